From an optimization exercise on the open Yosys and OpenROAD flow, aimed at small area, a short achievable clock period and few clock cycles per item; shortcuts taken in it are not production practice.
RTL that was checked went through simulation tests only; none was proved equivalent to the original.
Runs are listed by start time; runs that overlapped did not see each other's results, and the first one shown may already differ from the original design.
The series may have gaps, and a smaller design here may also do less where the tests do not look.
The RTL of run 2 was laid out without a check of its function.
No activity file was given, so power comes from the tool's default toggle rates.

==> design/flow/design.v <==
localparam logic [4:0] ALU_NOP   = 5'd0;
localparam logic [4:0] ALU_PA    = 5'd1;    
localparam logic [4:0] ALU_PB    = 5'd2;    
localparam logic [4:0] ALU_ADD   = 5'd3;
localparam logic [4:0] ALU_SUB   = 5'd4;
localparam logic [4:0] ALU_AND   = 5'd5;
localparam logic [4:0] ALU_OR    = 5'd6;
localparam logic [4:0] ALU_XOR   = 5'd7;
localparam logic [4:0] ALU_NOR   = 5'd8;
localparam logic [4:0] ALU_SLT   = 5'd9;
localparam logic [4:0] ALU_SLTU  = 5'd10;
localparam logic [4:0] ALU_SLL   = 5'd11;   
localparam logic [4:0] ALU_SRL   = 5'd12;
localparam logic [4:0] ALU_SRA   = 5'd13;
localparam logic [4:0] ALU_MULT  = 5'd16;   
localparam logic [4:0] ALU_MULTU = 5'd17;
localparam logic [4:0] ALU_DIV   = 5'd18;
localparam logic [4:0] ALU_DIVU  = 5'd19;
localparam logic [4:0] ALU_MFHI  = 5'd20;
localparam logic [4:0] ALU_MFLO  = 5'd21;
localparam logic [4:0] ALU_MTHI  = 5'd22;
localparam logic [4:0] ALU_MTLO  = 5'd23;
localparam logic OPA_RS  = 1'b0;
localparam logic OPA_EXT = 1'b1;
localparam logic OPB_RT  = 1'b0;
localparam logic OPB_EXT = 1'b1;
localparam logic [1:0] FWD_NONE = 2'd0;
localparam logic [1:0] FWD_ALU  = 2'd1;     
localparam logic [1:0] FWD_MEM  = 2'd2;     
`timescale 1ns/1ps
module operand_sel (
    input  logic [1:0]       rs_fwd_i,
    input  logic [1:0]       rt_fwd_i,
    input  logic             opa_sel_i,
    input  logic             opb_sel_i,
    input  logic [32-1:0] rs_i,
    input  logic [32-1:0] rt_i,
    input  logic [32-1:0] ext_i,
    input  logic [32-1:0] fwd_alu_i,
    input  logic [32-1:0] fwd_mem_i,
    output logic [32-1:0] opa_o,
    output logic [32-1:0] opb_o,
    output logic [32-1:0] store_data_o
);
localparam logic [4:0] ALU_NOP   = 5'd0;
localparam logic [4:0] ALU_PA    = 5'd1;    
localparam logic [4:0] ALU_PB    = 5'd2;    
localparam logic [4:0] ALU_ADD   = 5'd3;
localparam logic [4:0] ALU_SUB   = 5'd4;
localparam logic [4:0] ALU_AND   = 5'd5;
localparam logic [4:0] ALU_OR    = 5'd6;
localparam logic [4:0] ALU_XOR   = 5'd7;
localparam logic [4:0] ALU_NOR   = 5'd8;
localparam logic [4:0] ALU_SLT   = 5'd9;
localparam logic [4:0] ALU_SLTU  = 5'd10;
localparam logic [4:0] ALU_SLL   = 5'd11;   
localparam logic [4:0] ALU_SRL   = 5'd12;
localparam logic [4:0] ALU_SRA   = 5'd13;
localparam logic [4:0] ALU_MULT  = 5'd16;   
localparam logic [4:0] ALU_MULTU = 5'd17;
localparam logic [4:0] ALU_DIV   = 5'd18;
localparam logic [4:0] ALU_DIVU  = 5'd19;
localparam logic [4:0] ALU_MFHI  = 5'd20;
localparam logic [4:0] ALU_MFLO  = 5'd21;
localparam logic [4:0] ALU_MTHI  = 5'd22;
localparam logic [4:0] ALU_MTLO  = 5'd23;
localparam logic OPA_RS  = 1'b0;
localparam logic OPA_EXT = 1'b1;
localparam logic OPB_RT  = 1'b0;
localparam logic OPB_EXT = 1'b1;
localparam logic [1:0] FWD_NONE = 2'd0;
localparam logic [1:0] FWD_ALU  = 2'd1;     
localparam logic [1:0] FWD_MEM  = 2'd2;     
    logic [32-1:0] rs_fresh;
    logic [32-1:0] rt_fresh;
    always_comb
    begin
        case (rs_fwd_i)
            FWD_ALU: rs_fresh = fwd_alu_i;
            FWD_MEM: rs_fresh = fwd_mem_i;
            default: rs_fresh = rs_i;        
        endcase
        case (rt_fwd_i)
            FWD_ALU: rt_fresh = fwd_alu_i;
            FWD_MEM: rt_fresh = fwd_mem_i;
            default: rt_fresh = rt_i;
        endcase
    end
    assign opa_o = (opa_sel_i == OPA_EXT) ? ext_i : rs_fresh;
    assign opb_o = (opb_sel_i == OPB_EXT) ? ext_i : rt_fresh;
    assign store_data_o = rt_fresh;
endmodule
`timescale 1ns/1ps
module int_alu (
    input  logic [4:0]       func_i,
    input  logic [32-1:0] opa_i,
    input  logic [32-1:0] opb_i,
    output logic [32-1:0] res_o
);
localparam logic [4:0] ALU_NOP   = 5'd0;
localparam logic [4:0] ALU_PA    = 5'd1;    
localparam logic [4:0] ALU_PB    = 5'd2;    
localparam logic [4:0] ALU_ADD   = 5'd3;
localparam logic [4:0] ALU_SUB   = 5'd4;
localparam logic [4:0] ALU_AND   = 5'd5;
localparam logic [4:0] ALU_OR    = 5'd6;
localparam logic [4:0] ALU_XOR   = 5'd7;
localparam logic [4:0] ALU_NOR   = 5'd8;
localparam logic [4:0] ALU_SLT   = 5'd9;
localparam logic [4:0] ALU_SLTU  = 5'd10;
localparam logic [4:0] ALU_SLL   = 5'd11;   
localparam logic [4:0] ALU_SRL   = 5'd12;
localparam logic [4:0] ALU_SRA   = 5'd13;
localparam logic [4:0] ALU_MULT  = 5'd16;   
localparam logic [4:0] ALU_MULTU = 5'd17;
localparam logic [4:0] ALU_DIV   = 5'd18;
localparam logic [4:0] ALU_DIVU  = 5'd19;
localparam logic [4:0] ALU_MFHI  = 5'd20;
localparam logic [4:0] ALU_MFLO  = 5'd21;
localparam logic [4:0] ALU_MTHI  = 5'd22;
localparam logic [4:0] ALU_MTLO  = 5'd23;
localparam logic OPA_RS  = 1'b0;
localparam logic OPA_EXT = 1'b1;
localparam logic OPB_RT  = 1'b0;
localparam logic OPB_EXT = 1'b1;
localparam logic [1:0] FWD_NONE = 2'd0;
localparam logic [1:0] FWD_ALU  = 2'd1;     
localparam logic [1:0] FWD_MEM  = 2'd2;     
    logic [5-1:0] shamt;
    logic                sh_fill;
    logic [32-1:0]    opb_rev;
    logic [32-1:0]    sh_in;
    logic [2*32-1:0]  sh_wide;
    logic [32-1:0]    sh_out;
    logic [32-1:0]    sll_res;
    logic                lt_s;
    logic                lt_u;
    assign shamt = opa_i[5-1:0];
    always_comb
    begin
        for (int i = 0; i < 32; i++)
        begin
            opb_rev[i] = opb_i[32-1-i];
            sll_res[i] = sh_out[32-1-i];
        end
    end
    assign sh_in   = (func_i == ALU_SLL) ? opb_rev : opb_i;
    assign sh_fill = (func_i == ALU_SRA) && opb_i[32-1];
    assign sh_wide = {{32{sh_fill}}, sh_in} >> shamt;    
    assign sh_out  = sh_wide[32-1:0];
    assign lt_s = $signed(opa_i) < $signed(opb_i);
    assign lt_u = opa_i < opb_i;
    always_comb
    begin
        case (func_i)
            ALU_PA:   res_o = opa_i;
            ALU_PB:   res_o = opb_i;
            ALU_ADD:  res_o = opa_i + opb_i;
            ALU_SUB:  res_o = opa_i - opb_i;
            ALU_AND:  res_o = opa_i & opb_i;
            ALU_OR:   res_o = opa_i | opb_i;
            ALU_XOR:  res_o = opa_i ^ opb_i;
            ALU_NOR:  res_o = ~(opa_i | opb_i);
            ALU_SLT:  res_o = {{(32-1){1'b0}}, lt_s};
            ALU_SLTU: res_o = {{(32-1){1'b0}}, lt_u};
            ALU_SLL:  res_o = sll_res;
            ALU_SRL,
            ALU_SRA:  res_o = sh_out;
            default:  res_o = '0;    
        endcase
    end
endmodule
`timescale 1ns/1ps
module hilo_muldiv (
    input  logic             clk,
    input  logic             rst,
    input  logic             start_i,
    input  logic [4:0]       func_i,
    input  logic [32-1:0] opa_i,
    input  logic [32-1:0] opb_i,
    output logic [32-1:0] hilo_o,
    output logic             busy_o
);
localparam logic [4:0] ALU_NOP   = 5'd0;
localparam logic [4:0] ALU_PA    = 5'd1;    
localparam logic [4:0] ALU_PB    = 5'd2;    
localparam logic [4:0] ALU_ADD   = 5'd3;
localparam logic [4:0] ALU_SUB   = 5'd4;
localparam logic [4:0] ALU_AND   = 5'd5;
localparam logic [4:0] ALU_OR    = 5'd6;
localparam logic [4:0] ALU_XOR   = 5'd7;
localparam logic [4:0] ALU_NOR   = 5'd8;
localparam logic [4:0] ALU_SLT   = 5'd9;
localparam logic [4:0] ALU_SLTU  = 5'd10;
localparam logic [4:0] ALU_SLL   = 5'd11;   
localparam logic [4:0] ALU_SRL   = 5'd12;
localparam logic [4:0] ALU_SRA   = 5'd13;
localparam logic [4:0] ALU_MULT  = 5'd16;   
localparam logic [4:0] ALU_MULTU = 5'd17;
localparam logic [4:0] ALU_DIV   = 5'd18;
localparam logic [4:0] ALU_DIVU  = 5'd19;
localparam logic [4:0] ALU_MFHI  = 5'd20;
localparam logic [4:0] ALU_MFLO  = 5'd21;
localparam logic [4:0] ALU_MTHI  = 5'd22;
localparam logic [4:0] ALU_MTLO  = 5'd23;
localparam logic OPA_RS  = 1'b0;
localparam logic OPA_EXT = 1'b1;
localparam logic OPB_RT  = 1'b0;
localparam logic OPB_EXT = 1'b1;
localparam logic [1:0] FWD_NONE = 2'd0;
localparam logic [1:0] FWD_ALU  = 2'd1;     
localparam logic [1:0] FWD_MEM  = 2'd2;     
    localparam int CNT_W = $clog2(32 + 1);
    logic               busy;
    logic [CNT_W-1:0]   cnt;
    logic               last;
    logic [32-1:0]   hi;
    logic [32-1:0]   lo;
    logic [32-1:0]   work_hi;     
    logic [32-1:0]   work_lo;     
    logic [32-1:0]   b_mag;
    logic               is_mul;
    logic               neg_q;
    logic               neg_r;
    logic               md_op;
    logic               op_mul;
    logic               op_signed;
    logic               a_neg;
    logic               b_neg;
    logic [32-1:0]   a_abs;
    logic [32-1:0]   b_abs;
    logic [32:0]     mul_sum;
    logic [32:0]     div_shift;
    logic [32:0]     div_diff;
    logic [2*32-1:0] prod;
    logic [2*32-1:0] prod_fix;
    assign md_op     = (func_i == ALU_MULT) || (func_i == ALU_MULTU) ||
                       (func_i == ALU_DIV)  || (func_i == ALU_DIVU);
    assign op_mul    = (func_i == ALU_MULT) || (func_i == ALU_MULTU);
    assign op_signed = (func_i == ALU_MULT) || (func_i == ALU_DIV);
    assign a_neg     = op_signed && opa_i[32-1];
    assign b_neg     = op_signed && opb_i[32-1];
    assign a_abs     = a_neg ? -opa_i : opa_i;
    assign b_abs     = b_neg ? -opb_i : opb_i;
    assign mul_sum   = {1'b0, work_hi} + (work_lo[0] ? {1'b0, b_mag} : '0);
    assign div_shift = {work_hi, work_lo[32-1]};
    assign div_diff  = div_shift - {1'b0, b_mag};
    assign last     = (cnt == CNT_W'(32));
    assign prod     = {work_hi, work_lo};
    assign prod_fix = neg_q ? -prod : prod;
    always_ff @(posedge clk)
    begin
        if (!busy && start_i && md_op)
        begin
            work_hi <= '0;
            work_lo <= a_abs;
            b_mag   <= b_abs;
            is_mul  <= op_mul;
            neg_q   <= a_neg ^ b_neg;
            neg_r   <= a_neg;        
        end
        else if (busy && !last)
        begin
            if (is_mul)
            begin
                work_hi <= mul_sum[32:1];
                work_lo <= {mul_sum[0], work_lo[32-1:1]};
            end
            else
            begin
                work_hi <= div_diff[32] ? div_shift[32-1:0] : div_diff[32-1:0];
                work_lo <= {work_lo[32-2:0], ~div_diff[32]};
            end
        end
    end
    always_ff @(posedge clk)
    begin
        if (!rst)
        begin
            busy <= 1'b0;
            cnt  <= '0;
            hi   <= '0;
            lo   <= '0;
        end
        else if (busy)
        begin
            if (last)
            begin
                busy <= 1'b0;    
                if (is_mul)
                    {hi, lo} <= prod_fix;
                else
                begin
                    lo <= neg_q ? -work_lo : work_lo;
                    hi <= neg_r ? -work_hi : work_hi;
                end
            end
            else
                cnt <= cnt + 1'b1;
        end
        else if (start_i)
        begin
            if (md_op)
            begin
                busy <= 1'b1;
                cnt  <= '0;
            end
            else if (func_i == ALU_MTHI)
                hi <= opa_i;
            else if (func_i == ALU_MTLO)
                lo <= opa_i;
        end
    end
    always_comb
    begin
        case (func_i)
            ALU_MFHI: hilo_o = hi;
            ALU_MFLO: hilo_o = lo;
            default:  hilo_o = '0;
        endcase
    end
    assign busy_o = busy;
endmodule
`timescale 1ns/1ps
module exec_stage (
    input  logic             clk,
    input  logic             rst,            
    input  logic             req_valid,
    input  logic [4:0]       req_func,
    input  logic             req_opa_sel,
    input  logic             req_opb_sel,
    input  logic [1:0]       req_rs_fwd,
    input  logic [1:0]       req_rt_fwd,
    input  logic [32-1:0] req_rs,         
    input  logic [32-1:0] req_rt,
    input  logic [32-1:0] req_ext,        
    input  logic [32-1:0] fwd_alu_res,
    input  logic [32-1:0] fwd_mem_res,
    output logic             rsp_valid,
    output logic [32-1:0] rsp_result,
    output logic [32-1:0] store_data_o,
    output logic             md_busy_o
);
localparam logic [4:0] ALU_NOP   = 5'd0;
localparam logic [4:0] ALU_PA    = 5'd1;    
localparam logic [4:0] ALU_PB    = 5'd2;    
localparam logic [4:0] ALU_ADD   = 5'd3;
localparam logic [4:0] ALU_SUB   = 5'd4;
localparam logic [4:0] ALU_AND   = 5'd5;
localparam logic [4:0] ALU_OR    = 5'd6;
localparam logic [4:0] ALU_XOR   = 5'd7;
localparam logic [4:0] ALU_NOR   = 5'd8;
localparam logic [4:0] ALU_SLT   = 5'd9;
localparam logic [4:0] ALU_SLTU  = 5'd10;
localparam logic [4:0] ALU_SLL   = 5'd11;   
localparam logic [4:0] ALU_SRL   = 5'd12;
localparam logic [4:0] ALU_SRA   = 5'd13;
localparam logic [4:0] ALU_MULT  = 5'd16;   
localparam logic [4:0] ALU_MULTU = 5'd17;
localparam logic [4:0] ALU_DIV   = 5'd18;
localparam logic [4:0] ALU_DIVU  = 5'd19;
localparam logic [4:0] ALU_MFHI  = 5'd20;
localparam logic [4:0] ALU_MFLO  = 5'd21;
localparam logic [4:0] ALU_MTHI  = 5'd22;
localparam logic [4:0] ALU_MTLO  = 5'd23;
localparam logic OPA_RS  = 1'b0;
localparam logic OPA_EXT = 1'b1;
localparam logic OPB_RT  = 1'b0;
localparam logic OPB_EXT = 1'b1;
localparam logic [1:0] FWD_NONE = 2'd0;
localparam logic [1:0] FWD_ALU  = 2'd1;     
localparam logic [1:0] FWD_MEM  = 2'd2;     
    logic [32-1:0] opa;
    logic [32-1:0] opb;
    logic [32-1:0] alu_res;
    logic [32-1:0] hilo_res;
    logic [32-1:0] res_d;
    logic             hilo_wr;      
    logic             md_start;
    assign hilo_wr  = (req_func == ALU_MULT) || (req_func == ALU_MULTU) ||
                      (req_func == ALU_DIV)  || (req_func == ALU_DIVU)  ||
                      (req_func == ALU_MTHI) || (req_func == ALU_MTLO);
    assign md_start = req_valid && hilo_wr;
    operand_sel u_operand_sel (
        .rs_fwd_i     (req_rs_fwd),
        .rt_fwd_i     (req_rt_fwd),
        .opa_sel_i    (req_opa_sel),
        .opb_sel_i    (req_opb_sel),
        .rs_i         (req_rs),
        .rt_i         (req_rt),
        .ext_i        (req_ext),
        .fwd_alu_i    (fwd_alu_res),
        .fwd_mem_i    (fwd_mem_res),
        .opa_o        (opa),
        .opb_o        (opb),
        .store_data_o (store_data_o)
    );
    int_alu u_int_alu (
        .func_i (req_func),
        .opa_i  (opa),
        .opb_i  (opb),
        .res_o  (alu_res)
    );
    hilo_muldiv u_hilo_muldiv (
        .clk     (clk),
        .rst     (rst),
        .start_i (md_start),
        .func_i  (req_func),
        .opa_i   (opa),
        .opb_i   (opb),
        .hilo_o  (hilo_res),
        .busy_o  (md_busy_o)
    );
    assign res_d = ((req_func == ALU_MFHI) || (req_func == ALU_MFLO)) ? hilo_res : alu_res;
    always_ff @(posedge clk)
    begin
        if (!rst)
            rsp_valid <= 1'b0;
        else
            rsp_valid <= req_valid && !hilo_wr;   
    end
    always_ff @(posedge clk)
    begin
        if (req_valid)
            rsp_result <= res_d;
    end
endmodule
==> design/flow/run.sh <==
#!/bin/bash
# synth_recipe.tcl (not shown) runs the flow's synth.tcl, then flattens the netlist and writes it again
# the make line also repeats each setting of config.mk as NAME=value (left out here)
make -C /OpenROAD-flow-scripts/flow DESIGN_CONFIG=/design/flow/config.mk WORK_HOME=/design/flow/orfs CLKGATE_MAP_FILE= SYNTH_SCRIPT=/design/flow/synth_recipe.tcl finish
==> design/flow/config.mk <==
export PLATFORM = sky130hd
export DESIGN_NAME = exec_stage
export DESIGN_NICKNAME = exec_stage
export VERILOG_FILES = /design/flow/design.v
export SDC_FILE = /design/flow/constraint.sdc
export NUM_CORES = 4
export LEC_CHECK = 0
export CAP_MARGIN = 20
export CORE_MARGIN = 2
export CORE_UTILIZATION = 40
export SLEW_MARGIN = 20
==> design/flow/constraint.sdc <==
create_clock -name core_clock -period 6.5 [get_ports {clk}]
set_input_delay 1.3000 -clock core_clock [delete_from_list [all_inputs] [get_ports {clk}]]
set_output_delay 1.3000 -clock core_clock [all_outputs]
set_load 0.01 [all_outputs]
==> impl_metrics.xml, run 1 <==
<?xml version="1.0" encoding="UTF-8"?>
<metrics>
  <group name="sta">
    <metric name="layout_setup_ws" unit="ns">0.226</metric>
    <metric name="timing.final.setup_violations" unit="">0</metric>
    <metric name="fin_setup_tns" unit="ns">0</metric>
    <metric name="max_clock_freq" unit="MHz">159</metric>
    <metric name="worst_clock_skew" unit="ns">0.0230</metric>
    <metric name="final_hold_viol_count" unit="">0</metric>
    <metric name="setup_repair_after_global_routing_missed_its_margin" unit="">no</metric>
    <metric name="min_period_over_period" unit="">0.965</metric>
    <metric name="tightest_slew" unit="ns">1.18</metric>
    <metric name="timing.final.max_slew_violations" unit="">0</metric>
    <metric name="timing.final.crit_period" unit="ns">6.27</metric>
    <metric name="relSlewSlack" unit="">0.205</metric>
  </group>
  <group name="routing">
    <metric name="m1WireLength" unit="mm">52.9</metric>
    <metric name="met3_wirelength" unit="mm">12.8</metric>
    <metric name="drt-vias-per-instance" unit="">6.35</metric>
    <metric name="route.vias.total" unit="">28800</metric>
    <metric name="drt-total-wl" unit="mm">125</metric>
    <metric name="drtAntennaViolNets" unit="">0</metric>
    <metric name="initialDrtViolationCount" unit="">3865</metric>
    <metric name="drt_drc_violations_left" unit="">0</metric>
    <metric name="routed_wire_length_per_instance" unit="um">27.7</metric>
    <metric name="detailedRoute.firstPassIterationCount" unit="">6</metric>
    <metric name="wl_met2" unit="mm">53.1</metric>
    <metric name="top_layer" unit="">met5</metric>
  </group>
  <group name="synthesis">
    <metric name="syn-mean-instance-area" unit="um^2">7.58</metric>
    <metric name="syn_inst" unit="">3326</metric>
    <metric name="synth_area" unit="um^2">25200</metric>
    <metric name="synth_area_leader_cell" unit="">sky130_fd_sc_hd__edfxtp_1</metric>
    <metric name="ys.warnings.count" unit="">4</metric>
    <metric name="postSynth.topFlopCell" unit="">sky130_fd_sc_hd__dfxtp_1</metric>
    <metric name="mappedNetlistNets" unit="">3681</metric>
    <metric name="ys_seq_elements" unit="">203</metric>
    <metric name="synth_top_area_share" unit="">0.118</metric>
    <metric name="ys_async_sr_fraction" unit="">0</metric>
    <metric name="sequential_to_total_area_share_from_yosys_stat" unit="">0.201</metric>
    <metric name="edff_count_synth" unit="">99</metric>
    <metric name="synthDistinctLibCells" unit="">108</metric>
    <metric name="netlist_top_cells_area" unit="">sky130_fd_sc_hd__edfxtp_1 (12%), sky130_fd_sc_hd__ha_1 (8.8%), sky130_fd_sc_hd__dfxtp_1 (8.3%)</metric>
  </group>
  <group name="clock_network">
    <metric name="htree_depth" unit="">1</metric>
    <metric name="tritoncts" unit="">built</metric>
    <metric name="worstSkewPairLatency" unit="ns">0.62</metric>
    <metric name="ctsResizeCount" unit="">0</metric>
    <metric name="cts-hold-fix-buffers" unit="">0</metric>
    <metric name="worst_setup_hold_path_clk_slew" unit="ns">0.06</metric>
    <metric name="cts-buffers-inserted" unit="">29</metric>
    <metric name="cts_setup_buffers" unit="">0</metric>
    <metric name="clk_root_buffer_cell" unit="">sky130_fd_sc_hd__clkbuf_16</metric>
    <metric name="cts_sinks" unit="">203</metric>
    <metric name="clockBufferDepth" unit="">3</metric>
  </group>
  <group name="floorplanning">
    <metric name="die_h" unit="um">255</metric>
    <metric name="fp.dieW" unit="um">255</metric>
    <metric name="floorplan.rows" unit="">92</metric>
    <metric name="initial_utilization" unit="">0.402</metric>
    <metric name="ios" unit="">240</metric>
    <metric name="floorplan.die_area" unit="um^2">65000</metric>
    <metric name="core" unit="um^2">62700</metric>
  </group>
  <group name="run_status">
    <metric name="result_of_the_run" unit="">complete, no violations</metric>
  </group>
  <group name="power_and_ir_drop">
    <metric name="power_per_unit_of_standard_cell_area" unit="nW/um^2">240</metric>
    <metric name="vdd_drop_max" unit="mV">0.228</metric>
    <metric name="p_total" unit="mW">7.46</metric>
    <metric name="p_leak" unit="nW">12.8</metric>
  </group>
  <group name="critical_path">
    <metric name="crit_chain" unit="">clkdlybuf4s50_1 &gt; inv_1 &gt; ha_1 &gt; buf_12 &gt; buf_4 &gt; a221oi_1 &gt; o31ai_2 &gt; ha_1 &gt; a21oi_1 &gt; nor3_1 &gt; a211oi_1 &gt; o221ai_1 &gt; o31ai_1 &gt; o31ai_1 &gt; a31oi_1 &gt; o21ai_1 &gt; xor2_1 &gt; a211o_1</metric>
    <metric name="req_time_crit_path" unit="ns">6.86</metric>
    <metric name="reg2reg_slack" unit="ns">1.68</metric>
    <metric name="setup.worst_path.start_class" unit="">input pin</metric>
    <metric name="critical_path.max_stage_delay" unit="ns">0.73</metric>
    <metric name="critPathSlowestCell" unit="">sky130_fd_sc_hd__o31ai_1</metric>
    <metric name="timing.setup.critical_path_class" unit="">in2reg</metric>
    <metric name="end_kind" unit="">register</metric>
    <metric name="arrival" unit="ns">6.63</metric>
    <metric name="critPathMaxFanout" unit="">39</metric>
  </group>
  <group name="placement">
    <metric name="detailed_place_hpwl" unit="mm">101</metric>
    <metric name="final_gp_congestion" unit="">1.08</metric>
    <metric name="placed_cell_area" unit="um^2">30100</metric>
    <metric name="io_buffer_count" unit="">239</metric>
    <metric name="dp.cells" unit="">4472</metric>
    <metric name="preCtsSetupSlack" unit="ns">-0.128</metric>
  </group>
  <group name="flow_run">
    <metric name="maxCapViolations" unit="">0</metric>
  </group>
  <group name="layout">
    <metric name="post_route_cells_drive_above_1_share" unit="">0.124</metric>
    <metric name="fillerInstances" unit="">6239</metric>
    <metric name="antenna-diode-count" unit="">0</metric>
    <metric name="final_nets" unit="">4012</metric>
    <metric name="post-route-cell-area" unit="um^2">31100</metric>
    <metric name="area_growth_syn_to_layout" unit="%">23.3</metric>
    <metric name="final_cell_count_no_fill" unit="">4526</metric>
  </group>
  <group name="worst_hold_path">
    <metric name="holdCritPathClass" unit="">reg2reg</metric>
  </group>
  <group name="global_routing">
    <metric name="largest_net_degree_at_the_start_of_global_routing" unit="">78</metric>
    <metric name="via_count_of_the_first_global_routing_pass" unit="">26700</metric>
    <metric name="grt.overflow.total" unit="">0</metric>
    <metric name="antenna_found_initial" unit="">4</metric>
    <metric name="grt_pass1_wl" unit="mm">181</metric>
    <metric name="global_route.usage.total" unit="">0.374</metric>
  </group>
</metrics>
[sequential cells by signal, summed over array words and instances, names as in the netlist]
| name | count |
|---|---|
| rsp_result | 32 |
| rsp_valid | 1 |
| u_hilo_muldiv.b_mag | 32 |
| u_hilo_muldiv.busy | 1 |
| u_hilo_muldiv.cnt | 6 |
| u_hilo_muldiv.hi | 32 |
| u_hilo_muldiv.is_mul | 1 |
| u_hilo_muldiv.lo | 32 |
| u_hilo_muldiv.neg_q | 1 |
| u_hilo_muldiv.neg_r | 1 |
| u_hilo_muldiv.work_hi | 32 |
| u_hilo_muldiv.work_lo | 32 |
[cells in the final DEF (no fill, tap or decap), types with 99 or more instances in the layout]
cell	synthesis	layout
sky130_fd_sc_hd__nor2_1	350	346
sky130_fd_sc_hd__nand2_1	309	309
sky130_fd_sc_hd__buf_4	4	281
sky130_fd_sc_hd__a21oi_1	255	255
sky130_fd_sc_hd__clkdlybuf4s50_1	0	237
sky130_fd_sc_hd__o21ai_0	205	205
sky130_fd_sc_hd__ha_1	177	176
sky130_fd_sc_hd__inv_1	158	157
sky130_fd_sc_hd__mux2i_1	130	130
sky130_fd_sc_hd__xnor2_1	111	111
sky130_fd_sc_hd__dfxtp_1	104	103
sky130_fd_sc_hd__edfxtp_1	99	99
[kinds of logic (layout without fill, tap and decap cells)]
| logic type | after synthesis | in the layout | share of synthesized area |
|---|---|---|---|
| buf+inv | 392 | 746 | 0.0627 |
| xor+xnor | 177 | 177 | 0.0615 |
| compound gates | 1137 | 1137 | 0.308 |
| flops | 203 | 203 | 0.201 |
| mux | 171 | 171 | 0.0795 |
| fa+ha+maj | 181 | 181 | 0.0910 |
| simple gates | 1065 | 1065 | 0.196 |
[synth_stat cells (78+ instances only)]
| cell type | count |
|---|---|
| sky130_fd_sc_hd__nor2_1 | 350 |
| sky130_fd_sc_hd__xnor2_1 | 111 |
| sky130_fd_sc_hd__inv_1 | 158 |
| sky130_fd_sc_hd__dfxtp_1 | 104 |
| sky130_fd_sc_hd__edfxtp_1 | 99 |
| sky130_fd_sc_hd__nand2_1 | 309 |
| sky130_fd_sc_hd__mux2i_1 | 130 |
| sky130_fd_sc_hd__a21oi_1 | 255 |
| sky130_fd_sc_hd__o21ai_0 | 205 |
| sky130_fd_sc_hd__nor3_1 | 78 |
| sky130_fd_sc_hd__a221oi_1 | 92 |
| sky130_fd_sc_hd__ha_1 | 177 |
| sky130_fd_sc_hd__clkbuf_1 | 162 |
[per-layer routing]
| layer | vias to the layer above | GRT usage |
|---|---|---|
| li1 | 13100 | - |
| met1 | 13600 | 0.517 |
| met2 | 1753 | 0.563 |
| met3 | 322 | 0.0759 |
| met4 | 8 | 0.161 |
| met5 | - | 0 |
[final timing paths]
| path | start | cells after the start | end |
|---|---|---|---|
| max | req_rs_fwd[0] | 18 | rsp_result[30] |
| min | u_hilo_muldiv.cnt[1] | 2 | u_hilo_muldiv.cnt[1] |
| max reg2reg | u_hilo_muldiv.work_lo[31] | 15 | u_hilo_muldiv.work_hi[5] |
| min reg2reg | u_hilo_muldiv.cnt[1] | 2 | u_hilo_muldiv.cnt[1] |
[per-stage QoR]
stage | hold WS (ns) | utilization
final | 0.489 | 0.495
after global routing | 0.508 | 0.495
after CTS | 0.494 | 0.495
after detailed placement | 0.481 | 0.479
after global placement | 0.474 | 0.479
after floorplan | 0.454 | -
[where the power goes]
group          switching (mW)  internal [mW]  total, mW
Combinational            2.38           1.65       4.03
Sequential              0.215           1.50       1.72
Clock                   0.730          0.988       1.72
Total                    3.32           4.14       7.46
[critical path: cells and delay by family]
| kind | cells | cell delay (ns) |
|---|---|---|
| adder cells (fa/ha/maj) | 2 | 0.78 |
| buffers and inverters | 4 | 1.03 |
| XOR/XNOR | 1 | 0.16 |
| AO/OA/AOI/OAI | 10 | 3.25 |
| AND/OR/NAND/NOR | 1 | 0.08 |
[cell type report]
| cell class | count | area (um^2) | area share |
|---|---|---|---|
| clock inverters | 22 | 258 | 0.00829 |
| clock buffers | 32 | 737 | 0.0237 |
| multi-input cells | 2731 | 18700 | 0.602 |
| repair buffers | 527 | 4630 | 0.149 |
| inverters | 165 | 619 | 0.0199 |
| flip-flops and latches | 203 | 5060 | 0.163 |
| well taps | 846 | 1060 | 0.0341 |
Testbench counts, summed over its fixed seeds: cycles 136,317, items 24,016.
==> run 2, diff against run 1 <==
--- a/design/flow/design.v
+++ b/design/flow/design.v
@@ -211,16 +211,13 @@
 localparam logic [1:0] FWD_ALU  = 2'd1;     
 localparam logic [1:0] FWD_MEM  = 2'd2;     
-    localparam int CNT_W = $clog2(32 + 1);
     logic               busy;
-    logic [CNT_W-1:0]   cnt;
-    logic               last;
+    logic [3:0]         cnt;
+    logic               is_mul;
+    logic               sgn;         
+    logic               neg_hi;      
+    logic               neg_lo;
     logic [32-1:0]   hi;
     logic [32-1:0]   lo;
-    logic [32-1:0]   work_hi;     
-    logic [32-1:0]   work_lo;     
-    logic [32-1:0]   b_mag;
-    logic               is_mul;
-    logic               neg_q;
-    logic               neg_r;
+    logic [32:0]     md_d;        
     logic               md_op;
     logic               op_mul;
@@ -228,48 +225,41 @@
     logic               a_neg;
     logic               b_neg;
-    logic [32-1:0]   a_abs;
-    logic [32-1:0]   b_abs;
-    logic [32:0]     mul_sum;
-    logic [32:0]     div_shift;
-    logic [32:0]     div_diff;
-    logic [2*32-1:0] prod;
-    logic [2*32-1:0] prod_fix;
+    logic [32-1:0]   a_load;
+    logic [32-1:0]   b_load;
     assign md_op     = (func_i == ALU_MULT) || (func_i == ALU_MULTU) ||
                        (func_i == ALU_DIV)  || (func_i == ALU_DIVU);
     assign op_mul    = (func_i == ALU_MULT) || (func_i == ALU_MULTU);
     assign op_signed = (func_i == ALU_MULT) || (func_i == ALU_DIV);
-    assign a_neg     = op_signed && opa_i[32-1];
-    assign b_neg     = op_signed && opb_i[32-1];
-    assign a_abs     = a_neg ? -opa_i : opa_i;
-    assign b_abs     = b_neg ? -opb_i : opb_i;
-    assign mul_sum   = {1'b0, work_hi} + (work_lo[0] ? {1'b0, b_mag} : '0);
-    assign div_shift = {work_hi, work_lo[32-1]};
-    assign div_diff  = div_shift - {1'b0, b_mag};
-    assign last     = (cnt == CNT_W'(32));
-    assign prod     = {work_hi, work_lo};
-    assign prod_fix = neg_q ? -prod : prod;
+    assign a_neg     = (func_i == ALU_DIV) && opa_i[32-1];
+    assign b_neg     = (func_i == ALU_DIV) && opb_i[32-1];
+    assign a_load    = a_neg ? -opa_i : opa_i;
+    assign b_load    = b_neg ? -opb_i : opb_i;
+    logic               mul_last;
+    logic signed [8:0]  mul_chunk;
+    logic signed [32:0] mul_acc;
+    logic signed [41:0] mul_sum;
+    assign mul_last  = (cnt[1:0] == 2'd3);
+    assign mul_chunk = {mul_last && sgn && lo[7], lo[7:0]};
+    assign mul_acc   = {sgn && hi[32-1], hi};
+    assign mul_sum   = mul_acc + $signed(md_d) * mul_chunk;
+    logic [32:0]     div_sh1;
+    logic [32+1:0]   div_df1;
+    logic [32-1:0]   div_r1;
+    logic [32:0]     div_sh2;
+    logic [32+1:0]   div_df2;
+    logic [32-1:0]   div_r2;
+    assign div_sh1 = {hi, lo[32-1]};
+    assign div_df1 = {1'b0, div_sh1} - {1'b0, md_d};
+    assign div_r1  = div_df1[32+1] ? div_sh1[32-1:0] : div_df1[32-1:0];
+    assign div_sh2 = {div_r1, lo[32-2]};
+    assign div_df2 = {1'b0, div_sh2} - {1'b0, md_d};
+    assign div_r2  = div_df2[32+1] ? div_sh2[32-1:0] : div_df2[32-1:0];
     always_ff @(posedge clk)
     begin
         if (!busy && start_i && md_op)
         begin
-            work_hi <= '0;
-            work_lo <= a_abs;
-            b_mag   <= b_abs;
-            is_mul  <= op_mul;
-            neg_q   <= a_neg ^ b_neg;
-            neg_r   <= a_neg;        
-        end
-        else if (busy && !last)
-        begin
-            if (is_mul)
-            begin
-                work_hi <= mul_sum[32:1];
-                work_lo <= {mul_sum[0], work_lo[32-1:1]};
-            end
-            else
-            begin
-                work_hi <= div_diff[32] ? div_shift[32-1:0] : div_diff[32-1:0];
-                work_lo <= {work_lo[32-2:0], ~div_diff[32]};
-            end
+            md_d   <= {op_signed && opb_i[32-1] && op_mul, b_load};
+            is_mul <= op_mul;
+            sgn    <= op_signed;
         end
     end
@@ -278,24 +268,28 @@
         if (!rst)
         begin
-            busy <= 1'b0;
-            cnt  <= '0;
-            hi   <= '0;
-            lo   <= '0;
+            busy   <= 1'b0;
+            cnt    <= '0;
+            hi     <= '0;
+            lo     <= '0;
+            neg_hi <= 1'b0;
+            neg_lo <= 1'b0;
         end
         else if (busy)
         begin
-            if (last)
+            cnt <= cnt + 1'b1;
+            if (is_mul)
             begin
-                busy <= 1'b0;    
-                if (is_mul)
-                    {hi, lo} <= prod_fix;
-                else
-                begin
-                    lo <= neg_q ? -work_lo : work_lo;
-                    hi <= neg_r ? -work_hi : work_hi;
-                end
+                hi <= mul_sum[39:8];
+                lo <= {mul_sum[7:0], lo[32-1:8]};
+                if (mul_last)
+                    busy <= 1'b0;
             end
             else
-                cnt <= cnt + 1'b1;
+            begin
+                hi <= div_r2;
+                lo <= {lo[32-3:0], ~div_df1[32+1], ~div_df2[32+1]};
+                if (cnt == 4'd15)
+                    busy <= 1'b0;
+            end
         end
         else if (start_i)
@@ -303,21 +297,30 @@
             if (md_op)
             begin
-                busy <= 1'b1;
-                cnt  <= '0;
+                busy   <= 1'b1;
+                cnt    <= '0;
+                hi     <= '0;
+                lo     <= a_load;
+                neg_hi <= a_neg;              
+                neg_lo <= a_neg ^ b_neg;
             end
             else if (func_i == ALU_MTHI)
-                hi <= opa_i;
+            begin
+                hi     <= opa_i;
+                neg_hi <= 1'b0;
+            end
             else if (func_i == ALU_MTLO)
-                lo <= opa_i;
+            begin
+                lo     <= opa_i;
+                neg_lo <= 1'b0;
+            end
         end
     end
-    always_comb
-    begin
-        case (func_i)
-            ALU_MFHI: hilo_o = hi;
-            ALU_MFLO: hilo_o = lo;
-            default:  hilo_o = '0;
-        endcase
-    end
+    logic               rd_hi;
+    logic [32-1:0]   rd_raw;
+    logic               rd_neg;
+    assign rd_hi  = (func_i == ALU_MFHI);
+    assign rd_raw = rd_hi ? hi : lo;
+    assign rd_neg = rd_hi ? neg_hi : neg_lo;
+    assign hilo_o = rd_neg ? -rd_raw : rd_raw;
     assign busy_o = busy;
 endmodule
@@ -422,6 +425,5 @@
     always_ff @(posedge clk)
     begin
-        if (req_valid)
-            rsp_result <= res_d;
+        rsp_result <= res_d;
     end
 endmodule
==> impl_metrics.xml, run 2 <==
<?xml version="1.0" encoding="UTF-8"?>
<metrics>
  <group name="clock_network">
    <metric name="cts_setup_buffers" unit="">0</metric>
    <metric name="worstSkewPairLatency" unit="ns">0.49</metric>
    <metric name="htree_depth" unit="">4</metric>
    <metric name="worst_setup_hold_path_clk_slew" unit="ns">0.07</metric>
    <metric name="cts-buffers-inserted" unit="">17</metric>
    <metric name="cts_sinks" unit="">139</metric>
    <metric name="tritoncts" unit="">built</metric>
    <metric name="clk_root_buffer_cell" unit="">sky130_fd_sc_hd__clkbuf_16</metric>
    <metric name="clockBufferDepth" unit="">2</metric>
    <metric name="cts-hold-fix-buffers" unit="">0</metric>
  </group>
  <group name="critical_path">
    <metric name="timing.setup.critical_path_class" unit="">reg2reg</metric>
    <metric name="r2r_cells" unit="">25</metric>
    <metric name="arrival" unit="ns">6.68</metric>
    <metric name="end_kind" unit="">register</metric>
    <metric name="r2r-end" unit="">u_hilo_muldiv.hi[30]</metric>
    <metric name="reg2reg_slack" unit="ns">0.20</metric>
    <metric name="critPathMaxFanout" unit="">14</metric>
    <metric name="worst_r2r_startpoint" unit="">u_hilo_muldiv.cnt[0]</metric>
    <metric name="req_time_crit_path" unit="ns">6.88</metric>
    <metric name="setup.worst_path.start_class" unit="">register</metric>
  </group>
  <group name="layout">
    <metric name="post_route_cells_drive_above_1_share" unit="">0.148</metric>
    <metric name="fin_util" unit="">0.498</metric>
    <metric name="layout.cells.most_common" unit="">sky130_fd_sc_hd__buf_4</metric>
    <metric name="registers.top_by_ff_count" unit="">u_hilo_muldiv.md_d</metric>
    <metric name="layout_common_cells" unit="">sky130_fd_sc_hd__buf_4 (506), sky130_fd_sc_hd__nand2_1 (468), sky130_fd_sc_hd__inv_1 (450), sky130_fd_sc_hd__a21oi_1 (293), sky130_fd_sc_hd__fa_1 (270)</metric>
    <metric name="fillerInstances" unit="">7980</metric>
    <metric name="final_nets" unit="">5402</metric>
    <metric name="post-route-cell-area" unit="um^2">39900</metric>
    <metric name="area_growth_syn_to_layout" unit="%">23.7</metric>
    <metric name="register_area" unit="um^2">3140</metric>
    <metric name="total_area_of_multi_input_combinational_cells" unit="um^2">26700</metric>
    <metric name="largest_reg_flops" unit="">33</metric>
  </group>
  <group name="synthesis">
    <metric name="synth_top_area_share" unit="">0.167</metric>
    <metric name="mappedNetlistNets" unit="">4885</metric>
    <metric name="syn_inst" unit="">4180</metric>
    <metric name="sequential_to_total_area_share_from_yosys_stat" unit="">0.0970</metric>
    <metric name="synthDistinctLibCells" unit="">92</metric>
    <metric name="netlist_top_cells_count" unit="">sky130_fd_sc_hd__nand2_1 (468), sky130_fd_sc_hd__inv_1 (450), sky130_fd_sc_hd__a21oi_1 (299)</metric>
    <metric name="netlist_top_cells_area" unit="">sky130_fd_sc_hd__fa_1 (17%), sky130_fd_sc_hd__ha_1 (10%), sky130_fd_sc_hd__dfxtp_1 (6.4%)</metric>
    <metric name="edff_count_synth" unit="">35</metric>
    <metric name="synth.most_common_cell" unit="">sky130_fd_sc_hd__nand2_1</metric>
    <metric name="syn-mean-instance-area" unit="um^2">7.72</metric>
    <metric name="synth_area" unit="um^2">32300</metric>
    <metric name="postSynth.topFlopCell" unit="">sky130_fd_sc_hd__dfxtp_1</metric>
    <metric name="ys.warnings.count" unit="">4</metric>
    <metric name="ys_async_sr_fraction" unit="">0</metric>
    <metric name="ys_seq_elements" unit="">139</metric>
    <metric name="synth_area_leader_cell" unit="">sky130_fd_sc_hd__fa_1</metric>
  </group>
  <group name="worst_hold_path">
    <metric name="worst_hold_path.num_cells" unit="">1</metric>
    <metric name="holdCritPathClass" unit="">reg2reg</metric>
    <metric name="hold-path-endpoint" unit="">u_hilo_muldiv.cnt[3]</metric>
    <metric name="hold_path_startpoint" unit="">u_hilo_muldiv.cnt[3]</metric>
  </group>
  <group name="sta">
    <metric name="worst_clock_skew" unit="ns">0.0127</metric>
    <metric name="timing.final.crit_period" unit="ns">6.30</metric>
    <metric name="min_period_over_period" unit="">0.969</metric>
    <metric name="timing.final.setup_violations" unit="">0</metric>
    <metric name="tightest_slew" unit="ns">1.14</metric>
    <metric name="relSlewSlack" unit="">0.233</metric>
    <metric name="setup_repair_after_global_routing_missed_its_margin" unit="">yes</metric>
    <metric name="fin_setup_tns" unit="ns">0</metric>
    <metric name="layout_setup_ws" unit="ns">0.204</metric>
    <metric name="max_clock_freq" unit="MHz">159</metric>
    <metric name="timing.final.max_slew_violations" unit="">0</metric>
    <metric name="final_hold_viol_count" unit="">0</metric>
  </group>
  <group name="placement">
    <metric name="io_buffer_count" unit="">239</metric>
    <metric name="detailed_place_hpwl" unit="mm">121</metric>
    <metric name="preCtsSetupSlack" unit="ns">-0.123</metric>
    <metric name="final_gp_congestion" unit="">1.04</metric>
    <metric name="placed_cell_area" unit="um^2">39200</metric>
  </group>
  <group name="run_status">
    <metric name="result_of_the_run" unit="">complete, no violations</metric>
  </group>
  <group name="power_and_ir_drop">
    <metric name="power_per_unit_of_standard_cell_area" unit="nW/um^2">154</metric>
    <metric name="vdd_drop_max" unit="mV">0.150</metric>
    <metric name="p_total" unit="mW">6.16</metric>
    <metric name="p_leak" unit="nW">17.6</metric>
  </group>
  <group name="routing">
    <metric name="drt_drc_violations_left" unit="">0</metric>
    <metric name="drtAntennaViolNets" unit="">0</metric>
    <metric name="detailedRoute.firstPassIterationCount" unit="">7</metric>
    <metric name="initialDrtViolationCount" unit="">3777</metric>
    <metric name="routed_wire_length_per_instance" unit="um">25.2</metric>
    <metric name="route.vias.total" unit="">34600</metric>
    <metric name="drt-total-wl" unit="mm">145</metric>
    <metric name="drt-vias-per-instance" unit="">6.00</metric>
  </group>
  <group name="global_routing">
    <metric name="grt_pass1_wl" unit="mm">216</metric>
    <metric name="antenna_found_initial" unit="">4</metric>
    <metric name="grt.overflow.total" unit="">0</metric>
    <metric name="global_route.usage.total" unit="">0.347</metric>
    <metric name="via_count_of_the_first_global_routing_pass" unit="">33700</metric>
    <metric name="largest_net_degree_at_the_start_of_global_routing" unit="">65</metric>
  </group>
  <group name="floorplanning">
    <metric name="fp.dieW" unit="um">288</metric>
    <metric name="ios" unit="">240</metric>
    <metric name="die_h" unit="um">288</metric>
    <metric name="floorplan.rows" unit="">104</metric>
    <metric name="floorplan.die_area" unit="um^2">83000</metric>
    <metric name="initial_utilization" unit="">0.403</metric>
    <metric name="core" unit="um^2">80200</metric>
  </group>
  <group name="flow_run">
    <metric name="maxCapViolations" unit="">0</metric>
  </group>
</metrics>
## run 2: cell types whose count changed after synthesis, sizes merged, moves of 64 or more
cell and delta:
edfxtp -64, o21ai +72, nand2 +158, fa +266
nor2 -84, ha +84, and2 +120, inv +293
## run 2: critical path, cell delays in order (launching register included)
cell                       delay, ns
sky130_fd_sc_hd__dfxtp_1        0.32
sky130_fd_sc_hd__ha_1           0.21
sky130_fd_sc_hd__nand3_1        0.13
sky130_fd_sc_hd__buf_12         0.16
sky130_fd_sc_hd__buf_6          0.18
sky130_fd_sc_hd__nor2_1         0.07
sky130_fd_sc_hd__fa_1           0.49
sky130_fd_sc_hd__inv_1          0.05
sky130_fd_sc_hd__fa_1           0.46
sky130_fd_sc_hd__fa_1           0.51
sky130_fd_sc_hd__fa_1           0.43
sky130_fd_sc_hd__fa_1           0.49
sky130_fd_sc_hd__inv_1          0.04
sky130_fd_sc_hd__ha_1           0.31
sky130_fd_sc_hd__a21oi_1        0.23
sky130_fd_sc_hd__o21a_1         0.17
sky130_fd_sc_hd__o21ai_0        0.08
sky130_fd_sc_hd__a31oi_1        0.22
sky130_fd_sc_hd__o31ai_2        0.13
sky130_fd_sc_hd__buf_4          0.18
sky130_fd_sc_hd__a311oi_4       0.34
sky130_fd_sc_hd__o21bai_2       0.13
sky130_fd_sc_hd__a41oi_2        0.23
sky130_fd_sc_hd__xor2_1         0.18
sky130_fd_sc_hd__o221ai_1       0.12
sky130_fd_sc_hd__a221o_1        0.31
## run 2: cell families (layout without fill, tap and decap cells)
| logic type | after synthesis | in the layout | synth area share |
|---|---|---|---|
| xor gates and xnor gates | 192 | 192 | 0.0521 |
| adders and majority gates | 531 | 531 | 0.269 |
| AOI/OAI and AO/OA | 1187 | 1187 | 0.242 |
| muxes | 225 | 225 | 0.0819 |
| and+or+nand+nor | 1186 | 1186 | 0.171 |
| DFF | 139 | 139 | 0.0970 |
| other | 0 | 1 | 0 |
| buffers and inverters | 720 | 1250 | 0.0868 |
## run 2: metal layers
| layer | share of wire | GRT usage | up-vias |
|---|---|---|---|
| li1 | - | - | 15700 |
| met3 | 0.077 | 0.0457 | 342 |
| met2 | 0.45 | 0.552 | 1693 |
| met1 | 0.42 | 0.460 | 16900 |
| met4 | 0.061 | 0.180 | 4 |
| met5 | 0.00019 | 0 | - |
## run 2: how the worst max path moves through the flow
stage	end	start	slack, ns
finish	u_hilo_muldiv.hi[30]	u_hilo_muldiv.cnt[0]	0.20
floorplan	u_hilo_muldiv.hi[30]	u_hilo_muldiv.cnt[0]	0.32
CTS	u_hilo_muldiv.hi[30]	u_hilo_muldiv.cnt[0]	0.03
global placement	rsp_result[18]	req_rs_fwd[0]	-0.15
global route	u_hilo_muldiv.hi[31]	u_hilo_muldiv.cnt[0]	-0.02
detailed placement	rsp_result[18]	req_rs_fwd[0]	-0.12
## run 2: through the flow
stage | hold WS, ns | cells
floorplan | 0.427 | 4180
global placement | 0.448 | 5738
detailed placement | 0.460 | 5738
CTS | 0.469 | 5770
global route | 0.498 | 5770
finish | 0.473 | 5771
## run 2: layout make-up
cell class / count / area share
antenna: 1 / 0.0000626
timing repair buffer: 762 / 0.163
sequential: 139 / 0.0786
inverter: 456 / 0.0429
tap: 1060 / 0.0332
clock inverter: 15 / 0.00448
clock buffer: 17 / 0.0106
multi-input combinational: 3321 / 0.667
## run 2: repair_timing
item	CTS	global route
setup endpoints to repair	3	22
resized for setup	4	36
pin swaps	0	4
## run 2: power breakdown
| group | internal, mW | switching, mW | leakage, nW |
|---|---|---|---|
| Sequential | 0.970 | 0.0808 | 1.17 |
| Clock | 0.633 | 0.454 | 0.294 |
| Combinational | 1.64 | 2.37 | 16.1 |
| Total | 3.25 | 2.91 | 17.6 |
==> run 3, diff against run 2 <==
--- a/design/flow/design.v
+++ b/design/flow/design.v
@@ -127,28 +127,37 @@
 localparam logic [1:0] FWD_ALU  = 2'd1;     
 localparam logic [1:0] FWD_MEM  = 2'd2;     
+    logic             sub;
+    logic [32-1:0] opb_x;
+    logic [32:0]   sum;
+    logic             lt_s;
+    logic             lt_u;
+    assign sub   = (func_i == ALU_SUB) || (func_i == ALU_SLT) || (func_i == ALU_SLTU);
+    assign opb_x = opb_i ^ {32{sub}};
+    assign sum   = {1'b0, opa_i} + {1'b0, opb_x} + {{32{1'b0}}, sub};
+    assign lt_u  = !sum[32];                               
+    assign lt_s  = (opa_i[32-1] ^ opb_i[32-1]) ? opa_i[32-1] : sum[32-1];
     logic [5-1:0] shamt;
+    logic                sh_left;
     logic                sh_fill;
     logic [32-1:0]    opb_rev;
-    logic [32-1:0]    sh_in;
-    logic [2*32-1:0]  sh_wide;
+    logic [32-1:0]    sh_st [5+1];
     logic [32-1:0]    sh_out;
     logic [32-1:0]    sll_res;
-    logic                lt_s;
-    logic                lt_u;
-    assign shamt = opa_i[5-1:0];
+    assign shamt   = opa_i[5-1:0];
+    assign sh_left = (func_i == ALU_SLL);
+    assign sh_fill = (func_i == ALU_SRA) && opb_i[32-1];
     always_comb
     begin
         for (int i = 0; i < 32; i++)
-        begin
             opb_rev[i] = opb_i[32-1-i];
+        sh_st[0] = sh_left ? opb_rev : opb_i;
+        for (int s = 0; s < 5; s++)
+            for (int i = 0; i < 32; i++)
+                sh_st[s+1][i] = !shamt[s] ? sh_st[s][i] :
+                                (i + (1 << s) < 32) ? sh_st[s][i + (1 << s)] : sh_fill;
+        sh_out = sh_st[5];
+        for (int i = 0; i < 32; i++)
             sll_res[i] = sh_out[32-1-i];
-        end
     end
-    assign sh_in   = (func_i == ALU_SLL) ? opb_rev : opb_i;
-    assign sh_fill = (func_i == ALU_SRA) && opb_i[32-1];
-    assign sh_wide = {{32{sh_fill}}, sh_in} >> shamt;    
-    assign sh_out  = sh_wide[32-1:0];
-    assign lt_s = $signed(opa_i) < $signed(opb_i);
-    assign lt_u = opa_i < opb_i;
     always_comb
     begin
@@ -156,6 +165,6 @@
             ALU_PA:   res_o = opa_i;
             ALU_PB:   res_o = opb_i;
-            ALU_ADD:  res_o = opa_i + opb_i;
-            ALU_SUB:  res_o = opa_i - opb_i;
+            ALU_ADD,
+            ALU_SUB:  res_o = sum[32-1:0];
             ALU_AND:  res_o = opa_i & opb_i;
             ALU_OR:   res_o = opa_i | opb_i;
@@ -236,11 +245,36 @@
     assign b_load    = b_neg ? -opb_i : opb_i;
     logic               mul_last;
-    logic signed [8:0]  mul_chunk;
-    logic signed [32:0] mul_acc;
+    logic               mul_prev;
+    logic [8:0]         mul_bits;
+    logic [3:0]         bth_neg;
+    logic [34:0]        bth_pp [4];
+    logic signed [41:0] mul_cor;
     logic signed [41:0] mul_sum;
-    assign mul_last  = (cnt[1:0] == 2'd3);
-    assign mul_chunk = {mul_last && sgn && lo[7], lo[7:0]};
-    assign mul_acc   = {sgn && hi[32-1], hi};
-    assign mul_sum   = mul_acc + $signed(md_d) * mul_chunk;
+    assign mul_last = (cnt[1:0] == 2'd3);
+    assign mul_bits = {lo[7:0], mul_prev};
+    always_comb
+    begin
+        for (int i = 0; i < 4; i++)
+        begin
+            logic [2:0]  g;
+            logic [34:0] mag;
+            g = mul_bits[2*i +: 3];
+            case (g)
+                3'b001, 3'b010, 3'b101, 3'b110: mag = {md_d[32], md_d[32], md_d};
+                3'b011, 3'b100:                 mag = {md_d[32], md_d, 1'b0};
+                default:                        mag = '0;
+            endcase
+            bth_neg[i] = g[2] && !(g[1] && g[0]);
+            bth_pp[i]  = bth_neg[i] ? ~mag : mag;
+        end
+    end
+    assign mul_cor = (mul_last && !sgn && lo[7]) ? 42'($signed({md_d, 8'd0})) : '0;
+    assign mul_sum = $signed({hi[32-1], hi})
+                   + $signed(bth_pp[0])
+                   + $signed({bth_pp[1], 2'b0})
+                   + $signed({bth_pp[2], 4'b0})
+                   + $signed({bth_pp[3], 6'b0})
+                   + $signed({1'b0, bth_neg[3], 1'b0, bth_neg[2], 1'b0, bth_neg[1], 1'b0, bth_neg[0]})
+                   + mul_cor;
     logic [32:0]     div_sh1;
     logic [32+1:0]   div_df1;
@@ -260,7 +294,10 @@
         begin
             md_d   <= {op_signed && opb_i[32-1] && op_mul, b_load};
+            mul_prev <= 1'b0;
             is_mul <= op_mul;
             sgn    <= op_signed;
         end
+        else if (busy)
+            mul_prev <= lo[7];
     end
     always_ff @(posedge clk)
==> impl_metrics.xml, run 3 <==
<?xml version="1.0" encoding="UTF-8"?>
<metrics>
  <group name="synthesis">
    <metric name="postSynth.topFlopCell" unit="">sky130_fd_sc_hd__dfxtp_1</metric>
    <metric name="synth_area" unit="um^2">31500</metric>
    <metric name="mappedNetlistNets" unit="">4832</metric>
    <metric name="synth_area_leader_cell" unit="">sky130_fd_sc_hd__ha_1</metric>
    <metric name="sequential_to_total_area_share_from_yosys_stat" unit="">0.100</metric>
    <metric name="edff_count_synth" unit="">35</metric>
    <metric name="ys_seq_elements" unit="">140</metric>
    <metric name="ys_async_sr_fraction" unit="">0</metric>
    <metric name="synthDistinctLibCells" unit="">93</metric>
    <metric name="netlist_top_cells_count" unit="">sky130_fd_sc_hd__nor2_1 (476), sky130_fd_sc_hd__nand2_1 (358), sky130_fd_sc_hd__a21oi_1 (330)</metric>
    <metric name="synth_top_area_share" unit="">0.0994</metric>
    <metric name="syn_inst" unit="">4305</metric>
    <metric name="syn-mean-instance-area" unit="um^2">7.31</metric>
    <metric name="netlist_top_cells_area" unit="">sky130_fd_sc_hd__ha_1 (9.9%), sky130_fd_sc_hd__xnor2_1 (8.1%), sky130_fd_sc_hd__dfxtp_1 (6.7%)</metric>
    <metric name="ys.warnings.count" unit="">6</metric>
    <metric name="synth.most_common_cell" unit="">sky130_fd_sc_hd__nor2_1</metric>
  </group>
  <group name="routing">
    <metric name="drt_drc_violations_left" unit="">0</metric>
    <metric name="initialDrtViolationCount" unit="">3858</metric>
    <metric name="detailedRoute.firstPassIterationCount" unit="">8</metric>
    <metric name="route.vias.total" unit="">37600</metric>
    <metric name="drt-total-wl" unit="mm">169</metric>
    <metric name="routed_wire_length_per_instance" unit="um">27.7</metric>
    <metric name="drt-vias-per-instance" unit="">6.17</metric>
    <metric name="drtAntennaViolNets" unit="">0</metric>
  </group>
  <group name="power_and_ir_drop">
    <metric name="power.internal" unit="mW">4.29</metric>
    <metric name="switching_power_as_a_share_of_total_power" unit="">0.493</metric>
    <metric name="sequentialPowerShare" unit="">0.124</metric>
    <metric name="power.switching" unit="mW">4.16</metric>
    <metric name="power_frac_clock" unit="">0.121</metric>
    <metric name="p_comb_frac" unit="">0.755</metric>
    <metric name="vdd_drop_max" unit="mV">0.152</metric>
    <metric name="p_total" unit="mW">8.45</metric>
    <metric name="power_per_unit_of_standard_cell_area" unit="nW/um^2">198</metric>
    <metric name="p_leak" unit="nW">18.5</metric>
  </group>
  <group name="clock_network">
    <metric name="worstSkewPairLatency" unit="ns">0.48</metric>
    <metric name="clockBufferDepth" unit="">2</metric>
    <metric name="cts-buffers-inserted" unit="">17</metric>
    <metric name="worst_setup_hold_path_clk_slew" unit="ns">0.07</metric>
    <metric name="clk_root_buffer_cell" unit="">sky130_fd_sc_hd__clkbuf_16</metric>
    <metric name="cts_sinks" unit="">140</metric>
    <metric name="tritoncts" unit="">built</metric>
    <metric name="cts-hold-fix-buffers" unit="">0</metric>
    <metric name="htree_depth" unit="">4</metric>
  </group>
  <group name="critical_path">
    <metric name="setup.worst_path.start_class" unit="">register</metric>
    <metric name="critical_path.max_stage_delay" unit="ns">0.58</metric>
    <metric name="critical_path_cell_count" unit="">31</metric>
    <metric name="timing.setup.critical_path_class" unit="">reg2reg</metric>
    <metric name="endpoint" unit="">u_hilo_muldiv.hi[31]</metric>
    <metric name="crit_start" unit="">u_hilo_muldiv.lo[1]</metric>
    <metric name="critPathMaxFanout" unit="">7</metric>
    <metric name="req_time_crit_path" unit="ns">6.90</metric>
    <metric name="r2r_cells" unit="">31</metric>
    <metric name="critical_path_buf_inv_count" unit="">5</metric>
    <metric name="worst_r2r_startpoint" unit="">u_hilo_muldiv.lo[1]</metric>
    <metric name="cpMostUsedCell" unit="">sky130_fd_sc_hd__fa_1</metric>
    <metric name="r2r-end" unit="">u_hilo_muldiv.hi[31]</metric>
    <metric name="end_kind" unit="">register</metric>
    <metric name="arrival" unit="ns">7.58</metric>
    <metric name="reg2reg_slack" unit="ns">-0.68</metric>
    <metric name="path_delay_family" unit="">compound AO/OA/AOI/OAI gates</metric>
    <metric name="critPathSlowestCell" unit="">sky130_fd_sc_hd__fa_1</metric>
  </group>
  <group name="layout">
    <metric name="area_growth_syn_to_layout" unit="%">35.8</metric>
    <metric name="fillerInstances" unit="">7442</metric>
    <metric name="final_nets" unit="">5566</metric>
    <metric name="layout_common_cells" unit="">sky130_fd_sc_hd__buf_4 (752), sky130_fd_sc_hd__nor2_1 (452), sky130_fd_sc_hd__nand2_1 (350), sky130_fd_sc_hd__a21oi_1 (296), sky130_fd_sc_hd__inv_1 (286)</metric>
    <metric name="layout.cells.most_common" unit="">sky130_fd_sc_hd__buf_4</metric>
    <metric name="post_route_cells_drive_above_1_share" unit="">0.238</metric>
    <metric name="fin_util" unit="">0.550</metric>
    <metric name="post-route-cell-area" unit="um^2">42700</metric>
    <metric name="final_cell_count_no_fill" unit="">6099</metric>
    <metric name="registers.top_by_ff_count" unit="">u_hilo_muldiv.md_d</metric>
    <metric name="largest_reg_flops" unit="">33</metric>
  </group>
  <group name="placement">
    <metric name="detailed_place_hpwl" unit="mm">138</metric>
    <metric name="preCtsSetupSlack" unit="ns">-0.909</metric>
    <metric name="final_gp_congestion" unit="">1.07</metric>
    <metric name="placed_cell_area" unit="um^2">40300</metric>
    <metric name="io_buffer_count" unit="">239</metric>
    <metric name="dp.cells" unit="">6028</metric>
  </group>
  <group name="sta">
    <metric name="timing.final.max_slew_violations" unit="">0</metric>
    <metric name="min_period_over_period" unit="">1.10</metric>
    <metric name="timing.final.setup_violations" unit="">22</metric>
    <metric name="timing.final.crit_period" unit="ns">7.18</metric>
    <metric name="relSlewSlack" unit="">0.188</metric>
    <metric name="tightest_slew" unit="ns">1.21</metric>
    <metric name="max_clock_freq" unit="MHz">139</metric>
    <metric name="worst_clock_skew" unit="ns">0.0144</metric>
    <metric name="layout_setup_ws" unit="ns">-0.679</metric>
    <metric name="final_hold_viol_count" unit="">0</metric>
    <metric name="setup_repair_after_global_routing_missed_its_margin" unit="">yes</metric>
  </group>
  <group name="floorplanning">
    <metric name="floorplan.rows" unit="">102</metric>
    <metric name="core" unit="um^2">77700</metric>
    <metric name="floorplan.die_area" unit="um^2">80900</metric>
    <metric name="ios" unit="">240</metric>
    <metric name="fp.dieW" unit="um">284</metric>
    <metric name="die_h" unit="um">284</metric>
    <metric name="initial_utilization" unit="">0.405</metric>
  </group>
  <group name="worst_hold_path">
    <metric name="holdCritPathClass" unit="">reg2reg</metric>
  </group>
  <group name="global_routing">
    <metric name="antenna_found_initial" unit="">10</metric>
    <metric name="grt.overflow.total" unit="">0</metric>
    <metric name="global_route.usage.total" unit="">0.404</metric>
    <metric name="via_count_of_the_first_global_routing_pass" unit="">36200</metric>
    <metric name="grt_pass1_wl" unit="mm">243</metric>
    <metric name="largest_net_degree_at_the_start_of_global_routing" unit="">66</metric>
  </group>
  <group name="run_status">
    <metric name="check-failures" unit="">negative setup slack</metric>
    <metric name="result_of_the_run" unit="">complete, but fails checks</metric>
  </group>
  <group name="flow_run">
    <metric name="maxCapViolations" unit="">0</metric>
  </group>
</metrics>
==> run 3: what timing repair did <==
item | 4_1_cts | 5_1_grt
endpoints found under the hold margin | 0 | 0
pin swaps | 106 | 75
gates cloned | 5 | 1
setup buffers | 22 | 10
endpoints found under the setup margin | 33 | 34
gates resized for setup | 159 | 118
==> run 3: final cells by class <==
cell class                 count  area (um^2)  area share
tap                         1040         1300      0.0305
sequential                   140         3170      0.0742
clock buffer                  18          429      0.0100
inverter                     306         1160      0.0271
multi-input combinational   3532        27600       0.645
clock inverter                14          146     0.00343
antenna                        7         17.5    0.000410
timing repair buffer        1042         8940       0.209
==> run 3: kinds of logic after synthesis <==
logic type               after synthesis  synth area share
AO/OA/AOI/OAI                       1361             0.292
XOR/XNOR                             387             0.108
adder cells (fa/ha/maj)              353             0.165
buffers and inverters                633            0.0778
flip-flops                           140             0.100
multiplexers                         232            0.0865
AND/OR/NAND/NOR                     1199             0.171
==> run 3: per-stage QoR <==
step	setup TNS [ns]	hold WS [ns]
final	-8.48	0.498
after global routing	-15.66	0.515
after CTS	-7.27	0.492
after detailed placement	-15.26	0.482
after global placement	-13.73	0.472
after floorplan	-1.54	0.451
==> run 3: worst min path at each step <==
stage	from	to	cells past startpoint
6_report	u_hilo_muldiv.cnt[3]	u_hilo_muldiv.cnt[3]	1
5_1_grt	u_hilo_muldiv.cnt[3]	u_hilo_muldiv.cnt[3]	1
4_1_cts	u_hilo_muldiv.neg_hi	u_hilo_muldiv.neg_hi	2
3_5_place_dp	u_hilo_muldiv.neg_hi	u_hilo_muldiv.neg_hi	2
3_3_place_gp	u_hilo_muldiv.cnt[3]	u_hilo_muldiv.cnt[3]	1
2_1_floorplan	u_hilo_muldiv.cnt[3]	u_hilo_muldiv.cnt[3]	1
==> run 3: routing by layer <==
layer  vias up  GRT usage  wire, um
li1      17000          -         -
met1     17900      0.477     63600
met2      2154      0.645     74400
met3       567     0.0828     15400
met4         8      0.308     15800
met5         -          0        55
==> run 3: power by group through the flow <==
stage / logic [mW] / registers (mW) / clock network, mW
2_1_floorplan: 3.12 / 1.05 / 0
6_report: 6.38 / 1.05 / 1.03
3_3_place_gp: 5.82 / 1.06 / 0
3_5_place_dp: 5.83 / 1.06 / 0
4_1_cts: 6.05 / 1.04 / 1.02
5_1_grt: 6.81 / 1.05 / 1.05
Testbench counts for the RTL of run 3, summed over its fixed seeds: cycles 48,424, items 24,016.
==> run 4, diff against run 3 <==
--- a/design/flow/config.mk
+++ b/design/flow/config.mk
@@ -6,6 +6,8 @@
 export NUM_CORES = 4
 export LEC_CHECK = 0
+export ABC_CLOCK_PERIOD_IN_PS = 4500
 export CAP_MARGIN = 20
 export CORE_MARGIN = 2
 export CORE_UTILIZATION = 40
+export SETUP_SLACK_MARGIN = 1.5
 export SLEW_MARGIN = 20
==> impl_metrics.xml, run 4 <==
<?xml version="1.0" encoding="UTF-8"?>
<metrics>
  <group name="floorplanning">
    <metric name="core" unit="um^2">77700</metric>
    <metric name="initial_utilization" unit="">0.405</metric>
    <metric name="fp.dieW" unit="um">284</metric>
    <metric name="ios" unit="">240</metric>
    <metric name="floorplan.die_area" unit="um^2">80900</metric>
    <metric name="die_h" unit="um">284</metric>
    <metric name="floorplan.rows" unit="">102</metric>
  </group>
  <group name="global_routing">
    <metric name="via_count_of_the_first_global_routing_pass" unit="">37300</metric>
    <metric name="antenna_found_initial" unit="">4</metric>
    <metric name="global_route.usage.total" unit="">0.420</metric>
    <metric name="grt_pass1_wl" unit="mm">252</metric>
    <metric name="grt.overflow.total" unit="">0</metric>
    <metric name="largest_net_degree_at_the_start_of_global_routing" unit="">58</metric>
  </group>
  <group name="sta">
    <metric name="timing.final.setup_violations" unit="">22</metric>
    <metric name="worst_clock_skew" unit="ns">0.0160</metric>
    <metric name="relSlewSlack" unit="">0.242</metric>
    <metric name="final_hold_viol_count" unit="">0</metric>
    <metric name="min_period_over_period" unit="">1.12</metric>
    <metric name="max_clock_freq" unit="MHz">138</metric>
    <metric name="layout_setup_ws" unit="ns">-0.762</metric>
    <metric name="timing.final.max_slew_violations" unit="">0</metric>
    <metric name="timing.final.crit_period" unit="ns">7.26</metric>
    <metric name="tightest_slew" unit="ns">1.12</metric>
    <metric name="setup_repair_after_global_routing_missed_its_margin" unit="">yes</metric>
  </group>
  <group name="synthesis">
    <metric name="synthDistinctLibCells" unit="">93</metric>
    <metric name="mappedNetlistNets" unit="">4832</metric>
    <metric name="synth_area" unit="um^2">31500</metric>
    <metric name="ys_seq_elements" unit="">140</metric>
    <metric name="ys_async_sr_fraction" unit="">0</metric>
    <metric name="netlist_top_cells_count" unit="">sky130_fd_sc_hd__nor2_1 (476), sky130_fd_sc_hd__nand2_1 (358), sky130_fd_sc_hd__a21oi_1 (330)</metric>
    <metric name="netlist_top_cells_area" unit="">sky130_fd_sc_hd__ha_1 (9.9%), sky130_fd_sc_hd__xnor2_1 (8.1%), sky130_fd_sc_hd__dfxtp_1 (6.7%)</metric>
    <metric name="ys.warnings.count" unit="">6</metric>
    <metric name="syn-mean-instance-area" unit="um^2">7.31</metric>
    <metric name="synth_top_area_share" unit="">0.0994</metric>
    <metric name="syn_inst" unit="">4305</metric>
    <metric name="sequential_to_total_area_share_from_yosys_stat" unit="">0.100</metric>
    <metric name="synth_area_leader_cell" unit="">sky130_fd_sc_hd__ha_1</metric>
    <metric name="synth.most_common_cell" unit="">sky130_fd_sc_hd__nor2_1</metric>
    <metric name="edff_count_synth" unit="">35</metric>
    <metric name="postSynth.topFlopCell" unit="">sky130_fd_sc_hd__dfxtp_1</metric>
  </group>
  <group name="routing">
    <metric name="initialDrtViolationCount" unit="">3672</metric>
    <metric name="routed_wire_length_per_instance" unit="um">27.9</metric>
    <metric name="drtAntennaViolNets" unit="">0</metric>
    <metric name="detailedRoute.firstPassIterationCount" unit="">6</metric>
    <metric name="drt-vias-per-instance" unit="">6.09</metric>
    <metric name="drt_drc_violations_left" unit="">0</metric>
    <metric name="route.vias.total" unit="">38300</metric>
    <metric name="drt-total-wl" unit="mm">176</metric>
  </group>
  <group name="worst_hold_path">
    <metric name="holdCritPathClass" unit="">reg2reg</metric>
  </group>
  <group name="clock_network">
    <metric name="clockBufferDepth" unit="">2</metric>
    <metric name="worst_setup_hold_path_clk_slew" unit="ns">0.07</metric>
    <metric name="clk_root_buffer_cell" unit="">sky130_fd_sc_hd__clkbuf_16</metric>
    <metric name="cts_sinks" unit="">140</metric>
    <metric name="cts-buffers-inserted" unit="">17</metric>
    <metric name="tritoncts" unit="">built</metric>
    <metric name="worstSkewPairLatency" unit="ns">0.51</metric>
    <metric name="htree_depth" unit="">4</metric>
    <metric name="cts-hold-fix-buffers" unit="">0</metric>
  </group>
  <group name="critical_path">
    <metric name="timing.setup.critical_path_class" unit="">reg2reg</metric>
    <metric name="setup.worst_path.start_class" unit="">register</metric>
    <metric name="req_time_crit_path" unit="ns">6.91</metric>
    <metric name="arrival" unit="ns">7.67</metric>
    <metric name="end_kind" unit="">register</metric>
    <metric name="critPathMaxFanout" unit="">7</metric>
    <metric name="critPathSlowestCell" unit="">sky130_fd_sc_hd__fa_1</metric>
    <metric name="cpMostUsedCell" unit="">sky130_fd_sc_hd__fa_1</metric>
    <metric name="critical_path.max_stage_delay" unit="ns">0.55</metric>
  </group>
  <group name="layout">
    <metric name="layout.cells.most_common" unit="">sky130_fd_sc_hd__buf_4</metric>
    <metric name="total_area_of_multi_input_combinational_cells" unit="um^2">28300</metric>
    <metric name="post-route-cell-area" unit="um^2">45200</metric>
    <metric name="fillerInstances" unit="">7277</metric>
    <metric name="area_growth_syn_to_layout" unit="%">43.6</metric>
    <metric name="layout_common_cells" unit="">sky130_fd_sc_hd__buf_4 (908), sky130_fd_sc_hd__nor2_1 (446), sky130_fd_sc_hd__nand2_1 (340), sky130_fd_sc_hd__a21oi_1 (282), sky130_fd_sc_hd__inv_1 (274)</metric>
    <metric name="largest_reg_flops" unit="">33</metric>
    <metric name="register_area" unit="um^2">3180</metric>
    <metric name="registers.top_by_ff_count" unit="">u_hilo_muldiv.md_d</metric>
    <metric name="fin_util" unit="">0.581</metric>
    <metric name="post_route_cells_drive_above_1_share" unit="">0.290</metric>
    <metric name="final_nets" unit="">5764</metric>
  </group>
  <group name="power_and_ir_drop">
    <metric name="power_per_unit_of_standard_cell_area" unit="nW/um^2">196</metric>
    <metric name="vdd_drop_max" unit="mV">0.117</metric>
    <metric name="p_leak" unit="nW">19.7</metric>
  </group>
  <group name="run_status">
    <metric name="check-failures" unit="">negative setup slack</metric>
    <metric name="result_of_the_run" unit="">complete, but fails checks</metric>
  </group>
  <group name="flow_run">
    <metric name="maxCapViolations" unit="">0</metric>
  </group>
  <group name="placement">
    <metric name="placed_cell_area" unit="um^2">41700</metric>
    <metric name="detailed_place_hpwl" unit="mm">143</metric>
    <metric name="io_buffer_count" unit="">239</metric>
    <metric name="final_gp_congestion" unit="">1.11</metric>
  </group>
</metrics>
run 4: through the flow:
step / worst slack [ns] / power [mW] / cells / hold WS [ns] / setup TNS (ns)
detailed placement: -1.06 / 7.10 / 6168 / 0.479 / -16.03
CTS: -0.686 / 8.47 / 6259 / 0.491 / -8.73
global route: -1.09 / 9.33 / 6291 / 0.515 / -17.21
finish: -0.762 / 8.87 / 6293 / 0.496 / -10.01
floorplan: -0.423 / 4.23 / 4305 / 0.451 / -1.36
global placement: -0.953 / 7.08 / 6168 / 0.474 / -14.34
run 4: metal layers:
metal | vias to the layer above | GRT usage | part of all wire
met3 | 560 | 0.0871 | 0.084
met5 | - | 0 | 0.000097
li1 | 17400 | - | -
met1 | 18300 | 0.485 | 0.37
met4 | 2 | 0.339 | 0.098
met2 | 2026 | 0.673 | 0.44
run 4: worst max-delay path, delay by kind of cell (launching register included):
family | cells | cell delay, ns
XOR/XNOR | 2 | 0.52
multiplexers | 1 | 0.15
adder cells (fa/ha/maj) | 5 | 2.02
flip-flops | 1 | 0.40
AND/OR/NAND/NOR | 7 | 1.36
buffers and inverters | 4 | 0.45
AO/OA/AOI/OAI | 10 | 2.30
run 4: final timing paths:
kind / from / endpoint / slack (ns) / cells after the start
setup / recovery: u_hilo_muldiv.lo[1] / u_hilo_muldiv.hi[28] / -0.76 / 29
hold / removal: u_hilo_muldiv.neg_hi / u_hilo_muldiv.neg_hi / 0.50 / 2
setup reg to reg: u_hilo_muldiv.lo[1] / u_hilo_muldiv.hi[28] / -0.76 / 29
hold reg to reg: u_hilo_muldiv.neg_hi / u_hilo_muldiv.neg_hi / 0.50 / 2
run 4: cell families after synthesis:
kind of cell,share of synthesized area
buffers and inverters,0.0778
DFF,0.100
AOI/OAI and AO/OA,0.292
and+or+nand+nor,0.171
adders and majority gates,0.165
muxes,0.0865
xor gates and xnor gates,0.108
run 4: what timing repair did:
action | 4_1_cts | 5_1_grt
cloned | 2 | 0
setup buffers | 57 | 31
gates resized for setup | 291 | 205
setup endpoints to repair | 79 | 62
pin swaps | 129 | 93
run 4: area by class of cell:
type / instances / area share
multi-input cells: 3532 / 0.627
repair buffers: 1240 / 0.235
flip-flops and latches: 140 / 0.0703
well taps: 1040 / 0.0288
inverters: 306 / 0.0259
clock buffers: 18 / 0.00997
clock inverters: 14 / 0.00319
diodes: 3 / 0.000166
run 4: where the power goes:
part	leakage [nW]	switching [mW]	total, mW	internal [mW]
logic	18.3	3.76	6.75	2.99
registers	1.18	0.0811	1.05	0.973
clock network	0.291	0.494	1.06	0.563
==> run 5, diff against run 4 <==
--- a/design/flow/design.v
+++ b/design/flow/design.v
@@ -134,5 +134,11 @@
     assign sub   = (func_i == ALU_SUB) || (func_i == ALU_SLT) || (func_i == ALU_SLTU);
     assign opb_x = opb_i ^ {32{sub}};
-    assign sum   = {1'b0, opa_i} + {1'b0, opb_x} + {{32{1'b0}}, sub};
+    fast_add #(.W(32)) u_add (
+        .a_i    (opa_i),
+        .b_i    (opb_x),
+        .cin_i  (sub),
+        .sum_o  (sum[32-1:0]),
+        .cout_o (sum[32])
+    );
     assign lt_u  = !sum[32];                               
     assign lt_s  = (opa_i[32-1] ^ opb_i[32-1]) ? opa_i[32-1] : sum[32-1];
@@ -180,4 +186,35 @@
     end
 endmodule
+module fast_add #(
+    parameter int W = 32
+) (
+    input  logic [W-1:0] a_i,
+    input  logic [W-1:0] b_i,
+    input  logic         cin_i,
+    output logic [W-1:0] sum_o,
+    output logic         cout_o
+);
+    logic [W-1:0] p;
+    logic [W-1:0] gp;    
+    logic [W-1:0] pp;    
+    always_comb
+    begin
+        int j;
+        p     = a_i ^ b_i;
+        gp    = a_i & b_i;
+        pp    = p;
+        gp[0] = gp[0] | (p[0] & cin_i);
+        for (int l = 0; l < $clog2(W); l++)
+            for (int i = 0; i < W; i++)
+                if (((i >> l) & 1) == 1)
+                begin
+                    j     = ((i >> l) << l) - 1;
+                    gp[i] = gp[i] | (pp[i] & gp[j]);
+                    pp[i] = pp[i] & pp[j];
+                end
+    end
+    assign sum_o  = p ^ {gp[W-2:0], cin_i};
+    assign cout_o = gp[W-1];
+endmodule
 `timescale 1ns/1ps
 module hilo_muldiv (
@@ -249,6 +286,7 @@
     logic [3:0]         bth_neg;
     logic [34:0]        bth_pp [4];
-    logic signed [41:0] mul_cor;
-    logic signed [41:0] mul_sum;
+    logic [39:0]        mul_op [6];
+    logic [39:0]        csa_s1, csa_c1, csa_s2, csa_c2, csa_s3, csa_c3, csa_s4, csa_c4;
+    logic [39:0]        mul_sum;
     assign mul_last = (cnt[1:0] == 2'd3);
     assign mul_bits = {lo[7:0], mul_prev};
@@ -269,24 +307,58 @@
         end
     end
-    assign mul_cor = (mul_last && !sgn && lo[7]) ? 42'($signed({md_d, 8'd0})) : '0;
-    assign mul_sum = $signed({hi[32-1], hi})
-                   + $signed(bth_pp[0])
-                   + $signed({bth_pp[1], 2'b0})
-                   + $signed({bth_pp[2], 4'b0})
-                   + $signed({bth_pp[3], 6'b0})
-                   + $signed({1'b0, bth_neg[3], 1'b0, bth_neg[2], 1'b0, bth_neg[1], 1'b0, bth_neg[0]})
-                   + mul_cor;
+    assign mul_op[0] = {{8{hi[32-1]}}, hi};
+    assign mul_op[1] = {{5{bth_pp[0][34]}}, bth_pp[0]};
+    assign mul_op[2] = {{3{bth_pp[1][34]}}, bth_pp[1], 1'b0, bth_neg[0]};
+    assign mul_op[3] = {bth_pp[2][34], bth_pp[2], 1'b0, bth_neg[1], 2'b0};
+    assign mul_op[4] = {bth_pp[3][33:0], 1'b0, bth_neg[2], 4'b0};
+    assign mul_op[5] = {((mul_last && !sgn && lo[7]) ? md_d[32-1:0] : 32'd0),
+                        1'b0, bth_neg[3], 6'b0};
+    assign csa_s1 = mul_op[0] ^ mul_op[1] ^ mul_op[2];
+    assign csa_c1 = {(mul_op[0][38:0] & mul_op[1][38:0]) | (mul_op[0][38:0] & mul_op[2][38:0]) |
+                     (mul_op[1][38:0] & mul_op[2][38:0]), 1'b0};
+    assign csa_s2 = mul_op[3] ^ mul_op[4] ^ mul_op[5];
+    assign csa_c2 = {(mul_op[3][38:0] & mul_op[4][38:0]) | (mul_op[3][38:0] & mul_op[5][38:0]) |
+                     (mul_op[4][38:0] & mul_op[5][38:0]), 1'b0};
+    assign csa_s3 = csa_s1 ^ csa_c1 ^ csa_s2;
+    assign csa_c3 = {(csa_s1[38:0] & csa_c1[38:0]) | (csa_s1[38:0] & csa_s2[38:0]) |
+                     (csa_c1[38:0] & csa_s2[38:0]), 1'b0};
+    assign csa_s4 = csa_s3 ^ csa_c3 ^ csa_c2;
+    assign csa_c4 = {(csa_s3[38:0] & csa_c3[38:0]) | (csa_s3[38:0] & csa_c2[38:0]) |
+                     (csa_c3[38:0] & csa_c2[38:0]), 1'b0};
+    fast_add #(.W(40)) u_mul_add (
+        .a_i    (csa_s4),
+        .b_i    (csa_c4),
+        .cin_i  (1'b0),
+        .sum_o  (mul_sum),
+        .cout_o ()
+    );
     logic [32:0]     div_sh1;
-    logic [32+1:0]   div_df1;
+    logic [32:0]     div_df1;
     logic [32-1:0]   div_r1;
     logic [32:0]     div_sh2;
-    logic [32+1:0]   div_df2;
+    logic [32:0]     div_df2;
     logic [32-1:0]   div_r2;
+    logic               div_ok1;     
+    logic               div_ok2;
     assign div_sh1 = {hi, lo[32-1]};
-    assign div_df1 = {1'b0, div_sh1} - {1'b0, md_d};
-    assign div_r1  = div_df1[32+1] ? div_sh1[32-1:0] : div_df1[32-1:0];
+    fast_add #(.W(32+1)) u_div_sub1 (
+        .a_i    (div_sh1),
+        .b_i    (~md_d),
+        .cin_i  (1'b1),
+        .sum_o  (div_df1[32:0]),
+        .cout_o (div_ok1)
+    );
+    assign div_r1  = div_ok1 ? div_df1[32-1:0] : div_sh1[32-1:0];
     assign div_sh2 = {div_r1, lo[32-2]};
-    assign div_df2 = {1'b0, div_sh2} - {1'b0, md_d};
-    assign div_r2  = div_df2[32+1] ? div_sh2[32-1:0] : div_df2[32-1:0];
+    fast_add #(.W(32+1)) u_div_sub2 (
+        .a_i    (div_sh2),
+        .b_i    (~md_d),
+        .cin_i  (1'b1),
+        .sum_o  (div_df2[32:0]),
+        .cout_o (div_ok2)
+    );
+    assign div_r2  = div_ok2 ? div_df2[32-1:0] : div_sh2[32-1:0];
+    logic               div_skip;
+    assign div_skip = (cnt == 4'd0) && (md_d != '0) && (lo[32-1:24] == '0);
     always_ff @(posedge clk)
     begin
@@ -322,8 +394,26 @@
                     busy <= 1'b0;
             end
+            else if (div_skip)
+            begin
+                if (lo[32-1:8] == '0)
+                begin
+                    lo  <= {lo[7:0], 24'd0};
+                    cnt <= 4'd12;
+                end
+                else if (lo[32-1:16] == '0)
+                begin
+                    lo  <= {lo[15:0], 16'd0};
+                    cnt <= 4'd8;
+                end
+                else
+                begin
+                    lo  <= {lo[23:0], 8'd0};
+                    cnt <= 4'd4;
+                end
+            end
             else
             begin
                 hi <= div_r2;
-                lo <= {lo[32-3:0], ~div_df1[32+1], ~div_df2[32+1]};
+                lo <= {lo[32-3:0], div_ok1, div_ok2};
                 if (cnt == 4'd15)
                     busy <= 1'b0;
--- a/design/flow/config.mk
+++ b/design/flow/config.mk
@@ -6,8 +6,6 @@
 export NUM_CORES = 4
 export LEC_CHECK = 0
-export ABC_CLOCK_PERIOD_IN_PS = 4500
 export CAP_MARGIN = 20
 export CORE_MARGIN = 2
 export CORE_UTILIZATION = 40
-export SETUP_SLACK_MARGIN = 1.5
 export SLEW_MARGIN = 20
==> impl_metrics.xml, run 5 <==
<?xml version="1.0" encoding="UTF-8"?>
<metrics>
  <group name="run_status">
    <metric name="result_of_the_run" unit="">complete, no violations</metric>
  </group>
  <group name="sta">
    <metric name="timing.final.setup_violations" unit="">0</metric>
    <metric name="layout_setup_ws" unit="ns">0.197</metric>
    <metric name="min_period_over_period" unit="">0.970</metric>
    <metric name="timing.final.max_slew_violations" unit="">0</metric>
    <metric name="timing.final.crit_period" unit="ns">6.30</metric>
    <metric name="max_clock_freq" unit="MHz">159</metric>
    <metric name="relSlewSlack" unit="">0.205</metric>
    <metric name="setup_repair_after_global_routing_missed_its_margin" unit="">no</metric>
    <metric name="fin_setup_tns" unit="ns">0</metric>
    <metric name="worst_clock_skew" unit="ns">0.0222</metric>
    <metric name="tightest_slew" unit="ns">1.19</metric>
    <metric name="holdWs" unit="ns">0.554</metric>
    <metric name="final_hold_viol_count" unit="">0</metric>
  </group>
  <group name="routing">
    <metric name="met3_wirelength" unit="mm">14.2</metric>
    <metric name="drt-total-wl" unit="mm">150</metric>
    <metric name="top_layer" unit="">met5</metric>
    <metric name="drtAntennaViolNets" unit="">0</metric>
    <metric name="route.vias.total" unit="">34000</metric>
    <metric name="drt-vias-per-instance" unit="">6.52</metric>
    <metric name="wl_met2" unit="mm">65.1</metric>
    <metric name="initialDrtViolationCount" unit="">4511</metric>
    <metric name="m1WireLength" unit="mm">57.5</metric>
    <metric name="drt_drc_violations_left" unit="">0</metric>
    <metric name="detailedRoute.firstPassIterationCount" unit="">9</metric>
    <metric name="routed_wire_length_per_instance" unit="um">28.7</metric>
  </group>
  <group name="clock_network">
    <metric name="clockBufferDepth" unit="">2</metric>
    <metric name="htree_depth" unit="">4</metric>
    <metric name="clk_root_buffer_cell" unit="">sky130_fd_sc_hd__clkbuf_16</metric>
    <metric name="cts-hold-fix-buffers" unit="">0</metric>
    <metric name="cts_sinks" unit="">140</metric>
    <metric name="worst_setup_hold_path_clk_slew" unit="ns">0.07</metric>
    <metric name="cts-buffers-inserted" unit="">17</metric>
    <metric name="worstSkewPairLatency" unit="ns">0.51</metric>
    <metric name="tritoncts" unit="">built</metric>
  </group>
  <group name="layout">
    <metric name="fillerInstances" unit="">7463</metric>
    <metric name="area_growth_syn_to_layout" unit="%">19.8</metric>
    <metric name="layout_common_cells" unit="">sky130_fd_sc_hd__nor2_1 (323), sky130_fd_sc_hd__nand2_1 (317), sky130_fd_sc_hd__buf_4 (315), sky130_fd_sc_hd__inv_1 (285), sky130_fd_sc_hd__a21oi_1 (246)</metric>
    <metric name="layout.cells.most_common" unit="">sky130_fd_sc_hd__nor2_1</metric>
    <metric name="registers.top_by_ff_count" unit="">u_hilo_muldiv.md_d</metric>
    <metric name="largest_reg_flops" unit="">33</metric>
    <metric name="post_route_cells_drive_above_1_share" unit="">0.122</metric>
    <metric name="post-route-cell-area" unit="um^2">35900</metric>
    <metric name="final_cell_count_no_fill" unit="">5222</metric>
    <metric name="fin_util" unit="">0.483</metric>
    <metric name="final_nets" unit="">4778</metric>
  </group>
  <group name="critical_path">
    <metric name="setup.worst_path.start_class" unit="">register</metric>
    <metric name="critPathSlowestCell" unit="">sky130_fd_sc_hd__fa_1</metric>
    <metric name="path_delay_family" unit="">compound AO/OA/AOI/OAI gates</metric>
    <metric name="arrival" unit="ns">6.67</metric>
    <metric name="critPathMaxFanout" unit="">14</metric>
    <metric name="critical_path_buf_inv_count" unit="">8</metric>
    <metric name="end_kind" unit="">register</metric>
    <metric name="req_time_crit_path" unit="ns">6.87</metric>
    <metric name="timing.setup.critical_path_class" unit="">reg2reg</metric>
    <metric name="critical_path.max_stage_delay" unit="ns">0.44</metric>
  </group>
  <group name="global_routing">
    <metric name="largest_net_degree_at_the_start_of_global_routing" unit="">64</metric>
    <metric name="antenna_found_initial" unit="">3</metric>
    <metric name="global_route.usage.total" unit="">0.382</metric>
    <metric name="via_count_of_the_first_global_routing_pass" unit="">32600</metric>
    <metric name="grt.overflow.total" unit="">0</metric>
    <metric name="grt_pass1_wl" unit="mm">220</metric>
  </group>
  <group name="placement">
    <metric name="detailed_place_hpwl" unit="mm">120</metric>
    <metric name="final_gp_congestion" unit="">1.07</metric>
    <metric name="dp.cells" unit="">5187</metric>
    <metric name="io_buffer_count" unit="">239</metric>
    <metric name="placed_cell_area" unit="um^2">35200</metric>
    <metric name="preCtsSetupSlack" unit="ns">0.0868</metric>
  </group>
  <group name="floorplanning">
    <metric name="floorplan.rows" unit="">100</metric>
    <metric name="floorplan.die_area" unit="um^2">77000</metric>
    <metric name="die_h" unit="um">277</metric>
    <metric name="core" unit="um^2">74200</metric>
    <metric name="fp.dieW" unit="um">277</metric>
    <metric name="initial_utilization" unit="">0.403</metric>
    <metric name="ios" unit="">240</metric>
  </group>
  <group name="synthesis">
    <metric name="postSynth.topFlopCell" unit="">sky130_fd_sc_hd__dfxtp_1</metric>
    <metric name="netlist_top_cells_area" unit="">sky130_fd_sc_hd__fa_1 (10%), sky130_fd_sc_hd__ha_1 (8.9%), sky130_fd_sc_hd__dfxtp_1 (7.0%)</metric>
    <metric name="synth_area" unit="um^2">29900</metric>
    <metric name="sequential_to_total_area_share_from_yosys_stat" unit="">0.105</metric>
    <metric name="ys_seq_elements" unit="">140</metric>
    <metric name="edff_count_synth" unit="">35</metric>
    <metric name="netlist_top_cells_count" unit="">sky130_fd_sc_hd__nor2_1 (331), sky130_fd_sc_hd__nand2_1 (317), sky130_fd_sc_hd__inv_1 (285)</metric>
    <metric name="syn_inst" unit="">3976</metric>
    <metric name="synthDistinctLibCells" unit="">100</metric>
    <metric name="mappedNetlistNets" unit="">4516</metric>
    <metric name="syn-mean-instance-area" unit="um^2">7.52</metric>
    <metric name="ys_async_sr_fraction" unit="">0</metric>
    <metric name="synth_area_leader_cell" unit="">sky130_fd_sc_hd__fa_1</metric>
    <metric name="synth_top_area_share" unit="">0.102</metric>
    <metric name="synth.most_common_cell" unit="">sky130_fd_sc_hd__nor2_1</metric>
    <metric name="ys.warnings.count" unit="">10</metric>
  </group>
  <group name="flow_run">
    <metric name="maxCapViolations" unit="">0</metric>
  </group>
  <group name="power_and_ir_drop">
    <metric name="p_leak" unit="nW">14.6</metric>
    <metric name="power_per_unit_of_standard_cell_area" unit="nW/um^2">181</metric>
    <metric name="p_total" unit="mW">6.48</metric>
    <metric name="vdd_drop_max" unit="mV">0.186</metric>
  </group>
  <group name="worst_hold_path">
    <metric name="holdCritPathClass" unit="">reg2reg</metric>
  </group>
</metrics>
[run 5: cell count changes after synthesis, sizes merged, moves of 41 or more]
cell | previous run | this run
a21o | 84 | 36
fa | 103 | 153
xor2 | 95 | 156
a21oi | 331 | 248
a221oi | 106 | 171
xnor2 | 292 | 179
nor2 | 476 | 331
mux2i | 164 | 92
a211oi | 175 | 90
o211ai | 33 | 81
nand2 | 358 | 317
[run 5: path summary, 6_finish.rpt]
kind	startpoint	end	slack, ns	depth (start not counted)
max	u_hilo_muldiv.lo[31]	u_hilo_muldiv.lo[0]	0.20	26
min	u_hilo_muldiv.neg_hi	u_hilo_muldiv.neg_hi	0.55	2
max reg2reg	u_hilo_muldiv.lo[31]	u_hilo_muldiv.lo[0]	0.20	26
min reg2reg	u_hilo_muldiv.neg_hi	u_hilo_muldiv.neg_hi	0.55	2
[run 5: worst min-delay path, cell delays in order, from the launching register on]
cell and delay [ns]:
sky130_fd_sc_hd__dfxtp_1 0.33, sky130_fd_sc_hd__mux2i_1 0.13, sky130_fd_sc_hd__nor2_1 0.05
[run 5: what timing repair did]
item                       in CTS  in global routing
setup endpoints to repair       0                 13
setup buffers                   0                  1
gates resized for setup         0                 15
[run 5: cell families (layout without fill, tap and decap cells)]
kind of cell,count (synthesis),count (layout),synth area share
AOI/OAI and AO/OA,1324,1324,0.314
xor gates and xnor gates,335,335,0.0981
adders and majority gates,366,366,0.191
buffers and inverters,631,906,0.0819
DFF,140,140,0.105
muxes,129,129,0.0458
other,0,2,0
and+or+nand+nor,1051,1051,0.164
[run 5: layer usage]
metal | GRT usage | vias to the layer above
met2 | 0.595 | 2184
met3 | 0.0729 | 520
met5 | 0 | -
met4 | 0.279 | 4
li1 | - | 15100
met1 | 0.470 | 16200
[run 5: cell type report]
cell class,instances,area (um^2),area share
clock inverters,15,150,0.00419
inverters,299,1120,0.0313
diodes,2,5.00,0.000140
flip-flops and latches,140,3160,0.0882
well taps,969,1210,0.0338
repair buffers,575,5140,0.144
clock buffers,17,425,0.0119
multi-input cells,3205,24600,0.687
[run 5: power breakdown]
group          switching, mW  leakage (nW)  internal, mW
combinational           2.68          13.2          1.71
sequential            0.0857          1.18         0.961
clock                  0.503         0.287         0.538
Testbench counts for the RTL of run 5, summed over its fixed seeds: cycles 44,261, items 24,016.
==> run 6, diff against run 5 <==
--- a/design/flow/config.mk
+++ b/design/flow/config.mk
@@ -9,3 +9,4 @@
 export CORE_MARGIN = 2
 export CORE_UTILIZATION = 40
+export SETUP_SLACK_MARGIN = 1.0
 export SLEW_MARGIN = 20
==> impl_metrics.xml, run 6 <==
<?xml version="1.0" encoding="UTF-8"?>
<metrics>
  <group name="synthesis">
    <metric name="edff_count_synth" unit="">35</metric>
    <metric name="ys_async_sr_fraction" unit="">0</metric>
    <metric name="synthDistinctLibCells" unit="">100</metric>
    <metric name="synth_area_leader_cell" unit="">sky130_fd_sc_hd__fa_1</metric>
    <metric name="synth_top_area_share" unit="">0.102</metric>
    <metric name="sequential_to_total_area_share_from_yosys_stat" unit="">0.105</metric>
    <metric name="synth_area" unit="um^2">29900</metric>
    <metric name="ys.warnings.count" unit="">10</metric>
    <metric name="ys_seq_elements" unit="">140</metric>
    <metric name="mappedNetlistNets" unit="">4516</metric>
    <metric name="syn-mean-instance-area" unit="um^2">7.52</metric>
    <metric name="syn_inst" unit="">3976</metric>
    <metric name="netlist_top_cells_count" unit="">sky130_fd_sc_hd__nor2_1 (331), sky130_fd_sc_hd__nand2_1 (317), sky130_fd_sc_hd__inv_1 (285)</metric>
    <metric name="synth.most_common_cell" unit="">sky130_fd_sc_hd__nor2_1</metric>
    <metric name="netlist_top_cells_area" unit="">sky130_fd_sc_hd__fa_1 (10%), sky130_fd_sc_hd__ha_1 (8.9%), sky130_fd_sc_hd__dfxtp_1 (7.0%)</metric>
    <metric name="postSynth.topFlopCell" unit="">sky130_fd_sc_hd__dfxtp_1</metric>
  </group>
  <group name="clock_network">
    <metric name="clk_root_buffer_cell" unit="">sky130_fd_sc_hd__clkbuf_16</metric>
    <metric name="cts_sinks" unit="">140</metric>
    <metric name="cts-buffers-inserted" unit="">17</metric>
    <metric name="worst_setup_hold_path_clk_slew" unit="ns">0.07</metric>
    <metric name="tritoncts" unit="">built</metric>
    <metric name="clockBufferDepth" unit="">2</metric>
    <metric name="htree_depth" unit="">4</metric>
    <metric name="worstSkewPairLatency" unit="ns">0.51</metric>
  </group>
  <group name="floorplanning">
    <metric name="ios" unit="">240</metric>
    <metric name="floorplan.die_area" unit="um^2">77000</metric>
    <metric name="core" unit="um^2">74200</metric>
    <metric name="floorplan.rows" unit="">100</metric>
    <metric name="fp.dieW" unit="um">277</metric>
    <metric name="initial_utilization" unit="">0.403</metric>
    <metric name="die_h" unit="um">277</metric>
  </group>
  <group name="sta">
    <metric name="worst_clock_skew" unit="ns">0.0232</metric>
    <metric name="max_clock_freq" unit="MHz">173</metric>
    <metric name="timing.final.max_slew_violations" unit="">0</metric>
    <metric name="final_hold_viol_count" unit="">0</metric>
    <metric name="fin_setup_tns" unit="ns">0</metric>
    <metric name="relSlewSlack" unit="">0.167</metric>
    <metric name="tightest_slew" unit="ns">1.24</metric>
    <metric name="setup_repair_after_global_routing_missed_its_margin" unit="">yes</metric>
    <metric name="min_period_over_period" unit="">0.889</metric>
    <metric name="layout_setup_ws" unit="ns">0.721</metric>
    <metric name="timing.final.setup_violations" unit="">0</metric>
    <metric name="timing.final.crit_period" unit="ns">5.78</metric>
  </group>
  <group name="layout">
    <metric name="area_growth_syn_to_layout" unit="%">28.9</metric>
    <metric name="post-route-cell-area" unit="um^2">38600</metric>
    <metric name="largest_reg_flops" unit="">33</metric>
    <metric name="total_area_of_multi_input_combinational_cells" unit="um^2">26200</metric>
    <metric name="antenna-diode-count" unit="">0</metric>
    <metric name="final_nets" unit="">4871</metric>
    <metric name="layout_common_cells" unit="">sky130_fd_sc_hd__buf_4 (347), sky130_fd_sc_hd__nor2_1 (307), sky130_fd_sc_hd__nand2_1 (303), sky130_fd_sc_hd__inv_1 (276)</metric>
    <metric name="registers.top_by_ff_count" unit="">u_hilo_muldiv.md_d</metric>
    <metric name="layout.cells.most_common" unit="">sky130_fd_sc_hd__buf_4</metric>
    <metric name="register_area" unit="um^2">3180</metric>
    <metric name="fillerInstances" unit="">7201</metric>
    <metric name="final_cell_count_no_fill" unit="">5313</metric>
    <metric name="post_route_cells_drive_above_1_share" unit="">0.194</metric>
  </group>
  <group name="routing">
    <metric name="drt-total-wl" unit="mm">158</metric>
    <metric name="routed_wire_length_per_instance" unit="um">29.8</metric>
    <metric name="drt-vias-per-instance" unit="">6.55</metric>
    <metric name="drtAntennaViolNets" unit="">0</metric>
    <metric name="initialDrtViolationCount" unit="">4823</metric>
    <metric name="route.vias.total" unit="">34800</metric>
    <metric name="drt_drc_violations_left" unit="">0</metric>
    <metric name="detailedRoute.firstPassIterationCount" unit="">6</metric>
  </group>
  <group name="global_routing">
    <metric name="via_count_of_the_first_global_routing_pass" unit="">33300</metric>
    <metric name="grt_pass1_wl" unit="mm">227</metric>
    <metric name="global_route.usage.total" unit="">0.396</metric>
    <metric name="largest_net_degree_at_the_start_of_global_routing" unit="">56</metric>
    <metric name="antenna_found_initial" unit="">2</metric>
    <metric name="grt.overflow.total" unit="">0</metric>
  </group>
  <group name="worst_hold_path">
    <metric name="hold_path_startpoint" unit="">u_hilo_muldiv.cnt[2]</metric>
    <metric name="hold-path-endpoint" unit="">u_hilo_muldiv.cnt[2]</metric>
    <metric name="worst_hold_path.num_cells" unit="">2</metric>
    <metric name="holdCritPathClass" unit="">reg2reg</metric>
  </group>
  <group name="critical_path">
    <metric name="r2r_cells" unit="">26</metric>
    <metric name="arrival" unit="ns">6.15</metric>
    <metric name="r2r-end" unit="">u_hilo_muldiv.hi[12]</metric>
    <metric name="reg2reg_slack" unit="ns">0.72</metric>
    <metric name="critPathMaxFanout" unit="">7</metric>
    <metric name="req_time_crit_path" unit="ns">6.87</metric>
    <metric name="end_kind" unit="">register</metric>
    <metric name="timing.setup.critical_path_class" unit="">reg2reg</metric>
    <metric name="worst_r2r_startpoint" unit="">u_hilo_muldiv.hi[17]</metric>
    <metric name="setup.worst_path.start_class" unit="">register</metric>
  </group>
  <group name="placement">
    <metric name="final_gp_congestion" unit="">1.05</metric>
    <metric name="placed_cell_area" unit="um^2">35400</metric>
    <metric name="preCtsSetupSlack" unit="ns">0.0755</metric>
    <metric name="dp.cells" unit="">5195</metric>
    <metric name="io_buffer_count" unit="">239</metric>
    <metric name="detailed_place_hpwl" unit="mm">122</metric>
  </group>
  <group name="power_and_ir_drop">
    <metric name="p_total" unit="mW">7.00</metric>
    <metric name="vdd_drop_max" unit="mV">0.160</metric>
    <metric name="p_leak" unit="nW">15.6</metric>
    <metric name="power_per_unit_of_standard_cell_area" unit="nW/um^2">181</metric>
  </group>
  <group name="run_status">
    <metric name="result_of_the_run" unit="">complete, no violations</metric>
  </group>
  <group name="flow_run">
    <metric name="maxCapViolations" unit="">0</metric>
  </group>
</metrics>
[run 6: layout make-up]
type / count / area share
multi-input combinational: 3205 / 0.679
timing repair buffer: 668 / 0.164
sequential: 140 / 0.0825
tap: 969 / 0.0314
inverter: 299 / 0.0292
clock buffer: 19 / 0.0112
clock inverter: 13 / 0.00276
[run 6: layer usage]
metal,track usage,vias to the layer above,share of wire
met1,0.488,16800,0.38
met5,0,-,0.000063
met4,0.287,2,0.089
met2,0.626,2220,0.44
met3,0.0665,567,0.090
li1,-,15300,-
[run 6: where the power goes]
| group | leakage, nW | total [mW] | switching (mW) | internal, mW |
|---|---|---|---|---|
| logic | 14.1 | 4.97 | 2.97 | 2.00 |
| registers | 1.18 | 1.04 | 0.0823 | 0.961 |
| clock network | 0.263 | 0.979 | 0.484 | 0.495 |
[run 6: how the worst max path moves through the flow]
| stage | startpoint | end | cells past startpoint |
|---|---|---|---|
| floorplan | u_hilo_muldiv.md_d[6] | u_hilo_muldiv.hi[1] | 24 |
| global placement | req_func[1] | rsp_result[8] | 19 |
| detailed placement | req_rt_fwd[0] | rsp_result[8] | 19 |
| CTS | u_hilo_muldiv.md_d[0] | u_hilo_muldiv.hi[1] | 27 |
| global route | u_hilo_muldiv.md_d[0] | u_hilo_muldiv.hi[10] | 30 |
| finish | u_hilo_muldiv.hi[17] | u_hilo_muldiv.hi[12] | 26 |
[run 6: cells by family after synthesis]
| logic type | after synthesis | share of synthesized area |
|---|---|---|
| AO/OA/AOI/OAI | 1324 | 0.314 |
| AND/OR/NAND/NOR | 1051 | 0.164 |
| buffers and inverters | 631 | 0.0819 |
| adder cells (fa/ha/maj) | 366 | 0.191 |
| XOR/XNOR | 335 | 0.0981 |
| flip-flops | 140 | 0.105 |
| multiplexers | 129 | 0.0458 |
[run 6: timing repair]
| action | in CTS | in global routing |
|---|---|---|
| cloned | 4 | 3 |
| hold buffers | 0 | 0 |
| setup buffers | 48 | 31 |
| endpoints found under the setup margin | 46 | 56 |
| endpoints found under the hold margin | 0 | 0 |
| pin swaps | 84 | 70 |
| resized for setup | 209 | 178 |
[run 6: worst max-delay path, cell delays in order, from the launching register on]
cell and delay, ns:
sky130_fd_sc_hd__dfxtp_1 0.51, sky130_fd_sc_hd__ha_1 0.33, sky130_fd_sc_hd__and3_1 0.27, sky130_fd_sc_hd__and3_1 0.20
sky130_fd_sc_hd__a32oi_1 0.17, sky130_fd_sc_hd__buf_4 0.22, sky130_fd_sc_hd__a21oi_1 0.10, sky130_fd_sc_hd__a211o_1 0.31
sky130_fd_sc_hd__buf_12 0.16, sky130_fd_sc_hd__buf_4 0.20, sky130_fd_sc_hd__nor2_1 0.14, sky130_fd_sc_hd__a21oi_2 0.07
sky130_fd_sc_hd__ha_1 0.31, sky130_fd_sc_hd__nand4_1 0.18, sky130_fd_sc_hd__nor2_1 0.16, sky130_fd_sc_hd__buf_4 0.16
sky130_fd_sc_hd__o311ai_2 0.10, sky130_fd_sc_hd__buf_4 0.19, sky130_fd_sc_hd__o211ai_1 0.28, sky130_fd_sc_hd__nand2_1 0.15
sky130_fd_sc_hd__buf_4 0.16, sky130_fd_sc_hd__buf_6 0.11, sky130_fd_sc_hd__o31ai_4 0.26, sky130_fd_sc_hd__buf_12 0.18
sky130_fd_sc_hd__mux2_4 0.33, sky130_fd_sc_hd__a221oi_4 0.25, sky130_fd_sc_hd__a21oi_1 0.10
[run 6: through the flow]
| stage | util | hold slack, ns |
|---|---|---|
| floorplan | - | 0.460 |
| global placement | 0.477 | 0.533 |
| detailed placement | 0.477 | 0.526 |
| CTS | 0.504 | 0.540 |
| global route | 0.520 | 0.573 |
| finish | 0.520 | 0.541 |
==> run 7, diff against run 6 <==
--- a/design/flow/design.v
+++ b/design/flow/design.v
@@ -195,25 +195,30 @@
     output logic         cout_o
 );
-    logic [W-1:0] p;
-    logic [W-1:0] gp;    
-    logic [W-1:0] pp;    
-    always_comb
-    begin
-        int j;
-        p     = a_i ^ b_i;
-        gp    = a_i & b_i;
-        pp    = p;
-        gp[0] = gp[0] | (p[0] & cin_i);
-        for (int l = 0; l < $clog2(W); l++)
-            for (int i = 0; i < W; i++)
-                if (((i >> l) & 1) == 1)
-                begin
-                    j     = ((i >> l) << l) - 1;
-                    gp[i] = gp[i] | (pp[i] & gp[j]);
-                    pp[i] = pp[i] & pp[j];
-                end
+    localparam int L = $clog2(W);
+    logic [L:0][W-1:0] gg;
+    logic [L:0][W-1:0] pg;
+    logic [W-1:0]      p;
+    assign p     = a_i ^ b_i;
+    assign gg[0] = (a_i & b_i) | {{(W-1){1'b0}}, p[0] & cin_i};
+    assign pg[0] = p;
+    for (genvar l = 0; l < L; l++)
+    begin : g_lvl
+        for (genvar i = 0; i < W; i++)
+        begin : g_bit
+            if (((i >> l) & 1) == 1)
+            begin : g_join
+                localparam int J = ((i >> l) << l) - 1;
+                assign gg[l+1][i] = gg[l][i] | (pg[l][i] & gg[l][J]);
+                assign pg[l+1][i] = pg[l][i] & pg[l][J];
+            end
+            else
+            begin : g_pass
+                assign gg[l+1][i] = gg[l][i];
+                assign pg[l+1][i] = pg[l][i];
+            end
+        end
     end
-    assign sum_o  = p ^ {gp[W-2:0], cin_i};
-    assign cout_o = gp[W-1];
+    assign sum_o  = p ^ {gg[L][W-2:0], cin_i};
+    assign cout_o = gg[L][W-1];
 endmodule
 `timescale 1ns/1ps
@@ -266,4 +271,5 @@
     logic [32-1:0]   lo;
     logic [32:0]     md_d;        
+    logic               div_cin;     
     logic               md_op;
     logic               op_mul;
@@ -280,5 +286,5 @@
     assign b_neg     = (func_i == ALU_DIV) && opb_i[32-1];
     assign a_load    = a_neg ? -opa_i : opa_i;
-    assign b_load    = b_neg ? -opb_i : opb_i;
+    assign b_load    = op_mul ? opb_i : (b_neg ? opb_i : ~opb_i);
     logic               mul_last;
     logic               mul_prev;
@@ -344,6 +350,6 @@
     fast_add #(.W(32+1)) u_div_sub1 (
         .a_i    (div_sh1),
-        .b_i    (~md_d),
-        .cin_i  (1'b1),
+        .b_i    (md_d),
+        .cin_i  (div_cin),
         .sum_o  (div_df1[32:0]),
         .cout_o (div_ok1)
@@ -353,6 +359,6 @@
     fast_add #(.W(32+1)) u_div_sub2 (
         .a_i    (div_sh2),
-        .b_i    (~md_d),
-        .cin_i  (1'b1),
+        .b_i    (md_d),
+        .cin_i  (div_cin),
         .sum_o  (div_df2[32:0]),
         .cout_o (div_ok2)
@@ -360,10 +366,11 @@
     assign div_r2  = div_ok2 ? div_df2[32-1:0] : div_sh2[32-1:0];
     logic               div_skip;
-    assign div_skip = (cnt == 4'd0) && (md_d != '0) && (lo[32-1:24] == '0);
+    assign div_skip = (cnt == 4'd0) && !(div_cin && md_d[32-1:0] == '1) && (lo[32-1:24] == '0);
     always_ff @(posedge clk)
     begin
         if (!busy && start_i && md_op)
         begin
-            md_d   <= {op_signed && opb_i[32-1] && op_mul, b_load};
+            md_d   <= {op_mul ? (op_signed && opb_i[32-1]) : 1'b1, b_load};
+            div_cin <= !b_neg;
             mul_prev <= 1'b0;
             is_mul <= op_mul;
--- a/design/flow/config.mk
+++ b/design/flow/config.mk
@@ -9,4 +9,3 @@
 export CORE_MARGIN = 2
 export CORE_UTILIZATION = 40
-export SETUP_SLACK_MARGIN = 1.0
 export SLEW_MARGIN = 20
==> impl_metrics.xml, run 7 <==
<?xml version="1.0" encoding="UTF-8"?>
<metrics>
  <group name="run_status">
    <metric name="result_of_the_run" unit="">complete, no violations</metric>
  </group>
  <group name="synthesis">
    <metric name="ys.warnings.count" unit="">7</metric>
    <metric name="ys_seq_elements" unit="">141</metric>
    <metric name="sequential_to_total_area_share_from_yosys_stat" unit="">0.105</metric>
    <metric name="netlist_top_cells_count" unit="">sky130_fd_sc_hd__nor2_1 (336), sky130_fd_sc_hd__nand2_1 (306), sky130_fd_sc_hd__inv_1 (302)</metric>
    <metric name="synth_area_leader_cell" unit="">sky130_fd_sc_hd__fa_1</metric>
    <metric name="syn-mean-instance-area" unit="um^2">7.60</metric>
    <metric name="mappedNetlistNets" unit="">4521</metric>
    <metric name="synth.most_common_cell" unit="">sky130_fd_sc_hd__nor2_1</metric>
    <metric name="ys_async_sr_fraction" unit="">0</metric>
    <metric name="syn_inst" unit="">3982</metric>
    <metric name="postSynth.topFlopCell" unit="">sky130_fd_sc_hd__dfxtp_1</metric>
    <metric name="synthDistinctLibCells" unit="">107</metric>
    <metric name="edff_count_synth" unit="">36</metric>
    <metric name="netlist_top_cells_area" unit="">sky130_fd_sc_hd__fa_1 (10%), sky130_fd_sc_hd__ha_1 (8.7%), sky130_fd_sc_hd__dfxtp_1 (6.9%)</metric>
    <metric name="synth_area" unit="um^2">30300</metric>
    <metric name="synth_top_area_share" unit="">0.103</metric>
  </group>
  <group name="layout">
    <metric name="final_nets" unit="">4789</metric>
    <metric name="layout.cells.most_common" unit="">sky130_fd_sc_hd__buf_4</metric>
    <metric name="registers.top_by_ff_count" unit="">u_hilo_muldiv.md_d</metric>
    <metric name="post_route_cells_drive_above_1_share" unit="">0.125</metric>
    <metric name="area_growth_syn_to_layout" unit="%">19.1</metric>
    <metric name="post-route-cell-area" unit="um^2">36000</metric>
    <metric name="largest_reg_flops" unit="">33</metric>
    <metric name="layout_common_cells" unit="">sky130_fd_sc_hd__buf_4 (335), sky130_fd_sc_hd__nor2_1 (328), sky130_fd_sc_hd__nand2_1 (305), sky130_fd_sc_hd__inv_1 (302), sky130_fd_sc_hd__o21ai_0 (239)</metric>
  </group>
  <group name="clock_network">
    <metric name="cts-hold-fix-buffers" unit="">0</metric>
    <metric name="ctsResizeCount" unit="">0</metric>
    <metric name="cts_setup_buffers" unit="">0</metric>
    <metric name="cts-buffers-inserted" unit="">17</metric>
    <metric name="worst_setup_hold_path_clk_slew" unit="ns">0.07</metric>
    <metric name="worstSkewPairLatency" unit="ns">0.52</metric>
    <metric name="clk_root_buffer_cell" unit="">sky130_fd_sc_hd__clkbuf_16</metric>
    <metric name="htree_depth" unit="">4</metric>
    <metric name="tritoncts" unit="">built</metric>
    <metric name="clockBufferDepth" unit="">2</metric>
    <metric name="cts_sinks" unit="">141</metric>
  </group>
  <group name="floorplanning">
    <metric name="floorplan.rows" unit="">100</metric>
    <metric name="floorplan.die_area" unit="um^2">77900</metric>
    <metric name="initial_utilization" unit="">0.405</metric>
    <metric name="core" unit="um^2">74700</metric>
    <metric name="die_h" unit="um">279</metric>
    <metric name="ios" unit="">240</metric>
    <metric name="fp.dieW" unit="um">279</metric>
  </group>
  <group name="sta">
    <metric name="layout_setup_ws" unit="ns">0.135</metric>
    <metric name="fin_setup_tns" unit="ns">0</metric>
    <metric name="final_hold_viol_count" unit="">0</metric>
    <metric name="min_period_over_period" unit="">0.979</metric>
    <metric name="timing.final.setup_violations" unit="">0</metric>
    <metric name="max_clock_freq" unit="MHz">157</metric>
    <metric name="setup_repair_after_global_routing_missed_its_margin" unit="">no</metric>
    <metric name="tightest_slew" unit="ns">1.19</metric>
    <metric name="timing.final.crit_period" unit="ns">6.36</metric>
    <metric name="timing.final.max_slew_violations" unit="">0</metric>
    <metric name="worst_clock_skew" unit="ns">0.0210</metric>
    <metric name="relSlewSlack" unit="">0.209</metric>
  </group>
  <group name="routing">
    <metric name="route.vias.total" unit="">33900</metric>
    <metric name="detailedRoute.firstPassIterationCount" unit="">9</metric>
    <metric name="drt-vias-per-instance" unit="">6.48</metric>
    <metric name="drt-total-wl" unit="mm">157</metric>
    <metric name="drtAntennaViolNets" unit="">0</metric>
    <metric name="routed_wire_length_per_instance" unit="um">30.0</metric>
    <metric name="initialDrtViolationCount" unit="">4181</metric>
    <metric name="drt_drc_violations_left" unit="">0</metric>
  </group>
  <group name="flow_run">
    <metric name="maxCapViolations" unit="">0</metric>
  </group>
  <group name="power_and_ir_drop">
    <metric name="power.switching" unit="mW">3.48</metric>
    <metric name="power_frac_clock" unit="">0.160</metric>
    <metric name="p_leak" unit="nW">15.0</metric>
    <metric name="p_comb_frac" unit="">0.682</metric>
    <metric name="vdd_drop_max" unit="mV">0.246</metric>
    <metric name="power.internal" unit="mW">3.36</metric>
    <metric name="power_per_unit_of_standard_cell_area" unit="nW/um^2">190</metric>
    <metric name="p_total" unit="mW">6.84</metric>
    <metric name="switching_power_as_a_share_of_total_power" unit="">0.508</metric>
    <metric name="sequentialPowerShare" unit="">0.158</metric>
  </group>
  <group name="placement">
    <metric name="detailed_place_hpwl" unit="mm">127</metric>
    <metric name="io_buffer_count" unit="">239</metric>
    <metric name="placed_cell_area" unit="um^2">35400</metric>
    <metric name="preCtsSetupSlack" unit="ns">0.168</metric>
    <metric name="final_gp_congestion" unit="">1.06</metric>
  </group>
  <group name="global_routing">
    <metric name="global_route.usage.total" unit="">0.398</metric>
    <metric name="largest_net_degree_at_the_start_of_global_routing" unit="">60</metric>
    <metric name="grt.overflow.total" unit="">0</metric>
    <metric name="grt_pass1_wl" unit="mm">228</metric>
    <metric name="antenna_found_initial" unit="">3</metric>
    <metric name="via_count_of_the_first_global_routing_pass" unit="">33000</metric>
  </group>
  <group name="critical_path">
    <metric name="worst_r2r_startpoint" unit="">u_hilo_muldiv.lo[1]</metric>
    <metric name="crit_start" unit="">u_hilo_muldiv.lo[1]</metric>
    <metric name="critical_path.max_stage_delay" unit="ns">0.70</metric>
    <metric name="setup.worst_path.start_class" unit="">register</metric>
    <metric name="critPathMaxFanout" unit="">11</metric>
    <metric name="crit_chain" unit="">xnor2_2 &gt; buf_4 &gt; nor2_1 &gt; a211oi_1 &gt; fa_1 &gt; fa_1 &gt; inv_1 &gt; fa_1 &gt; ha_1 &gt; o21ai_0 &gt; nor3_1 &gt; nor3_1 &gt; nor4bb_1 &gt; a21bo_2 &gt; inv_1 &gt; fa_1 &gt; o221ai_1 &gt; o21a_1 &gt; a31o_2</metric>
    <metric name="critPathSlowestCell" unit="">sky130_fd_sc_hd__nor4bb_1</metric>
    <metric name="end_kind" unit="">register</metric>
    <metric name="arrival" unit="ns">6.77</metric>
    <metric name="cpMostUsedCell" unit="">sky130_fd_sc_hd__fa_1</metric>
    <metric name="timing.setup.critical_path_class" unit="">reg2reg</metric>
    <metric name="req_time_crit_path" unit="ns">6.91</metric>
  </group>
  <group name="worst_hold_path">
    <metric name="holdCritPathClass" unit="">reg2reg</metric>
    <metric name="hold_path_startpoint" unit="">u_hilo_muldiv.neg_lo</metric>
  </group>
</metrics>
-- run 7: cell types whose count changed in the layout (fill, tap and decap cells not counted), sizes merged, moves of 23 or more --
cell / previous run / this run
a211oi: 90 / 64
a222oi: 17 / 40
a31oi: 24 / 56
buf: 426 / 355
nand3: 56 / 89
o21ai: 225 / 254
-- run 7: cell type report --
type	count	area (um^2)
antenna	2	5.00
clock buffer	17	425
clock inverter	15	171
fill	7478	38700
inverter	312	1170
multi-input combinational	3187	24600
sequential	141	3190
tap	969	1210
timing repair buffer	591	5230
-- run 7: final timing paths --
| path | depth (start not counted) | slack [ns] | endpoint |
|---|---|---|---|
| worst min-delay path | 2 | 0.45 | u_hilo_muldiv.neg_lo |
| worst min register to register | 2 | 0.45 | u_hilo_muldiv.neg_lo |
| worst max register to register | 19 | 0.14 | u_hilo_muldiv.hi[24] |
| worst max-delay path | 19 | 0.14 | u_hilo_muldiv.hi[24] |
-- run 7: cells by family after synthesis --
group,count (synthesis),share of synthesized area
multiplexers,152,0.0567
buffers and inverters,654,0.0871
AO/OA/AOI/OAI,1268,0.295
AND/OR/NAND/NOR,1054,0.166
XOR/XNOR,348,0.101
flip-flops,141,0.105
adder cells (fa/ha/maj),365,0.189
-- run 7: metrics by stage --
| stage | util | hold WS (ns) | instances |
|---|---|---|---|
| 5_1_grt | 0.482 | 0.483 | 5232 |
| 3_5_place_dp | 0.474 | 0.443 | 5200 |
| 4_1_cts | 0.482 | 0.451 | 5232 |
| 2_1_floorplan | - | 0.428 | 3982 |
| 3_3_place_gp | 0.474 | 0.437 | 5200 |
| 6_report | 0.482 | 0.450 | 5234 |
-- run 7: power by group through the flow --
stage / registers [mW] / clock network [mW] / logic, mW
after floorplan: 1.05 / 0 / 2.74
after global placement: 1.09 / 0 / 4.55
after detailed placement: 1.09 / 0 / 4.53
after CTS: 1.07 / 1.10 / 4.57
after global routing: 1.08 / 1.12 / 4.99
final: 1.08 / 1.09 / 4.67
-- run 7: worst max-delay path, delay by kind of cell (launching register included) --
family | cells | cell delay [ns]
buffers and inverters | 3 | 0.41
flip-flops | 1 | 0.42
AND/OR/NAND/NOR | 4 | 1.24
AO/OA/AOI/OAI | 6 | 1.28
XOR/XNOR | 1 | 0.54
adder cells (fa/ha/maj) | 5 | 2.36
-- run 7: layer usage --
layer | global-route usage | up-vias | part of all wire | routed length [um]
met4 | 0.279 | 2 | 0.084 | 13200
met2 | 0.655 | 1931 | 0.46 | 71900
met1 | 0.468 | 16500 | 0.38 | 59400
li1 | - | 15000 | - | -
met3 | 0.0729 | 510 | 0.081 | 12800
met5 | 0 | - | 0.000057 | 9
Testbench counts for the RTL of run 7, summed over its fixed seeds: cycles 44,261, items 24,016.
==> run 8, diff against run 7 <==
==> design/flow/flow/run.sh (new file) <==
#!/bin/bash
set -o pipefail
cp standard.sh standard_sh_copy.log
export BUFFER_PORTS_ARGS="-buffer_cell sky130_fd_sc_hd__buf_2"
bash standard.sh > standard.log 2>&1
==> design/flow/standard.sh (new file) <==
#!/bin/bash
# synth_recipe.tcl (not shown) runs the flow's synth.tcl, then flattens the netlist and writes it again
# the make line also repeats each setting of config.mk as NAME=value (left out here)
make -C /OpenROAD-flow-scripts/flow DESIGN_CONFIG=/design/flow/config.mk WORK_HOME=/design/flow/orfs CLKGATE_MAP_FILE= SYNTH_SCRIPT=/design/flow/synth_recipe.tcl "${@:-finish}"
removed: design/flow/run.sh
==> impl_metrics.xml, run 8 <==
<?xml version="1.0" encoding="UTF-8"?>
<metrics>
  <group name="synthesis">
    <metric name="netlist_top_cells_area" unit="">sky130_fd_sc_hd__fa_1 (10%), sky130_fd_sc_hd__ha_1 (8.7%), sky130_fd_sc_hd__dfxtp_1 (6.9%)</metric>
    <metric name="synthDistinctLibCells" unit="">107</metric>
    <metric name="synth_area" unit="um^2">30300</metric>
    <metric name="ys_seq_elements" unit="">141</metric>
    <metric name="sequential_to_total_area_share_from_yosys_stat" unit="">0.105</metric>
    <metric name="postSynth.topFlopCell" unit="">sky130_fd_sc_hd__dfxtp_1</metric>
    <metric name="synth.most_common_cell" unit="">sky130_fd_sc_hd__nor2_1</metric>
    <metric name="synth_area_leader_cell" unit="">sky130_fd_sc_hd__fa_1</metric>
    <metric name="netlist_top_cells_count" unit="">sky130_fd_sc_hd__nor2_1 (336), sky130_fd_sc_hd__nand2_1 (306), sky130_fd_sc_hd__inv_1 (302)</metric>
    <metric name="ys.warnings.count" unit="">7</metric>
    <metric name="syn-mean-instance-area" unit="um^2">7.60</metric>
    <metric name="syn_inst" unit="">3982</metric>
    <metric name="synth_top_area_share" unit="">0.103</metric>
    <metric name="edff_count_synth" unit="">36</metric>
    <metric name="mappedNetlistNets" unit="">4521</metric>
    <metric name="ys_async_sr_fraction" unit="">0</metric>
  </group>
  <group name="layout">
    <metric name="post_route_cells_drive_above_1_share" unit="">0.169</metric>
    <metric name="fillerInstances" unit="">7659</metric>
    <metric name="layout_common_cells" unit="">sky130_fd_sc_hd__nor2_1 (328), sky130_fd_sc_hd__nand2_1 (305), sky130_fd_sc_hd__inv_1 (302), sky130_fd_sc_hd__buf_4 (281), sky130_fd_sc_hd__buf_2 (239)</metric>
    <metric name="final_cell_count_no_fill" unit="">5171</metric>
    <metric name="largest_reg_flops" unit="">33</metric>
    <metric name="final_nets" unit="">4726</metric>
    <metric name="register_area" unit="um^2">3190</metric>
    <metric name="layout.cells.most_common" unit="">sky130_fd_sc_hd__nor2_1</metric>
    <metric name="total_area_of_multi_input_combinational_cells" unit="um^2">24700</metric>
    <metric name="registers.top_by_ff_count" unit="">u_hilo_muldiv.md_d</metric>
    <metric name="area_growth_syn_to_layout" unit="%">13.4</metric>
    <metric name="fin_util" unit="">0.459</metric>
  </group>
  <group name="routing">
    <metric name="drt-total-wl" unit="mm">153</metric>
    <metric name="detailedRoute.firstPassIterationCount" unit="">8</metric>
    <metric name="drt_drc_violations_left" unit="">0</metric>
    <metric name="drt-vias-per-instance" unit="">6.55</metric>
    <metric name="route.vias.total" unit="">33800</metric>
    <metric name="initialDrtViolationCount" unit="">4581</metric>
    <metric name="routed_wire_length_per_instance" unit="um">29.6</metric>
    <metric name="drtAntennaViolNets" unit="">0</metric>
  </group>
  <group name="clock_network">
    <metric name="clockBufferDepth" unit="">2</metric>
    <metric name="cts-buffers-inserted" unit="">17</metric>
    <metric name="tritoncts" unit="">built</metric>
    <metric name="clk_root_buffer_cell" unit="">sky130_fd_sc_hd__clkbuf_16</metric>
    <metric name="cts_setup_buffers" unit="">0</metric>
    <metric name="htree_depth" unit="">4</metric>
    <metric name="worstSkewPairLatency" unit="ns">0.51</metric>
    <metric name="worst_setup_hold_path_clk_slew" unit="ns">0.07</metric>
    <metric name="cts_sinks" unit="">141</metric>
  </group>
  <group name="floorplanning">
    <metric name="fp.dieW" unit="um">279</metric>
    <metric name="floorplan.rows" unit="">100</metric>
    <metric name="floorplan.die_area" unit="um^2">77900</metric>
    <metric name="die_h" unit="um">279</metric>
    <metric name="initial_utilization" unit="">0.405</metric>
    <metric name="ios" unit="">240</metric>
    <metric name="core" unit="um^2">74700</metric>
  </group>
  <group name="power_and_ir_drop">
    <metric name="power.switching" unit="mW">3.41</metric>
    <metric name="sequentialPowerShare" unit="">0.161</metric>
    <metric name="power_per_unit_of_standard_cell_area" unit="nW/um^2">193</metric>
    <metric name="switching_power_as_a_share_of_total_power" unit="">0.514</metric>
    <metric name="p_leak" unit="nW">14.8</metric>
    <metric name="vdd_drop_max" unit="mV">0.245</metric>
    <metric name="power.internal" unit="mW">3.22</metric>
    <metric name="power_frac_clock" unit="">0.165</metric>
    <metric name="p_comb_frac" unit="">0.674</metric>
  </group>
  <group name="critical_path">
    <metric name="critical_path_cell_count" unit="">20</metric>
    <metric name="crit_chain" unit="">buf_4 &gt; xor2_1 &gt; a221oi_1 &gt; fa_1 &gt; fa_1 &gt; inv_1 &gt; fa_1 &gt; ha_1 &gt; a21oi_1 &gt; o21ai_0 &gt; a21oi_1 &gt; o21bai_1 &gt; a21oi_1 &gt; o21bai_1 &gt; a21o_1 &gt; fa_1 &gt; xnor2_1 &gt; o32ai_1 &gt; a21oi_1 &gt; a21oi_1</metric>
    <metric name="arrival" unit="ns">6.56</metric>
    <metric name="cpMostUsedCell" unit="">sky130_fd_sc_hd__a21oi_1</metric>
    <metric name="critPathSlowestCell" unit="">sky130_fd_sc_hd__fa_1</metric>
    <metric name="path_delay_family" unit="">adder cells</metric>
    <metric name="r2r_cells" unit="">20</metric>
    <metric name="critical_path_buf_inv_count" unit="">2</metric>
    <metric name="req_time_crit_path" unit="ns">6.88</metric>
    <metric name="timing.setup.critical_path_class" unit="">reg2reg</metric>
    <metric name="critical_path.max_stage_delay" unit="ns">0.56</metric>
    <metric name="setup.worst_path.start_class" unit="">register</metric>
    <metric name="critPathMaxFanout" unit="">26</metric>
    <metric name="end_kind" unit="">register</metric>
  </group>
  <group name="global_routing">
    <metric name="grt.overflow.total" unit="">0</metric>
    <metric name="global_route.usage.total" unit="">0.385</metric>
    <metric name="antenna_found_initial" unit="">5</metric>
    <metric name="via_count_of_the_first_global_routing_pass" unit="">32600</metric>
    <metric name="grt_pass1_wl" unit="mm">223</metric>
    <metric name="largest_net_degree_at_the_start_of_global_routing" unit="">69</metric>
  </group>
  <group name="flow_run">
    <metric name="maxCapViolations" unit="">0</metric>
  </group>
  <group name="sta">
    <metric name="timing.final.max_slew_violations" unit="">0</metric>
    <metric name="holdWs" unit="ns">0.471</metric>
    <metric name="layout_setup_ws" unit="ns">0.325</metric>
    <metric name="timing.final.setup_violations" unit="">0</metric>
    <metric name="worst_clock_skew" unit="ns">0.0187</metric>
    <metric name="relSlewSlack" unit="">0.145</metric>
    <metric name="final_hold_viol_count" unit="">0</metric>
    <metric name="max_clock_freq" unit="MHz">162</metric>
    <metric name="min_period_over_period" unit="">0.950</metric>
    <metric name="tightest_slew" unit="ns">1.27</metric>
    <metric name="timing.final.crit_period" unit="ns">6.17</metric>
    <metric name="fin_setup_tns" unit="ns">0</metric>
  </group>
  <group name="placement">
    <metric name="io_buffer_count" unit="">239</metric>
    <metric name="dp.cells" unit="">5137</metric>
    <metric name="detailed_place_hpwl" unit="mm">122</metric>
    <metric name="final_gp_congestion" unit="">1.08</metric>
    <metric name="preCtsSetupSlack" unit="ns">0.213</metric>
  </group>
  <group name="worst_hold_path">
    <metric name="worst_hold_path.num_cells" unit="">2</metric>
    <metric name="holdCritPathClass" unit="">reg2reg</metric>
  </group>
  <group name="run_status">
    <metric name="result_of_the_run" unit="">complete, no violations</metric>
  </group>
</metrics>
==> run 8: cell families after synthesis <==
kind of cell               share of synthesized area
AOI/OAI and AO/OA                              0.295
muxes                                         0.0567
buffers and inverters                         0.0871
xor gates and xnor gates                       0.101
adders and majority gates                      0.189
DFF                                            0.105
and+or+nand+nor                                0.166
==> run 8: timing repair <==
action	in CTS	in global routing
resized for setup	0	9
hold buffers	0	0
setup endpoints to repair	0	7
==> run 8: worst paths after layout <==
| path | from | endpoint | slack, ns |
|---|---|---|---|
| worst max-delay path | u_hilo_muldiv.lo[7] | u_hilo_muldiv.hi[9] | 0.33 |
| worst min-delay path | u_hilo_muldiv.neg_lo | u_hilo_muldiv.neg_lo | 0.47 |
| worst max register to register | u_hilo_muldiv.lo[7] | u_hilo_muldiv.hi[9] | 0.33 |
| worst min register to register | u_hilo_muldiv.neg_lo | u_hilo_muldiv.neg_lo | 0.47 |
==> run 8: area by class of cell <==
cell class / count / area share
multi-input cells: 3187 / 0.719
repair buffers: 528 / 0.101
flip-flops and latches: 141 / 0.0931
well taps: 969 / 0.0353
inverters: 312 / 0.0341
clock buffers: 23 / 0.0149
clock inverters: 9 / 0.00306
diodes: 2 / 0.000146
==> run 8: metrics by stage <==
stage,total power [mW],cell area (um^2)
after floorplan,3.79,30300
after global placement,5.39,33600
after detailed placement,5.38,33600
after CTS,6.50,34300
after global routing,6.97,34300
final,6.63,34300
==> run 8: metal layers <==
layer  global-route usage  wire length [um]  vias up
li1                     -                 -    14900
met1                0.461             57800    16200
met2                0.605             67200     2224
met3               0.0822             14500      573
met4                0.293             13800        6
met5                    0                45        -
==> run 8: tightest hold or removal path, delay by kind of cell, from the launching register on <==
kind / cells / cell delay (ns)
AOI/OAI and AO/OA: 1 / 0.05
and+or+nand+nor: 1 / 0.06
DFF: 1 / 0.31
==> run 8: power by group through the flow <==
stage / Clock, mW / Combinational [mW] / Sequential [mW]
3_5_place_dp: 0 / 4.30 / 1.08
5_1_grt: 1.13 / 4.78 / 1.07
4_1_cts: 1.10 / 4.33 / 1.06
2_1_floorplan: 0 / 2.74 / 1.05
6_report: 1.09 / 4.47 / 1.07
3_3_place_gp: 0 / 4.31 / 1.08
==> run 9, diff against run 8 <==
--- a/design/flow/config.mk
+++ b/design/flow/config.mk
@@ -6,4 +6,5 @@
 export NUM_CORES = 4
 export LEC_CHECK = 0
+export ABC_AREA = 1
 export CAP_MARGIN = 20
 export CORE_MARGIN = 2
==> impl_metrics.xml, run 9 <==
<?xml version="1.0" encoding="UTF-8"?>
<metrics>
  <group name="routing">
    <metric name="drt-total-wl" unit="mm">140</metric>
    <metric name="drtAntennaViolNets" unit="">0</metric>
    <metric name="route.vias.total" unit="">34400</metric>
    <metric name="detailedRoute.firstPassIterationCount" unit="">7</metric>
    <metric name="drt_drc_violations_left" unit="">0</metric>
    <metric name="initialDrtViolationCount" unit="">4073</metric>
    <metric name="drt-vias-per-instance" unit="">5.88</metric>
    <metric name="routed_wire_length_per_instance" unit="um">24.0</metric>
  </group>
  <group name="synthesis">
    <metric name="synth_top_area_share" unit="">0.152</metric>
    <metric name="synth.most_common_cell" unit="">sky130_fd_sc_hd__nand2_1</metric>
    <metric name="sequential_to_total_area_share_from_yosys_stat" unit="">0.109</metric>
    <metric name="edff_count_synth" unit="">36</metric>
    <metric name="netlist_top_cells_count" unit="">sky130_fd_sc_hd__nand2_1 (1,182), sky130_fd_sc_hd__nand3_1 (643), sky130_fd_sc_hd__inv_1 (548)</metric>
    <metric name="ys_seq_elements" unit="">141</metric>
    <metric name="syn_inst" unit="">4722</metric>
    <metric name="netlist_top_cells_area" unit="">sky130_fd_sc_hd__nand2_1 (15%), sky130_fd_sc_hd__nand3_1 (11%), sky130_fd_sc_hd__fa_1 (11%)</metric>
    <metric name="ys_async_sr_fraction" unit="">0</metric>
    <metric name="syn-mean-instance-area" unit="um^2">6.19</metric>
    <metric name="synth_area_leader_cell" unit="">sky130_fd_sc_hd__nand2_1</metric>
    <metric name="mappedNetlistNets" unit="">5261</metric>
    <metric name="synthDistinctLibCells" unit="">54</metric>
    <metric name="synth_area" unit="um^2">29200</metric>
    <metric name="ys.warnings.count" unit="">7</metric>
    <metric name="postSynth.topFlopCell" unit="">sky130_fd_sc_hd__dfxtp_1</metric>
  </group>
  <group name="worst_hold_path">
    <metric name="holdCritPathClass" unit="">reg2reg</metric>
    <metric name="worst_hold_path.num_cells" unit="">2</metric>
  </group>
  <group name="placement">
    <metric name="placed_cell_area" unit="um^2">31700</metric>
    <metric name="final_gp_congestion" unit="">1.06</metric>
    <metric name="dp.cells" unit="">5814</metric>
    <metric name="io_buffer_count" unit="">239</metric>
    <metric name="preCtsSetupSlack" unit="ns">0.471</metric>
    <metric name="detailed_place_hpwl" unit="mm">114</metric>
  </group>
  <group name="power_and_ir_drop">
    <metric name="p_total" unit="mW">7.34</metric>
    <metric name="p_leak" unit="nW">16.2</metric>
    <metric name="power.internal" unit="mW">3.32</metric>
    <metric name="power_frac_clock" unit="">0.143</metric>
    <metric name="sequentialPowerShare" unit="">0.143</metric>
    <metric name="p_comb_frac" unit="">0.714</metric>
    <metric name="power_per_unit_of_standard_cell_area" unit="nW/um^2">227</metric>
    <metric name="power.switching" unit="mW">4.01</metric>
    <metric name="switching_power_as_a_share_of_total_power" unit="">0.547</metric>
    <metric name="vdd_drop_max" unit="mV">0.230</metric>
  </group>
  <group name="sta">
    <metric name="min_period_over_period" unit="">0.918</metric>
    <metric name="holdWs" unit="ns">0.511</metric>
    <metric name="setup_repair_after_global_routing_missed_its_margin" unit="">no</metric>
    <metric name="relSlewSlack" unit="">0.171</metric>
    <metric name="fin_setup_tns" unit="ns">0</metric>
    <metric name="timing.final.setup_violations" unit="">0</metric>
    <metric name="timing.final.crit_period" unit="ns">5.97</metric>
    <metric name="tightest_slew" unit="ns">1.21</metric>
    <metric name="max_clock_freq" unit="MHz">168</metric>
    <metric name="final_hold_viol_count" unit="">0</metric>
    <metric name="worst_clock_skew" unit="ns">0.0234</metric>
    <metric name="timing.final.max_slew_violations" unit="">0</metric>
    <metric name="layout_setup_ws" unit="ns">0.533</metric>
  </group>
  <group name="clock_network">
    <metric name="cts_sinks" unit="">141</metric>
    <metric name="ctsResizeCount" unit="">0</metric>
    <metric name="htree_depth" unit="">4</metric>
    <metric name="cts-hold-fix-buffers" unit="">0</metric>
    <metric name="cts_setup_buffers" unit="">0</metric>
    <metric name="tritoncts" unit="">built</metric>
    <metric name="worst_setup_hold_path_clk_slew" unit="ns">0.08</metric>
    <metric name="clockBufferDepth" unit="">2</metric>
    <metric name="cts-buffers-inserted" unit="">17</metric>
    <metric name="worstSkewPairLatency" unit="ns">0.48</metric>
    <metric name="clk_root_buffer_cell" unit="">sky130_fd_sc_hd__clkbuf_16</metric>
  </group>
  <group name="critical_path">
    <metric name="end_kind" unit="">register</metric>
    <metric name="r2r_cells" unit="">25</metric>
    <metric name="arrival" unit="ns">6.32</metric>
    <metric name="timing.setup.critical_path_class" unit="">reg2reg</metric>
    <metric name="critPathMaxFanout" unit="">14</metric>
    <metric name="req_time_crit_path" unit="ns">6.85</metric>
    <metric name="setup.worst_path.start_class" unit="">register</metric>
  </group>
  <group name="layout">
    <metric name="registers.top_by_ff_count" unit="">u_hilo_muldiv.md_d</metric>
    <metric name="fin_util" unit="">0.444</metric>
    <metric name="fillerInstances" unit="">7850</metric>
    <metric name="largest_reg_flops" unit="">33</metric>
    <metric name="final_cell_count_no_fill" unit="">5847</metric>
    <metric name="post_route_cells_drive_above_1_share" unit="">0.103</metric>
    <metric name="final_nets" unit="">5413</metric>
    <metric name="post-route-cell-area" unit="um^2">32300</metric>
    <metric name="layout_common_cells" unit="">sky130_fd_sc_hd__nand2_1 (1,181), sky130_fd_sc_hd__nand3_1 (643), sky130_fd_sc_hd__inv_1 (548), sky130_fd_sc_hd__nor2_1 (282), sky130_fd_sc_hd__a21oi_1 (245)</metric>
    <metric name="area_growth_syn_to_layout" unit="%">10.4</metric>
    <metric name="layout.cells.most_common" unit="">sky130_fd_sc_hd__nand2_1</metric>
  </group>
  <group name="global_routing">
    <metric name="grt_pass1_wl" unit="mm">206</metric>
    <metric name="largest_net_degree_at_the_start_of_global_routing" unit="">73</metric>
    <metric name="via_count_of_the_first_global_routing_pass" unit="">31900</metric>
    <metric name="antenna_found_initial" unit="">5</metric>
    <metric name="grt.overflow.total" unit="">0</metric>
    <metric name="global_route.usage.total" unit="">0.367</metric>
  </group>
  <group name="floorplanning">
    <metric name="floorplan.die_area" unit="um^2">75300</metric>
    <metric name="ios" unit="">240</metric>
    <metric name="fp.dieW" unit="um">274</metric>
    <metric name="core" unit="um^2">72700</metric>
    <metric name="floorplan.rows" unit="">99</metric>
    <metric name="initial_utilization" unit="">0.402</metric>
    <metric name="die_h" unit="um">274</metric>
  </group>
  <group name="run_status">
    <metric name="result_of_the_run" unit="">complete, no violations</metric>
  </group>
  <group name="flow_run">
    <metric name="maxCapViolations" unit="">0</metric>
  </group>
</metrics>
## run 9: changes by cell type in the layout (fill, tap and decap cells not counted), sizes merged, moves of 40 or more
cell and change:
nand2 +875, inv +267, nand3 +555, mux2i -114, o31ai -42, a222oi -40, buf -166, xnor2 -175
a211oi -60, a22oi -61, nor2 -40, a221oi -143, o22ai +128, xor2 +77
## run 9: critical path, cell delays in order, from the launching register on
cell and delay [ns]:
sky130_fd_sc_hd__dfxtp_1 0.39, sky130_fd_sc_hd__nor2_1 0.27, sky130_fd_sc_hd__nor2_1 0.11, sky130_fd_sc_hd__inv_1 0.39, sky130_fd_sc_hd__o22ai_1 0.16, sky130_fd_sc_hd__xor2_1 0.19
sky130_fd_sc_hd__fa_1 0.53, sky130_fd_sc_hd__inv_1 0.05, sky130_fd_sc_hd__fa_1 0.49, sky130_fd_sc_hd__fa_1 0.45, sky130_fd_sc_hd__ha_1 0.36, sky130_fd_sc_hd__nand3_1 0.09
sky130_fd_sc_hd__nand2_1 0.17, sky130_fd_sc_hd__nand3_1 0.11, sky130_fd_sc_hd__nand2_1 0.13, sky130_fd_sc_hd__nand3_1 0.09, sky130_fd_sc_hd__nand2_1 0.33, sky130_fd_sc_hd__nand3_1 0.12
sky130_fd_sc_hd__nand2_1 0.22, sky130_fd_sc_hd__inv_1 0.10, sky130_fd_sc_hd__fa_1 0.44, sky130_fd_sc_hd__xnor2_1 0.13, sky130_fd_sc_hd__o21ai_0 0.28, sky130_fd_sc_hd__inv_1 0.08
sky130_fd_sc_hd__nand2_1 0.09, sky130_fd_sc_hd__a21oi_1 0.06
## run 9: metal layers
| layer | track usage | vias up | share of wire |
|---|---|---|---|
| li1 | - | 16000 | - |
| met1 | 0.457 | 16100 | 0.39 |
| met2 | 0.580 | 1882 | 0.44 |
| met3 | 0.0698 | 444 | 0.094 |
| met4 | 0.233 | 2 | 0.074 |
| met5 | 0 | - | 0.00011 |
## run 9: final timing paths
path	from	to	slack, ns
min reg2reg	u_hilo_muldiv.mul_prev	u_hilo_muldiv.mul_prev	0.51
max reg2reg	u_hilo_muldiv.lo[2]	u_hilo_muldiv.hi[25]	0.53
min	u_hilo_muldiv.mul_prev	u_hilo_muldiv.mul_prev	0.51
max	u_hilo_muldiv.lo[2]	u_hilo_muldiv.hi[25]	0.53
## run 9: final cells by class
class                           count  area (um^2)  area share
Antenna cell                        1         2.50   0.0000775
Clock buffer                       18          429      0.0133
Clock inverter                     14          158     0.00488
Inverter                          601         2260      0.0699
Multi-Input combinational cell   3751        22900       0.709
Sequential cell                   141         3180      0.0987
Tap cell                          959         1200      0.0372
Timing Repair Buffer              362         2170      0.0672
## run 9: logic make-up after synthesis
logic type / Yosys count / synth area share
AND/OR/NAND/NOR: 2271 / 0.333
AO/OA/AOI/OAI: 865 / 0.176
buffers and inverters: 830 / 0.111
adder cells (fa/ha/maj): 365 / 0.196
XOR/XNOR: 250 / 0.0749
flip-flops: 141 / 0.109
## run 9: power groups by stage
| stage | registers [mW] | clock network (mW) | logic [mW] |
|---|---|---|---|
| after global routing | 1.05 | 1.09 | 5.85 |
| after global placement | 1.06 | 0 | 5.10 |
| final | 1.05 | 1.05 | 5.24 |
| after floorplan | 1.04 | 0 | 3.53 |
| after detailed placement | 1.06 | 0 | 5.13 |
| after CTS | 1.04 | 1.05 | 5.17 |
==> run 10, diff against run 9 <==
--- a/design/flow/design.v
+++ b/design/flow/design.v
@@ -288,6 +288,4 @@
     assign b_load    = op_mul ? opb_i : (b_neg ? opb_i : ~opb_i);
     logic               mul_last;
-    logic               mul_prev;
-    logic [8:0]         mul_bits;
     logic [3:0]         bth_neg;
     logic [34:0]        bth_pp [4];
@@ -296,19 +294,29 @@
     logic [39:0]        mul_sum;
     assign mul_last = (cnt[1:0] == 2'd3);
-    assign mul_bits = {lo[7:0], mul_prev};
+    logic [3:0]         bd_one;
+    logic [3:0]         bd_two;
+    logic [3:0]         bd_neg;
+    logic [8:0]         bd_next;
+    logic [3:0]         bd_one_d;
+    logic [3:0]         bd_two_d;
+    logic [3:0]         bd_neg_d;
+    assign bd_next = busy ? {lo[15:8], lo[7]} : {opa_i[7:0], 1'b0};
     always_comb
     begin
         for (int i = 0; i < 4; i++)
         begin
-            logic [2:0]  g;
-            logic [34:0] mag;
-            g = mul_bits[2*i +: 3];
-            case (g)
-                3'b001, 3'b010, 3'b101, 3'b110: mag = {md_d[32], md_d[32], md_d};
-                3'b011, 3'b100:                 mag = {md_d[32], md_d, 1'b0};
-                default:                        mag = '0;
-            endcase
-            bth_neg[i] = g[2] && !(g[1] && g[0]);
-            bth_pp[i]  = bth_neg[i] ? ~mag : mag;
+            bd_one_d[i] = bd_next[2*i] ^ bd_next[2*i+1];
+            bd_two_d[i] = (bd_next[2*i+2] && !bd_next[2*i+1] && !bd_next[2*i]) ||
+                          (!bd_next[2*i+2] && bd_next[2*i+1] && bd_next[2*i]);
+            bd_neg_d[i] = bd_next[2*i+2] && !(bd_next[2*i+1] && bd_next[2*i]);
+        end
+    end
+    always_comb
+    begin
+        for (int i = 0; i < 4; i++)
+        begin
+            bth_neg[i] = bd_neg[i];
+            bth_pp[i]  = (({35{bd_one[i]}} & {md_d[32], md_d[32], md_d}) |
+                          ({35{bd_two[i]}} & {md_d[32], md_d, 1'b0})) ^ {35{bd_neg[i]}};
         end
     end
@@ -373,10 +381,13 @@
             md_d   <= {op_mul ? (op_signed && opb_i[32-1]) : 1'b1, b_load};
             div_cin <= !b_neg;
-            mul_prev <= 1'b0;
             is_mul <= op_mul;
             sgn    <= op_signed;
         end
-        else if (busy)
-            mul_prev <= lo[7];
+    end
+    always_ff @(posedge clk)
+    begin
+        bd_one <= bd_one_d;
+        bd_two <= bd_two_d;
+        bd_neg <= bd_neg_d;
     end
     always_ff @(posedge clk)
==> impl_metrics.xml, run 10 <==
<?xml version="1.0" encoding="UTF-8"?>
<metrics>
  <group name="clock_network">
    <metric name="cts_setup_buffers" unit="">0</metric>
    <metric name="ctsResizeCount" unit="">0</metric>
    <metric name="htree_depth" unit="">4</metric>
    <metric name="cts_sinks" unit="">152</metric>
    <metric name="worst_setup_hold_path_clk_slew" unit="ns">0.08</metric>
    <metric name="clk_root_buffer_cell" unit="">sky130_fd_sc_hd__clkbuf_16</metric>
    <metric name="cts-buffers-inserted" unit="">17</metric>
    <metric name="cts-hold-fix-buffers" unit="">0</metric>
    <metric name="tritoncts" unit="">built</metric>
    <metric name="clockBufferDepth" unit="">2</metric>
    <metric name="worstSkewPairLatency" unit="ns">0.50</metric>
  </group>
  <group name="synthesis">
    <metric name="synth_top_area_share" unit="">0.144</metric>
    <metric name="ys.warnings.count" unit="">7</metric>
    <metric name="syn-mean-instance-area" unit="um^2">6.20</metric>
    <metric name="postSynth.topFlopCell" unit="">sky130_fd_sc_hd__dfxtp_1</metric>
    <metric name="syn_inst" unit="">4898</metric>
    <metric name="ys_async_sr_fraction" unit="">0</metric>
    <metric name="synth_area" unit="um^2">30400</metric>
    <metric name="synth_area_leader_cell" unit="">sky130_fd_sc_hd__nand2_1</metric>
    <metric name="mappedNetlistNets" unit="">5440</metric>
    <metric name="synthDistinctLibCells" unit="">65</metric>
    <metric name="netlist_top_cells_area" unit="">sky130_fd_sc_hd__nand2_1 (14%), sky130_fd_sc_hd__nand3_1 (11%), sky130_fd_sc_hd__fa_1 (10%)</metric>
    <metric name="netlist_top_cells_count" unit="">sky130_fd_sc_hd__nand2_1 (1,165), sky130_fd_sc_hd__nand3_1 (688), sky130_fd_sc_hd__inv_1 (641)</metric>
    <metric name="ys_seq_elements" unit="">152</metric>
    <metric name="edff_count_synth" unit="">36</metric>
    <metric name="synth.most_common_cell" unit="">sky130_fd_sc_hd__nand2_1</metric>
    <metric name="sequential_to_total_area_share_from_yosys_stat" unit="">0.112</metric>
  </group>
  <group name="routing">
    <metric name="drt-total-wl" unit="mm">139</metric>
    <metric name="drt_drc_violations_left" unit="">0</metric>
    <metric name="drtAntennaViolNets" unit="">0</metric>
    <metric name="m1WireLength" unit="mm">55.5</metric>
    <metric name="route.vias.total" unit="">35000</metric>
    <metric name="routed_wire_length_per_instance" unit="um">23.2</metric>
    <metric name="initialDrtViolationCount" unit="">4191</metric>
    <metric name="top_layer" unit="">met4</metric>
    <metric name="detailedRoute.firstPassIterationCount" unit="">9</metric>
    <metric name="drt-vias-per-instance" unit="">5.83</metric>
    <metric name="met3_wirelength" unit="mm">12.1</metric>
    <metric name="wl_met2" unit="mm">61.0</metric>
  </group>
  <group name="global_routing">
    <metric name="antenna_found_initial" unit="">8</metric>
    <metric name="grt_pass1_wl" unit="mm">207</metric>
    <metric name="grt.overflow.total" unit="">0</metric>
    <metric name="global_route.usage.total" unit="">0.351</metric>
    <metric name="largest_net_degree_at_the_start_of_global_routing" unit="">66</metric>
    <metric name="via_count_of_the_first_global_routing_pass" unit="">32400</metric>
  </group>
  <group name="critical_path">
    <metric name="setup.worst_path.start_class" unit="">register</metric>
    <metric name="req_time_crit_path" unit="ns">6.87</metric>
    <metric name="crit_start" unit="">u_hilo_muldiv.cnt[1]</metric>
    <metric name="timing.setup.critical_path_class" unit="">reg2reg</metric>
    <metric name="critPathMaxFanout" unit="">19</metric>
    <metric name="r2r-end" unit="">u_hilo_muldiv.hi[27]</metric>
    <metric name="reg2reg_slack" unit="ns">0.67</metric>
    <metric name="worst_r2r_startpoint" unit="">u_hilo_muldiv.cnt[1]</metric>
    <metric name="r2r_cells" unit="">25</metric>
    <metric name="end_kind" unit="">register</metric>
    <metric name="arrival" unit="ns">6.20</metric>
  </group>
  <group name="layout">
    <metric name="largest_reg_flops" unit="">33</metric>
    <metric name="fin_util" unit="">0.437</metric>
    <metric name="final_nets" unit="">5551</metric>
    <metric name="register_area" unit="um^2">3410</metric>
    <metric name="registers.top_by_ff_count" unit="">u_hilo_muldiv.md_d</metric>
    <metric name="layout.cells.most_common" unit="">sky130_fd_sc_hd__nand2_1</metric>
    <metric name="final_cell_count_no_fill" unit="">6008</metric>
    <metric name="layout_common_cells" unit="">sky130_fd_sc_hd__nand2_1 (1,164), sky130_fd_sc_hd__nand3_1 (688), sky130_fd_sc_hd__inv_1 (641), sky130_fd_sc_hd__nor2_1 (300), sky130_fd_sc_hd__a21oi_1 (286)</metric>
    <metric name="area_growth_syn_to_layout" unit="%">8.67</metric>
    <metric name="post-route-cell-area" unit="um^2">33000</metric>
    <metric name="total_area_of_multi_input_combinational_cells" unit="um^2">23300</metric>
    <metric name="post_route_cells_drive_above_1_share" unit="">0.0994</metric>
    <metric name="fillerInstances" unit="">8219</metric>
  </group>
  <group name="floorplanning">
    <metric name="floorplan.die_area" unit="um^2">78200</metric>
    <metric name="initial_utilization" unit="">0.402</metric>
    <metric name="fp.dieW" unit="um">280</metric>
    <metric name="ios" unit="">240</metric>
    <metric name="die_h" unit="um">280</metric>
    <metric name="floorplan.rows" unit="">101</metric>
    <metric name="core" unit="um^2">75600</metric>
  </group>
  <group name="sta">
    <metric name="min_period_over_period" unit="">0.896</metric>
    <metric name="fin_setup_tns" unit="ns">0</metric>
    <metric name="timing.final.crit_period" unit="ns">5.83</metric>
    <metric name="holdWs" unit="ns">0.525</metric>
    <metric name="timing.final.setup_violations" unit="">0</metric>
    <metric name="setup_repair_after_global_routing_missed_its_margin" unit="">no</metric>
    <metric name="tightest_slew" unit="ns">1.05</metric>
    <metric name="final_hold_viol_count" unit="">0</metric>
    <metric name="worst_clock_skew" unit="ns">0.0176</metric>
    <metric name="relSlewSlack" unit="">0.295</metric>
    <metric name="timing.final.max_slew_violations" unit="">0</metric>
    <metric name="max_clock_freq" unit="MHz">172</metric>
  </group>
  <group name="placement">
    <metric name="placed_cell_area" unit="um^2">32400</metric>
    <metric name="dp.cells" unit="">5968</metric>
    <metric name="final_gp_congestion" unit="">1.06</metric>
    <metric name="io_buffer_count" unit="">239</metric>
    <metric name="detailed_place_hpwl" unit="mm">110</metric>
  </group>
  <group name="worst_hold_path">
    <metric name="hold-path-endpoint" unit="">u_hilo_muldiv.neg_lo</metric>
    <metric name="hold_path_startpoint" unit="">u_hilo_muldiv.neg_lo</metric>
    <metric name="holdCritPathClass" unit="">reg2reg</metric>
    <metric name="worst_hold_path.num_cells" unit="">2</metric>
  </group>
  <group name="power_and_ir_drop">
    <metric name="vdd_drop_max" unit="mV">0.363</metric>
    <metric name="p_leak" unit="nW">16.9</metric>
    <metric name="power_per_unit_of_standard_cell_area" unit="nW/um^2">386</metric>
  </group>
  <group name="run_status">
    <metric name="result_of_the_run" unit="">complete, no violations</metric>
  </group>
  <group name="flow_run">
    <metric name="maxCapViolations" unit="">0</metric>
  </group>
</metrics>
[run 10: cell count changes in the layout (fill, tap and decap cells not counted), sizes merged, moves of 14 or more]
cell | before | now
nand4 | 32 | 46
inv | 578 | 677
nor2 | 296 | 325
a31oi | 49 | 12
nand3 | 644 | 691
buf | 362 | 322
o21ai | 257 | 239
a21oi | 248 | 287
[run 10: worst max-delay path by stage]
stage / endpoint / slack (ns) / cells after the start
after floorplan: rsp_result[17] / 1.63 / 23
after global placement: u_hilo_muldiv.hi[24] / 0.82 / 23
after detailed placement: rsp_result[17] / 0.75 / 22
after CTS: u_hilo_muldiv.hi[27] / 0.74 / 25
after global routing: u_hilo_muldiv.hi[27] / 0.19 / 25
final: u_hilo_muldiv.hi[27] / 0.67 / 25
[run 10: where the power goes]
part / internal [mW] / switching, mW
Combinational: 3.60 / 6.94
Sequential: 1.05 / 0.122
Clock: 0.518 / 0.516
[run 10: kinds of logic after synthesis]
| logic type | share of synthesized area |
|---|---|
| flip-flops | 0.112 |
| AO/OA/AOI/OAI | 0.164 |
| buffers and inverters | 0.122 |
| AND/OR/NAND/NOR | 0.342 |
| XOR/XNOR | 0.0698 |
| adder cells (fa/ha/maj) | 0.190 |
[run 10: critical path: stages, from the launching register on]
cell and delay, ns:
sky130_fd_sc_hd__dfxtp_1 0.35, sky130_fd_sc_hd__ha_1 0.24, sky130_fd_sc_hd__nand2_1 0.08, sky130_fd_sc_hd__nor2_1 0.06, sky130_fd_sc_hd__inv_1 0.64, sky130_fd_sc_hd__buf_4 0.35, sky130_fd_sc_hd__nor2_1 0.09, sky130_fd_sc_hd__fa_1 0.51
sky130_fd_sc_hd__fa_1 0.55, sky130_fd_sc_hd__inv_1 0.05, sky130_fd_sc_hd__fa_1 0.47, sky130_fd_sc_hd__inv_1 0.04, sky130_fd_sc_hd__ha_1 0.32, sky130_fd_sc_hd__nand2_1 0.07, sky130_fd_sc_hd__nor2_1 0.34, sky130_fd_sc_hd__nand3_1 0.22
sky130_fd_sc_hd__a21oi_1 0.18, sky130_fd_sc_hd__nor2_1 0.05, sky130_fd_sc_hd__nand2_1 0.28, sky130_fd_sc_hd__nand2_1 0.13, sky130_fd_sc_hd__nand3_1 0.09, sky130_fd_sc_hd__nand2_1 0.05, sky130_fd_sc_hd__nor2_1 0.28, sky130_fd_sc_hd__nor2_1 0.07
sky130_fd_sc_hd__nand2_1 0.11, sky130_fd_sc_hd__a21oi_1 0.06
[run 10: cell type report]
type,instances,area share
clock buffer,19,0.0137
sequential,152,0.103
tap,978,0.0371
timing repair buffer,322,0.0566
antenna,8,0.000606
inverter,699,0.0795
clock inverter,13,0.00341
multi-input combinational,3817,0.706
[run 10: routing by layer]
| metal | GRT usage | up-vias |
|---|---|---|
| li1 | - | 16300 |
| met1 | 0.446 | 16400 |
| met2 | 0.556 | 1912 |
| met3 | 0.0580 | 409 |
| met4 | 0.216 | 0 |
| met5 | 0 | - |
[run 10: per-stage QoR]
stage | setup WS [ns] | power [mW]
2_1_floorplan | 1.63 | 8.43
3_3_place_gp | 0.818 | 11.5
3_5_place_dp | 0.753 | 11.5
4_1_cts | 0.740 | 12.6
5_1_grt | 0.185 | 14.2
6_report | 0.675 | 12.7
Testbench counts for the RTL of run 10, summed over its fixed seeds: cycles 44,261, items 24,016.
==> run 11, diff against run 10 <==
--- a/design/flow/design.v
+++ b/design/flow/design.v
@@ -285,5 +285,4 @@
     assign a_neg     = (func_i == ALU_DIV) && opa_i[32-1];
     assign b_neg     = (func_i == ALU_DIV) && opb_i[32-1];
-    assign a_load    = a_neg ? -opa_i : opa_i;
     assign b_load    = op_mul ? opb_i : (b_neg ? opb_i : ~opb_i);
     logic               mul_last;
@@ -461,11 +460,16 @@
         end
     end
+    logic               rd_op;
     logic               rd_hi;
-    logic [32-1:0]   rd_raw;
-    logic               rd_neg;
+    logic [32-1:0]   ng_src;
+    logic               ng_en;
+    logic [32-1:0]   ng_res;
+    assign rd_op  = (func_i == ALU_MFHI) || (func_i == ALU_MFLO);
     assign rd_hi  = (func_i == ALU_MFHI);
-    assign rd_raw = rd_hi ? hi : lo;
-    assign rd_neg = rd_hi ? neg_hi : neg_lo;
-    assign hilo_o = rd_neg ? -rd_raw : rd_raw;
+    assign ng_src = !rd_op ? opa_i  : (rd_hi ? hi : lo);
+    assign ng_en  = !rd_op ? a_neg  : (rd_hi ? neg_hi : neg_lo);
+    assign ng_res = ng_en ? -ng_src : ng_src;
+    assign a_load = ng_res;
+    assign hilo_o = ng_res;
     assign busy_o = busy;
 endmodule
==> impl_metrics.xml, run 11 <==
<?xml version="1.0" encoding="UTF-8"?>
<metrics>
  <group name="synthesis">
    <metric name="adder_and_majority_cell_fraction_of_the_synthesized_area" unit="">0.192</metric>
    <metric name="yosys.area_share.simple" unit="">0.332</metric>
    <metric name="synthDistinctLibCells" unit="">63</metric>
    <metric name="synth_area_leader_cell" unit="">sky130_fd_sc_hd__nand2_1</metric>
    <metric name="synth_comb_area_leader" unit="">simple AND/OR/NAND/NOR gates</metric>
    <metric name="postSynth.topFlopCell" unit="">sky130_fd_sc_hd__dfxtp_1</metric>
    <metric name="synth_area" unit="um^2">29900</metric>
    <metric name="ys.warnings.count" unit="">7</metric>
    <metric name="share_of_the_synthesized_area_in_compound_gates_ao_oa_aoi_oai" unit="">0.164</metric>
    <metric name="ys_async_sr_fraction" unit="">0</metric>
    <metric name="syn-mean-instance-area" unit="um^2">6.24</metric>
    <metric name="syn_inst" unit="">4794</metric>
    <metric name="synth_xor_xnor_area_share" unit="">0.0795</metric>
    <metric name="netlist_top_cells_area" unit="">sky130_fd_sc_hd__nand2_1 (14%), sky130_fd_sc_hd__nand3_1 (11%), sky130_fd_sc_hd__fa_1 (10%)</metric>
    <metric name="sequential_to_total_area_share_from_yosys_stat" unit="">0.114</metric>
    <metric name="mappedNetlistNets" unit="">5335</metric>
    <metric name="synth_top_area_share" unit="">0.142</metric>
    <metric name="synth_mux_area_frac" unit="">0.00100</metric>
    <metric name="ys_seq_elements" unit="">152</metric>
    <metric name="synth.most_common_cell" unit="">sky130_fd_sc_hd__nand2_1</metric>
    <metric name="netlist_top_cells_count" unit="">sky130_fd_sc_hd__nand2_1 (1,134), sky130_fd_sc_hd__nand3_1 (672), sky130_fd_sc_hd__inv_1 (597)</metric>
    <metric name="edff_count_synth" unit="">36</metric>
  </group>
  <group name="layout">
    <metric name="area_growth_syn_to_layout" unit="%">9.60</metric>
    <metric name="total_area_of_multi_input_combinational_cells" unit="um^2">23000</metric>
    <metric name="largest_reg_flops" unit="">33</metric>
    <metric name="fin_util" unit="">0.442</metric>
    <metric name="layout.cells.most_common" unit="">sky130_fd_sc_hd__nand2_1</metric>
    <metric name="register_area" unit="um^2">3410</metric>
    <metric name="post_route_cells_drive_above_1_share" unit="">0.100</metric>
    <metric name="fillerInstances" unit="">8126</metric>
    <metric name="final_nets" unit="">5463</metric>
    <metric name="registers.top_by_ff_count" unit="">u_hilo_muldiv.md_d</metric>
    <metric name="layout_common_cells" unit="">sky130_fd_sc_hd__nand2_1 (1,134), sky130_fd_sc_hd__nand3_1 (672), sky130_fd_sc_hd__inv_1 (597), sky130_fd_sc_hd__nor2_1 (323), sky130_fd_sc_hd__a21oi_1 (273)</metric>
  </group>
  <group name="power_and_ir_drop">
    <metric name="p_leak" unit="nW">16.6</metric>
    <metric name="power_per_unit_of_standard_cell_area" unit="nW/um^2">390</metric>
    <metric name="vdd_drop_max" unit="mV">0.419</metric>
    <metric name="p_total" unit="mW">12.8</metric>
  </group>
  <group name="sta">
    <metric name="tightest_slew" unit="ns">1.12</metric>
    <metric name="timing.final.crit_period" unit="ns">5.72</metric>
    <metric name="min_period_over_period" unit="">0.880</metric>
    <metric name="timing.final.setup_violations" unit="">0</metric>
    <metric name="holdWs" unit="ns">0.470</metric>
    <metric name="setup_repair_after_global_routing_missed_its_margin" unit="">no</metric>
    <metric name="relSlewSlack" unit="">0.248</metric>
    <metric name="max_clock_freq" unit="MHz">175</metric>
    <metric name="final_hold_viol_count" unit="">0</metric>
    <metric name="fin_setup_tns" unit="ns">0</metric>
    <metric name="timing.final.max_slew_violations" unit="">0</metric>
    <metric name="worst_clock_skew" unit="ns">0.0166</metric>
  </group>
  <group name="critical_path">
    <metric name="r2r-end" unit="">u_hilo_muldiv.hi[25]</metric>
    <metric name="critPathMaxFanout" unit="">17</metric>
    <metric name="end_kind" unit="">register</metric>
    <metric name="timing.setup.critical_path_class" unit="">reg2reg</metric>
    <metric name="critPathSlowestCell" unit="">sky130_fd_sc_hd__nand2_1</metric>
    <metric name="r2r_cells" unit="">22</metric>
    <metric name="reg2reg_slack" unit="ns">0.78</metric>
    <metric name="cpMostUsedCell" unit="">sky130_fd_sc_hd__fa_1</metric>
    <metric name="worst_r2r_startpoint" unit="">u_hilo_muldiv.cnt[0]</metric>
    <metric name="crit_chain" unit="">ha_1 &gt; nand2_1 &gt; buf_4 &gt; nor2_1 &gt; fa_1 &gt; fa_1 &gt; inv_1 &gt; fa_1 &gt; inv_1 &gt; ha_1 &gt; a21oi_1 &gt; o21ai_0 &gt; nand3_1 &gt; nand3b_1 &gt; a21oi_1 &gt; nand2_1 &gt; fa_1 &gt; xor2_1 &gt; o21ai_0 &gt; inv_1 &gt; nand2_1 &gt; a21oi_1</metric>
    <metric name="req_time_crit_path" unit="ns">6.86</metric>
    <metric name="arrival" unit="ns">6.08</metric>
    <metric name="setup.worst_path.start_class" unit="">register</metric>
    <metric name="critical_path.max_stage_delay" unit="ns">0.62</metric>
    <metric name="crit_start" unit="">u_hilo_muldiv.cnt[0]</metric>
  </group>
  <group name="placement">
    <metric name="detailed_place_hpwl" unit="mm">112</metric>
    <metric name="final_gp_congestion" unit="">1.05</metric>
    <metric name="io_buffer_count" unit="">239</metric>
  </group>
  <group name="floorplanning">
    <metric name="fp.dieW" unit="um">277</metric>
    <metric name="core" unit="um^2">74200</metric>
    <metric name="die_h" unit="um">277</metric>
    <metric name="initial_utilization" unit="">0.403</metric>
    <metric name="ios" unit="">240</metric>
    <metric name="floorplan.die_area" unit="um^2">77000</metric>
    <metric name="floorplan.rows" unit="">100</metric>
  </group>
  <group name="clock_network">
    <metric name="htree_depth" unit="">4</metric>
    <metric name="cts-hold-fix-buffers" unit="">0</metric>
    <metric name="worstSkewPairLatency" unit="ns">0.50</metric>
    <metric name="ctsResizeCount" unit="">0</metric>
    <metric name="cts_sinks" unit="">152</metric>
    <metric name="worst_setup_hold_path_clk_slew" unit="ns">0.07</metric>
    <metric name="tritoncts" unit="">built</metric>
    <metric name="cts-buffers-inserted" unit="">17</metric>
    <metric name="cts_setup_buffers" unit="">0</metric>
    <metric name="clockBufferDepth" unit="">2</metric>
    <metric name="clk_root_buffer_cell" unit="">sky130_fd_sc_hd__clkbuf_16</metric>
  </group>
  <group name="global_routing">
    <metric name="largest_net_degree_at_the_start_of_global_routing" unit="">62</metric>
    <metric name="grt_pass1_wl" unit="mm">205</metric>
    <metric name="global_route.usage.total" unit="">0.352</metric>
    <metric name="antenna_found_initial" unit="">6</metric>
    <metric name="via_count_of_the_first_global_routing_pass" unit="">32000</metric>
    <metric name="grt.overflow.total" unit="">0</metric>
  </group>
  <group name="worst_hold_path">
    <metric name="hold-path-endpoint" unit="">u_hilo_muldiv.neg_lo</metric>
    <metric name="worst_hold_path.num_cells" unit="">2</metric>
    <metric name="holdCritPathClass" unit="">reg2reg</metric>
    <metric name="hold_path_startpoint" unit="">u_hilo_muldiv.neg_lo</metric>
  </group>
  <group name="routing">
    <metric name="initialDrtViolationCount" unit="">3947</metric>
    <metric name="drtAntennaViolNets" unit="">0</metric>
    <metric name="detailedRoute.firstPassIterationCount" unit="">8</metric>
    <metric name="drt_drc_violations_left" unit="">0</metric>
    <metric name="drt-vias-per-instance" unit="">5.84</metric>
    <metric name="routed_wire_length_per_instance" unit="um">23.5</metric>
    <metric name="drt-total-wl" unit="mm">139</metric>
    <metric name="route.vias.total" unit="">34500</metric>
  </group>
  <group name="run_status">
    <metric name="result_of_the_run" unit="">complete, no violations</metric>
  </group>
  <group name="flow_run">
    <metric name="maxCapViolations" unit="">0</metric>
  </group>
</metrics>
-- run 11: metal layers --
layer  up-vias  track usage  part of all wire
li1      16000            -                 -
met1     16300        0.440              0.39
met2      1747        0.565              0.45
met3       406       0.0558             0.086
met4         8        0.223             0.071
met5         -            0           0.00035
-- run 11: area by class of cell --
type                            instances  share of cell area
Antenna cell                            2            0.000153
Clock buffer                           24              0.0160
Clock inverter                          8             0.00324
Inverter                              646              0.0741
Multi-Input combinational cell       3757               0.703
Sequential cell                       152               0.104
Tap cell                              969              0.0370
Timing Repair Buffer                  348              0.0630
-- run 11: kinds of logic after synthesis --
group	Yosys count
fa+ha+maj	367
simple gates	2297
mux	3
xor+xnor	269
flops	152
buf+inv	885
compound gates	821
-- run 11: critical path, delay by kind of cell (launching register included) --
kind,cells,cell delay [ns]
xor+xnor,1,0.18
flops,1,0.33
simple gates,6,1.19
buf+inv,4,0.50
compound gates,5,0.75
fa+ha+maj,6,2.60
-- run 11: how the worst max path moves through the flow --
stage                                end  depth (start not counted)
global placement          rsp_result[16]                         21
CTS                 u_hilo_muldiv.hi[25]                         22
floorplan           u_hilo_muldiv.hi[25]                         24
detailed placement        rsp_result[16]                         21
finish              u_hilo_muldiv.hi[25]                         22
global route        u_hilo_muldiv.hi[24]                         21
-- run 11: through the flow --
step	std cells	setup slack [ns]	cell area (um^2)
global route	5905	0.370	32800
finish	5906	0.782	32800
global placement	5872	0.628	32100
floorplan	4794	1.37	29900
CTS	5904	0.791	32800
detailed placement	5872	0.543	32100
-- run 11: power breakdown --
| group | internal (mW) | total, mW | leakage [nW] | switching, mW |
|---|---|---|---|---|
| Clock | 0.647 | 1.13 | 0.311 | 0.481 |
| Sequential | 1.04 | 1.15 | 1.28 | 0.104 |
| Combinational | 3.66 | 10.5 | 15.0 | 6.84 |
Testbench counts for the RTL of run 11, summed over its fixed seeds: cycles 44,261, items 24,016.
==> run 12, diff against run 11 <==
--- a/design/flow/design.v
+++ b/design/flow/design.v
@@ -287,4 +287,5 @@
     assign b_load    = op_mul ? opb_i : (b_neg ? opb_i : ~opb_i);
     logic               mul_last;
+    logic               mul_cor;     
     logic [3:0]         bth_neg;
     logic [34:0]        bth_pp [4];
@@ -325,5 +326,5 @@
     assign mul_op[3] = {bth_pp[2][34], bth_pp[2], 1'b0, bth_neg[1], 2'b0};
     assign mul_op[4] = {bth_pp[3][33:0], 1'b0, bth_neg[2], 4'b0};
-    assign mul_op[5] = {((mul_last && !sgn && lo[7]) ? md_d[32-1:0] : 32'd0),
+    assign mul_op[5] = {(mul_cor ? md_d[32-1:0] : 32'd0),
                         1'b0, bth_neg[3], 6'b0};
     assign csa_s1 = mul_op[0] ^ mul_op[1] ^ mul_op[2];
@@ -385,4 +386,8 @@
     end
     always_ff @(posedge clk)
+    begin
+        mul_cor <= busy && (cnt[1:0] == 2'd2) && !sgn && lo[15];
+    end
+    always_ff @(posedge clk)
     begin
         bd_one <= bd_one_d;
==> impl_metrics.xml, run 12 <==
<?xml version="1.0" encoding="UTF-8"?>
<metrics>
  <group name="synthesis">
    <metric name="synth_mux_area_frac" unit="">0</metric>
    <metric name="synth.most_common_cell" unit="">sky130_fd_sc_hd__nand2_1</metric>
    <metric name="synth_area" unit="um^2">30200</metric>
    <metric name="ys_seq_elements" unit="">153</metric>
    <metric name="synth_area_leader_cell" unit="">sky130_fd_sc_hd__nand2_1</metric>
    <metric name="share_of_the_synthesized_area_in_compound_gates_ao_oa_aoi_oai" unit="">0.162</metric>
    <metric name="synth_comb_area_leader" unit="">simple AND/OR/NAND/NOR gates</metric>
    <metric name="sequential_to_total_area_share_from_yosys_stat" unit="">0.114</metric>
    <metric name="ys.warnings.count" unit="">7</metric>
    <metric name="syn_inst" unit="">4882</metric>
    <metric name="synth_top_area_share" unit="">0.152</metric>
    <metric name="mappedNetlistNets" unit="">5424</metric>
    <metric name="synth_xor_xnor_area_share" unit="">0.0758</metric>
    <metric name="netlist_top_cells_area" unit="">sky130_fd_sc_hd__nand2_1 (15%), sky130_fd_sc_hd__nand3_1 (12%), sky130_fd_sc_hd__fa_1 (10%)</metric>
    <metric name="ys_async_sr_fraction" unit="">0</metric>
    <metric name="synthDistinctLibCells" unit="">60</metric>
    <metric name="netlist_top_cells_count" unit="">sky130_fd_sc_hd__nand2_1 (1,224), sky130_fd_sc_hd__nand3_1 (726), sky130_fd_sc_hd__inv_1 (674)</metric>
    <metric name="postSynth.topFlopCell" unit="">sky130_fd_sc_hd__dfxtp_1</metric>
    <metric name="edff_count_synth" unit="">36</metric>
    <metric name="yosys.area_share.simple" unit="">0.332</metric>
    <metric name="syn-mean-instance-area" unit="um^2">6.18</metric>
    <metric name="adder_and_majority_cell_fraction_of_the_synthesized_area" unit="">0.191</metric>
  </group>
  <group name="power_and_ir_drop">
    <metric name="power_per_unit_of_standard_cell_area" unit="nW/um^2">370</metric>
    <metric name="p_leak" unit="nW">17.1</metric>
    <metric name="vdd_drop_max" unit="mV">0.299</metric>
    <metric name="p_total" unit="mW">12.2</metric>
  </group>
  <group name="layout">
    <metric name="final_nets" unit="">5533</metric>
    <metric name="largest_reg_flops" unit="">33</metric>
    <metric name="layout.cells.most_common" unit="">sky130_fd_sc_hd__nand2_1</metric>
    <metric name="fillerInstances" unit="">8171</metric>
    <metric name="register_area" unit="um^2">3430</metric>
    <metric name="registers.top_by_ff_count" unit="">u_hilo_muldiv.md_d</metric>
    <metric name="layout_common_cells" unit="">sky130_fd_sc_hd__nand2_1 (1,222), sky130_fd_sc_hd__nand3_1 (726), sky130_fd_sc_hd__inv_1 (672), sky130_fd_sc_hd__a21oi_1 (279), sky130_fd_sc_hd__buf_2 (239)</metric>
    <metric name="area_growth_syn_to_layout" unit="%">8.90</metric>
    <metric name="post_route_cells_drive_above_1_share" unit="">0.0955</metric>
    <metric name="final_cell_count_no_fill" unit="">5976</metric>
    <metric name="total_area_of_multi_input_combinational_cells" unit="um^2">23000</metric>
    <metric name="fin_util" unit="">0.440</metric>
  </group>
  <group name="critical_path">
    <metric name="critical_path.max_stage_delay" unit="ns">0.62</metric>
    <metric name="timing.setup.critical_path_class" unit="">reg2reg</metric>
    <metric name="crit_chain" unit="">clkinv_1 &gt; o22ai_1 &gt; xor2_1 &gt; fa_1 &gt; fa_1 &gt; inv_1 &gt; fa_1 &gt; inv_1 &gt; ha_1 &gt; inv_1 &gt; nor3_1 &gt; nand2_1 &gt; inv_1 &gt; nand3_1 &gt; nand2_1 &gt; fa_1 &gt; nor2_1 &gt; nor2_1 &gt; nand2_1 &gt; a21oi_1</metric>
    <metric name="path_delay_family" unit="">adder cells</metric>
    <metric name="arrival" unit="ns">6.20</metric>
    <metric name="critPathMaxFanout" unit="">9</metric>
    <metric name="reg2reg_slack" unit="ns">0.67</metric>
    <metric name="critical_path_buf_inv_count" unit="">5</metric>
    <metric name="setup.worst_path.start_class" unit="">register</metric>
    <metric name="r2r_cells" unit="">20</metric>
    <metric name="critPathSlowestCell" unit="">sky130_fd_sc_hd__edfxtp_1</metric>
    <metric name="req_time_crit_path" unit="ns">6.87</metric>
    <metric name="r2r-end" unit="">u_hilo_muldiv.hi[24]</metric>
    <metric name="end_kind" unit="">register</metric>
    <metric name="worst_r2r_startpoint" unit="">u_hilo_muldiv.md_d[14]</metric>
  </group>
  <group name="global_routing">
    <metric name="antenna_found_initial" unit="">3</metric>
    <metric name="via_count_of_the_first_global_routing_pass" unit="">32200</metric>
    <metric name="largest_net_degree_at_the_start_of_global_routing" unit="">57</metric>
    <metric name="grt_pass1_wl" unit="mm">201</metric>
    <metric name="global_route.usage.total" unit="">0.337</metric>
    <metric name="grt.overflow.total" unit="">0</metric>
  </group>
  <group name="clock_network">
    <metric name="cts-hold-fix-buffers" unit="">0</metric>
    <metric name="tritoncts" unit="">built</metric>
    <metric name="htree_depth" unit="">4</metric>
    <metric name="worst_setup_hold_path_clk_slew" unit="ns">0.09</metric>
    <metric name="cts-buffers-inserted" unit="">17</metric>
    <metric name="ctsResizeCount" unit="">0</metric>
    <metric name="cts_sinks" unit="">153</metric>
    <metric name="clockBufferDepth" unit="">2</metric>
    <metric name="clk_root_buffer_cell" unit="">sky130_fd_sc_hd__clkbuf_16</metric>
    <metric name="cts_setup_buffers" unit="">0</metric>
    <metric name="worstSkewPairLatency" unit="ns">0.50</metric>
  </group>
  <group name="sta">
    <metric name="max_clock_freq" unit="MHz">172</metric>
    <metric name="setup_repair_after_global_routing_missed_its_margin" unit="">no</metric>
    <metric name="min_period_over_period" unit="">0.896</metric>
    <metric name="worst_clock_skew" unit="ns">0.0199</metric>
    <metric name="fin_setup_tns" unit="ns">0</metric>
    <metric name="timing.final.max_slew_violations" unit="">0</metric>
    <metric name="tightest_slew" unit="ns">1.02</metric>
    <metric name="relSlewSlack" unit="">0.313</metric>
    <metric name="final_hold_viol_count" unit="">0</metric>
    <metric name="timing.final.setup_violations" unit="">0</metric>
    <metric name="timing.final.crit_period" unit="ns">5.83</metric>
  </group>
  <group name="worst_hold_path">
    <metric name="worst_hold_path.num_cells" unit="">1</metric>
    <metric name="holdCritPathClass" unit="">reg2reg</metric>
    <metric name="hold-path-endpoint" unit="">u_hilo_muldiv.mul_cor</metric>
    <metric name="hold_path_startpoint" unit="">u_hilo_muldiv.sgn</metric>
  </group>
  <group name="routing">
    <metric name="detailedRoute.firstPassIterationCount" unit="">6</metric>
    <metric name="drt_drc_violations_left" unit="">0</metric>
    <metric name="drt-vias-per-instance" unit="">5.81</metric>
    <metric name="route.vias.total" unit="">34700</metric>
    <metric name="drt-total-wl" unit="mm">134</metric>
    <metric name="drtAntennaViolNets" unit="">0</metric>
    <metric name="initialDrtViolationCount" unit="">4158</metric>
    <metric name="routed_wire_length_per_instance" unit="um">22.4</metric>
  </group>
  <group name="floorplanning">
    <metric name="initial_utilization" unit="">0.404</metric>
    <metric name="ios" unit="">240</metric>
    <metric name="floorplan.die_area" unit="um^2">77600</metric>
    <metric name="die_h" unit="um">279</metric>
    <metric name="core" unit="um^2">74600</metric>
    <metric name="fp.dieW" unit="um">279</metric>
    <metric name="floorplan.rows" unit="">100</metric>
  </group>
  <group name="placement">
    <metric name="detailed_place_hpwl" unit="mm">107</metric>
    <metric name="io_buffer_count" unit="">239</metric>
    <metric name="dp.cells" unit="">5941</metric>
    <metric name="final_gp_congestion" unit="">1.03</metric>
  </group>
  <group name="run_status">
    <metric name="result_of_the_run" unit="">complete, no violations</metric>
  </group>
  <group name="flow_run">
    <metric name="maxCapViolations" unit="">0</metric>
  </group>
</metrics>
run 12: report_power, final:
group / total, mW / switching, mW / leakage, nW / internal (mW)
Clock: 1.08 / 0.533 / 0.296 / 0.550
Sequential: 1.14 / 0.0925 / 1.29 / 1.05
Combinational: 9.92 / 6.42 / 15.5 / 3.50
Total: 12.2 / 7.05 / 17.1 / 5.10
run 12: how the worst max path moves through the flow:
stage / startpoint / end / slack (ns) / cells past startpoint
finish: u_hilo_muldiv.md_d[14] / u_hilo_muldiv.hi[24] / 0.67 / 20
global route: u_hilo_muldiv.md_d[14] / u_hilo_muldiv.hi[24] / 0.37 / 20
CTS: u_hilo_muldiv.bd_neg[0] / u_hilo_muldiv.hi[24] / 0.66 / 20
detailed placement: req_rt_fwd[0] / rsp_result[17] / 0.69 / 20
global placement: u_hilo_muldiv.md_d[14] / u_hilo_muldiv.hi[24] / 0.71 / 20
floorplan: u_hilo_muldiv.bd_neg[0] / u_hilo_muldiv.hi[25] / 1.41 / 24
run 12: cell families after synthesis:
kind of cell	Yosys count
AO/OA/AOI/OAI	818
buffers and inverters	963
AND/OR/NAND/NOR	2320
XOR/XNOR	260
adder cells (fa/ha/maj)	368
flip-flops	153
run 12: per-layer routing:
metal / track usage / vias up / routed length, um
met5: 0 / - / 0
met4: 0.171 / 0 / 7820
met3: 0.0493 / 304 / 11900
met2: 0.524 / 1800 / 58000
met1: 0.454 / 16300 / 55900
li1: - / 16300 / -
run 12: cell type report:
cell class              count  area share
diodes                      3    0.000229
clock buffers              17      0.0130
clock inverters            15     0.00514
inverters                 717      0.0821
multi-input cells        3766       0.700
flip-flops and latches    153       0.104
well taps                 969      0.0369
repair buffers            336      0.0586
run 12: metrics by stage:
stage / instance area, um^2 / hold slack, ns / setup slack [ns]
after floorplan: 30200 / 0.390 / 1.41
after global placement: 32200 / 0.441 / 0.708
after detailed placement: 32200 / 0.430 / 0.691
after CTS: 32800 / 0.444 / 0.657
after global routing: 32800 / 0.459 / 0.366
final: 32800 / 0.453 / 0.673
Testbench counts for the RTL of run 12, summed over its fixed seeds: cycles 44,261, items 24,016.
==> run 13, diff against run 12 <==
==> design/flow/flow/run.sh (replaced) <==
#!/bin/bash
set -o pipefail
cp standard.sh standard_sh_copy.log
export BUFFER_PORTS_ARGS="-buffer_cell sky130_fd_sc_hd__buf_1"
bash standard.sh > standard.log 2>&1
==> impl_metrics.xml, run 13 <==
<?xml version="1.0" encoding="UTF-8"?>
<metrics>
  <group name="run_status">
    <metric name="result_of_the_run" unit="">complete, no violations</metric>
  </group>
  <group name="routing">
    <metric name="drtAntennaViolNets" unit="">0</metric>
    <metric name="detailedRoute.firstPassIterationCount" unit="">6</metric>
    <metric name="drt-vias-per-instance" unit="">5.79</metric>
    <metric name="route.vias.total" unit="">34600</metric>
    <metric name="drt_drc_violations_left" unit="">0</metric>
    <metric name="initialDrtViolationCount" unit="">4155</metric>
    <metric name="drt-total-wl" unit="mm">134</metric>
    <metric name="routed_wire_length_per_instance" unit="um">22.5</metric>
  </group>
  <group name="sta">
    <metric name="setup_repair_after_global_routing_missed_its_margin" unit="">no</metric>
    <metric name="final_hold_viol_count" unit="">0</metric>
    <metric name="fin_setup_tns" unit="ns">0</metric>
    <metric name="worst_clock_skew" unit="ns">0.0185</metric>
    <metric name="min_period_over_period" unit="">0.871</metric>
    <metric name="holdWs" unit="ns">0.467</metric>
    <metric name="relSlewSlack" unit="">0.319</metric>
    <metric name="timing.final.crit_period" unit="ns">5.66</metric>
    <metric name="tightest_slew" unit="ns">1.02</metric>
    <metric name="timing.final.max_slew_violations" unit="">0</metric>
    <metric name="max_clock_freq" unit="MHz">177</metric>
    <metric name="timing.final.setup_violations" unit="">0</metric>
  </group>
  <group name="synthesis">
    <metric name="synth_top_area_share" unit="">0.152</metric>
    <metric name="syn_inst" unit="">4882</metric>
    <metric name="synthDistinctLibCells" unit="">60</metric>
    <metric name="synth.most_common_cell" unit="">sky130_fd_sc_hd__nand2_1</metric>
    <metric name="synth_area" unit="um^2">30200</metric>
    <metric name="syn-mean-instance-area" unit="um^2">6.18</metric>
    <metric name="postSynth.topFlopCell" unit="">sky130_fd_sc_hd__dfxtp_1</metric>
    <metric name="netlist_top_cells_area" unit="">sky130_fd_sc_hd__nand2_1 (15%), sky130_fd_sc_hd__nand3_1 (12%), sky130_fd_sc_hd__fa_1 (10%)</metric>
    <metric name="sequential_to_total_area_share_from_yosys_stat" unit="">0.114</metric>
    <metric name="mappedNetlistNets" unit="">5424</metric>
    <metric name="ys_async_sr_fraction" unit="">0</metric>
    <metric name="edff_count_synth" unit="">36</metric>
    <metric name="synth_area_leader_cell" unit="">sky130_fd_sc_hd__nand2_1</metric>
    <metric name="netlist_top_cells_count" unit="">sky130_fd_sc_hd__nand2_1 (1,224), sky130_fd_sc_hd__nand3_1 (726), sky130_fd_sc_hd__inv_1 (674)</metric>
    <metric name="ys.warnings.count" unit="">7</metric>
    <metric name="ys_seq_elements" unit="">153</metric>
  </group>
  <group name="global_routing">
    <metric name="grt.overflow.total" unit="">0</metric>
    <metric name="grt_pass1_wl" unit="mm">202</metric>
    <metric name="antenna_found_initial" unit="">1</metric>
    <metric name="gr-usage-met3" unit="">0.0535</metric>
    <metric name="gr-usage-met1" unit="">0.455</metric>
    <metric name="via_count_of_the_first_global_routing_pass" unit="">32300</metric>
    <metric name="global_route.usage.total" unit="">0.340</metric>
    <metric name="grt.met2_usage" unit="">0.536</metric>
    <metric name="globalRoute.busiestLayer" unit="">met2</metric>
    <metric name="largest_net_degree_at_the_start_of_global_routing" unit="">61</metric>
  </group>
  <group name="critical_path">
    <metric name="end_kind" unit="">register</metric>
    <metric name="setup.worst_path.start_class" unit="">register</metric>
    <metric name="cpMostUsedCell" unit="">sky130_fd_sc_hd__nand2_1</metric>
    <metric name="critical_path.max_stage_delay" unit="ns">0.52</metric>
    <metric name="critPathSlowestCell" unit="">sky130_fd_sc_hd__edfxtp_1</metric>
    <metric name="critPathMaxFanout" unit="">9</metric>
    <metric name="req_time_crit_path" unit="ns">6.86</metric>
    <metric name="arrival" unit="ns">6.02</metric>
    <metric name="crit_chain" unit="">clkinv_1 &gt; o22ai_1 &gt; xor2_1 &gt; fa_1 &gt; inv_1 &gt; fa_1 &gt; inv_1 &gt; fa_1 &gt; ha_1 &gt; a21oi_1 &gt; nand2_1 &gt; nand3_1 &gt; nand2_1 &gt; nand3_1 &gt; nand2_1 &gt; nand3_1 &gt; nand2_1 &gt; fa_1 &gt; xor2_1 &gt; o21ai_0 &gt; inv_1 &gt; nand2_1 &gt; a21oi_1</metric>
    <metric name="timing.setup.critical_path_class" unit="">reg2reg</metric>
  </group>
  <group name="layout">
    <metric name="layout_common_cells" unit="">sky130_fd_sc_hd__nand2_1 (1,223), sky130_fd_sc_hd__nand3_1 (726), sky130_fd_sc_hd__inv_1 (672), sky130_fd_sc_hd__a21oi_1 (279), sky130_fd_sc_hd__buf_1 (236)</metric>
    <metric name="final_nets" unit="">5529</metric>
    <metric name="antenna-diode-count" unit="">0</metric>
    <metric name="fillerInstances" unit="">8203</metric>
    <metric name="largest_reg_flops" unit="">33</metric>
    <metric name="layout.cells.most_common" unit="">sky130_fd_sc_hd__nand2_1</metric>
    <metric name="total_area_of_multi_input_combinational_cells" unit="um^2">23000</metric>
    <metric name="post_route_cells_drive_above_1_share" unit="">0.0472</metric>
    <metric name="register_area" unit="um^2">3430</metric>
    <metric name="post-route-cell-area" unit="um^2">32500</metric>
    <metric name="area_growth_syn_to_layout" unit="%">7.83</metric>
    <metric name="registers.top_by_ff_count" unit="">u_hilo_muldiv.md_d</metric>
  </group>
  <group name="floorplanning">
    <metric name="fp.dieW" unit="um">279</metric>
    <metric name="die_h" unit="um">279</metric>
    <metric name="ios" unit="">240</metric>
    <metric name="floorplan.rows" unit="">100</metric>
    <metric name="initial_utilization" unit="">0.404</metric>
    <metric name="floorplan.die_area" unit="um^2">77600</metric>
    <metric name="core" unit="um^2">74600</metric>
  </group>
  <group name="placement">
    <metric name="placed_cell_area" unit="um^2">31900</metric>
    <metric name="final_gp_congestion" unit="">1.05</metric>
    <metric name="detailed_place_hpwl" unit="mm">107</metric>
    <metric name="io_buffer_count" unit="">239</metric>
  </group>
  <group name="clock_network">
    <metric name="worst_setup_hold_path_clk_slew" unit="ns">0.07</metric>
    <metric name="cts-hold-fix-buffers" unit="">0</metric>
    <metric name="cts_setup_buffers" unit="">0</metric>
    <metric name="cts-buffers-inserted" unit="">17</metric>
    <metric name="clockBufferDepth" unit="">2</metric>
    <metric name="ctsResizeCount" unit="">0</metric>
    <metric name="htree_depth" unit="">4</metric>
    <metric name="cts_sinks" unit="">153</metric>
    <metric name="tritoncts" unit="">built</metric>
    <metric name="worstSkewPairLatency" unit="ns">0.50</metric>
    <metric name="clk_root_buffer_cell" unit="">sky130_fd_sc_hd__clkbuf_16</metric>
  </group>
  <group name="power_and_ir_drop">
    <metric name="vdd_drop_max" unit="mV">0.326</metric>
    <metric name="power_per_unit_of_standard_cell_area" unit="nW/um^2">371</metric>
    <metric name="p_leak" unit="nW">16.3</metric>
  </group>
  <group name="flow_run">
    <metric name="maxCapViolations" unit="">0</metric>
  </group>
  <group name="worst_hold_path">
    <metric name="holdCritPathClass" unit="">reg2reg</metric>
  </group>
</metrics>
-- run 13: cell counts after synthesis --
No cell type changed its count.
-- run 13: critical path: cells and delay by family (launching register included) --
kind / cells / cell delay [ns]
buf+inv: 4 / 0.55
xor+xnor: 2 / 0.28
simple gates: 8 / 1.19
fa+ha+maj: 5 / 2.28
flops: 1 / 0.52
compound gates: 4 / 0.67
-- run 13: final cells by class --
class                      count  area share
multi-input combinational   3766       0.707
sequential                   153       0.105
inverter                     717      0.0829
timing repair buffer         332      0.0492
tap                          969      0.0373
clock buffer                  18      0.0132
clock inverter                14     0.00523
-- run 13: power by group --
| group | switching [mW] | total, mW | internal [mW] |
|---|---|---|---|
| clock network | 0.488 | 1.09 | 0.605 |
| logic | 6.37 | 9.84 | 3.47 |
| registers | 0.0943 | 1.15 | 1.05 |
| total | 6.95 | 12.1 | 5.13 |
-- run 13: routing by layer --
metal  wire length (um)  vias up
li1                   -    16200
met4               7180        2
met2              59200     1799
met3              12100      294
met5                 13        -
met1              55600    16300
-- run 13: cells by family after synthesis --
logic type               synth area share
AND/OR/NAND/NOR                     0.332
buffers and inverters               0.126
AO/OA/AOI/OAI                       0.162
adder cells (fa/ha/maj)             0.191
XOR/XNOR                           0.0758
flip-flops                          0.114
-- run 13: path summary, 6_finish.rpt --
kind,startpoint,to,slack [ns],cells after the start
setup / recovery,u_hilo_muldiv.md_d[2],u_hilo_muldiv.hi[25],0.84,23
hold / removal,u_hilo_muldiv.sgn,u_hilo_muldiv.mul_cor,0.47,1
setup reg to reg,u_hilo_muldiv.md_d[2],u_hilo_muldiv.hi[25],0.84,23
hold reg to reg,u_hilo_muldiv.sgn,u_hilo_muldiv.mul_cor,0.47,1
-- run 13: metrics by stage --
step	setup slack (ns)	utilization	power, mW	cells
floorplan	1.41	-	8.20	4882
global placement	0.709	0.428	10.8	5937
detailed placement	0.687	0.428	10.9	5937
CTS	0.825	0.436	12.0	5969
global route	0.360	0.436	13.6	5969
finish	0.839	0.436	12.1	5969
==> run 14, diff against run 13 <==
--- a/design/flow/design.v
+++ b/design/flow/design.v
@@ -287,5 +287,4 @@
     assign b_load    = op_mul ? opb_i : (b_neg ? opb_i : ~opb_i);
     logic               mul_last;
-    logic               mul_cor;     
     logic [3:0]         bth_neg;
     logic [34:0]        bth_pp [4];
@@ -326,5 +325,5 @@
     assign mul_op[3] = {bth_pp[2][34], bth_pp[2], 1'b0, bth_neg[1], 2'b0};
     assign mul_op[4] = {bth_pp[3][33:0], 1'b0, bth_neg[2], 4'b0};
-    assign mul_op[5] = {(mul_cor ? md_d[32-1:0] : 32'd0),
+    assign mul_op[5] = {((mul_last && !sgn && lo[7]) ? md_d[32-1:0] : 32'd0),
                         1'b0, bth_neg[3], 6'b0};
     assign csa_s1 = mul_op[0] ^ mul_op[1] ^ mul_op[2];
@@ -386,8 +385,4 @@
     end
     always_ff @(posedge clk)
-    begin
-        mul_cor <= busy && (cnt[1:0] == 2'd2) && !sgn && lo[15];
-    end
-    always_ff @(posedge clk)
     begin
         bd_one <= bd_one_d;
==> impl_metrics.xml, run 14 <==
<?xml version="1.0" encoding="UTF-8"?>
<metrics>
  <group name="power_and_ir_drop">
    <metric name="p_comb_frac" unit="">0.819</metric>
    <metric name="p_total" unit="mW">12.5</metric>
    <metric name="power_per_unit_of_standard_cell_area" unit="nW/um^2">386</metric>
    <metric name="sequentialPowerShare" unit="">0.092</metric>
    <metric name="switching_power_as_a_share_of_total_power" unit="">0.583</metric>
    <metric name="p_leak" unit="nW">15.9</metric>
    <metric name="power_frac_clock" unit="">0.090</metric>
    <metric name="vdd_drop_max" unit="mV">0.366</metric>
    <metric name="power.switching" unit="mW">7.30</metric>
    <metric name="power.internal" unit="mW">5.22</metric>
  </group>
  <group name="floorplanning">
    <metric name="initial_utilization" unit="">0.403</metric>
    <metric name="fp.dieW" unit="um">277</metric>
    <metric name="floorplan.rows" unit="">100</metric>
    <metric name="die_h" unit="um">277</metric>
    <metric name="floorplan.die_area" unit="um^2">77000</metric>
    <metric name="core" unit="um^2">74200</metric>
    <metric name="ios" unit="">240</metric>
  </group>
  <group name="global_routing">
    <metric name="via_count_of_the_first_global_routing_pass" unit="">32300</metric>
    <metric name="antenna_found_initial" unit="">7</metric>
    <metric name="grt_pass1_wl" unit="mm">207</metric>
    <metric name="grt.overflow.total" unit="">0</metric>
    <metric name="largest_net_degree_at_the_start_of_global_routing" unit="">66</metric>
    <metric name="global_route.usage.total" unit="">0.357</metric>
  </group>
  <group name="clock_network">
    <metric name="clk_root_buffer_cell" unit="">sky130_fd_sc_hd__clkbuf_16</metric>
    <metric name="ctsResizeCount" unit="">0</metric>
    <metric name="worstSkewPairLatency" unit="ns">0.50</metric>
    <metric name="cts-buffers-inserted" unit="">17</metric>
    <metric name="cts_sinks" unit="">152</metric>
    <metric name="clockBufferDepth" unit="">2</metric>
    <metric name="worst_setup_hold_path_clk_slew" unit="ns">0.08</metric>
    <metric name="cts-hold-fix-buffers" unit="">0</metric>
    <metric name="htree_depth" unit="">4</metric>
    <metric name="cts_setup_buffers" unit="">0</metric>
    <metric name="tritoncts" unit="">built</metric>
  </group>
  <group name="run_status">
    <metric name="result_of_the_run" unit="">complete, no violations</metric>
  </group>
  <group name="sta">
    <metric name="timing.final.max_slew_violations" unit="">0</metric>
    <metric name="max_clock_freq" unit="MHz">172</metric>
    <metric name="setup_repair_after_global_routing_missed_its_margin" unit="">no</metric>
    <metric name="min_period_over_period" unit="">0.892</metric>
    <metric name="final_hold_viol_count" unit="">0</metric>
    <metric name="tightest_slew" unit="ns">1.04</metric>
    <metric name="fin_setup_tns" unit="ns">0</metric>
    <metric name="relSlewSlack" unit="">0.307</metric>
    <metric name="timing.final.setup_violations" unit="">0</metric>
    <metric name="timing.final.crit_period" unit="ns">5.80</metric>
    <metric name="worst_clock_skew" unit="ns">0.0149</metric>
  </group>
  <group name="critical_path">
    <metric name="timing.setup.critical_path_class" unit="">reg2reg</metric>
    <metric name="end_kind" unit="">register</metric>
    <metric name="req_time_crit_path" unit="ns">6.87</metric>
    <metric name="arrival" unit="ns">6.17</metric>
    <metric name="setup.worst_path.start_class" unit="">register</metric>
    <metric name="critPathMaxFanout" unit="">15</metric>
  </group>
  <group name="synthesis">
    <metric name="postSynth.topFlopCell" unit="">sky130_fd_sc_hd__dfxtp_1</metric>
    <metric name="sequential_to_total_area_share_from_yosys_stat" unit="">0.114</metric>
    <metric name="edff_count_synth" unit="">36</metric>
    <metric name="netlist_top_cells_count" unit="">sky130_fd_sc_hd__nand2_1 (1,134), sky130_fd_sc_hd__nand3_1 (672), sky130_fd_sc_hd__inv_1 (597)</metric>
    <metric name="synth_top_area_share" unit="">0.142</metric>
    <metric name="ys.warnings.count" unit="">7</metric>
    <metric name="syn-mean-instance-area" unit="um^2">6.24</metric>
    <metric name="synthDistinctLibCells" unit="">63</metric>
    <metric name="synth_area_leader_cell" unit="">sky130_fd_sc_hd__nand2_1</metric>
    <metric name="netlist_top_cells_area" unit="">sky130_fd_sc_hd__nand2_1 (14%), sky130_fd_sc_hd__nand3_1 (11%), sky130_fd_sc_hd__fa_1 (10%)</metric>
    <metric name="syn_inst" unit="">4794</metric>
    <metric name="ys_seq_elements" unit="">152</metric>
    <metric name="synth.most_common_cell" unit="">sky130_fd_sc_hd__nand2_1</metric>
    <metric name="synth_area" unit="um^2">29900</metric>
    <metric name="mappedNetlistNets" unit="">5335</metric>
    <metric name="ys_async_sr_fraction" unit="">0</metric>
  </group>
  <group name="routing">
    <metric name="route.vias.total" unit="">34500</metric>
    <metric name="routed_wire_length_per_instance" unit="um">23.7</metric>
    <metric name="drt-vias-per-instance" unit="">5.85</metric>
    <metric name="drtAntennaViolNets" unit="">0</metric>
    <metric name="drt-total-wl" unit="mm">140</metric>
    <metric name="initialDrtViolationCount" unit="">4268</metric>
    <metric name="drt_drc_violations_left" unit="">0</metric>
    <metric name="detailedRoute.firstPassIterationCount" unit="">8</metric>
  </group>
  <group name="layout">
    <metric name="area_growth_syn_to_layout" unit="%">8.49</metric>
    <metric name="final_nets" unit="">5461</metric>
    <metric name="largest_reg_flops" unit="">33</metric>
    <metric name="layout_common_cells" unit="">sky130_fd_sc_hd__nand2_1 (1,134), sky130_fd_sc_hd__nand3_1 (672), sky130_fd_sc_hd__inv_1 (597), sky130_fd_sc_hd__nor2_1 (323), sky130_fd_sc_hd__a21oi_1 (273)</metric>
    <metric name="registers.top_by_ff_count" unit="">u_hilo_muldiv.md_d</metric>
    <metric name="post_route_cells_drive_above_1_share" unit="">0.0527</metric>
    <metric name="layout.cells.most_common" unit="">sky130_fd_sc_hd__nand2_1</metric>
  </group>
  <group name="placement">
    <metric name="detailed_place_hpwl" unit="mm">113</metric>
    <metric name="io_buffer_count" unit="">239</metric>
    <metric name="final_gp_congestion" unit="">1.04</metric>
  </group>
  <group name="flow_run">
    <metric name="maxCapViolations" unit="">0</metric>
  </group>
  <group name="worst_hold_path">
    <metric name="holdCritPathClass" unit="">reg2reg</metric>
  </group>
</metrics>
[run 14: area by class of cell]
cell class,count,area [um^2]
Clock inverter,14,178
Tap cell,969,1210
Multi-Input combinational cell,3757,23000
Sequential cell,152,3410
Antenna cell,4,10.0
Inverter,646,2430
Clock buffer,18,439
Timing Repair Buffer,346,1740
Fill cell,8091,41800
[run 14: power by group through the flow]
stage / Clock (mW) / Combinational (mW) / Sequential [mW]
after CTS: 1.14 / 10.1 / 1.14
after global routing: 1.16 / 11.6 / 1.15
after floorplan: 0 / 7.28 / 1.11
final: 1.12 / 10.2 / 1.15
after global placement: 0 / 9.96 / 1.17
after detailed placement: 0 / 10.1 / 1.16
[run 14: path summary, 6_finish.rpt]
check | startpoint | to | slack (ns) | cells after the start
setup / recovery | u_hilo_muldiv.sgn | u_hilo_muldiv.hi[25] | 0.70 | 21
hold / removal | u_hilo_muldiv.neg_lo | u_hilo_muldiv.neg_lo | 0.47 | 2
setup reg to reg | u_hilo_muldiv.sgn | u_hilo_muldiv.hi[25] | 0.70 | 21
hold reg to reg | u_hilo_muldiv.neg_lo | u_hilo_muldiv.neg_lo | 0.47 | 2
[run 14: layer usage]
metal  global-route usage  vias up  part of all wire
met2                0.577     1780              0.45
met1                0.443    16300              0.40
met4                0.212        4             0.068
li1                     -    16000                 -
met3               0.0631      407             0.084
met5                    0        -           0.00019
[run 14: cells by family (layout without fill, tap and decap cells)]
logic type	Yosys count	after routing	synth area share
AND/OR/NAND/NOR	2297	2297	0.332
buffers and inverters	885	1024	0.117
AO/OA/AOI/OAI	821	821	0.164
adder cells (fa/ha/maj)	367	367	0.192
XOR/XNOR	269	269	0.0795
flip-flops	152	152	0.114
multiplexers	3	3	0.00100
other	0	4	0
[run 14: worst max-delay path, stage by stage (launching register included)]
cell                       delay (ns)
sky130_fd_sc_hd__edfxtp_1        0.48
sky130_fd_sc_hd__nor2_1          0.16
sky130_fd_sc_hd__nand2_1         0.48
sky130_fd_sc_hd__nor2_1          0.33
sky130_fd_sc_hd__fa_1            0.45
sky130_fd_sc_hd__fa_1            0.54
sky130_fd_sc_hd__inv_1           0.05
sky130_fd_sc_hd__fa_1            0.47
sky130_fd_sc_hd__inv_1           0.04
sky130_fd_sc_hd__ha_1            0.31
sky130_fd_sc_hd__a21oi_1         0.26
sky130_fd_sc_hd__o21ai_0         0.28
sky130_fd_sc_hd__nand2_1         0.13
sky130_fd_sc_hd__nand2_1         0.22
sky130_fd_sc_hd__a21oi_1         0.20
sky130_fd_sc_hd__nand2_1         0.23
sky130_fd_sc_hd__fa_1            0.49
sky130_fd_sc_hd__xor2_1          0.17
sky130_fd_sc_hd__o21ai_0         0.14
sky130_fd_sc_hd__inv_1           0.08
sky130_fd_sc_hd__nand2_1         0.07
sky130_fd_sc_hd__a21oi_1         0.05
[run 14: metrics by stage]
step                      hold WS [ns]  setup slack [ns]  instance area [um^2]  std cells  utilization
final                            0.471             0.699                 32400       5906        0.437
after detailed placement         0.461             0.711                 31800       5870        0.429
after global placement           0.462             0.782                 31800       5870        0.429
after global routing             0.488             0.317                 32400       5903        0.437
after floorplan                  0.443              1.37                 29900       4794            -
after CTS                        0.472             0.693                 32400       5902        0.437
Testbench counts for the RTL of run 14, summed over its fixed seeds: cycles 44,261, items 24,016.

## port drivers added, routing unchanged
No port has a modelled driver above. Below, the same layouts with a new extraction and two added sets of constraints. Step 1 assumes that a clkbuf_16 drives the clock port and a buf_2 every other input. Step 2 times the ports against the registers' clock, not the clock port: input delays grow and output delays shrink by t, the midpoint of the rising clock arrivals with the driver on. a / b / c = no drivers / after step 1 / after step 2; a / b = the first two.
run	t, ns	slack for setup (ns)	worst setup path at the end
run 1	0.666	0.226 / 0.262 / -0.404	input to register
run 2	0.543	0.204 / 0.204 / -0.282	input to register
run 3	0.524	-0.679 / -0.679 / -0.679	register to register
run 4	0.559	-0.762 / -0.762 / -0.762	register to register
run 5	0.562	0.197 / 0.197 / -0.213	input to register
run 6	0.560	0.721 / 0.721 / 0.543	input to register
run 7	0.573	0.135 / 0.135 / 0.090	input to register
run 8	0.562	0.325 / 0.325 / 0.111	input to register
run 9	0.521	0.533 / 0.533 / 0.416	input to register
run 10	0.562	0.675 / 0.675 / 0.675	register to register
run 11	0.554	0.782 / 0.782 / 0.526	input to register
run 12	0.548	0.673 / 0.673 / 0.642	input to register
run 13	0.552	0.839 / 0.839 / 0.585	input to register
run 14	0.562	0.699 / 0.699 / 0.699	register to register
With both steps, setup timing fails in run 1, run 2 and run 5, where it was met with ideal ports. The setup slack of run 1, which loses most, moves by +0.036 ns with the drivers and by -0.630 ns with both steps.
